Background: an optimization exercise with open tools, aiming at small area and few clock cycles. Do not read the settings as production practice.
RTL that was checked went through simulation tests only; none was proved equivalent to the original.
Order is by start time. A run may have started before the one above it ended, and the first run may already hold edits.
Not every run is shown, and edits may drop behaviour that the tests do not exercise.
No functional check of the RTL was part of runs 2 and 5 to 9.
No activity file was given, so power comes from the tool's default toggle rates.

### flow/run.sh
#!/bin/bash
# synth_recipe.tcl (not shown) runs the flow's synth.tcl, then flattens the netlist and writes it again
# the make line also repeats each setting of config.mk as NAME=value (left out here)
make -C /OpenROAD-flow-scripts/flow DESIGN_CONFIG=/design/flow/config.mk WORK_HOME=/design/flow/orfs CLKGATE_MAP_FILE= SYNTH_SCRIPT=/design/flow/synth_recipe.tcl finish
### flow/config.mk
export PLATFORM = sky130hd
export DESIGN_NAME = min_max_column_decimator_top
export DESIGN_NICKNAME = min_max_column_decimator_top
export VERILOG_FILES = /design/flow/design.v
export SDC_FILE = /design/flow/constraint.sdc
export NUM_CORES = 4
export LEC_CHECK = 0
export CAP_MARGIN = 20
export CORE_MARGIN = 2
export CORE_UTILIZATION = 40
export SLEW_MARGIN = 20
### flow/constraint.sdc
create_clock -name core_clock -period 10.0 [get_ports {i_clk}]
set_input_delay 2.0000 -clock core_clock [delete_from_list [all_inputs] [get_ports {i_clk}]]
set_output_delay 2.0000 -clock core_clock [all_outputs]
set_load 0.01 [all_outputs]
### flow/design.v
`default_nettype none
package mmcd_pkg;
    localparam int N_BITS        = 24;
    localparam int W_BITS        = 13;
    localparam int COL_BITS      = 12;
    localparam int SAMPLE_BITS   = 16;
    localparam int CFG_IDX_BITS  = 2;
    localparam int CFG_DATA_BITS = 24;
    localparam int D_BITS        = N_BITS + 1;
    localparam logic [N_BITS-1:0]   RESET_TOTAL = N_BITS'(1024);
    localparam logic [COL_BITS-1:0] RESET_WM1   = COL_BITS'(512 - 1);
endpackage
`default_nettype wire
`default_nettype none
module min_max_column_decimator_top (
    input  wire logic                                i_clk,
    input  wire logic                                i_rst_n,
    input  wire logic                                i_cfg_we,
    input  wire logic [mmcd_pkg::CFG_IDX_BITS-1:0]   i_cfg_idx,
    input  wire logic [mmcd_pkg::CFG_DATA_BITS-1:0]  i_cfg_data,
    input  wire logic                                i_sample_valid,
    output      logic                                o_sample_ready,
    input  wire logic [mmcd_pkg::SAMPLE_BITS-1:0]    i_sample,
    output      logic                                o_result_valid,
    input  wire logic                                i_result_ready,
    output      logic [mmcd_pkg::COL_BITS-1:0]       o_result_column,
    output      logic [mmcd_pkg::SAMPLE_BITS-1:0]    o_result_low_peak,
    output      logic [mmcd_pkg::SAMPLE_BITS-1:0]    o_result_high_peak,
    output      logic                                o_result_run_last,
    output      logic                                o_result_frame_last
);
    localparam int NB = mmcd_pkg::N_BITS;
    localparam int CB = mmcd_pkg::COL_BITS;
    localparam int SB = mmcd_pkg::SAMPLE_BITS;
    localparam int DB = mmcd_pkg::D_BITS;
    logic [NB-1:0] r_n;        
    logic [CB-1:0] r_wc;       
    logic          r_rs;       
    logic          wr;
    logic [12:0]   wdat;
    logic          clamp;
    logic [CB-1:0] wm1;        
    assign wr   = i_cfg_we && (i_cfg_idx[1] == 1'b0);
    assign wdat = i_cfg_data[12:0];
    always_ff @(posedge i_clk) begin
        if (!i_rst_n) begin
            r_n  <= mmcd_pkg::RESET_TOTAL;
            r_wc <= mmcd_pkg::RESET_WM1;
        end else if (i_cfg_we && i_cfg_idx == 2'd0) begin
            r_n <= (i_cfg_data == '0) ? NB'(1) : i_cfg_data;
        end else if (i_cfg_we && i_cfg_idx == 2'd1) begin
            r_wc <= (wdat == '0) ? '0 : wdat[12] ? '1 : CB'(wdat - 1'b1);
        end
    end
    always_ff @(posedge i_clk) begin
        r_rs <= !i_rst_n || wr;
    end
    assign clamp = (r_n[NB-1:7] == '0) && (r_wc[CB-1:5] >= r_n[6:0]);
    assign wm1   = clamp ? {7'(r_n[6:0] - 1'b1), 5'h1f} : r_wc;
    logic          r_bv;
    logic [SB-1:0] r_bs;
    logic          pop;
    assign o_sample_ready = !r_bv || pop;
    always_ff @(posedge i_clk) begin
        if (!i_rst_n) r_bv <= 1'b0;
        else          r_bv <= (r_bv && !pop) || i_sample_valid;
    end
    always_ff @(posedge i_clk) begin
        if (o_sample_ready) r_bs <= i_sample;
    end
    logic [DB-1:0]        r_d;
    logic [CB-1:0]        r_c;
    logic                 r_has;
    logic signed [SB-1:0] r_min, r_max;
    logic                 act, close, fin, more, emit, fire, init;
    logic [DB-1:0]        a_op, n_op, t, u;
    logic [CB-1:0]        c_p1;
    logic signed [SB-1:0] s, a_min, a_max;
    assign s     = r_bs;
    assign act   = r_bv && !r_rs;
    assign close = !r_d[DB-1];
    assign fin   = (r_c == wm1) && (&r_d);
    assign init  = r_rs || fin;
    assign c_p1  = r_c + 1'b1;
    assign a_op = init ? '0 : r_d;
    assign n_op = (close || init) ? ~{1'b0, r_n} : '0;
    assign t    = a_op + n_op + DB'(close && !init);
    assign u    = t + DB'(wm1) + 1'b1;
    assign more = !t[DB-1] || ((c_p1 == wm1) && (&t));
    assign emit = act && (close || fin);
    assign fire = act && (!emit || i_result_ready);
    assign pop  = fire && !(close && more);
    assign a_min = (!r_has || s < r_min) ? s : r_min;
    assign a_max = (!r_has || s > r_max) ? s : r_max;
    always_ff @(posedge i_clk) begin
        if (r_rs) begin
            r_d   <= u;
            r_c   <= '0;
            r_has <= 1'b0;
        end else if (fire) begin
            if (close) begin
                r_d   <= more ? t : u;
                r_c   <= c_p1;
                r_has <= !more;
            end else if (fin) begin
                r_d   <= u;
                r_c   <= '0;
                r_has <= 1'b0;
            end else begin
                r_d   <= u;
                r_has <= 1'b1;
            end
        end
    end
    always_ff @(posedge i_clk) begin
        if (pop) begin
            r_min <= close ? s : a_min;
            r_max <= close ? s : a_max;
        end
    end
    assign o_result_valid      = emit;
    assign o_result_column     = r_c;
    assign o_result_low_peak   = close ? (r_has ? r_min : '0) : a_min;
    assign o_result_high_peak  = close ? (r_has ? r_max : '0) : a_max;
    assign o_result_run_last   = !close || !more;
    assign o_result_frame_last = !close;
endmodule
`default_nettype wire
==> summary.txt, run 1 <==
reg2reg end: r_min[10]
Reg2Reg Depth: 28
starting density of the core: 40.89%
IO Port Bufs: 94
top cells by count, synth: nand2_1 (102), nor2_1 (99), ha_1 (77)
clock skew: 0.01424 ns
launch point of the worst path: r_n[2]
global-route wire length before repair: 44270 µm
Finish-stage setup viols: 0
Final #Nets: 1362
Final min period: 9.381 ns
DR vias: 8925
Int Pwr: 1.741 mW
maximum clock rate: 0.1066 GHz
max cap viols: 0
Synth Warn #: 1
die width: 161.9 µm
cell area after synthesis: 0.009975 mm²
# clock sinks: 124
worst flop-to-flop path startpoint: r_n[2]
clock network latency to the later pin of the worst-skew pair: 0.43 ns
Worst Path Required: 8.00 ns
remaining antenna violation count: 0
cell count after synthesis: 1155
final worst-path cycle share: 93.81%
Die ar.: 0.02621 mm²
Crit. End Element: output pin
crit start category: flop
register area share after synthesis: 32.21%
Lkg Pwr: 4.575 nW
routability cong.: 0.9092
# diodes: 0
routed vias/inst: 5.677
CP max stage cell: clkdlybuf4s50_1
CP bufs+invs: 4
power per cell area: 246.1 mW/mm²
placement row count: 57
critical path's largest stage delay: 0.49 ns
Overall Global Routing Usage: 21.29%
Layout Cells excl Fill: 1572
Total Neg Setup Slack: 0 ns
Yosys top cell by area: edfxtp_1
Multi-input gate area: 0.006305 mm²
FF+latch count, synth: 124
Avg Inst Size Synth: 8.636 µm²
EDFF count, synth: 73
Post-CTS Hold Buffers: 0
register area: 0.003213 mm²
Layout area overhead: 18.63%
Wirelength per Cell: 17.73 µm
initial antenna violation count: 0
unrepaired setup endpoints after global routing: no
worst vdd ir: 0.1123 mV
DR iter-0 viols: 729
Worst Tran Pin Value: 0.9195 ns
drt first pass iters: 5
Flop pwr share: 25.8%
DRT Wirelength: 27870 µm
Clock Path Buffers: 2
P_sw: 1.171 mW
largest net degree at the start of global routing: 39
DRC violations left: 0
crit path to: o_sample_ready
Clock transition at path regs: 0.06 ns
worst-path maximum fanout: 10
Post-synth ARST share: 0%
dpl hpwl: 21200 µm
outcome: no timing/DRC/antenna violations
fillers: 2406
TritonCTS buffer count: 17
H-tree Lvls: 4
Overflow after GRT: 0
vias in the first global route: 8403
WP depth: 28
most numerous cell in the Yosys netlist: nand2_1
Logic pwr share: 53.2%
Ports: 95
share of cells above drive strength 1: 8.814%
die height: 161.9 µm
TritonCTS clock tree: built
core region area: 0.02439 mm²
Net Sw Frac: 40.21%
Crit path max-delay family: simple AND/OR/NAND/NOR gates
clock root buffer: clkbuf_16
Worst Hold Class: flop to flop
final hold vios: 0
prevailing post-synth register cell: edfxtp_1
Post-CTS Setup Inserts: 0
flop2flop setup slack: 3.00 ns
Yosys top cell area share: 21.98%
data arrival time of the critical path: 7.38 ns
clock network power share: 21.1%
top cells by area, synth: edfxtp_1 (22%), dfxtp_1 (10%), ha_1 (9.7%)
slew margin rel.: 38.70%
post-synthesis cell type count: 82
kind of critical path: flop to output pin
cts repair resizes: 0
Max Slew Vio Count: 0
Syn Nets: 1282
dpl cells: 1540
==> stage by stage <==
step	hold WS (ns)	area [µm²]	setup slack (ns)	power, mW	util (%)
finish	0.4812	11830	0.6195	2.912	48.51
global route	0.5144	11830	0.07626	3.120	48.51
CTS	0.4837	11820	0.2846	2.914	48.46
detailed placement	0.4743	11250	0.7894	2.291	46.11
global placement	0.4689	11250	0.9448	2.280	46.11
floorplan	0.4516	9975	1.279	1.849	-
==> routing by layer <==
metal  wire length, µm  vias up  GRT usage, %
met5                 0        -             0
met4               468        0         6.396
met3              1353       29         3.039
met2             12920      245         34.85
met1             13120     4236         29.22
li1                  -     4415             -
==> worst reg2reg max path: cells and delay by family (launching register included) <==
| kind | cells | cell delay [ns] |
|---|---|---|
| AND/OR/NAND/NOR | 13 | 2.71 |
| AO/OA/AOI/OAI | 7 | 1.72 |
| adder cells (fa/ha/maj) | 3 | 0.95 |
| buffers and inverters | 4 | 0.58 |
| flip-flops | 1 | 0.43 |
| XOR/XNOR | 1 | 0.34 |
==> how the worst min path moves through the flow <==
| stage | start | to | cells after the start |
|---|---|---|---|
| 6_report | r_n[5] | r_n[5] | 2 |
| 5_1_grt | r_n[21] | r_n[21] | 2 |
| 4_1_cts | r_n[5] | r_n[5] | 2 |
| 3_5_place_dp | r_n[5] | r_n[5] | 2 |
| 3_3_place_gp | r_n[5] | r_n[5] | 2 |
| 2_1_floorplan | r_n[22] | r_n[22] | 2 |
==> cell type report <==
cell class	count	share of cell area, %
tap	324	3.426
clock inverter	14	1.227
timing repair buffer	115	9.284
clock buffer	18	3.627
multi-input combinational	914	53.28
sequential	124	27.15
inverter	63	1.999
==> layout by cell type (no fill, tap or decap), types with 7 or more instances in the layout <==
| cell type | netlist | routed |
|---|---|---|
| nor2_1 | 99 | 99 |
| ha_1 | 77 | 77 |
| a22o_1 | 32 | 32 |
| and3_1 | 7 | 7 |
| o31ai_1 | 7 | 7 |
| inv_1 | 63 | 63 |
| a211oi_1 | 8 | 8 |
| dfxtp_1 | 51 | 51 |
| nor3_1 | 38 | 37 |
| nand3_1 | 24 | 24 |
| mux2_2 | 22 | 22 |
| nor2b_1 | 19 | 18 |
| xnor2_1 | 33 | 33 |
| a21oi_1 | 74 | 74 |
| buf_4 | 1 | 21 |
| nand2b_1 | 16 | 16 |
| o21ai_0 | 74 | 73 |
| nand4_1 | 25 | 25 |
| clkbuf_16 | 0 | 17 |
| o311ai_0 | 9 | 9 |
| and2_1 | 31 | 31 |
| a21boi_0 | 26 | 26 |
| clkdlybuf4s50_1 | 0 | 94 |
| xor2_1 | 28 | 28 |
| o21a_1 | 13 | 12 |
| nand2_1 | 102 | 102 |
| nor4_1 | 15 | 15 |
| edfxtp_1 | 73 | 73 |
| a21o_1 | 23 | 23 |
==> state kept, by name (all words and copies together) (netlist names) <==
signal	flops
r_d	25
r_n	24
r_bs	16
r_max	16
r_min	16
r_c	12
r_wc	12
r_bv	1
r_has	1
r_rs	1
==> cell families (layout without fill, tap and decap cells) <==
| family | count (synthesis) | in the layout | share of synthesized area [%] |
|---|---|---|---|
| xor+xnor | 61 | 61 | 5.356 |
| compound gates | 327 | 327 | 22.23 |
| flops | 124 | 124 | 32.21 |
| fa+ha+maj | 80 | 80 | 10.26 |
| simple gates | 417 | 417 | 21.73 |
| mux | 29 | 29 | 3.337 |
| buf+inv | 117 | 210 | 4.880 |
==> power by group through the flow <==
stage	registers, mW	logic, mW	clock network, mW
finish	0.750	1.55	0.613
global route	0.760	1.71	0.645
CTS	0.749	1.54	0.625
detailed placement	0.758	1.53	0
global placement	0.757	1.52	0
floorplan	0.723	1.13	0
Testbench counts, summed over its fixed seeds: cycles 149,496.
==> run 2: changes to the inputs <==
--- a/flow/design.v
+++ b/flow/design.v
@@ -68,61 +68,71 @@
     always_ff @(posedge i_clk) begin
         if (o_sample_ready) r_bs <= i_sample;
     end
-    logic [DB-1:0]        r_d;
-    logic [CB-1:0]        r_c;
-    logic                 r_has;
-    logic signed [SB-1:0] r_min, r_max;
-    logic                 act, close, fin, more, emit, fire, init;
-    logic [DB-1:0]        a_op, n_op, t, u;
-    logic [CB-1:0]        c_p1;
-    logic signed [SB-1:0] s, a_min, a_max;
+    function automatic logic [DB-1:0] add_d(input logic [DB-1:0] a,
+                                            input logic [DB-1:0] b,
+                                            input logic          ci);
+        logic cy;
+        cy = ci;
+        for (int k = 0; k < DB; k++) begin
+            add_d[k] = a[k] ^ b[k] ^ cy;
+            cy       = (a[k] & b[k]) | (cy & (a[k] ^ b[k]));
+        end
+    endfunction
+    function automatic logic lt_s(input logic [SB-1:0] a, input logic [SB-1:0] b);
+        logic bw, ak, bk;
+        bw = 1'b0;
+        for (int k = 0; k < SB; k++) begin
+            ak = (k == SB-1) ? !a[k] : a[k];
+            bk = (k == SB-1) ? !b[k] : b[k];
+            bw = (!ak & bk) | ((!ak | bk) & bw);
+        end
+        lt_s = bw;
+    endfunction
+    logic [DB-1:0] r_d;
+    logic [CB-1:0] r_c;
+    logic          r_has;
+    logic [SB-1:0] r_min, r_max;
+    logic          close, lastc, fin, init, nfin, emit, fire, take;
+    logic [DB-1:0] a_op, n_op, t, u;
+    logic [CB-1:0] c_p1;
+    logic [SB-1:0] s;
     assign s     = r_bs;
-    assign act   = r_bv && !r_rs;
     assign close = !r_d[DB-1];
-    assign fin   = (r_c == wm1) && (&r_d);
+    assign lastc = (r_c == wm1);
+    assign fin   = close && lastc;
     assign init  = r_rs || fin;
     assign c_p1  = r_c + 1'b1;
     assign a_op = init ? '0 : r_d;
-    assign n_op = (close || init) ? ~{1'b0, r_n} : '0;
-    assign t    = a_op + n_op + DB'(close && !init);
-    assign u    = t + DB'(wm1) + 1'b1;
-    assign more = !t[DB-1] || ((c_p1 == wm1) && (&t));
-    assign emit = act && (close || fin);
-    assign fire = act && (!emit || i_result_ready);
-    assign pop  = fire && !(close && more);
-    assign a_min = (!r_has || s < r_min) ? s : r_min;
-    assign a_max = (!r_has || s > r_max) ? s : r_max;
+    assign n_op = (close || r_rs) ? ~{1'b0, r_n} : '0;
+    assign t    = add_d(a_op, n_op, close && !init);
+    assign u    = add_d(t, DB'(wm1), 1'b1);
+    assign nfin = (c_p1 == wm1) && !u[DB-1];
+    assign emit = !r_rs && close && (lastc || r_bv);
+    assign fire = !r_rs && (emit ? i_result_ready : r_bv);
+    assign take = !close || t[DB-1];
+    assign pop  = fire && !fin && take;
     always_ff @(posedge i_clk) begin
-        if (r_rs) begin
+        if (init && (r_rs || fire)) begin
             r_d   <= u;
             r_c   <= '0;
             r_has <= 1'b0;
         end else if (fire) begin
-            if (close) begin
-                r_d   <= more ? t : u;
-                r_c   <= c_p1;
-                r_has <= !more;
-            end else if (fin) begin
-                r_d   <= u;
-                r_c   <= '0;
-                r_has <= 1'b0;
-            end else begin
-                r_d   <= u;
-                r_has <= 1'b1;
-            end
+            r_d   <= take ? u : t;
+            r_has <= take;
+            if (close) r_c <= c_p1;
         end
     end
     always_ff @(posedge i_clk) begin
         if (pop) begin
-            r_min <= close ? s : a_min;
-            r_max <= close ? s : a_max;
+            if (close || !r_has || lt_s(s, r_min)) r_min <= s;
+            if (close || !r_has || lt_s(r_max, s)) r_max <= s;
         end
     end
     assign o_result_valid      = emit;
     assign o_result_column     = r_c;
-    assign o_result_low_peak   = close ? (r_has ? r_min : '0) : a_min;
-    assign o_result_high_peak  = close ? (r_has ? r_max : '0) : a_max;
-    assign o_result_run_last   = !close || !more;
-    assign o_result_frame_last = !close;
+    assign o_result_low_peak   = r_has ? r_min : '0;
+    assign o_result_high_peak  = r_has ? r_max : '0;
+    assign o_result_run_last   = fin || (t[DB-1] && !nfin);
+    assign o_result_frame_last = lastc;
 endmodule
 `default_nettype wire
==> run 2 against run 1 <==
  * Now fails the layout checks on negative setup slack
  * Power shrank 13%
  * First-iteration DRC count shrank 40%
  * Global-route usage is essentially flat
  * Critical path type unchanged
  * Critical endpoint is now o_result_run_last
==> summary.txt, run 2 <==
top cells by count, synth: nand2_1 (131), edfxtp_1 (73), inv_1 (59) (was nand2_1 (102), nor2_1 (99), ha_1 (77))
DR vias: 6843 (was 8925)
Avg Inst Size Synth: 9.430 µm² (was 8.636 µm²)
TritonCTS clock tree: built (unchanged)
final worst-path cycle share: 142.6% (was 93.81%)
max cap viols: 0 (unchanged)
maximum clock rate: 0.07011 GHz (was 0.1066 GHz)
cell count after synthesis: 846 (was 1155)
crit start category: flop (unchanged)
Yosys top cell by area: edfxtp_1 (unchanged)
top cells by area, synth: edfxtp_1 (27%), dfxtp_1 (13%), fa_1 (8.8%) (was edfxtp_1 (22%), dfxtp_1 (10%), ha_1 (9.7%))
EDFF count, synth: 73 (unchanged)
largest net degree at the start of global routing: 39 (unchanged)
Clock Path Buffers: 2 (unchanged)
core region area: 0.01953 mm² (was 0.02439 mm²)
fin worst setup slack: -4.264 ns (was 0.6195 ns)
cell area after synthesis: 0.007978 mm² (was 0.009975 mm²)
Die ar.: 0.02109 mm² (was 0.02621 mm²)
Final min period: 14.26 ns (was 9.381 ns)
drt first pass iters: 5 (unchanged)
worst-path maximum fanout: 5 (was 10)
H-tree Lvls: 4 (unchanged)
Worst Hold Slack: 0.4660 ns (was 0.4812 ns)
share of cells above drive strength 1: 27.89% (was 8.814%)
routability cong.: 0.8880 (was 0.9092)
most common cell after layout, fill and taps aside: nand2_1 (unchanged)
global-route wire length before repair: 35910 µm (was 44270 µm)
clock network latency to the later pin of the worst-skew pair: 0.43 ns (about the same)
die height: 145.2 µm (was 161.9 µm)
outcome: complete, but fails checks (was no timing/DRC/antenna violations)
placed inst area: 0.01010 mm² (was 0.01125 mm²)
Worst Path Required: 8.00 ns (about the same)
M3 GR Usage: 4.025% (was 3.039%)
clock root buffer: clkbuf_16 (unchanged)
Synth Warn #: 1 (unchanged)
power per cell area: 220.2 mW/mm² (was 246.1 mW/mm²)
DR iter-0 viols: 437 (was 729)
die width: 145.2 µm (was 161.9 µm)
prevailing post-synth register cell: edfxtp_1 (unchanged)
routed vias/inst: 5.118 (was 5.677)
biggest regs: r_d (25), r_n (24) (unchanged)
starting density of the core: 40.86% (was 40.89%)
Worst Tran Pin Value: 0.9658 ns (was 0.9195 ns)
vias in the first global route: 6841 (was 8403)
post-synthesis cell type count: 65 (was 82)
initial antenna violation count: 0 (unchanged)
IO Port Bufs: 94 (unchanged)
met2 track utilization from global routing: 34.31% (was 34.85%)
remaining antenna violation count: 0 (unchanged)
# diodes: 0 (unchanged)
met1 GRT Util: 28.85% (was 29.22%)
fillers: 1670 (was 2406)
unrepaired setup endpoints after global routing: yes (was no)
most numerous cell in the Yosys netlist: nand2_1 (unchanged)
Overall Global Routing Usage: 21.34% (was 21.29%)
TritonCTS buffer count: 17 (unchanged)
Clock transition at path regs: 0.06 ns (about the same)
final hold vios: 0 (unchanged)
Syn Nets: 952 (was 1282)
setup slack after placement: -4.320 ns (was 0.7894 ns)
Ports: 95 (unchanged)
Worst Hold Class: flop to flop (unchanged)
largest reg by FF count: r_d (unchanged)
# clock sinks: 124 (unchanged)
most frequent cells in the layout: nand2_1 (113), buf_4 (112), clkdlybuf4s50_1 (92) (was nand2_1 (102), nor2_1 (99), clkdlybuf4s50_1 (94))
data arrival time of the critical path: 12.26 ns (was 7.38 ns)
final instance area: 0.01154 mm² (was 0.01183 mm²)
worst vdd ir: 0.1442 mV (was 0.1123 mV)
Largest register FFs: 25 (unchanged)
FF+latch count, synth: 124 (unchanged)
Post-synth ARST share: 0% (unchanged)
clock skew: 0.008415 ns (was 0.01424 ns)
Wirelength per Cell: 16.30 µm (was 17.73 µm)
Final #Nets: 1165 (was 1362)
Yosys top cell area share: 27.48% (was 21.98%)
Failing Checks: negative setup slack
Max Slew Vio Count: 0 (unchanged)
Lkg Pwr: 4.571 nW (was 4.575 nW)
Crit. End Element: output pin (unchanged)
kind of critical path: flop to output pin (unchanged)
DRC violations left: 0 (unchanged)
GR peak layer: met2 (unchanged)
register area share after synthesis: 40.28% (was 32.21%)
Layout area overhead: 44.70% (was 18.63%)
Finish-stage setup viols: 77 (was 0)
Overflow after GRT: 0 (unchanged)
CP max stage cell: fa_2 (was clkdlybuf4s50_1)
dpl hpwl: 15540 µm (was 21200 µm)
DRT Wirelength: 21790 µm (was 27870 µm)
slew margin rel.: 35.42% (was 38.70%)
critical path's largest stage delay: 0.43 ns (was 0.49 ns)
most used cell, CP: fa_2
placement row count: 51 (was 57)
Final Power: 2.542 mW (was 2.912 mW)
run 2: through the flow:
step           util (%)  instances  TNS (ns)
5_1_grt           59.12       1337   -180.49
2_1_floorplan         -        846    -81.56
4_1_cts           58.22       1330   -166.00
6_report          59.12       1337   -150.77
3_3_place_gp      51.71       1275   -117.55
3_5_place_dp      51.71       1275   -126.51
run 2: cell type report:
type,instances,area (µm²),area share [%]
multi-input cells,621,4862,42.12
flip-flops and latches,124,3216,27.86
repair buffers,236,2275,19.71
clock buffers,17,425.4,3.685
well taps,265,331.6,2.872
inverters,59,224.0,1.940
clock inverters,15,210.2,1.821
run 2: path summary, 6_finish.rpt:
check / startpoint / end / slack (ns) / cells after the start
worst max-delay path: r_wc[5] / o_result_run_last / -4.26 / 49
worst min-delay path: r_n[6] / r_n[6] / 0.47 / 2
worst max register to register: r_wc[5] / r_d[12] / -2.15 / 55
worst min register to register: r_n[6] / r_n[6] / 0.47 / 2
run 2: timing repair:
item,4_1_cts,5_1_grt
hold buffers,0,0
pin swaps,21,12
resized for setup,107,38
setup endpoints to repair,77,77
cloned,7,0
setup buffers,17,17
run 2: layer usage:
metal,vias up,share of wire (%)
met2,166,48
met3,37,4.3
met4,0,2.1
li1,3365,-
met5,-,0
met1,3275,46
run 2: cells by family (layout without fill, tap and decap cells):
group | count (synthesis) | count (layout) | share of synthesized area (%)
DFF | 124 | 124 | 40.28
AOI/OAI and AO/OA | 160 | 161 | 13.71
muxes | 5 | 5 | 0.6901
xor gates and xnor gates | 39 | 39 | 4.282
adders and majority gates | 74 | 74 | 14.51
and+or+nand+nor | 342 | 342 | 21.53
buffers and inverters | 102 | 327 | 5.003
run 2: worst max-delay path, delay by kind of cell, from the launching register on:
family	cells	cell delay, ns
DFF	1	0.33
AOI/OAI and AO/OA	7	1.11
and+or+nand+nor	8	1.09
adders and majority gates	26	8.59
buffers and inverters	7	0.62
xor gates and xnor gates	1	0.13
run 2: power by group:
| part | internal, mW | switching (mW) |
|---|---|---|
| combinational | 0.578 | 0.577 |
| clock | 0.421 | 0.250 |
| sequential | 0.675 | 0.0422 |
==> run 3: changes to the inputs <==
--- a/flow/design.v
+++ b/flow/design.v
@@ -91,35 +91,42 @@
     logic [DB-1:0] r_d;
     logic [CB-1:0] r_c;
     logic          r_has;
+    logic          r_lastc;    
+    logic          r_nle;      
     logic [SB-1:0] r_min, r_max;
-    logic          close, lastc, fin, init, nfin, emit, fire, take;
+    logic          close, fin, init, pen, emit, fire, take, sel;
     logic [DB-1:0] a_op, n_op, t, u;
     logic [CB-1:0] c_p1;
     logic [SB-1:0] s;
     assign s     = r_bs;
     assign close = !r_d[DB-1];
-    assign lastc = (r_c == wm1);
-    assign fin   = close && lastc;
+    assign fin   = close && r_lastc;
     assign init  = r_rs || fin;
     assign c_p1  = r_c + 1'b1;
+    assign pen   = (c_p1 == wm1);
     assign a_op = init ? '0 : r_d;
     assign n_op = (close || r_rs) ? ~{1'b0, r_n} : '0;
     assign t    = add_d(a_op, n_op, close && !init);
     assign u    = add_d(t, DB'(wm1), 1'b1);
-    assign nfin = (c_p1 == wm1) && !u[DB-1];
-    assign emit = !r_rs && close && (lastc || r_bv);
+    assign take = r_d[NB-1:0] < r_n;
+    assign sel  = !close || take;
+    assign emit = !r_rs && close && (r_lastc || r_bv);
     assign fire = !r_rs && (emit ? i_result_ready : r_bv);
-    assign take = !close || t[DB-1];
-    assign pop  = fire && !fin && take;
+    assign pop  = fire && !fin && sel;
     always_ff @(posedge i_clk) begin
-        if (init && (r_rs || fire)) begin
-            r_d   <= u;
-            r_c   <= '0;
-            r_has <= 1'b0;
+        if (r_rs || (fire && init)) begin
+            r_d     <= u;
+            r_has   <= 1'b0;
+            r_nle   <= !u[DB-1] || (&u);
         end else if (fire) begin
-            r_d   <= take ? u : t;
-            r_has <= take;
-            if (close) r_c <= c_p1;
+            r_d     <= sel ? u : t;
+            r_has   <= sel;
+        end
+    end
+    always_ff @(posedge i_clk) begin
+        if (r_rs || (fire && close)) begin
+            r_c     <= init ? '0 : c_p1;
+            r_lastc <= init ? (wm1 == '0) : pen;
         end
     end
     always_ff @(posedge i_clk) begin
@@ -132,7 +139,7 @@
     assign o_result_column     = r_c;
     assign o_result_low_peak   = r_has ? r_min : '0;
     assign o_result_high_peak  = r_has ? r_max : '0;
-    assign o_result_run_last   = fin || (t[DB-1] && !nfin);
-    assign o_result_frame_last = lastc;
+    assign o_result_run_last   = fin || (take && !(pen && r_nle));
+    assign o_result_frame_last = r_lastc;
 endmodule
 `default_nettype wire
==> run 3 against run 2 <==
  * The run now finishes clean
  * Non-clock buffer count shrank 125
  * Maximum frequency up 48%
  * Final cell count decreased by 7.1%
  * Die area increased by 5.1%
  * Combinational power about the same
  * Via count shrank 4.5%
  * Sequential power increased by about 20%
  * Final area is 11% lower
  * Critical path depth decreased by 13
  * Critical path type is now flop to flop
==> summary.txt, run 3 <==
outcome: no timing/DRC/antenna violations (was complete, but fails checks)
top cells by area, synth: edfxtp_1 (31%), dfxtp_1 (9.3%), fa_1 (8.3%) (was edfxtp_1 (27%), dfxtp_1 (13%), fa_1 (8.8%))
Clock Path Buffers: 2 (unchanged)
Total Neg Setup Slack: 0 ns (was -150.77 ns)
Layout area overhead: 22.83% (was 44.70%)
Post-synth ARST share: 0% (unchanged)
CP bufs+invs: 6 (was 7)
Syn Nets: 987 (was 952)
crit start category: flop (unchanged)
Ports: 95 (unchanged)
data arrival time of the critical path: 9.92 ns (was 12.26 ns)
FF+latch count, synth: 126 (was 124)
Wirelength per Cell: 17.10 µm (was 16.30 µm)
Die ar.: 0.02216 mm² (was 0.02109 mm²)
Avg Inst Size Synth: 9.785 µm² (was 9.430 µm²)
register area share after synthesis: 40.42% (was 40.28%)
Final min period: 9.624 ns (was 14.26 ns)
Worst Tran Pin Value: 0.8941 ns (was 0.9658 ns)
Lkg Pwr: 3.999 nW (was 4.571 nW)
Max Slew Vio Count: 0 (unchanged)
maximum clock rate: 0.1039 GHz (was 0.07011 GHz)
kind of critical path: flop to flop (was flop to output pin)
die height: 148.9 µm (was 145.2 µm)
Crit. End Element: flop (was output pin)
max cap viols: 0 (unchanged)
DR iter-0 viols: 329 (was 437)
Largest register FFs: 25 (unchanged)
DR vias: 6538 (was 6843)
DRT Wirelength: 21230 µm (was 21790 µm)
final design utilization: 50.48% (was 59.12%)
Overall Global Routing Usage: 19.70% (was 21.34%)
Overflow after GRT: 0 (unchanged)
Final #Nets: 1088 (was 1165)
Yosys top cell by area: edfxtp_1 (unchanged)
fillers: 1981 (was 1670)
final hold vios: 0 (unchanged)
uppermost layer routed: met4 (unchanged)
EDFF count, synth: 87 (was 73)
TritonCTS buffer count: 17 (unchanged)
Yosys top cell area share: 31.12% (was 27.48%)
dpl hpwl: 16210 µm (was 15540 µm)
worst-path maximum fanout: 5 (unchanged)
power per cell area: 253.5 mW/mm² (was 220.2 mW/mm²)
Worst Path Required: 10.29 ns (was 8.00 ns)
clock network latency to the later pin of the worst-skew pair: 0.43 ns (about the same)
cell count after synthesis: 858 (was 846)
most numerous cell in the Yosys netlist: nand2_1 (unchanged)
clock skew: 0.01358 ns (was 0.008415 ns)
met3 wire len: 1032 µm (was 936 µm)
largest reg by FF count: r_d (unchanged)
global-route wire length before repair: 34040 µm (was 35910 µm)
starting density of the core: 41.10% (was 40.86%)
prevailing post-synth register cell: edfxtp_1 (unchanged)
routed vias/inst: 5.264 (was 5.118)
unrepaired setup endpoints after global routing: no (was yes)
Worst Hold Class: flop to flop (unchanged)
remaining antenna violation count: 0 (unchanged)
register area: 0.003393 mm² (was 0.003216 mm²)
Synth Warn #: 1 (unchanged)
Multi-input gate area: 0.004602 mm² (was 0.004862 mm²)
IO Port Bufs: 94 (unchanged)
TritonCTS clock tree: built (unchanged)
# clock sinks: 126 (was 124)
H-tree Lvls: 4 (unchanged)
share of cells above drive strength 1: 7.819% (was 27.89%)
drt first pass iters: 5 (unchanged)
most common cell after layout, fill and taps aside: nand2_1 (unchanged)
vias in the first global route: 6446 (was 6841)
largest net degree at the start of global routing: 40 (was 39)
Crit path max-delay family: adder cells (unchanged)
core region area: 0.02043 mm² (was 0.01953 mm²)
CP max stage cell: or4_1 (was fa_2)
Metal-1 WL: 10250 µm (was 10050 µm)
DR WL met2: 9719 µm (was 10360 µm)
final worst-path cycle share: 96.24% (was 142.6%)
routability cong.: 0.8932 (was 0.8880)
worst vdd ir: 0.1378 mV (was 0.1442 mV)
Post-CTS Hold Buffers: 0 (unchanged)
placement row count: 52 (was 51)
biggest regs: r_d (25), r_n (24) (unchanged)
die width: 148.9 µm (was 145.2 µm)
DRC violations left: 0 (unchanged)
most frequent cells in the layout: nand2_1 (114), clkdlybuf4s50_1 (94), edfxtp_1 (87) (was nand2_1 (113), buf_4 (112), clkdlybuf4s50_1 (92))
most used cell, CP: fa_1 (was fa_2)
post-synthesis cell type count: 65 (unchanged)
cell area after synthesis: 0.008396 mm² (was 0.007978 mm²)
critical path's largest stage delay: 0.54 ns (was 0.43 ns)
initial antenna violation count: 0 (unchanged)
top cells by count, synth: nand2_1 (114), edfxtp_1 (87), inv_1 (83) (was nand2_1 (131), edfxtp_1 (73), inv_1 (59))
Clock transition at path regs: 0.06 ns (about the same)
slew margin rel.: 40.31% (was 35.42%)
Finish-stage setup viols: 0 (was 77)
clock root buffer: clkbuf_16 (unchanged)
# diodes: 0 (unchanged)
run 3: changes by cell type after synthesis, sizes merged, moves of 13 or more:
cell | previous run | this run
nand2 | 131 | 116
inv | 59 | 83
edfxtp | 73 | 87
ha | 24 | 47
a21oi | 36 | 22
nor2b | 21 | 8
nand2b | 41 | 17
nor2 | 34 | 65
run 3: cells by family after synthesis:
logic type / Yosys count / share of synthesized area (%)
AO/OA/AOI/OAI: 128 / 10.76
XOR/XNOR: 37 / 4.367
adder cells (fa/ha/maj): 89 / 16.18
buffers and inverters: 112 / 5.097
flip-flops: 126 / 40.42
multiplexers: 24 / 3.100
AND/OR/NAND/NOR: 342 / 20.07
run 3: where the power goes:
part	internal [mW]	switching [mW]	leakage, nW
combinational	0.535	0.611	2.55
clock	0.351	0.260	0.282
sequential	0.745	0.112	1.17
run 3: cell type report:
| type | instances | area share [%] |
|---|---|---|
| multi-input cells | 620 | 44.63 |
| clock inverters | 15 | 1.492 |
| well taps | 270 | 3.276 |
| flip-flops and latches | 126 | 32.90 |
| inverters | 83 | 3.021 |
| clock buffers | 17 | 4.125 |
| repair buffers | 111 | 10.56 |
run 3: worst paths after layout:
| path | start | end | slack, ns | cells after the start |
|---|---|---|---|---|
| setup reg to reg | r_lastc | r_nle | 0.38 | 36 |
| setup / recovery | r_lastc | r_nle | 0.38 | 36 |
| hold / removal | r_n[12] | r_n[12] | 0.47 | 2 |
| hold reg to reg | r_n[12] | r_n[12] | 0.47 | 2 |
run 3: timing repair:
item	4_1_cts	5_1_grt
hold endpoints to repair	0	0
setup endpoints to repair	0	3
setup buffers	0	4
resized for setup	0	11
run 3: metrics by stage:
step,setup WS [ns],hold slack [ns],instances,cell area (µm²),power (mW)
finish,0.3756,0.4712,1242,10310,2.614
global route,0.01786,0.4857,1242,10310,2.817
CTS,0.08075,0.4741,1237,10230,2.623
detailed placement,0.1036,0.4644,1205,9654,1.991
global placement,0.3252,0.4532,1205,9654,1.983
floorplan,0.4123,0.4435,858,8396,1.599
run 3: worst min-delay path, stage by stage, from the launching register on:
cell      delay, ns
dfxtp_1        0.31
nand2_1        0.05
a21boi_0       0.07
run 3: routing by layer:
metal / global-route usage, % / up-vias
li1: - / 3212
met1: 27.40 / 3121
met5: 0 / -
met3: 3.884 / 22
met2: 31.74 / 183
met4: 5.000 / 0
Testbench counts for the RTL of run 3, summed over its fixed seeds: cycles 149,558.
==> run 4: changes to the inputs <==
--- a/flow/config.mk
+++ b/flow/config.mk
@@ -7,5 +7,5 @@
 export LEC_CHECK = 0
 export CAP_MARGIN = 20
 export CORE_MARGIN = 2
-export CORE_UTILIZATION = 40
+export CORE_UTILIZATION = 70
 export SLEW_MARGIN = 20
==> run 4 against run 3 <==
  * Clock skew is essentially flat
  * Routed wire length grew 11%
  * Final area shrank 1.5%
  * Power grew 5.5%
  * Sequential power grew 0.7%
  * Synthesized area is the same
  * Sequential share of layout area grew 0.50 points
  * Clock-buffer cell count grew 2
  * Synthesized cell count is the same
  * Core utilization grew 37 points
  * Global-route usage grew 17 points
  * Largest power group unchanged
==> summary.txt, run 4 <==
vias in the first global route: 7250 (was 6446)
cell area after synthesis: 0.008396 mm² (unchanged)
core region area: 0.01156 mm² (was 0.02043 mm²)
Worst Hold Class: flop to flop (unchanged)
TritonCTS clock tree: built (unchanged)
routability cong.: 0.9655 (was 0.8932)
# diodes: 0 (unchanged)
clock network power share: 24.4% (was 23.4%)
Post-synth ARST share: 0% (unchanged)
share of cells above drive strength 1: 7.740% (was 7.819%)
worst vdd ir: 0.1896 mV (was 0.1378 mV)
Max Slew Vio Count: 0 (unchanged)
EDFF count, synth: 87 (unchanged)
Crit path max-delay family: adder cells (unchanged)
fillers: 526 (was 1981)
Flop pwr share: 31.3% (was 32.8%)
DRC violations left: 0 (unchanged)
die width: 113.5 µm (was 148.9 µm)
kind of critical path: flop to flop (unchanged)
Net Sw Frac: 38.08% (was 37.62%)
routed vias/inst: 6.540 (was 5.264)
crit start category: flop (unchanged)
remaining antenna violation count: 0 (unchanged)
dpl hpwl: 16280 µm (was 16210 µm)
CP max stage cell: or4_1 (unchanged)
DR vias: 7273 (was 6538)
die height: 113.5 µm (was 148.9 µm)
H-tree Lvls: 4 (unchanged)
placed inst area: 0.009473 mm² (was 0.009654 mm²)
clock skew: 0.01350 ns (was 0.01358 ns)
drt first pass iters: 11 (was 5)
maximum clock rate: 0.1017 GHz (was 0.1039 GHz)
Layout Cells excl Fill: 1112 (was 1242)
critical path's largest stage delay: 0.56 ns (was 0.54 ns)
prevailing post-synth register cell: edfxtp_1 (unchanged)
Overall Global Routing Usage: 37.19% (was 19.70%)
Final #Nets: 1085 (was 1088)
Finish-stage setup viols: 0 (unchanged)
register area share after synthesis: 40.42% (unchanged)
clock root buffer: clkbuf_16 (unchanged)
biggest regs: r_d (25), r_n (24) (unchanged)
final worst-path cycle share: 98.32% (was 96.24%)
FF+latch count, synth: 126 (unchanged)
Synth Warn #: 1 (unchanged)
top cells by area, synth: edfxtp_1 (31%), dfxtp_1 (9.3%), fa_1 (8.3%) (unchanged)
slew margin rel.: 27.73% (was 40.31%)
outcome: no timing/DRC/antenna violations (unchanged)
placement row count: 39 (was 52)
Wirelength per Cell: 21.20 µm (was 17.10 µm)
Avg Inst Size Synth: 9.785 µm² (unchanged)
Lkg Pwr: 3.996 nW (was 3.999 nW)
data arrival time of the critical path: 10.15 ns (was 9.92 ns)
IO Port Bufs: 94 (unchanged)
TritonCTS buffer count: 17 (unchanged)
cell count after synthesis: 858 (unchanged)
post-synthesis cell type count: 65 (unchanged)
Die ar.: 0.01289 mm² (was 0.02216 mm²)
CP bufs+invs: 6 (unchanged)
Clock transition at path regs: 0.07 ns (was 0.06 ns)
top cells by count, synth: nand2_1 (114), edfxtp_1 (87), inv_1 (83) (unchanged)
worst-path maximum fanout: 3 (was 5)
Clock Path Buffers: 2 (unchanged)
DR iter-0 viols: 994 (was 329)
power per cell area: 271.4 mW/mm² (was 253.5 mW/mm²)
most common cell after layout, fill and taps aside: nand2_1 (unchanged)
Syn Nets: 987 (unchanged)
Worst Tran Pin Value: 1.083 ns (was 0.8941 ns)
largest reg by FF count: r_d (unchanged)
final instance area: 0.01016 mm² (was 0.01031 mm²)
global-route wire length before repair: 36900 µm (was 34040 µm)
DRT Wirelength: 23580 µm (was 21230 µm)
largest net degree at the start of global routing: 40 (unchanged)
Ports: 95 (unchanged)
clock network latency to the later pin of the worst-skew pair: 0.45 ns (was 0.43 ns)
Logic pwr share: 44.3% (was 43.9%)
P_sw: 1.050 mW (was 0.9833 mW)
Final min period: 9.832 ns (was 9.624 ns)
# clock sinks: 126 (unchanged)
Yosys top cell area share: 31.12% (unchanged)
most used cell, CP: fa_1 (unchanged)
most numerous cell in the Yosys netlist: nand2_1 (unchanged)
Overflow after GRT: 0 (unchanged)
initial antenna violation count: 0 (unchanged)
Largest register FFs: 25 (unchanged)
starting density of the core: 72.60% (was 41.10%)
max cap viols: 0 (unchanged)
Int Pwr: 1.707 mW (was 1.631 mW)
most frequent cells in the layout: nand2_1 (114), clkdlybuf4s50_1 (93), edfxtp_1 (87) (was nand2_1 (114), clkdlybuf4s50_1 (94), edfxtp_1 (87))
Layout area overhead: 20.98% (was 22.83%)
Crit. End Element: flop (unchanged)
dpl cells: 1075 (was 1205)
Worst Path Required: 10.32 ns (was 10.29 ns)
Final Power: 2.757 mW (was 2.614 mW)
final hold vios: 0 (unchanged)
Yosys top cell by area: edfxtp_1 (unchanged)
-- run 4: final timing paths --
check                           startpoint       to  slack, ns  depth (start not counted)
worst max register to register     r_lastc    r_nle       0.17                         36
worst min register to register     r_n[21]  r_n[21]       0.49                          2
worst min-delay path               r_n[21]  r_n[21]       0.49                          2
worst max-delay path               r_lastc    r_nle       0.17                         36
-- run 4: metrics by stage --
step | setup WS, ns | hold slack (ns) | TNS, ns | util, %
2_1_floorplan | 0.4123 | 0.4435 | 0 | -
3_3_place_gp | 0.3977 | 0.4584 | 0 | 81.91
3_5_place_dp | 0.06499 | 0.4759 | 0 | 81.91
4_1_cts | 0.04034 | 0.4919 | 0 | 87.32
5_1_grt | -0.01562 | 0.5134 | -0.01562 | 87.83
6_report | 0.1676 | 0.4935 | 0 | 87.83
-- run 4: tightest hold or removal path: stages, from the launching register on --
cell and delay [ns]:
dfxtp_1 0.32, nand2_1 0.05, a21boi_0 0.07
-- run 4: power by group through the flow --
stage               Combinational, mW  Sequential [mW]  Clock, mW
finish                           1.22            0.863      0.672
global route                     1.33            0.873      0.692
CTS                              1.17            0.855      0.666
detailed placement               1.15            0.861          0
global placement                 1.07            0.851          0
floorplan                       0.778            0.821          0
-- run 4: kinds of logic (layout without fill, tap and decap cells) --
kind of cell    count (synthesis)  count (layout)  share of synthesized area (%)
buf+inv                       112             223                          5.097
simple gates                  342             342                          20.07
compound gates                128             128                          10.76
fa+ha+maj                      89              89                          16.18
mux                            24              24                          3.100
flops                         126             126                          40.42
xor+xnor                       37              37                          4.367
-- run 4: what timing repair did --
item                       CTS  global route
cloned                       0             1
pin swaps                    0             1
hold buffers                 0             0
gates resized for setup      1             9
setup buffers                0             4
setup endpoints to repair    1             3
-- run 4: layout make-up --
class,instances,area (µm²),area share (%)
repair buffers,108,1042,10.26
inverters,83,311.5,3.067
flip-flops and latches,126,3393,33.41
multi-input cells,620,4609,45.38
clock buffers,19,432.9,4.262
well taps,143,178.9,1.762
clock inverters,13,188.9,1.860
-- run 4: routing by layer --
metal,GRT usage [%],wire length [µm]
met3,9.139,2404
met2,62.40,11420
met1,44.91,8575
met5,0,0
met4,18.94,1176
==> run 5: changes to the inputs <==
--- a/flow/design.v
+++ b/flow/design.v
@@ -93,40 +93,40 @@
     logic          r_has;
     logic          r_lastc;    
     logic          r_nle;      
+    logic          r_rs2;      
     logic [SB-1:0] r_min, r_max;
-    logic          close, fin, init, pen, emit, fire, take, sel;
+    logic          close, fin, pen, emit, fire, take, sel;
     logic [DB-1:0] a_op, n_op, t, u;
     logic [CB-1:0] c_p1;
     logic [SB-1:0] s;
     assign s     = r_bs;
     assign close = !r_d[DB-1];
     assign fin   = close && r_lastc;
-    assign init  = r_rs || fin;
     assign c_p1  = r_c + 1'b1;
     assign pen   = (c_p1 == wm1);
-    assign a_op = init ? '0 : r_d;
+    assign a_op = r_rs ? '0 : r_d;
     assign n_op = (close || r_rs) ? ~{1'b0, r_n} : '0;
-    assign t    = add_d(a_op, n_op, close && !init);
+    assign t    = add_d(a_op, n_op, close && !r_rs);
     assign u    = add_d(t, DB'(wm1), 1'b1);
     assign take = r_d[NB-1:0] < r_n;
-    assign sel  = !close || take;
+    assign sel  = r_rs || !close || (take && !r_lastc);
     assign emit = !r_rs && close && (r_lastc || r_bv);
     assign fire = !r_rs && (emit ? i_result_ready : r_bv);
     assign pop  = fire && !fin && sel;
     always_ff @(posedge i_clk) begin
-        if (r_rs || (fire && init)) begin
-            r_d     <= u;
-            r_has   <= 1'b0;
-            r_nle   <= !u[DB-1] || (&u);
-        end else if (fire) begin
-            r_d     <= sel ? u : t;
-            r_has   <= sel;
+        if (r_rs || fire) begin
+            r_d   <= sel ? u : t;
+            r_has <= sel && !r_rs;
         end
     end
     always_ff @(posedge i_clk) begin
+        r_rs2 <= r_rs;
+        if (r_rs2) r_nle <= !r_d[DB-1] || (&r_d);
+    end
+    always_ff @(posedge i_clk) begin
         if (r_rs || (fire && close)) begin
-            r_c     <= init ? '0 : c_p1;
-            r_lastc <= init ? (wm1 == '0) : pen;
+            r_c     <= (r_rs || fin) ? '0 : c_p1;
+            r_lastc <= (r_rs || fin) ? (wm1 == '0) : pen;
         end
     end
     always_ff @(posedge i_clk) begin
==> flow/flow/run.sh (new file) <==
#!/bin/bash
# The standard layout (standard.sh: standard synthesis, floorplan, place, CTS, route),
# with one change: buffer_ports gives each input and output port a sky130_fd_sc_hd__buf_1
# rather than the default buffer cell. Make's full output goes to standard.log here; ORFS's own
# per-step logs stay under orfs/logs.
set -euo pipefail
export BUFFER_PORTS_ARGS="-buffer_cell sky130_fd_sc_hd__buf_1"
bash standard.sh > standard.log 2>&1
==> flow/standard.sh (new file) <==
#!/bin/bash
# synth_recipe.tcl (not shown) runs the flow's synth.tcl, then flattens the netlist and writes it again
# the make line also repeats each setting of config.mk as NAME=value (left out here)
make -C /OpenROAD-flow-scripts/flow DESIGN_CONFIG=/design/flow/config.mk WORK_HOME=/design/flow/orfs CLKGATE_MAP_FILE= SYNTH_SCRIPT=/design/flow/synth_recipe.tcl "${@:-finish}"
--- a/flow/config.mk
+++ b/flow/config.mk
@@ -7,5 +7,6 @@
 export LEC_CHECK = 0
 export CAP_MARGIN = 20
 export CORE_MARGIN = 2
-export CORE_UTILIZATION = 70
+export CORE_UTILIZATION = 40
+export CTS_BUF_LIST = sky130_fd_sc_hd__clkbuf_2 sky130_fd_sc_hd__clkbuf_4
 export SLEW_MARGIN = 20
removed: flow/run.sh
==> run 5 against run 4 <==
  * Sequential share of layout area grew 3.3 points
  * Largest cell class unchanged
  * Combinational power is 27% lower
  * Still clean
  * Critical path type unchanged
  * Clock skew rose by 0.0020 ns
==> summary.txt, run 5 <==
clock root buffer: clkbuf_4 (was clkbuf_16)
biggest regs: r_d (25), r_n (24) (unchanged)
routability cong.: 0.8329 (was 0.9655)
drt first pass iters: 4 (was 11)
beginning of the worst hold path: r_rs2 (was r_n[21])
largest reg by FF count: r_d (unchanged)
maximum clock rate: 0.1026 GHz (was 0.1017 GHz)
fillers: 1995 (was 526)
Worst Tran Pin Value: 1.033 ns (was 1.083 ns)
most used cell, CP: fa_2 (was fa_1)
unrepaired setup endpoints after global routing: no
starting density of the core: 40.71% (was 72.60%)
clock skew: 0.01553 ns (was 0.01350 ns)
slew margin rel.: 30.89% (was 27.73%)
die height: 147.3 µm (was 113.5 µm)
Wirelength per Cell: 15.30 µm (was 21.20 µm)
IO Port Bufs: 94 (unchanged)
Final Power: 2.110 mW (was 2.757 mW)
cell area after synthesis: 0.008212 mm² (was 0.008396 mm²)
Finish-stage setup viols: 0 (unchanged)
Reg2Reg Depth: 31 (was 36)
share of cells above drive strength 1: 9.623% (was 7.740%)
final hold vios: 0 (unchanged)
prevailing post-synth register cell: edfxtp_1 (unchanged)
post-synthesis cell type count: 61 (was 65)
initial antenna violation count: 1 (was 0)
DR vias: 6221 (was 7273)
top cells by area, synth: edfxtp_1 (32%), dfxtp_1 (9.5%), fa_1 (8.5%) (was edfxtp_1 (31%), dfxtp_1 (9.3%), fa_1 (8.3%))
cell count after synthesis: 839 (was 858)
Clock Path Buffers: 2 (unchanged)
placement row count: 52 (was 39)
final worst-path cycle share: 97.47% (was 98.32%)
Max Slew Vio Count: 0 (unchanged)
Crit. End Element: flop (unchanged)
Ports: 95 (unchanged)
clock network latency to the later pin of the worst-skew pair: 0.54 ns (was 0.45 ns)
Layout area overhead: 13.53% (was 20.98%)
Post-synth ARST share: 0% (unchanged)
Syn Nets: 968 (was 987)
global-route wire length before repair: 31000 µm (was 36900 µm)
# clock sinks: 127 (was 126)
dpl hpwl: 14380 µm (was 16280 µm)
most common cell after layout, fill and taps aside: nand2_1 (unchanged)
Post-CTS Hold Buffers: 0 (unchanged)
DRC violations left: 0 (unchanged)
TritonCTS clock tree: built (unchanged)
most frequent cells in the layout: nand2_1 (117), buf_1 (94), edfxtp_1 (88) (was nand2_1 (114), clkdlybuf4s50_1 (93), edfxtp_1 (87))
worst flop-to-flop path startpoint: r_d[24] (was r_lastc)
worst vdd ir: 0.07809 mV (was 0.1896 mV)
dpl cells: 1193 (was 1075)
Worst Hold Path Cells: 0 (was 2)
vias in the first global route: 6147 (was 7250)
worst-path maximum fanout: 3 (unchanged)
Worst Hold Class: flop to flop (unchanged)
top cells by count, synth: nand2_1 (117), edfxtp_1 (88), inv_1 (85) (was nand2_1 (114), edfxtp_1 (87), inv_1 (83))
core region area: 0.02017 mm² (was 0.01156 mm²)
Worst Path Required: 10.30 ns (was 10.32 ns)
flop2flop setup slack: 0.25 ns (was 0.17 ns)
remaining antenna violation count: 0 (unchanged)
Largest register FFs: 25 (unchanged)
max cap viols: 0 (unchanged)
WHS Endpoint: r_nle (was r_n[21])
EDFF count, synth: 88 (was 87)
Overflow after GRT: 0 (unchanged)
crit start category: flop (unchanged)
TritonCTS buffer count: 17 (unchanged)
Total Neg Setup Slack: 0 ns (unchanged)
CP max stage cell: edfxtp_1 (was or4_1)
Overall Global Routing Usage: 17.97% (was 37.19%)
most numerous cell in the Yosys netlist: nand2_1 (unchanged)
final design utilization: 46.22% (was 87.83%)
die width: 147.3 µm (was 113.5 µm)
DR iter-0 viols: 265 (was 994)
FF+latch count, synth: 127 (was 126)
outcome: no timing/DRC/antenna violations (unchanged)
data arrival time of the critical path: 10.05 ns (was 10.15 ns)
register area share after synthesis: 41.69% (was 40.42%)
launch point of the worst path: r_d[24] (was r_lastc)
Lkg Pwr: 3.591 nW (was 3.996 nW)
reg2reg end: r_d[23] (was r_nle)
H-tree Lvls: 4 (unchanged)
Avg Inst Size Synth: 9.787 µm² (was 9.785 µm²)
DRT Wirelength: 18770 µm (was 23580 µm)
Yosys top cell area share: 32.18% (was 31.12%)
Die ar.: 0.02169 mm² (was 0.01289 mm²)
Layout Cells excl Fill: 1227 (was 1112)
critical path's largest stage delay: 0.44 ns (was 0.56 ns)
Yosys top cell by area: edfxtp_1 (unchanged)
power per cell area: 226.3 mW/mm² (was 271.4 mW/mm²)
Synth Warn #: 1 (unchanged)
kind of critical path: flop to flop (unchanged)
largest net degree at the start of global routing: 48 (was 40)
Clock transition at path regs: 0.11 ns (was 0.07 ns)
Final #Nets: 1072 (was 1085)
Final min period: 9.747 ns (was 9.832 ns)
routed vias/inst: 5.070 (was 6.540)
run 5: changes by cell type after synthesis, sizes merged, moves of 9 or more:
cell / change
nand2b: +25
o21ai: +10
nor2: -15
nand3: -17
and2: -14
nor2b: +9
mux2: -13
run 5: logic make-up after synthesis:
group / synth area share [%]
muxes: 0.5333
adders and majority gates: 17.60
and+or+nand+nor: 19.88
xor gates and xnor gates: 3.840
AOI/OAI and AO/OA: 11.23
DFF: 41.69
buffers and inverters: 5.226
run 5: how the worst max path moves through the flow:
| stage | endpoint | cells after the start |
|---|---|---|
| global placement | r_d[23] | 31 |
| floorplan | r_d[23] | 31 |
| finish | r_d[23] | 31 |
| detailed placement | r_d[23] | 31 |
| CTS | r_d[23] | 31 |
| global route | r_d[23] | 31 |
run 5: cell type report:
| cell class | count | area [µm²] | area share, % |
|---|---|---|---|
| Clock buffer | 19 | 142.6 | 1.530 |
| Sequential cell | 127 | 3423 | 36.72 |
| Inverter | 85 | 319.1 | 3.422 |
| Tap cell | 270 | 337.8 | 3.624 |
| Clock inverter | 13 | 170.2 | 1.825 |
| Multi-Input combinational cell | 598 | 4424 | 47.46 |
| Antenna cell | 1 | 2.502 | 0.02684 |
| Timing Repair Buffer | 114 | 503.0 | 5.395 |
run 5: timing repair:
item	CTS	global route
gates resized for setup	6	5
pin swaps	2	2
gates cloned	0	0
setup buffers	1	0
setup endpoints to repair	2	2
run 5: through the flow:
step           cell area, µm²  setup slack [ns]  hold WS (ns)
2_1_floorplan            8242           0.02513        0.3621
3_3_place_gp             8972           -0.1381        0.4164
3_5_place_dp             8972           -0.2748        0.4170
4_1_cts                  9308           0.01550        0.4439
5_1_grt                  9323           0.01075        0.4540
6_report                 9323            0.2525        0.4441
run 5: critical path, delay by kind of cell (launching register included):
kind	cells	cell delay (ns)
DFF	1	0.44
adders and majority gates	25	8.44
muxes	1	0.26
and+or+nand+nor	2	0.19
buffers and inverters	3	0.20
run 5: layer usage:
metal,global-route usage [%],wire length (µm),vias to the layer above
met3,3.944,876,16
met2,29.42,8572,140
li1,-,-,3096
met5,0,0,-
met1,24.31,9094,2969
met4,4.567,227,0
run 5: power by group:
group / switching (mW) / total [mW] / internal, mW
clock: 0.195 / 0.395 / 0.200
sequential: 0.103 / 0.822 / 0.719
combinational: 0.493 / 0.893 / 0.400
total: 0.790 / 2.11 / 1.32
==> run 6: changes to the inputs <==
--- a/flow/design.v
+++ b/flow/design.v
@@ -88,6 +88,14 @@
         end
         lt_s = bw;
     endfunction
+    function automatic logic lt_u(input logic [NB-1:0] a, input logic [NB-1:0] b);
+        logic bw;
+        bw = 1'b0;
+        for (int k = 0; k < NB; k++) begin
+            bw = (!a[k] & b[k]) | ((!a[k] | b[k]) & bw);
+        end
+        lt_u = bw;
+    endfunction
     logic [DB-1:0] r_d;
     logic [CB-1:0] r_c;
     logic          r_has;
@@ -106,9 +114,9 @@
     assign pen   = (c_p1 == wm1);
     assign a_op = r_rs ? '0 : r_d;
     assign n_op = (close || r_rs) ? ~{1'b0, r_n} : '0;
-    assign t    = add_d(a_op, n_op, close && !r_rs);
+    assign t    = a_op + n_op + DB'(close && !r_rs);
     assign u    = add_d(t, DB'(wm1), 1'b1);
-    assign take = r_d[NB-1:0] < r_n;
+    assign take = t[DB-1];
     assign sel  = r_rs || !close || (take && !r_lastc);
     assign emit = !r_rs && close && (r_lastc || r_bv);
     assign fire = !r_rs && (emit ? i_result_ready : r_bv);
--- a/flow/config.mk
+++ b/flow/config.mk
@@ -8,5 +8,5 @@
 export CAP_MARGIN = 20
 export CORE_MARGIN = 2
 export CORE_UTILIZATION = 40
-export CTS_BUF_LIST = sky130_fd_sc_hd__clkbuf_2 sky130_fd_sc_hd__clkbuf_4
+export CTS_BUF_LIST = sky130_fd_sc_hd__clkbuf_4
 export SLEW_MARGIN = 20
==> run 6 against run 5 <==
  * Largest power group unchanged
  * Register-to-register slack improved by 1.1 ns
  * First-iteration DRC count up 39%
  * Core utilization is 1.0 points lower
  * Clock power decreased by about 10%
  * Via count up 0.92%
  * Final area shrank 1.9%
  * Synthesized area is 0.12% higher
  * Non-clock buffer count decreased by 10
  * Still clean
  * Routed wire length fell by 1.4%
==> summary.txt, run 6 <==
unrepaired setup endpoints after global routing: no (unchanged)
IO Port Bufs: 94 (unchanged)
kind of critical path: flop to flop (unchanged)
Logic pwr share: 43.7% (was 42.3%)
met1 GRT Util: 25.20% (was 24.31%)
DR vias: 6278 (was 6221)
FF+latch count, synth: 127 (unchanged)
CP max stage cell: edfxtp_1 (unchanged)
Flop pwr share: 39.0% (about the same)
global-route wire length before repair: 30220 µm (was 31000 µm)
Worst Hold Slack: 0.4489 ns (was 0.4441 ns)
Finish-stage setup viols: 0 (unchanged)
worst-path maximum fanout: 25 (was 3)
routed vias/inst: 5.184 (was 5.070)
post-synthesis cell type count: 76 (was 61)
most frequent cells in the layout: buf_1 (94), edfxtp_1 (88), nand2_1 (87) (was nand2_1 (117), buf_1 (94), edfxtp_1 (88))
critical path's largest stage delay: 0.49 ns (was 0.44 ns)
power per cell area: 223.7 mW/mm² (was 226.3 mW/mm²)
Die ar.: 0.02172 mm² (was 0.02169 mm²)
placement row count: 52 (unchanged)
cell count after synthesis: 833 (was 839)
most numerous cell in the Yosys netlist: edfxtp_1 (was nand2_1)
met2 track utilization from global routing: 27.15% (was 29.42%)
most common cell after layout, fill and taps aside: buf_1 (was nand2_1)
GR peak layer: met2 (unchanged)
dpl hpwl: 14090 µm (was 14380 µm)
H-tree Lvls: 4 (unchanged)
Overflow after GRT: 0 (unchanged)
Total Neg Setup Slack: 0 ns (unchanged)
prevailing post-synth register cell: edfxtp_1 (unchanged)
Worst Path Required: 10.30 ns (about the same)
clock skew: 0.02165 ns (was 0.01553 ns)
final worst-path cycle share: 86.67% (was 97.47%)
reg2reg end: r_d[23] (unchanged)
# diodes: 0 (was 1)
worst vdd ir: 0.09570 mV (was 0.07809 mV)
Worst Tran Pin Value: 0.9156 ns (was 1.033 ns)
flop2flop setup slack: 1.33 ns (was 0.25 ns)
core region area: 0.02023 mm² (was 0.02017 mm²)
Layout area overhead: 11.20% (was 13.53%)
Yosys top cell area share: 32.14% (was 32.18%)
largest net degree at the start of global routing: 39 (was 48)
largest reg by FF count: r_d (unchanged)
Int Pwr: 1.268 mW (was 1.320 mW)
DR iter-0 viols: 368 (was 265)
TritonCTS buffer count: 17 (unchanged)
initial antenna violation count: 0 (was 1)
launch point of the worst path: r_d[24] (unchanged)
max cap viols: 0 (unchanged)
DRT Wirelength: 18520 µm (was 18770 µm)
Ports: 95 (unchanged)
Post-synth ARST share: 0% (unchanged)
drt first pass iters: 5 (was 4)
slew margin rel.: 37.38% (was 30.89%)
cts repair resizes: 0 (was 6)
Largest register FFs: 25 (unchanged)
die height: 147.4 µm (was 147.3 µm)
DRC violations left: 0 (unchanged)
outcome: no timing/DRC/antenna violations (unchanged)
Avg Inst Size Synth: 9.870 µm² (was 9.787 µm²)
starting density of the core: 40.63% (was 40.71%)
M3 GR Usage: 3.292% (was 3.944%)
# clock sinks: 127 (unchanged)
vias in the first global route: 5930 (was 6147)
share of cells above drive strength 1: 7.333% (was 9.623%)
Final #Nets: 1035 (was 1072)
final hold vios: 0 (unchanged)
Post-CTS Setup Inserts: 0 (was 1)
Net Sw Frac: 37.98% (was 37.45%)
routability cong.: 0.8446 (was 0.8329)
die width: 147.4 µm (was 147.3 µm)
Worst Hold Class: flop to flop (unchanged)
top cells by count, synth: edfxtp_1 (88), nand2_1 (87), nor2_1 (74) (was nand2_1 (117), edfxtp_1 (88), inv_1 (85))
Crit. End Element: flop (unchanged)
biggest regs: r_d (25), r_n (24) (unchanged)
data arrival time of the critical path: 8.96 ns (was 10.05 ns)
clock root buffer: clkbuf_4 (unchanged)
remaining antenna violation count: 0 (unchanged)
clock network power share: 17.3% (was 18.7%)
Max Slew Vio Count: 0 (unchanged)
Clock transition at path regs: 0.11 ns (about the same)
register area share after synthesis: 41.64% (was 41.69%)
Post-CTS Hold Buffers: 0 (unchanged)
Lkg Pwr: 3.430 nW (was 3.591 nW)
top cells by area, synth: edfxtp_1 (32%), dfxtp_1 (9.5%), ha_1 (7.2%) (was edfxtp_1 (32%), dfxtp_1 (9.5%), fa_1 (8.5%))
Overall Global Routing Usage: 17.47% (was 17.97%)
Synth Warn #: 1 (unchanged)
crit path to: r_d[23] (unchanged)
maximum clock rate: 0.1154 GHz (was 0.1026 GHz)
Wirelength per Cell: 15.29 µm (was 15.30 µm)
Syn Nets: 940 (was 968)
P_sw: 0.7768 mW (was 0.7903 mW)
cell area after synthesis: 0.008222 mm² (was 0.008212 mm²)
Reg2Reg Depth: 35 (was 31)
crit start category: flop (unchanged)
clock network latency to the later pin of the worst-skew pair: 0.54 ns (about the same)
Clock Path Buffers: 2 (unchanged)
worst flop-to-flop path startpoint: r_d[24] (unchanged)
Yosys top cell by area: edfxtp_1 (unchanged)
EDFF count, synth: 88 (unchanged)
TritonCTS clock tree: built (unchanged)
Final min period: 8.667 ns (was 9.747 ns)
## run 6: changes by cell type after synthesis, sizes merged, moves of 10 or more
cell,previous run,this run
nand2b,42,17
xnor2,23,37
nand2,117,88
inv,85,47
fa,35,13
mux2,3,23
nor2b,17,37
nor2,50,74
nand3,5,18
xor2,13,23
## run 6: layout make-up
type / count / area [µm²]
Multi-Input combinational cell: 631 / 4503
Timing Repair Buffer: 104 / 427.9
Clock buffer: 18 / 135.1
Fill cell: 2009 / 11090
Clock inverter: 14 / 138.9
Tap cell: 270 / 337.8
Sequential cell: 127 / 3423
Inverter: 47 / 176.4
## run 6: metrics by stage
step                instances  worst slack [ns]  util [%]  total power [mW]  instance area (µm²)
detailed placement       1179             1.325     43.83             1.704                 8869
finish                   1211             1.333     45.18             2.045                 9143
global placement         1179             1.458     43.83             1.695                 8869
CTS                      1211             1.297     45.18             2.067                 9143
floorplan                 833             1.830         -             1.489                 8222
global route             1211            0.8451     45.18             2.219                 9143
## run 6: cell families (layout without fill, tap and decap cells)
| kind of cell | Yosys count | in the layout | share of synthesized area [%] |
|---|---|---|---|
| flip-flops | 127 | 127 | 41.64 |
| multiplexers | 30 | 30 | 4.155 |
| buffers and inverters | 75 | 183 | 3.759 |
| adder cells (fa/ha/maj) | 70 | 70 | 11.54 |
| AO/OA/AOI/OAI | 144 | 144 | 12.57 |
| XOR/XNOR | 60 | 60 | 6.392 |
| AND/OR/NAND/NOR | 327 | 327 | 19.95 |
## run 6: power groups by stage
stage	clock (mW)	combinational [mW]	sequential, mW
2_1_floorplan	0	0.704	0.785
3_3_place_gp	0	0.886	0.808
3_5_place_dp	0	0.896	0.808
4_1_cts	0.368	0.901	0.799
5_1_grt	0.387	1.02	0.815
6_report	0.355	0.893	0.798
## run 6: worst max-delay path, delay by kind of cell (launching register included)
| kind | cells | cell delay [ns] |
|---|---|---|
| adders and majority gates | 24 | 6.51 |
| buffers and inverters | 7 | 0.64 |
| DFF | 1 | 0.49 |
| xor gates and xnor gates | 1 | 0.30 |
| muxes | 1 | 0.28 |
| and+or+nand+nor | 2 | 0.21 |
## run 6: how the worst min path moves through the flow
stage / startpoint / end / slack [ns] / depth (start not counted)
after floorplan: r_rs / r_rs2 / 0.37 / 0
after global placement: r_rs2 / r_nle / 0.42 / 0
after detailed placement: r_rs2 / r_nle / 0.42 / 0
after CTS: r_rs2 / r_nle / 0.45 / 0
after global routing: r_rs2 / r_nle / 0.46 / 0
final: r_rs2 / r_nle / 0.45 / 0
## run 6: routing by layer
metal  part of all wire [%]  wire (µm)
met1                     50       9253
met4                    1.2        221
met5                      0          0
met2                     45       8240
met3                    4.3        800
==> run 7: changes to the inputs <==
--- a/flow/config.mk
+++ b/flow/config.mk
@@ -8,5 +8,5 @@
 export CAP_MARGIN = 20
 export CORE_MARGIN = 2
 export CORE_UTILIZATION = 40
-export CTS_BUF_LIST = sky130_fd_sc_hd__clkbuf_4
+export CTS_BUF_LIST = sky130_fd_sc_hd__clkbuf_4 sky130_fd_sc_hd__clkbuf_8
 export SLEW_MARGIN = 20
==> run 7 against run 6 <==
  * Core utilization increased by 0.58 points
  * Highest routed layer unchanged
  * Critical endpoint unchanged
  * Sequential share of layout area decreased by 0.47 points
  * Critical path type unchanged
  * Sequential cell count unchanged
==> summary.txt, run 7 <==
outcome: no timing/DRC/antenna violations (unchanged)
Post-CTS Setup Inserts: 0 (unchanged)
Die ar.: 0.02172 mm² (unchanged)
biggest regs: r_d (25), r_n (24) (unchanged)
Finish-stage setup viols: 0 (unchanged)
Syn Nets: 940 (unchanged)
max cap viols: 0 (unchanged)
drt first pass iters: 5 (unchanged)
maximum clock rate: 0.1152 GHz (was 0.1154 GHz)
cell area after synthesis: 0.008222 mm² (unchanged)
final worst-path cycle share: 86.82% (was 86.67%)
Overall Global Routing Usage: 17.49% (was 17.47%)
Clock Path Buffers: 2 (unchanged)
TritonCTS buffer count: 17 (unchanged)
unrepaired setup endpoints after global routing: no (unchanged)
initial antenna violation count: 0 (unchanged)
Crit. End Element: flop (unchanged)
Yosys top cell by area: edfxtp_1 (unchanged)
worst-path maximum fanout: 25 (unchanged)
H-tree Lvls: 4 (unchanged)
top cells by count, synth: edfxtp_1 (88), nand2_1 (87), nor2_1 (74) (unchanged)
final hold vios: 0 (unchanged)
cts repair resizes: 0 (unchanged)
Worst Tran Pin Value: 0.9566 ns (was 0.9156 ns)
Wirelength per Cell: 15.27 µm (was 15.29 µm)
prevailing post-synth register cell: edfxtp_1 (unchanged)
Synth Warn #: 1 (unchanged)
Layout area overhead: 12.62% (was 11.20%)
Clock transition at path regs: 0.08 ns (was 0.11 ns)
top cells by area, synth: edfxtp_1 (32%), dfxtp_1 (9.5%), ha_1 (7.2%) (unchanged)
Final #Nets: 1035 (unchanged)
launch point of the worst path: r_d[24] (unchanged)
kind of critical path: flop to flop (unchanged)
clock root buffer: clkbuf_8 (was clkbuf_4)
data arrival time of the critical path: 8.88 ns (was 8.96 ns)
Post-CTS Hold Buffers: 0 (unchanged)
clock skew: 0.01632 ns (was 0.02165 ns)
fillers: 1980 (was 2009)
Largest register FFs: 25 (unchanged)
Logic pwr share: 41.8% (was 43.7%)
FF+latch count, synth: 127 (unchanged)
largest reg by FF count: r_d (unchanged)
Overflow after GRT: 0 (unchanged)
Final min period: 8.682 ns (was 8.667 ns)
DR vias: 6241 (was 6278)
EDFF count, synth: 88 (unchanged)
Worst Hold Class: flop to flop (unchanged)
worst vdd ir: 0.1012 mV (was 0.09570 mV)
clock network latency to the later pin of the worst-skew pair: 0.45 ns (was 0.54 ns)
Net Sw Frac: 36.86% (was 37.98%)
IO Port Bufs: 94 (unchanged)
placement row count: 52 (unchanged)
Max Slew Vio Count: 0 (unchanged)
# diodes: 0 (unchanged)
Ports: 95 (unchanged)
largest net degree at the start of global routing: 39 (unchanged)
critical path's largest stage delay: 0.48 ns (was 0.49 ns)
routed vias/inst: 5.154 (was 5.184)
starting density of the core: 40.63% (unchanged)
Yosys top cell area share: 32.14% (unchanged)
die height: 147.4 µm (unchanged)
post-synthesis cell type count: 76 (unchanged)
most numerous cell in the Yosys netlist: edfxtp_1 (unchanged)
routability cong.: 0.8446 (unchanged)
Final Power: 2.138 mW (was 2.045 mW)
Avg Inst Size Synth: 9.870 µm² (unchanged)
Worst Path Required: 10.20 ns (was 10.30 ns)
Post-synth ARST share: 0% (unchanged)
worst flop-to-flop path startpoint: r_d[24] (unchanged)
reg2reg end: r_d[23] (unchanged)
Lkg Pwr: 3.477 nW (was 3.430 nW)
global-route wire length before repair: 30290 µm (was 30220 µm)
most common cell after layout, fill and taps aside: buf_1 (unchanged)
Flop pwr share: 37.4% (was 39.0%)
DR iter-0 viols: 365 (was 368)
flop2flop setup slack: 1.32 ns (was 1.33 ns)
CP max stage cell: edfxtp_1 (unchanged)
# clock sinks: 127 (unchanged)
Reg2Reg Depth: 35 (unchanged)
power per cell area: 230.9 mW/mm² (was 223.7 mW/mm²)
DRT Wirelength: 18490 µm (was 18520 µm)
cell count after synthesis: 833 (unchanged)
clock network power share: 20.8% (was 17.3%)
dpl hpwl: 14090 µm (unchanged)
slew margin rel.: 34.58% (was 37.38%)
Int Pwr: 1.350 mW (was 1.268 mW)
core region area: 0.02023 mm² (unchanged)
remaining antenna violation count: 0 (unchanged)
die width: 147.4 µm (unchanged)
DRC violations left: 0 (unchanged)
vias in the first global route: 5965 (was 5930)
crit path to: r_d[23] (unchanged)
TritonCTS clock tree: built (unchanged)
most frequent cells in the layout: buf_1 (94), edfxtp_1 (88), nand2_1 (87) (unchanged)
crit start category: flop (unchanged)
register area share after synthesis: 41.64% (unchanged)
share of cells above drive strength 1: 7.333% (unchanged)
Total Neg Setup Slack: 0 ns (unchanged)
P_sw: 0.7882 mW (was 0.7768 mW)
==> run 7: changes by cell type in the layout (fill, tap and decap cells not counted) <==
cell      change
inv_2         -1
clkbuf_8     +18
clkbuf_4     -17
==> run 7: worst min path at each step <==
stage | startpoint | to | slack, ns | depth (start not counted)
after CTS | r_rs2 | r_nle | 0.44 | 0
after global placement | r_rs2 | r_nle | 0.42 | 0
after floorplan | r_rs | r_rs2 | 0.37 | 0
final | r_rs2 | r_nle | 0.43 | 0
after detailed placement | r_rs2 | r_nle | 0.42 | 0
after global routing | r_rs2 | r_nle | 0.44 | 0
==> run 7: power by group through the flow <==
stage	registers, mW	clock network (mW)	logic (mW)
after global routing	0.815	0.477	1.02
final	0.799	0.446	0.894
after CTS	0.799	0.458	0.901
after detailed placement	0.808	0	0.896
after floorplan	0.785	0	0.704
after global placement	0.808	0	0.886
==> run 7: cells by family (layout without fill, tap and decap cells) <==
kind of cell | after synthesis | count (layout) | share of synthesized area, %
xor+xnor | 60 | 60 | 6.392
mux | 30 | 30 | 4.155
compound gates | 144 | 144 | 12.57
fa+ha+maj | 70 | 70 | 11.54
buf+inv | 75 | 183 | 3.759
flops | 127 | 127 | 41.64
simple gates | 327 | 327 | 19.95
==> run 7: per-stage QoR <==
stage	cells	area [µm²]	utilization [%]	hold slack [ns]	setup slack [ns]
floorplan	833	8222	-	0.3668	1.830
global placement	1179	8869	43.83	0.4157	1.458
detailed placement	1179	8869	43.83	0.4213	1.325
CTS	1211	9259	45.76	0.4379	1.300
global route	1211	9259	45.76	0.4422	0.8492
finish	1211	9259	45.76	0.4285	1.318
==> run 7: final cells by class <==
class	instances	area, µm²	area share, %
repair buffers	104	427.9	4.622
inverters	47	176.4	1.905
flip-flops and latches	127	3423	36.97
clock buffers	19	255.2	2.757
clock inverters	13	135.1	1.459
multi-input cells	631	4503	48.64
well taps	270	337.8	3.649
==> run 7: critical path: cells and delay by family, from the launching register on <==
kind / cells / cell delay [ns]
flops: 1 / 0.48
buf+inv: 7 / 0.64
simple gates: 2 / 0.22
fa+ha+maj: 24 / 6.51
mux: 1 / 0.28
xor+xnor: 1 / 0.30
==> run 7: per-layer routing <==
metal / track usage, % / share of wire [%] / vias to the layer above / routed length [µm]
li1: - / - / 3146 / -
met1: 25.23 / 50 / 2947 / 9285
met2: 27.17 / 44 / 132 / 8222
met3: 3.106 / 4.0 / 16 / 742
met4: 4.712 / 1.3 / 0 / 242
met5: 0 / 0 / - / 0
==> run 8: changes to the inputs <==
--- a/flow/config.mk
+++ b/flow/config.mk
@@ -8,5 +8,5 @@
 export CAP_MARGIN = 20
 export CORE_MARGIN = 2
 export CORE_UTILIZATION = 40
-export CTS_BUF_LIST = sky130_fd_sc_hd__clkbuf_4 sky130_fd_sc_hd__clkbuf_8
+export CTS_BUF_LIST = sky130_fd_sc_hd__clkbuf_8
 export SLEW_MARGIN = 20
==> run 8 against run 7 <==
  * Setup slack improved by 0.0022 ns
  * Sequential cell count unchanged
  * Global-route usage about the same
  * Power decreased by 0.10%
  * Largest cell class unchanged
  * Largest power group unchanged
==> summary.txt, run 8 <==
Ports: 95 (unchanged)
DRC violations left: 0 (unchanged)
largest net degree at the start of global routing: 39 (unchanged)
DRT Wirelength: 18510 µm (was 18490 µm)
outcome: no timing/DRC/antenna violations (unchanged)
routability cong.: 0.8446 (unchanged)
clock network latency to the later pin of the worst-skew pair: 0.45 ns (about the same)
prevailing post-synth register cell: edfxtp_1 (unchanged)
die height: 147.4 µm (unchanged)
routed vias/inst: 5.152 (was 5.154)
cts repair resizes: 0 (unchanged)
max cap viols: 0 (unchanged)
Lkg Pwr: 3.478 nW (was 3.477 nW)
setup slack after placement: 1.325 ns (unchanged)
Post-CTS Hold Buffers: 0 (unchanged)
final design utilization: 45.74% (was 45.76%)
Final #Nets: 1035 (unchanged)
Worst Hold Slack: 0.4293 ns (was 0.4285 ns)
Die ar.: 0.02172 mm² (unchanged)
cell count after synthesis: 833 (unchanged)
top cells by area, synth: edfxtp_1 (32%), dfxtp_1 (9.5%), ha_1 (7.2%) (unchanged)
launch point of the worst path: r_d[24] (unchanged)
CP max stage cell: edfxtp_1 (unchanged)
Wirelength per Cell: 15.28 µm (was 15.27 µm)
Post-synth ARST share: 0% (unchanged)
die width: 147.4 µm (unchanged)
final instance area: 0.009255 mm² (was 0.009259 mm²)
Metal-1 WL: 9372 µm (was 9285 µm)
DR iter-0 viols: 351 (was 365)
clock root buffer: clkbuf_8 (unchanged)
beginning of the worst hold path: r_rs2 (unchanged)
core region area: 0.02023 mm² (unchanged)
largest reg by FF count: r_d (unchanged)
final hold vios: 0 (unchanged)
uppermost layer routed: met4 (unchanged)
remaining antenna violation count: 0 (unchanged)
# clock sinks: 127 (unchanged)
kind of critical path: flop to flop (unchanged)
Finish-stage setup viols: 0 (unchanged)
biggest regs: r_d (25), r_n (24) (unchanged)
register area share after synthesis: 41.64% (unchanged)
Total Neg Setup Slack: 0 ns (unchanged)
Yosys top cell by area: edfxtp_1 (unchanged)
vias in the first global route: 5966 (was 5965)
Layout area overhead: 12.57% (was 12.62%)
most common cell after layout, fill and taps aside: buf_1 (unchanged)
Crit. End Element: flop (unchanged)
final worst-path cycle share: 86.80% (was 86.82%)
placed inst area: 0.008869 mm² (unchanged)
initial antenna violation count: 0 (unchanged)
Post-CTS Setup Inserts: 0 (unchanged)
Overflow after GRT: 0 (unchanged)
worst vdd ir: 0.1014 mV (was 0.1012 mV)
TritonCTS buffer count: 17 (unchanged)
dpl hpwl: 14090 µm (unchanged)
cell area after synthesis: 0.008222 mm² (unchanged)
worst flop-to-flop path startpoint: r_d[24] (unchanged)
maximum clock rate: 0.1152 GHz (about the same)
most numerous cell in the Yosys netlist: edfxtp_1 (unchanged)
Worst Path Required: 10.20 ns (about the same)
fin worst setup slack: 1.320 ns (was 1.318 ns)
Yosys top cell area share: 32.14% (unchanged)
data arrival time of the critical path: 8.88 ns (about the same)
Max Slew Vio Count: 0 (unchanged)
power per cell area: 230.8 mW/mm² (was 230.9 mW/mm²)
post-synthesis cell type count: 76 (unchanged)
worst-path maximum fanout: 25 (unchanged)
Synth Warn #: 1 (unchanged)
unrepaired setup endpoints after global routing: no (unchanged)
DR vias: 6239 (was 6241)
IO Port Bufs: 94 (unchanged)
placement row count: 52 (unchanged)
Syn Nets: 940 (unchanged)
FF+latch count, synth: 127 (unchanged)
most frequent cells in the layout: buf_1 (94), edfxtp_1 (88), nand2_1 (87) (unchanged)
global-route wire length before repair: 30300 µm (was 30290 µm)
Clock transition at path regs: 0.08 ns (about the same)
Final min period: 8.680 ns (was 8.682 ns)
Clock Path Buffers: 2 (unchanged)
crit start category: flop (unchanged)
drt first pass iters: 6 (was 5)
# diodes: 0 (unchanged)
starting density of the core: 40.63% (unchanged)
critical path's largest stage delay: 0.48 ns (about the same)
Worst Hold Class: flop to flop (unchanged)
clock skew: 0.01630 ns (was 0.01632 ns)
Avg Inst Size Synth: 9.870 µm² (unchanged)
top cells by count, synth: edfxtp_1 (88), nand2_1 (87), nor2_1 (74) (unchanged)
Overall Global Routing Usage: 17.50% (was 17.49%)
Largest register FFs: 25 (unchanged)
met3 wire len: 680 µm (was 742 µm)
Worst Tran Pin Value: 0.9566 ns (about the same)
DR WL met2: 8211 µm (was 8222 µm)
H-tree Lvls: 4 (unchanged)
EDFF count, synth: 88 (unchanged)
TritonCTS clock tree: built (unchanged)
share of cells above drive strength 1: 7.226% (was 7.333%)
slew margin rel.: 34.58% (about the same)
==> run 8: cell counts after synthesis <==
No cell type changed its count.
==> run 8: layout make-up <==
cell class,instances,area (µm²)
clock buffer,18,247.7
clock inverter,14,138.9
fill,1978,10980
multi-input combinational,631,4503
inverter,47,176.4
timing repair buffer,104,427.9
sequential,127,3423
tap,270,337.8
==> run 8: layer usage <==
metal | track usage (%) | vias up
met2 | 27.17 | 133
met4 | 4.712 | 0
met3 | 3.106 | 16
li1 | - | 3144
met1 | 25.25 | 2946
met5 | 0 | -
==> run 8: power breakdown <==
part	switching (mW)	total [mW]	internal [mW]
clock	0.215	0.443	0.227
sequential	0.0804	0.799	0.718
combinational	0.494	0.894	0.401
total	0.790	2.14	1.35
==> run 8: final timing paths <==
kind                                 to  slack, ns  cells past startpoint
worst max-delay path            r_d[23]       1.32                     35
worst max register to register  r_d[23]       1.32                     35
worst min-delay path              r_nle       0.43                      0
worst min register to register    r_nle       0.43                      0
==> run 8: logic make-up after synthesis <==
logic type / synth area share, %
compound gates: 12.57
xor+xnor: 6.392
fa+ha+maj: 11.54
buf+inv: 3.759
flops: 41.64
mux: 4.155
simple gates: 19.95
==> run 8: through the flow <==
step / power, mW / cells
floorplan: 1.489 / 833
global placement: 1.695 / 1179
detailed placement: 1.704 / 1179
CTS: 2.155 / 1211
global route: 2.309 / 1211
finish: 2.136 / 1211
==> run 8: worst max-delay path, delay by kind of cell (launching register included) <==
| kind | cells | cell delay (ns) |
|---|---|---|
| buffers and inverters | 7 | 0.64 |
| DFF | 1 | 0.48 |
| adders and majority gates | 24 | 6.52 |
| xor gates and xnor gates | 1 | 0.30 |
| muxes | 1 | 0.28 |
| and+or+nand+nor | 2 | 0.22 |
==> run 9: changes to the inputs <==
--- a/flow/config.mk
+++ b/flow/config.mk
@@ -5,8 +5,10 @@
 export SDC_FILE = /design/flow/constraint.sdc
 export NUM_CORES = 4
 export LEC_CHECK = 0
+export ABC_AREA = 1
 export CAP_MARGIN = 20
 export CORE_MARGIN = 2
 export CORE_UTILIZATION = 40
 export CTS_BUF_LIST = sky130_fd_sc_hd__clkbuf_8
+export CTS_CLUSTER_SIZE = 30
 export SLEW_MARGIN = 20
==> run 9 against run 8 <==
  * Maximum frequency increased by 2.2%
  * Via count increased by 10%
  * Critical path depth increased by 1
  * First-iteration DRC count decreased by 7.1%
  * Clock power increased by 13%
  * Sequential power decreased by 5.5%
  * Synthesized cell count increased by 26%
  * Critical path type unchanged
  * Highest routed layer unchanged
==> summary.txt, run 9 <==
die height: 147.8 µm (was 147.4 µm)
final instance area: 0.009344 mm² (was 0.009255 mm²)
cell area after synthesis: 0.008274 mm² (was 0.008222 mm²)
TritonCTS buffer count: 17 (unchanged)
routed vias/inst: 4.838 (was 5.152)
worst vdd ir: 0.09949 mV (was 0.1014 mV)
IO Port Bufs: 94 (unchanged)
remaining antenna violation count: 0 (unchanged)
Clock transition at path regs: 0.07 ns (was 0.08 ns)
# diodes: 0 (unchanged)
Yosys top cell area share: 31.94% (was 32.14%)
global-route wire length before repair: 31700 µm (was 30300 µm)
H-tree Lvls: 4 (unchanged)
Metal-1 WL: 9521 µm (was 9372 µm)
die width: 147.8 µm (was 147.4 µm)
Lkg Pwr: 4.422 nW (was 3.478 nW)
placed inst area: 0.008901 mm² (was 0.008869 mm²)
largest net degree at the start of global routing: 41 (was 39)
Total Neg Setup Slack: 0 ns (unchanged)
FF+latch count, synth: 127 (unchanged)
Avg Inst Size Synth: 7.903 µm² (was 9.870 µm²)
cell count after synthesis: 1047 (was 833)
top cells by area, synth: edfxtp_1 (32%), nand2_1 (11%), dfxtp_1 (9.4%) (was edfxtp_1 (32%), dfxtp_1 (9.5%), ha_1 (7.2%))
worst-path maximum fanout: 30 (was 25)
max cap viols: 0 (unchanged)
Largest register FFs: 25 (unchanged)
maximum clock rate: 0.1178 GHz (was 0.1152 GHz)
most frequent cells in the layout: nand2_1 (239), inv_1 (183), nor2_1 (110) (was buf_1 (94), edfxtp_1 (88), nand2_1 (87))
register area share after synthesis: 41.37% (was 41.64%)
placement row count: 52 (unchanged)
initial antenna violation count: 0 (unchanged)
fillers: 2092 (was 1978)
outcome: no timing/DRC/antenna violations (unchanged)
Overflow after GRT: 0 (unchanged)
Crit. End Element: flop (unchanged)
final worst-path cycle share: 84.89% (was 86.80%)
clock root buffer: clkbuf_8 (unchanged)
# clock sinks: 127 (unchanged)
starting density of the core: 40.76% (was 40.63%)
Ports: 95 (unchanged)
Final min period: 8.489 ns (was 8.680 ns)
Post-CTS Setup Inserts: 0 (unchanged)
Die ar.: 0.02185 mm² (was 0.02172 mm²)
Overall Global Routing Usage: 18.37% (was 17.50%)
Yosys top cell by area: edfxtp_1 (unchanged)
Layout area overhead: 12.93% (was 12.57%)
Synth Warn #: 1 (unchanged)
core region area: 0.02030 mm² (was 0.02023 mm²)
uppermost layer routed: met4 (unchanged)
Post-synth ARST share: 0% (unchanged)
Worst Hold Class: flop to flop (unchanged)
Post-CTS Hold Buffers: 0 (unchanged)
post-synthesis cell type count: 47 (was 76)
DRT Wirelength: 19660 µm (was 18510 µm)
DRC violations left: 0 (unchanged)
drt first pass iters: 5 (was 6)
CP bufs+invs: 7 (unchanged)
share of cells above drive strength 1: 5.541% (was 7.226%)
Syn Nets: 1154 (was 940)
largest reg by FF count: r_d (unchanged)
DR WL met2: 8746 µm (was 8211 µm)
DR iter-0 viols: 326 (was 351)
EDFF count, synth: 88 (unchanged)
unrepaired setup endpoints after global routing: no (unchanged)
power per cell area: 228.8 mW/mm² (was 230.8 mW/mm²)
most numerous cell in the Yosys netlist: nand2_1 (was edfxtp_1)
DR vias: 6894 (was 6239)
top cells by count, synth: nand2_1 (239), inv_1 (180), nor2_1 (111) (was edfxtp_1 (88), nand2_1 (87), nor2_1 (74))
Finish-stage setup viols: 0 (unchanged)
clock network latency to the later pin of the worst-skew pair: 0.46 ns (was 0.45 ns)
prevailing post-synth register cell: edfxtp_1 (unchanged)
Worst Path Required: 10.20 ns (about the same)
crit start category: flop (unchanged)
Worst Tran Pin Value: 1.035 ns (was 0.9566 ns)
final hold vios: 0 (unchanged)
CP max stage cell: fa_1 (was edfxtp_1)
slew margin rel.: 30.99% (was 34.58%)
Final #Nets: 1249 (was 1035)
kind of critical path: flop to flop (unchanged)
critical path's largest stage delay: 0.44 ns (was 0.48 ns)
Wirelength per Cell: 13.80 µm (was 15.28 µm)
most common cell after layout, fill and taps aside: nand2_1 (was buf_1)
Crit path max-delay family: adder cells (unchanged)
Clock Path Buffers: 2 (unchanged)
data arrival time of the critical path: 8.69 ns (was 8.88 ns)
routability cong.: 0.8871 (was 0.8446)
biggest regs: r_d (25), r_n (24) (unchanged)
cts repair resizes: 0 (unchanged)
dpl hpwl: 15480 µm (was 14090 µm)
Max Slew Vio Count: 0 (unchanged)
vias in the first global route: 6406 (was 5966)
TritonCTS clock tree: built (unchanged)
met3 wire len: 968 µm (was 680 µm)
clock skew: 0.02601 ns (was 0.01630 ns)
run 9: cell count changes in the layout (fill, tap and decap cells not counted), moves of 27 or more:
cell | before | now
inv_1 | 48 | 183
nor2b_1 | 37 | 0
nand2_1 | 87 | 239
a21oi_1 | 28 | 63
nor2_1 | 74 | 110
o21ai_0 | 19 | 46
and2_1 | 34 | 0
run 9: path summary, 6_finish.rpt:
| path | slack (ns) | start | endpoint | cells after the start |
|---|---|---|---|---|
| worst min register to register | 0.45 | r_rs2 | r_nle | 0 |
| worst min-delay path | 0.45 | r_rs2 | r_nle | 0 |
| worst max-delay path | 1.51 | r_rs | r_d[23] | 36 |
| worst max register to register | 1.51 | r_rs | r_d[23] | 36 |
run 9: cell type report:
type                       instances  area, µm²  area share [%]
inverter                         185      696.9           7.458
clock inverter                    12      167.7           1.794
timing repair buffer             100      397.9           4.258
tap                              270      337.8           3.615
sequential                       127       3423           36.64
clock buffer                      20      275.3           2.946
multi-input combinational        711       4045           43.29
run 9: layer usage:
| metal | vias up | global-route usage (%) |
|---|---|---|
| met4 | 0 | 6.810 |
| met3 | 27 | 3.179 |
| met5 | - | 0 |
| met1 | 3093 | 25.73 |
| li1 | 3609 | - |
| met2 | 165 | 28.60 |
run 9: cells by family after synthesis:
logic type / count (synthesis) / share of synthesized area [%]
buffers and inverters: 209 / 9.769
and+or+nand+nor: 445 / 22.67
AOI/OAI and AO/OA: 166 / 11.57
DFF: 127 / 41.37
adders and majority gates: 60 / 10.25
muxes: 3 / 0.3629
xor gates and xnor gates: 37 / 4.007
run 9: report_power, final:
group / switching [mW] / internal, mW / leakage (nW)
Sequential: 0.0528 / 0.702 / 1.19
Clock: 0.210 / 0.290 / 0.230
Combinational: 0.556 / 0.327 / 3.01
Total: 0.819 / 1.32 / 4.42
run 9: metrics by stage:
stage / std cells / setup slack [ns] / power, mW / util, % / hold WS (ns)
3_5_place_dp: 1393 / 1.508 / 1.651 / 43.85 / 0.4231
3_3_place_gp: 1393 / 1.682 / 1.636 / 43.85 / 0.4145
2_1_floorplan: 1047 / 2.034 / 1.433 / - / 0.3499
6_report: 1425 / 1.511 / 2.138 / 46.03 / 0.4457
4_1_cts: 1425 / 1.516 / 2.155 / 46.03 / 0.4437
5_1_grt: 1425 / 1.007 / 2.324 / 46.03 / 0.4481
==> run 10: changes to the inputs <==
--- a/flow/design.v
+++ b/flow/design.v
@@ -88,14 +88,6 @@
         end
         lt_s = bw;
     endfunction
-    function automatic logic lt_u(input logic [NB-1:0] a, input logic [NB-1:0] b);
-        logic bw;
-        bw = 1'b0;
-        for (int k = 0; k < NB; k++) begin
-            bw = (!a[k] & b[k]) | ((!a[k] | b[k]) & bw);
-        end
-        lt_u = bw;
-    endfunction
     logic [DB-1:0] r_d;
     logic [CB-1:0] r_c;
     logic          r_has;
--- a/flow/config.mk
+++ b/flow/config.mk
@@ -5,10 +5,8 @@
 export SDC_FILE = /design/flow/constraint.sdc
 export NUM_CORES = 4
 export LEC_CHECK = 0
-export ABC_AREA = 1
 export CAP_MARGIN = 20
 export CORE_MARGIN = 2
 export CORE_UTILIZATION = 40
 export CTS_BUF_LIST = sky130_fd_sc_hd__clkbuf_8
-export CTS_CLUSTER_SIZE = 30
 export SLEW_MARGIN = 20
==> run 10 against run 9 <==
  * Synthesized area fell by 0.64%
  * Final area fell by 0.95%
  * Largest power group unchanged
  * Largest cell class unchanged
  * First-iteration DRC count rose by 7.7%
  * Routed wire length fell by 5.9%
  * Final cell count fell by 15%
  * Sequential cell count did not move
  * Still clean
==> summary.txt, run 10 <==
worst flop-to-flop path startpoint: r_d[24] (was r_rs)
fillers: 1978 (was 2092)
Clock transition at path regs: 0.08 ns (was 0.07 ns)
largest net degree at the start of global routing: 39 (was 41)
beginning of the worst hold path: r_rs2 (unchanged)
top cells by count, synth: edfxtp_1 (88), nand2_1 (87), nor2_1 (74) (was nand2_1 (239), inv_1 (180), nor2_1 (111))
largest reg by FF count: r_d (unchanged)
Logic pwr share: 41.9% (was 41.3%)
critical path's largest stage delay: 0.48 ns (was 0.44 ns)
Yosys top cell area share: 32.14% (was 31.94%)
cell count after synthesis: 833 (was 1047)
Avg Inst Size Synth: 9.870 µm² (was 7.903 µm²)
EDFF count, synth: 88 (unchanged)
post-synthesis cell type count: 76 (was 47)
TritonCTS clock tree: built (unchanged)
launch point of the worst path: r_d[24] (was r_rs)
maximum clock rate: 0.1152 GHz (was 0.1178 GHz)
Final Power: 2.136 mW (was 2.138 mW)
TritonCTS buffer count: 17 (unchanged)
routability cong.: 0.8446 (was 0.8871)
Post-CTS Setup Inserts: 0 (unchanged)
placed inst area: 0.008869 mm² (was 0.008901 mm²)
Net Sw Frac: 36.97% (was 38.31%)
routed vias/inst: 5.152 (was 4.838)
Post-synth ARST share: 0% (unchanged)
die width: 147.4 µm (was 147.8 µm)
setup slack after placement: 1.325 ns (was 1.508 ns)
DRT Wirelength: 18510 µm (was 19660 µm)
Flop pwr share: 37.4% (was 35.3%)
prevailing post-synth register cell: edfxtp_1 (unchanged)
Layout Cells excl Fill: 1211 (was 1425)
Overall Global Routing Usage: 17.50% (was 18.37%)
Synth Warn #: 1 (unchanged)
Finish-stage setup viols: 0 (unchanged)
Crit. End Element: flop (unchanged)
remaining antenna violation count: 0 (unchanged)
vias in the first global route: 5966 (was 6406)
Clock Path Buffers: 2 (unchanged)
DRC violations left: 0 (unchanged)
Post-CTS Hold Buffers: 0 (unchanged)
initial antenna violation count: 0 (unchanged)
unrepaired setup endpoints after global routing: no (unchanged)
CP bufs+invs: 7 (unchanged)
kind of critical path: flop to flop (unchanged)
Yosys top cell by area: edfxtp_1 (unchanged)
Total Neg Setup Slack: 0 ns (unchanged)
Crit path max-delay family: adder cells (unchanged)
register area: 0.003423 mm² (unchanged)
core region area: 0.02023 mm² (was 0.02030 mm²)
Layout area overhead: 12.57% (was 12.93%)
fin worst setup slack: 1.320 ns (was 1.511 ns)
clock root buffer: clkbuf_8 (unchanged)
Worst Path Required: 10.20 ns (about the same)
Lkg Pwr: 3.478 nW (was 4.422 nW)
clock network power share: 20.7% (was 23.4%)
worst vdd ir: 0.1014 mV (was 0.09949 mV)
cts repair resizes: 0 (unchanged)
slew margin rel.: 34.58% (was 30.99%)
share of cells above drive strength 1: 7.226% (was 5.541%)
final instance area: 0.009255 mm² (was 0.009344 mm²)
Multi-input gate area: 0.004503 mm² (was 0.004045 mm²)
# diodes: 0 (unchanged)
top cells by area, synth: edfxtp_1 (32%), dfxtp_1 (9.5%), ha_1 (7.2%) (was edfxtp_1 (32%), nand2_1 (11%), dfxtp_1 (9.4%))
Final #Nets: 1035 (was 1249)
crit start category: flop (unchanged)
placement row count: 52 (unchanged)
clock skew: 0.01630 ns (was 0.02601 ns)
Int Pwr: 1.346 mW (was 1.319 mW)
cell area after synthesis: 0.008222 mm² (was 0.008274 mm²)
Syn Nets: 940 (was 1154)
most common cell after layout, fill and taps aside: buf_1 (was nand2_1)
biggest regs: r_d (25), r_n (24) (unchanged)
Max Slew Vio Count: 0 (unchanged)
register area share after synthesis: 41.64% (was 41.37%)
DR vias: 6239 (was 6894)
global-route wire length before repair: 30300 µm (was 31700 µm)
Largest register FFs: 25 (unchanged)
drt first pass iters: 6 (was 5)
clock network latency to the later pin of the worst-skew pair: 0.45 ns (was 0.46 ns)
data arrival time of the critical path: 8.88 ns (was 8.69 ns)
Die ar.: 0.02172 mm² (was 0.02185 mm²)
most numerous cell in the Yosys netlist: edfxtp_1 (was nand2_1)
CP max stage cell: edfxtp_1 (was fa_1)
final design utilization: 45.74% (was 46.03%)
Wirelength per Cell: 15.28 µm (was 13.80 µm)
starting density of the core: 40.63% (was 40.76%)
Overflow after GRT: 0 (unchanged)
final hold vios: 0 (unchanged)
Ports: 95 (unchanged)
Worst Tran Pin Value: 0.9566 ns (was 1.035 ns)
die height: 147.4 µm (was 147.8 µm)
outcome: no timing/DRC/antenna violations (unchanged)
final worst-path cycle share: 86.80% (was 84.89%)
IO Port Bufs: 94 (unchanged)
worst-path maximum fanout: 25 (was 30)
Worst Hold Slack: 0.4293 ns (was 0.4457 ns)
Worst Hold Class: flop to flop (unchanged)
DR iter-0 viols: 351 (was 326)
most frequent cells in the layout: buf_1 (94), edfxtp_1 (88), nand2_1 (87) (was nand2_1 (239), inv_1 (183), nor2_1 (110))
max cap viols: 0 (unchanged)
dpl hpwl: 14090 µm (was 15480 µm)
dpl cells: 1179 (was 1393)
power per cell area: 230.8 mW/mm² (was 228.8 mW/mm²)
# clock sinks: 127 (unchanged)
H-tree Lvls: 4 (unchanged)
FF+latch count, synth: 127 (unchanged)
P_sw: 0.7896 mW (was 0.8191 mW)
Final min period: 8.680 ns (was 8.489 ns)
## run 10: changes by cell type in the layout (fill, tap and decap cells not counted), sizes merged, moves of 35 or more
cell and change:
a21oi -35, inv -137, nand2 -159, nor2 -40, nor2b +37, o21ai -35
## run 10: final timing paths
path	endpoint	slack, ns	cells past startpoint
worst min register to register	r_nle	0.43	0
worst min-delay path	r_nle	0.43	0
worst max register to register	r_d[23]	1.32	35
worst max-delay path	r_d[23]	1.32	35
## run 10: cell type report
| cell class | count | area share [%] |
|---|---|---|
| clock inverter | 14 | 1.501 |
| multi-input combinational | 631 | 48.65 |
| timing repair buffer | 104 | 4.623 |
| clock buffer | 18 | 2.677 |
| tap | 270 | 3.650 |
| sequential | 127 | 36.99 |
| inverter | 47 | 1.906 |
## run 10: metal layers
layer	share of wire, %	global-route usage (%)	vias to the layer above	wire length (µm)
met5	0	0	-	0
met2	44	27.17	133	8211
met1	51	25.25	2946	9372
met3	3.7	3.106	16	680
li1	-	-	3144	-
met4	1.3	4.712	0	242
## run 10: power groups by stage
stage | Combinational, mW | Clock [mW] | Sequential (mW)
finish | 0.894 | 0.443 | 0.799
global route | 1.02 | 0.474 | 0.815
CTS | 0.901 | 0.455 | 0.799
detailed placement | 0.896 | 0 | 0.808
global placement | 0.886 | 0 | 0.808
floorplan | 0.704 | 0 | 0.785
## run 10: worst reg2reg max path, delay by kind of cell, from the launching register on
kind | cells | cell delay (ns)
flip-flops | 1 | 0.48
AND/OR/NAND/NOR | 2 | 0.22
buffers and inverters | 7 | 0.64
adder cells (fa/ha/maj) | 24 | 6.52
multiplexers | 1 | 0.28
XOR/XNOR | 1 | 0.30
## run 10: kinds of logic after synthesis
family | Yosys count | share of synthesized area, %
buf+inv | 75 | 3.759
compound gates | 144 | 12.57
flops | 127 | 41.64
fa+ha+maj | 70 | 11.54
simple gates | 327 | 19.95
mux | 30 | 4.155
xor+xnor | 60 | 6.392
Testbench counts for the RTL of run 10, summed over its fixed seeds: cycles 149,558.
==> run 11: changes to the inputs <==
--- a/flow/config.mk
+++ b/flow/config.mk
@@ -5,8 +5,8 @@
 export SDC_FILE = /design/flow/constraint.sdc
 export NUM_CORES = 4
 export LEC_CHECK = 0
-export CAP_MARGIN = 20
+export CAP_MARGIN = 5
 export CORE_MARGIN = 2
 export CORE_UTILIZATION = 40
 export CTS_BUF_LIST = sky130_fd_sc_hd__clkbuf_8
-export SLEW_MARGIN = 20
+export SLEW_MARGIN = 5
==> run 11 against run 10 <==
  * Die area is the same
  * Clock skew unchanged
  * Synthesized cell count is the same
  * Sequential cell count stayed put
  * Critical path depth stayed put
  * Maximum frequency stayed put
  * Register-to-register slack about the same
  * Largest power group unchanged
  * Highest routed layer unchanged
==> summary.txt, run 11 <==
Finish-stage setup viols: 0 (unchanged)
Ports: 95 (unchanged)
Overflow after GRT: 0 (unchanged)
clock skew: 0.01630 ns (unchanged)
register area share after synthesis: 41.64% (unchanged)
remaining antenna violation count: 0 (unchanged)
# diodes: 0 (unchanged)
cell count after synthesis: 833 (unchanged)
Worst Hold Class: flop to flop (unchanged)
TritonCTS buffer count: 17 (unchanged)
placement row count: 52 (unchanged)
TritonCTS clock tree: built (unchanged)
clock root buffer: clkbuf_8 (unchanged)
register area: 0.003423 mm² (unchanged)
DRT Wirelength: 18510 µm (unchanged)
Int Pwr: 1.346 mW (unchanged)
DRC violations left: 0 (unchanged)
# clock sinks: 127 (unchanged)
maximum clock rate: 0.1152 GHz (unchanged)
H-tree Lvls: 4 (unchanged)
prevailing post-synth register cell: edfxtp_1 (unchanged)
top cells by area, synth: edfxtp_1 (32%), dfxtp_1 (9.5%), ha_1 (7.2%) (unchanged)
FF+latch count, synth: 127 (unchanged)
most common cell after layout, fill and taps aside: buf_1 (unchanged)
fillers: 1978 (unchanged)
clock network latency to the later pin of the worst-skew pair: 0.45 ns (about the same)
Syn Nets: 940 (unchanged)
P_sw: 0.7896 mW (unchanged)
worst-path maximum fanout: 25 (unchanged)
cts repair resizes: 0 (unchanged)
flop2flop setup slack: 1.32 ns (about the same)
Overall Global Routing Usage: 17.50% (unchanged)
crit start category: flop (unchanged)
most numerous cell in the Yosys netlist: edfxtp_1 (unchanged)
global-route wire length before repair: 30300 µm (unchanged)
Post-CTS Setup Inserts: 0 (unchanged)
Worst Path Required: 10.20 ns (about the same)
largest reg by FF count: r_d (unchanged)
Worst Hold Path Cells: 0 (unchanged)
unrepaired setup endpoints after global routing: no (unchanged)
share of cells above drive strength 1: 7.226% (unchanged)
Clock Path Buffers: 2 (unchanged)
cell area after synthesis: 0.008222 mm² (unchanged)
most frequent cells in the layout: buf_1 (94), edfxtp_1 (88), nand2_1 (87) (unchanged)
final worst-path cycle share: 86.80% (unchanged)
reg2reg end: r_d[23] (unchanged)
Max Slew Vio Count: 0 (unchanged)
worst vdd ir: 0.1014 mV (unchanged)
Flop pwr share: 37.4% (about the same)
slew margin rel.: 34.58% (unchanged)
starting density of the core: 40.63% (unchanged)
top cells by count, synth: edfxtp_1 (88), nand2_1 (87), nor2_1 (74) (unchanged)
Final Power: 2.136 mW (unchanged)
IO Port Bufs: 94 (unchanged)
Net Sw Frac: 36.97% (unchanged)
Largest register FFs: 25 (unchanged)
max cap viols: 0 (unchanged)
dpl hpwl: 14090 µm (unchanged)
outcome: no timing/DRC/antenna violations (unchanged)
post-synthesis cell type count: 76 (unchanged)
Total Neg Setup Slack: 0 ns (unchanged)
Clock transition at path regs: 0.08 ns (about the same)
Worst Tran Pin Value: 0.9566 ns (unchanged)
placed inst area: 0.008869 mm² (unchanged)
Final #Nets: 1035 (unchanged)
routability cong.: 0.8446 (unchanged)
Wirelength per Cell: 15.28 µm (unchanged)
DR vias: 6239 (unchanged)
final instance area: 0.009255 mm² (unchanged)
core region area: 0.02023 mm² (unchanged)
Yosys top cell by area: edfxtp_1 (unchanged)
beginning of the worst hold path: r_rs2 (unchanged)
vias in the first global route: 5966 (unchanged)
power per cell area: 230.8 mW/mm² (unchanged)
CP max stage cell: edfxtp_1 (unchanged)
Post-synth ARST share: 0% (unchanged)
Final min period: 8.680 ns (unchanged)
data arrival time of the critical path: 8.88 ns (about the same)
Crit. End Element: flop (unchanged)
DR iter-0 viols: 351 (unchanged)
Reg2Reg Depth: 35 (unchanged)
Synth Warn #: 1 (unchanged)
biggest regs: r_d (25), r_n (24) (unchanged)
clock network power share: 20.7% (about the same)
drt first pass iters: 6 (unchanged)
Post-CTS Hold Buffers: 0 (unchanged)
Yosys top cell area share: 32.14% (unchanged)
Layout area overhead: 12.57% (unchanged)
worst flop-to-flop path startpoint: r_d[24] (unchanged)
EDFF count, synth: 88 (unchanged)
critical path's largest stage delay: 0.48 ns (about the same)
Lkg Pwr: 3.478 nW (unchanged)
Die ar.: 0.02172 mm² (unchanged)
routed vias/inst: 5.152 (unchanged)
Avg Inst Size Synth: 9.870 µm² (unchanged)
die width: 147.4 µm (unchanged)
kind of critical path: flop to flop (unchanged)
WHS Endpoint: r_nle (unchanged)
die height: 147.4 µm (unchanged)
Logic pwr share: 41.9% (about the same)
final hold vios: 0 (unchanged)
initial antenna violation count: 0 (unchanged)
largest net degree at the start of global routing: 39 (unchanged)
Multi-input gate area: 0.004503 mm² (unchanged)
==> run 11: cell counts in the layout (fill, tap and decap cells not counted) <==
Identical to the previous run, type by type.
==> run 11: cell type report <==
type                       instances  area share [%]
clock buffer                      18           2.677
clock inverter                    14           1.501
inverter                          47           1.906
multi-input combinational        631           48.65
sequential                       127           36.99
tap                              270           3.650
timing repair buffer             104           4.623
==> run 11: routing by layer <==
| metal | wire length [µm] | up-vias | track usage (%) | part of all wire [%] |
|---|---|---|---|---|
| met5 | 0 | - | 0 | 0 |
| met4 | 242 | 0 | 4.712 | 1.3 |
| met3 | 680 | 16 | 3.106 | 3.7 |
| met2 | 8211 | 133 | 27.17 | 44 |
| met1 | 9372 | 2946 | 25.25 | 51 |
| li1 | - | 3144 | - | - |
==> run 11: cells by family after synthesis <==
kind of cell	synth area share, %
and+or+nand+nor	19.95
AOI/OAI and AO/OA	12.57
DFF	41.64
buffers and inverters	3.759
adders and majority gates	11.54
xor gates and xnor gates	6.392
muxes	4.155
==> run 11: worst max-delay path by stage <==
| stage | slack, ns | depth (start not counted) | from | to |
|---|---|---|---|---|
| after floorplan | 1.83 | 34 | r_rs | r_d[23] |
| final | 1.32 | 35 | r_d[24] | r_d[23] |
| after global routing | 0.85 | 35 | r_d[24] | r_d[23] |
| after CTS | 1.30 | 35 | r_d[24] | r_d[23] |
| after detailed placement | 1.32 | 35 | r_d[24] | r_d[23] |
| after global placement | 1.46 | 35 | r_d[24] | r_d[23] |
==> run 11: per-stage QoR <==
step / worst slack (ns) / util (%) / hold WS, ns / instances
global placement: 1.458 / 43.83 / 0.4157 / 1179
finish: 1.320 / 45.74 / 0.4293 / 1211
detailed placement: 1.325 / 43.83 / 0.4213 / 1179
floorplan: 1.830 / - / 0.3668 / 833
global route: 0.8492 / 45.74 / 0.4422 / 1211
CTS: 1.300 / 45.74 / 0.4379 / 1211
==> run 11: power by group through the flow <==
stage / Sequential [mW] / Combinational [mW] / Clock, mW
after detailed placement: 0.808 / 0.896 / 0
after global placement: 0.808 / 0.886 / 0
final: 0.799 / 0.894 / 0.443
after floorplan: 0.785 / 0.704 / 0
after global routing: 0.815 / 1.02 / 0.474
after CTS: 0.799 / 0.901 / 0.455
==> run 11: critical path, delay by kind of cell (launching register included) <==
family	cells	cell delay (ns)
adders and majority gates	24	6.52
buffers and inverters	7	0.64
xor gates and xnor gates	1	0.30
DFF	1	0.48
and+or+nand+nor	2	0.22
muxes	1	0.28
==> run 12: changes to the inputs <==
--- a/flow/config.mk
+++ b/flow/config.mk
@@ -9,4 +9,6 @@
 export CORE_MARGIN = 2
 export CORE_UTILIZATION = 40
 export CTS_BUF_LIST = sky130_fd_sc_hd__clkbuf_8
+export GPL_ROUTABILITY_DRIVEN = 0
+export GPL_TIMING_DRIVEN = 0
 export SLEW_MARGIN = 5
==> run 12 against run 11 <==
  * Clock power decreased by 5.0%
  * Register-to-register slack got worse by 0.35 ns
  * Via count increased by 0.26%
  * Power decreased by 0.29%
==> summary.txt, run 12 <==
Die ar.: 0.02172 mm² (unchanged)
Largest register FFs: 25 (unchanged)
maximum clock rate: 0.1108 GHz (was 0.1152 GHz)
Ports: 95 (unchanged)
Clock transition at path regs: 0.08 ns (about the same)
Yosys top cell by area: edfxtp_1 (unchanged)
largest family of logic cells by synthesized area: simple AND/OR/NAND/NOR gates (unchanged)
worst flop-to-flop path startpoint: r_rs (was r_d[24])
DRT Wirelength: 19070 µm (was 18510 µm)
core region area: 0.02023 mm² (unchanged)
biggest regs: r_d (25), r_n (24) (unchanged)
Layout area overhead: 13.47% (was 12.57%)
adder-cell share of the synthesized area: 11.54% (unchanged)
most frequent cells in the layout: buf_1 (93), edfxtp_1 (88), nand2_1 (87) (was buf_1 (94), edfxtp_1 (88), nand2_1 (87))
vias in the first global route: 6207 (was 5966)
unrepaired setup endpoints after global routing: no (unchanged)
Final #Nets: 1055 (was 1035)
IO Port Bufs: 93 (was 94)
initial antenna violation count: 0 (unchanged)
FF+latch count, synth: 127 (unchanged)
critical path's largest stage delay: 0.56 ns (was 0.48 ns)
XOR/XNOR share of the synthesized area: 6.392% (unchanged)
drt first pass iters: 5 (was 6)
die width: 147.4 µm (unchanged)
Wirelength per Cell: 15.49 µm (was 15.28 µm)
Overall Global Routing Usage: 18.32% (was 17.50%)
TritonCTS clock tree: built (unchanged)
Finish-stage setup viols: 0 (unchanged)
flop2flop setup slack: 0.98 ns (was 1.32 ns)
Layout Cells excl Fill: 1231 (was 1211)
Simple-Gate Fraction of Synth Area: 19.95% (unchanged)
final worst-path cycle share: 90.25% (was 86.80%)
Avg Inst Size Synth: 9.870 µm² (unchanged)
Compound-Gate Fraction of Synth Area: 12.57% (unchanged)
clock skew: 0.01252 ns (was 0.01630 ns)
prevailing post-synth register cell: edfxtp_1 (unchanged)
top cells by area, synth: edfxtp_1 (32%), dfxtp_1 (9.5%), ha_1 (7.2%) (unchanged)
Worst Tran Pin Value: 1.107 ns (was 0.9566 ns)
Worst Hold Class: flop to flop (unchanged)
top cells by count, synth: edfxtp_1 (88), nand2_1 (87), nor2_1 (74) (unchanged)
GR peak layer: met2 (unchanged)
Worst Path Required: 10.21 ns (was 10.20 ns)
register area share after synthesis: 41.64% (unchanged)
CP max stage cell: nor2_1 (was edfxtp_1)
dpl hpwl: 14650 µm (was 14090 µm)
DR iter-0 viols: 346 (was 351)
Reg2Reg Depth: 34 (was 35)
# clock sinks: 127 (unchanged)
Lkg Pwr: 3.489 nW (was 3.478 nW)
crit start category: flop (unchanged)
Worst Hold Path Cells: 0 (unchanged)
Final Power: 2.130 mW (was 2.136 mW)
fraction of synthesized area in multiplexers: 4.155% (unchanged)
Crit. End Element: flop (unchanged)
Syn Nets: 940 (unchanged)
routed vias/inst: 5.081 (was 5.152)
most numerous cell in the Yosys netlist: edfxtp_1 (unchanged)
H-tree Lvls: 4 (unchanged)
Clock Path Buffers: 2 (unchanged)
met1 GRT Util: 25.24% (was 25.25%)
die height: 147.4 µm (unchanged)
dpl cells: 1199 (was 1179)
worst-path maximum fanout: 10 (was 25)
cell count after synthesis: 833 (unchanged)
remaining antenna violation count: 0 (unchanged)
post-synthesis cell type count: 76 (unchanged)
Synth Warn #: 1 (unchanged)
reg2reg end: r_d[23] (unchanged)
met2 track utilization from global routing: 29.79% (was 27.17%)
clock root buffer: clkbuf_8 (unchanged)
worst vdd ir: 0.09830 mV (was 0.1014 mV)
most common cell after layout, fill and taps aside: buf_1 (unchanged)
kind of critical path: flop to flop (unchanged)
share of cells above drive strength 1: 7.076% (was 7.226%)
Post-CTS Hold Buffers: 0 (unchanged)
outcome: no timing/DRC/antenna violations (unchanged)
slew margin rel.: 26.08% (was 34.58%)
data arrival time of the critical path: 9.23 ns (was 8.88 ns)
beginning of the worst hold path: r_rs (was r_rs2)
Post-CTS Setup Inserts: 0 (unchanged)
M3 GR Usage: 3.602% (was 3.106%)
final instance area: 0.009329 mm² (was 0.009255 mm²)
Final min period: 9.025 ns (was 8.680 ns)
final hold vios: 0 (unchanged)
cts repair resizes: 0 (unchanged)
Total Neg Setup Slack: 0 ns (unchanged)
max cap viols: 0 (unchanged)
global-route wire length before repair: 31450 µm (was 30300 µm)
largest reg by FF count: r_d (unchanged)
clock network latency to the later pin of the worst-skew pair: 0.45 ns (about the same)
placed inst area: 0.008956 mm² (was 0.008869 mm²)
Post-synth ARST share: 0% (unchanged)
Max Slew Vio Count: 0 (unchanged)
EDFF count, synth: 88 (unchanged)
largest net degree at the start of global routing: 28 (was 39)
cell area after synthesis: 0.008222 mm² (unchanged)
WHS Endpoint: r_rs2 (was r_nle)
DR vias: 6255 (was 6239)
placement row count: 52 (unchanged)
starting density of the core: 40.63% (unchanged)
# diodes: 0 (unchanged)
TritonCTS buffer count: 17 (unchanged)
power per cell area: 228.3 mW/mm² (was 230.8 mW/mm²)
Overflow after GRT: 0 (unchanged)
DRC violations left: 0 (unchanged)
Yosys top cell area share: 32.14% (unchanged)
==> run 12: cell counts after synthesis <==
No cell type changed its count.
==> run 12: report_power, final <==
group | total, mW | internal, mW | switching, mW
clock network | 0.421 | 0.200 | 0.222
logic | 0.910 | 0.404 | 0.505
registers | 0.798 | 0.719 | 0.0792
total | 2.13 | 1.32 | 0.807
==> run 12: kinds of logic after synthesis <==
group | Yosys count
simple gates | 327
compound gates | 144
flops | 127
buf+inv | 75
fa+ha+maj | 70
xor+xnor | 60
mux | 30
==> run 12: routing by layer <==
metal	up-vias	wire, µm
met1	2903	9408
met5	-	0
li1	3193	-
met3	19	818
met2	140	8614
met4	0	228
==> run 12: worst max-delay path by stage <==
stage | start | end | slack, ns | depth (start not counted)
after floorplan | r_rs | r_d[23] | 1.83 | 34
after global placement | r_rs | r_d[23] | 0.92 | 34
after detailed placement | r_rs | r_d[23] | 0.88 | 34
after CTS | r_rs | r_d[23] | 0.89 | 34
after global routing | r_rs | r_d[23] | 0.42 | 34
final | r_rs | r_d[23] | 0.98 | 34
==> run 12: through the flow <==
step | setup WS, ns | util, % | hold slack, ns
after floorplan | 1.830 | - | 0.3668
after global placement | 0.9236 | 44.03 | 0.4000
after detailed placement | 0.8831 | 44.26 | 0.4044
after CTS | 0.8859 | 46.09 | 0.4237
after global routing | 0.4243 | 46.10 | 0.4393
final | 0.9751 | 46.10 | 0.4314
==> run 12: worst max-delay path, delay by kind of cell, from the launching register on <==
kind | cells | cell delay [ns]
mux | 1 | 0.27
buf+inv | 6 | 0.56
simple gates | 2 | 0.72
flops | 1 | 0.36
fa+ha+maj | 24 | 6.59
xor+xnor | 1 | 0.28
==> run 12: layout make-up <==
class	count	area, µm²
well taps	270	337.8
plain buffers	28	132.6
multi-input cells	631	4506
fillers	1997	10910
clock inverters	11	81.33
repair buffers	96	382.9
flip-flops and latches	127	3423
inverters	47	176.4
clock buffers	21	289.0
==> run 13: changes to the inputs <==
--- a/flow/design.v
+++ b/flow/design.v
@@ -68,14 +68,14 @@
     always_ff @(posedge i_clk) begin
         if (o_sample_ready) r_bs <= i_sample;
     end
-    function automatic logic [DB-1:0] add_d(input logic [DB-1:0] a,
-                                            input logic [DB-1:0] b,
-                                            input logic          ci);
+    function automatic logic [13:0] add_lo(input logic [13:0] a,
+                                           input logic [13:0] b,
+                                           input logic        ci);
         logic cy;
         cy = ci;
-        for (int k = 0; k < DB; k++) begin
-            add_d[k] = a[k] ^ b[k] ^ cy;
-            cy       = (a[k] & b[k]) | (cy & (a[k] ^ b[k]));
+        for (int k = 0; k < 14; k++) begin
+            add_lo[k] = a[k] ^ b[k] ^ cy;
+            cy        = (a[k] & b[k]) | (cy & (a[k] ^ b[k]));
         end
     endfunction
     function automatic logic lt_s(input logic [SB-1:0] a, input logic [SB-1:0] b);
@@ -88,15 +88,21 @@
         end
         lt_s = bw;
     endfunction
+    function automatic logic lt_c(input logic [CB-1:0] a, input logic [CB-1:0] b);
+        logic bw;
+        bw = 1'b0;
+        for (int k = 0; k < CB; k++) begin
+            bw = (!a[k] & b[k]) | ((!a[k] | b[k]) & bw);
+        end
+        lt_c = bw;
+    endfunction
     logic [DB-1:0] r_d;
     logic [CB-1:0] r_c;
     logic          r_has;
     logic          r_lastc;    
     logic          r_nle;      
-    logic          r_rs2;      
     logic [SB-1:0] r_min, r_max;
     logic          close, fin, pen, emit, fire, take, sel;
-    logic [DB-1:0] a_op, n_op, t, u;
     logic [CB-1:0] c_p1;
     logic [SB-1:0] s;
     assign s     = r_bs;
@@ -104,24 +110,32 @@
     assign fin   = close && r_lastc;
     assign c_p1  = r_c + 1'b1;
     assign pen   = (c_p1 == wm1);
-    assign a_op = r_rs ? '0 : r_d;
-    assign n_op = (close || r_rs) ? ~{1'b0, r_n} : '0;
-    assign t    = a_op + n_op + DB'(close && !r_rs);
-    assign u    = add_d(t, DB'(wm1), 1'b1);
-    assign take = t[DB-1];
+    assign take = (r_n[NB-1:CB] != '0) || lt_c(r_d[CB-1:0], r_n[CB-1:0]);
     assign sel  = r_rs || !close || (take && !r_lastc);
+    localparam int LB = 13;
+    localparam int HB = DB - LB;
+    logic [LB-1:0] a_lo, n_lo, w_lo, s_lo, k_lo;
+    logic [LB:0]   lo;
+    logic [HB-1:0] h_op, hi;
+    assign a_lo = r_rs ? '0 : r_d[LB-1:0];
+    assign n_lo = (close || r_rs) ? ~r_n[LB-1:0] : '0;
+    assign w_lo = sel ? LB'(wm1) : '0;                
+    assign s_lo = a_lo ^ n_lo ^ w_lo;
+    assign k_lo = (a_lo & n_lo) | (a_lo & w_lo) | (n_lo & w_lo);
+    assign lo   = add_lo({1'b0, s_lo}, {k_lo, sel}, close && !r_rs);
+    assign h_op = (close || r_rs) ? {1'b1, ~r_n[NB-1:LB]} : r_d[DB-1:LB];
+    assign hi   = h_op + HB'(lo[LB]);
     assign emit = !r_rs && close && (r_lastc || r_bv);
     assign fire = !r_rs && (emit ? i_result_ready : r_bv);
     assign pop  = fire && !fin && sel;
     always_ff @(posedge i_clk) begin
         if (r_rs || fire) begin
-            r_d   <= sel ? u : t;
+            r_d   <= {hi, lo[LB-1:0]};
             r_has <= sel && !r_rs;
         end
     end
     always_ff @(posedge i_clk) begin
-        r_rs2 <= r_rs;
-        if (r_rs2) r_nle <= !r_d[DB-1] || (&r_d);
+        if (r_rs) r_nle <= !hi[HB-1] || ((&hi) && (&lo[LB-1:0]));
     end
     always_ff @(posedge i_clk) begin
         if (r_rs || (fire && close)) begin
==> flow/config.mk (replaced) <==
export PLATFORM = sky130hd
export DESIGN_NAME = min_max_column_decimator_top
export DESIGN_NICKNAME = min_max_column_decimator_top
export VERILOG_FILES = /design/flow/design.v
export SDC_FILE = /design/flow/constraint.sdc
export NUM_CORES = 4
export LEC_CHECK = 0
export CAP_MARGIN = 20
export CORE_MARGIN = 2
export CORE_UTILIZATION = 40
export CTS_BUF_LIST = sky130_fd_sc_hd__clkbuf_8
export SLEW_MARGIN = 20
==> run 13 against run 12 <==
  * Core utilization hardly changed
  * Maximum frequency is 4.0% lower
  * Die area decreased by 8.5%
  * Sequential cell count down 1
  * Clock power is 21% higher
  * Critical endpoint is now r_nle
==> summary.txt, run 13 <==
cts repair resizes: 0 (unchanged)
data arrival time of the critical path: 9.69 ns (was 9.23 ns)
Wirelength per Cell: 16.25 µm (was 15.49 µm)
adder-cell share of the synthesized area: 10.99% (was 11.54%)
starting density of the core: 40.39% (was 40.63%)
Final #Nets: 946 (was 1055)
top cells by count, synth: nand2_1 (91), edfxtp_1 (88), nor2_1 (69) (was edfxtp_1 (88), nand2_1 (87), nor2_1 (74))
cell count after synthesis: 766 (was 833)
Yosys top cell by area: edfxtp_1 (unchanged)
share of cells above drive strength 1: 7.225% (was 7.076%)
routability cong.: 0.8899
Int Pwr: 1.124 mW (was 1.323 mW)
Overflow after GRT: 0 (unchanged)
max cap viols: 0 (unchanged)
worst vdd ir: 0.1098 mV (was 0.09830 mV)
final hold vios: 0 (unchanged)
Finish-stage setup viols: 0 (unchanged)
global-route wire length before repair: 28800 µm (was 31450 µm)
Post-synth ARST share: 0% (unchanged)
EDFF count, synth: 88 (unchanged)
most common cell after layout, fill and taps aside: buf_1 (unchanged)
initial antenna violation count: 0 (unchanged)
fraction of synthesized area in multiplexers: 0.2834% (was 4.155%)
power per cell area: 188.0 mW/mm² (was 228.3 mW/mm²)
drt first pass iters: 6 (was 5)
core region area: 0.01858 mm² (was 0.02023 mm²)
final worst-path cycle share: 94.04% (was 90.25%)
unrepaired setup endpoints after global routing: no (unchanged)
Yosys top cell area share: 35.21% (was 32.14%)
Avg Inst Size Synth: 9.797 µm² (was 9.870 µm²)
Max Slew Vio Count: 0 (unchanged)
Syn Nets: 853 (was 940)
Layout area overhead: 14.14% (was 13.47%)
# clock sinks: 126 (was 127)
placed inst area: 0.008104 mm² (was 0.008956 mm²)
biggest regs: r_d (25), r_n (24) (unchanged)
Post-CTS Setup Inserts: 0 (unchanged)
DRC violations left: 0 (unchanged)
Clock transition at path regs: 0.08 ns (about the same)
clock root buffer: clkbuf_8 (unchanged)
prevailing post-synth register cell: edfxtp_1 (unchanged)
kind of critical path: flop to flop (unchanged)
DRT Wirelength: 17970 µm (was 19070 µm)
outcome: no timing/DRC/antenna violations (unchanged)
Worst Tran Pin Value: 0.9041 ns (was 1.107 ns)
Worst Hold Class: flop to flop (unchanged)
# diodes: 0 (unchanged)
Lkg Pwr: 3.182 nW (was 3.489 nW)
Post-CTS Hold Buffers: 0 (unchanged)
IO Port Bufs: 94 (was 93)
slew margin rel.: 39.73% (was 26.08%)
most numerous cell in the Yosys netlist: nand2_1 (was edfxtp_1)
placement row count: 50 (was 52)
die height: 141.0 µm (was 147.4 µm)
Largest register FFs: 25 (unchanged)
Total Neg Setup Slack: 0 ns (unchanged)
clock network latency to the later pin of the worst-skew pair: 0.45 ns (about the same)
Net Sw Frac: 30.17% (was 37.87%)
Ports: 95 (unchanged)
Compound-Gate Fraction of Synth Area: 12.70% (was 12.57%)
die width: 141.0 µm (was 147.4 µm)
Worst Hold Slack: 0.4801 ns (was 0.4314 ns)
Worst Path Required: 10.29 ns (was 10.21 ns)
top cells by area, synth: edfxtp_1 (35%), dfxtp_1 (10%), fa_1 (6.7%) (was edfxtp_1 (32%), dfxtp_1 (9.5%), ha_1 (7.2%))
Logic pwr share: 24.3% (was 42.7%)
dpl hpwl: 13400 µm (was 14650 µm)
remaining antenna violation count: 0 (unchanged)
cell area after synthesis: 0.007505 mm² (was 0.008222 mm²)
clock skew: 0.01938 ns (was 0.01252 ns)
clock network power share: 31.7% (was 19.8%)
Crit. End Element: flop (unchanged)
routed vias/inst: 5.180 (was 5.081)
Clock Path Buffers: 2 (unchanged)
post-synthesis cell type count: 69 (was 76)
maximum clock rate: 0.1063 GHz (was 0.1108 GHz)
Overall Global Routing Usage: 18.49% (was 18.32%)
CP max stage cell: fa_1 (was nor2_1)
Die ar.: 0.01987 mm² (was 0.02172 mm²)
register area share after synthesis: 45.35% (was 41.64%)
most used cell, CP: fa_1
largest family of logic cells by synthesized area: simple AND/OR/NAND/NOR gates (unchanged)
largest reg by FF count: r_d (unchanged)
H-tree Lvls: 4 (unchanged)
most frequent cells in the layout: buf_1 (94), nand2_1 (91), edfxtp_1 (88) (was buf_1 (93), edfxtp_1 (88), nand2_1 (87))
critical path's largest stage delay: 0.53 ns (was 0.56 ns)
FF+latch count, synth: 126 (was 127)
final instance area: 0.008566 mm² (was 0.009329 mm²)
XOR/XNOR share of the synthesized area: 5.352% (was 6.392%)
Simple-Gate Fraction of Synth Area: 20.81% (was 19.95%)
TritonCTS buffer count: 17 (unchanged)
Final min period: 9.404 ns (was 9.025 ns)
largest net degree at the start of global routing: 43 (was 28)
worst-path maximum fanout: 7 (was 10)
vias in the first global route: 5546 (was 6207)
DR vias: 5729 (was 6255)
DR iter-0 viols: 364 (was 346)
crit start category: flop (unchanged)
Synth Warn #: 1 (unchanged)
P_sw: 0.4859 mW (was 0.8065 mW)
Flop pwr share: 44.0% (was 37.5%)
TritonCTS clock tree: built (unchanged)
-- run 13: critical path: cells and delay by family, from the launching register on --
| kind | cells | cell delay (ns) |
|---|---|---|
| fa+ha+maj | 16 | 5.80 |
| compound gates | 9 | 1.44 |
| simple gates | 4 | 1.05 |
| flops | 1 | 0.40 |
| xor+xnor | 2 | 0.39 |
| buf+inv | 2 | 0.18 |
-- run 13: routing by layer --
| metal | part of all wire, % | track usage, % | wire length, µm |
|---|---|---|---|
| met3 | 4.8 | 4.314 | 864 |
| met4 | 0.91 | 4.632 | 164 |
| met1 | 48 | 25.68 | 8689 |
| met2 | 46 | 29.40 | 8250 |
| met5 | 0 | 0 | 0 |
-- run 13: final timing paths --
check	start	end	slack [ns]	cells past startpoint
setup / recovery	r_n[0]	r_nle	0.60	33
hold / removal	r_bs[9]	r_max[9]	0.48	0
setup reg to reg	r_n[0]	r_nle	0.60	33
hold reg to reg	r_bs[9]	r_max[9]	0.48	0
-- run 13: cells by family after synthesis --
family | count (synthesis)
simple gates | 313
compound gates | 140
flops | 126
buf+inv | 87
fa+ha+maj | 53
xor+xnor | 45
mux | 2
-- run 13: final cells by class --
type | count | area, µm²
clock buffers | 19 | 261.5
clock inverters | 13 | 193.9
fillers | 1850 | 10010
inverters | 59 | 221.5
multi-input cells | 553 | 3780
flip-flops and latches | 126 | 3403
well taps | 234 | 292.8
repair buffers | 102 | 412.9
-- run 13: power by group through the flow --
stage | Sequential, mW | Clock [mW] | Combinational, mW
after floorplan | 0.697 | 0 | 0.281
after global placement | 0.716 | 0 | 0.388
after detailed placement | 0.717 | 0 | 0.387
after CTS | 0.707 | 0.524 | 0.392
after global routing | 0.717 | 0.544 | 0.443
final | 0.708 | 0.511 | 0.391
-- run 13: through the flow --
stage / power (mW) / instances / setup slack [ns] / utilization, %
finish: 1.610 / 1106 / 0.5957 / 46.10
floorplan: 0.9779 / 766 / 1.123 / -
detailed placement: 1.103 / 1074 / 0.4699 / 43.62
global placement: 1.104 / 1074 / 0.7540 / 43.60
global route: 1.705 / 1106 / 0.02605 / 46.10
CTS: 1.623 / 1106 / 0.4733 / 46.07
Testbench counts for the RTL of run 13, summed over its fixed seeds: cycles 149,558.
==> run 14: changes to the inputs <==
--- a/flow/config.mk
+++ b/flow/config.mk
@@ -8,5 +8,6 @@
 export CAP_MARGIN = 20
 export CORE_MARGIN = 2
 export CORE_UTILIZATION = 40
-export CTS_BUF_LIST = sky130_fd_sc_hd__clkbuf_8
+export CTS_BUF_LIST = sky130_fd_sc_hd__clkbuf_4
+export CTS_CLUSTER_SIZE = 10
 export SLEW_MARGIN = 20
==> run 14 against run 13 <==
  * Synthesized area did not move
  * Critical path type unchanged
  * Register-to-register slack improved by 0.03 ns
  * Routed wire length decreased by 1.2%
  * Clock-buffer cell count up 1
  * Die area unchanged
  * Combinational power is essentially flat
  * Critical path depth unchanged
  * Via count rose by 0.28%
  * Critical endpoint unchanged
  * Maximum frequency rose by 0.32%
  * Synthesized cell count unchanged
  * Largest cell class unchanged
  * Sequential share of layout area increased by 0.53 points
  * Setup slack improved by 0.030 ns
==> summary.txt, run 14 <==
worst-path maximum fanout: 7 (unchanged)
crit start category: flop (unchanged)
most numerous cell in the Yosys netlist: nand2_1 (unchanged)
Avg Inst Size Synth: 9.797 µm² (unchanged)
EDFF count, synth: 88 (unchanged)
TritonCTS clock tree: built (unchanged)
largest reg by FF count: r_d (unchanged)
Layout area overhead: 12.64% (was 14.14%)
power per cell area: 179.3 mW/mm² (was 188.0 mW/mm²)
final hold vios: 0 (unchanged)
Worst Path Required: 10.37 ns (was 10.29 ns)
most used cell, CP: fa_1 (unchanged)
data arrival time of the critical path: 9.75 ns (was 9.69 ns)
die width: 141.0 µm (unchanged)
outcome: no timing/DRC/antenna violations (unchanged)
Overall Global Routing Usage: 18.31% (was 18.49%)
clock network latency to the later pin of the worst-skew pair: 0.52 ns (was 0.45 ns)
clock root buffer: clkbuf_4 (was clkbuf_8)
maximum clock rate: 0.1067 GHz (was 0.1063 GHz)
Finish-stage setup viols: 0 (unchanged)
DR iter-0 viols: 372 (was 364)
Clock transition at path regs: 0.12 ns (was 0.08 ns)
Ports: 95 (unchanged)
critical path's largest stage delay: 0.53 ns (about the same)
Clock Path Buffers: 2 (unchanged)
Final min period: 9.374 ns (was 9.404 ns)
top cells by area, synth: edfxtp_1 (35%), dfxtp_1 (10%), fa_1 (6.7%) (unchanged)
drt first pass iters: 5 (was 6)
Final #Nets: 946 (unchanged)
Multi-input gate area: 0.003780 mm² (unchanged)
Total Neg Setup Slack: 0 ns (unchanged)
Overflow after GRT: 0 (unchanged)
dpl cells: 1074 (unchanged)
cell count after synthesis: 766 (unchanged)
placed inst area: 0.008104 mm² (unchanged)
Post-synth ARST share: 0% (unchanged)
register area share after synthesis: 45.35% (unchanged)
die height: 141.0 µm (unchanged)
post-synthesis cell type count: 69 (unchanged)
placement row count: 50 (unchanged)
Die ar.: 0.01987 mm² (unchanged)
register area: 0.003403 mm² (unchanged)
CP bufs+invs: 2 (unchanged)
FF+latch count, synth: 126 (unchanged)
vias in the first global route: 5502 (was 5546)
max cap viols: 0 (unchanged)
Largest register FFs: 25 (unchanged)
biggest regs: r_d (25), r_n (24) (unchanged)
prevailing post-synth register cell: edfxtp_1 (unchanged)
core region area: 0.01858 mm² (unchanged)
worst vdd ir: 0.08613 mV (was 0.1098 mV)
final instance area: 0.008453 mm² (was 0.008566 mm²)
most common cell after layout, fill and taps aside: buf_1 (unchanged)
global-route wire length before repair: 28550 µm (was 28800 µm)
Worst Hold Class: flop to flop (unchanged)
remaining antenna violation count: 0 (unchanged)
clock skew: 0.02238 ns (was 0.01938 ns)
cell area after synthesis: 0.007505 mm² (unchanged)
unrepaired setup endpoints after global routing: no (unchanged)
fillers: 1861 (was 1850)
Layout Cells excl Fill: 1107 (was 1106)
Yosys top cell area share: 35.21% (unchanged)
Max Slew Vio Count: 0 (unchanged)
share of cells above drive strength 1: 7.339% (was 7.225%)
final worst-path cycle share: 93.74% (was 94.04%)
slew margin rel.: 39.80% (was 39.73%)
# clock sinks: 126 (unchanged)
Yosys top cell by area: edfxtp_1 (unchanged)
largest net degree at the start of global routing: 43 (unchanged)
Synth Warn #: 1 (unchanged)
IO Port Bufs: 94 (unchanged)
kind of critical path: flop to flop (unchanged)
H-tree Lvls: 4 (unchanged)
routability cong.: 0.8899 (unchanged)
starting density of the core: 40.39% (unchanged)
dpl hpwl: 13400 µm (unchanged)
Crit path max-delay family: adder cells (unchanged)
DRC violations left: 0 (unchanged)
Worst Tran Pin Value: 0.9030 ns (was 0.9041 ns)
Syn Nets: 853 (unchanged)
Crit. End Element: flop (unchanged)
Lkg Pwr: 3.125 nW (was 3.182 nW)
TritonCTS buffer count: 17 (unchanged)
initial antenna violation count: 1 (was 0)
most frequent cells in the layout: buf_1 (94), nand2_1 (91), edfxtp_1 (88) (unchanged)
DRT Wirelength: 17750 µm (was 17970 µm)
Wirelength per Cell: 16.04 µm (was 16.25 µm)
top cells by count, synth: nand2_1 (91), edfxtp_1 (88), nor2_1 (69) (unchanged)
CP max stage cell: fa_1 (unchanged)
DR vias: 5745 (was 5729)
routed vias/inst: 5.190 (was 5.180)
[run 14: cell counts after synthesis]
Identical to the previous run, type by type.
[run 14: path summary, 6_finish.rpt]
path,start,endpoint,slack (ns),cells past startpoint
worst min register to register,r_bs[9],r_max[9],0.49,0
worst max register to register,r_n[0],r_nle,0.63,33
worst min-delay path,r_bs[9],r_max[9],0.49,0
worst max-delay path,r_n[0],r_nle,0.63,33
[run 14: timing repair]
item                       4_1_cts  5_1_grt
setup buffers                    0        0
hold buffers                     0        0
resized for setup                0        1
setup endpoints to repair        0        1
[run 14: area by class of cell]
| cell class | count | area share, % |
|---|---|---|
| Timing Repair Buffer | 102 | 4.885 |
| Clock buffer | 20 | 1.776 |
| Antenna cell | 1 | 0.02960 |
| Inverter | 59 | 2.620 |
| Tap cell | 234 | 3.464 |
| Multi-Input combinational cell | 553 | 44.72 |
| Clock inverter | 12 | 2.250 |
| Sequential cell | 126 | 40.26 |
[run 14: power by group]
part / total, mW / switching (mW) / internal [mW]
Clock: 0.418 / 0.187 / 0.231
Sequential: 0.707 / 0.0562 / 0.651
Combinational: 0.391 / 0.226 / 0.165
Total: 1.52 / 0.469 / 1.05
[run 14: cells by family after synthesis]
family	after synthesis	synth area share, %
AOI/OAI and AO/OA	140	12.70
xor gates and xnor gates	45	5.352
adders and majority gates	53	10.99
and+or+nand+nor	313	20.81
muxes	2	0.2834
buffers and inverters	87	4.518
DFF	126	45.35
[run 14: through the flow]
stage	worst slack [ns]	power (mW)	util (%)	hold WS, ns
2_1_floorplan	1.123	0.9779	-	0.4450
3_3_place_gp	0.7540	1.104	43.60	0.4621
3_5_place_dp	0.4699	1.103	43.62	0.4630
4_1_cts	0.4845	1.533	45.45	0.4935
5_1_grt	0.02165	1.614	45.49	0.5040
6_report	0.6257	1.516	45.49	0.4890
[run 14: routing by layer]
layer	part of all wire [%]	GRT usage [%]
met1	48	25.50
met2	45	28.99
met3	5.2	4.416
met4	1.1	4.474
met5	0	0
==> run 15: changes to the inputs <==
--- a/flow/config.mk
+++ b/flow/config.mk
@@ -9,5 +9,5 @@
 export CORE_MARGIN = 2
 export CORE_UTILIZATION = 40
 export CTS_BUF_LIST = sky130_fd_sc_hd__clkbuf_4
-export CTS_CLUSTER_SIZE = 10
+export CTS_CLUSTER_SIZE = 8
 export SLEW_MARGIN = 20
==> run 15 against run 14 <==
  * Highest routed layer unchanged
  * Largest power group unchanged
  * Register-to-register slack barely moved
  * Synthesized cell count did not move
  * Non-clock buffer count stayed put
  * First-iteration DRC count unchanged
  * Setup slack is the same
==> summary.txt, run 15 <==
Ports: 95 (unchanged)
beginning of the worst hold path: r_bs[9] (unchanged)
Avg Inst Size Synth: 9.797 µm² (unchanged)
Lkg Pwr: 3.125 nW (unchanged)
final design utilization: 45.49% (unchanged)
H-tree Lvls: 4 (unchanged)
Largest register FFs: 25 (unchanged)
top cells by count, synth: nand2_1 (91), edfxtp_1 (88), nor2_1 (69) (unchanged)
Overflow after GRT: 0 (unchanged)
TritonCTS buffer count: 17 (unchanged)
cts repair resizes: 0 (unchanged)
power per cell area: 179.3 mW/mm² (unchanged)
Max Slew Vio Count: 0 (unchanged)
Clock transition at path regs: 0.12 ns (about the same)
starting density of the core: 40.39% (unchanged)
slew margin rel.: 39.80% (unchanged)
worst flop-to-flop path startpoint: r_n[0] (unchanged)
worst vdd ir: 0.08613 mV (unchanged)
Total Neg Setup Slack: 0 ns (unchanged)
Net Sw Frac: 30.95% (unchanged)
share of cells above drive strength 1: 7.339% (unchanged)
fillers: 1861 (unchanged)
CP max stage cell: fa_1 (unchanged)
Logic pwr share: 25.8% (about the same)
initial antenna violation count: 1 (unchanged)
IO Port Bufs: 94 (unchanged)
routed vias/inst: 5.190 (unchanged)
critical path's largest stage delay: 0.53 ns (about the same)
final hold vios: 0 (unchanged)
Post-synth ARST share: 0% (unchanged)
Wirelength per Cell: 16.04 µm (unchanged)
P_sw: 0.4692 mW (unchanged)
most frequent cells in the layout: buf_1 (94), nand2_1 (91), edfxtp_1 (88) (unchanged)
top cells by area, synth: edfxtp_1 (35%), dfxtp_1 (10%), fa_1 (6.7%) (unchanged)
Worst Path Required: 10.37 ns (about the same)
prevailing post-synth register cell: edfxtp_1 (unchanged)
core region area: 0.01858 mm² (unchanged)
most numerous cell in the Yosys netlist: nand2_1 (unchanged)
Layout area overhead: 12.64% (unchanged)
worst-path maximum fanout: 7 (unchanged)
dpl hpwl: 13400 µm (unchanged)
Overall Global Routing Usage: 18.31% (unchanged)
EDFF count, synth: 88 (unchanged)
register area share after synthesis: 45.35% (unchanged)
Worst Tran Pin Value: 0.9030 ns (unchanged)
clock network latency to the later pin of the worst-skew pair: 0.52 ns (about the same)
Syn Nets: 853 (unchanged)
Yosys top cell by area: edfxtp_1 (unchanged)
Post-CTS Setup Inserts: 0 (unchanged)
Crit. End Element: flop (unchanged)
Int Pwr: 1.047 mW (unchanged)
DRT Wirelength: 17750 µm (unchanged)
Final Power: 1.516 mW (unchanged)
most common cell after layout, fill and taps aside: buf_1 (unchanged)
outcome: no timing/DRC/antenna violations (unchanged)
vias in the first global route: 5502 (unchanged)
data arrival time of the critical path: 9.75 ns (about the same)
kind of critical path: flop to flop (unchanged)
max cap viols: 0 (unchanged)
launch point of the worst path: r_n[0] (unchanged)
clock network power share: 27.6% (about the same)
cell area after synthesis: 0.007505 mm² (unchanged)
largest net degree at the start of global routing: 43 (unchanged)
Final min period: 9.374 ns (unchanged)
DR vias: 5745 (unchanged)
TritonCTS clock tree: built (unchanged)
placement row count: 50 (unchanged)
Final #Nets: 946 (unchanged)
Post-CTS Hold Buffers: 0 (unchanged)
biggest regs: r_d (25), r_n (24) (unchanged)
clock root buffer: clkbuf_4 (unchanged)
cell count after synthesis: 766 (unchanged)
routability cong.: 0.8899 (unchanged)
Die ar.: 0.01987 mm² (unchanged)
remaining antenna violation count: 0 (unchanged)
largest reg by FF count: r_d (unchanged)
most used cell, CP: fa_1 (unchanged)
final worst-path cycle share: 93.74% (unchanged)
unrepaired setup endpoints after global routing: no (unchanged)
clock skew: 0.02238 ns (unchanged)
Flop pwr share: 46.6% (about the same)
# clock sinks: 126 (unchanged)
DRC violations left: 0 (unchanged)
die width: 141.0 µm (unchanged)
crit start category: flop (unchanged)
post-synthesis cell type count: 69 (unchanged)
die height: 141.0 µm (unchanged)
global-route wire length before repair: 28550 µm (unchanged)
FF+latch count, synth: 126 (unchanged)
Synth Warn #: 1 (unchanged)
Worst Hold Slack: 0.4890 ns (unchanged)
Clock Path Buffers: 2 (unchanged)
Finish-stage setup viols: 0 (unchanged)
Worst Hold Class: flop to flop (unchanged)
DR iter-0 viols: 372 (unchanged)
Yosys top cell area share: 35.21% (unchanged)
maximum clock rate: 0.1067 GHz (unchanged)
drt first pass iters: 5 (unchanged)
## run 15: cell counts after synthesis
Identical to the previous run, type by type.
## run 15: critical path: cells and delay by family, from the launching register on
kind / cells / cell delay (ns)
AO/OA/AOI/OAI: 9 / 1.43
AND/OR/NAND/NOR: 4 / 1.05
XOR/XNOR: 2 / 0.39
buffers and inverters: 2 / 0.17
flip-flops: 1 / 0.40
adder cells (fa/ha/maj): 16 / 5.81
## run 15: stage by stage
step / cells / cell area, µm² / worst slack, ns
after floorplan: 766 / 7505 / 1.123
after global routing: 1107 / 8453 / 0.02165
after detailed placement: 1074 / 8104 / 0.4699
final: 1107 / 8453 / 0.6257
after global placement: 1074 / 8100 / 0.7540
after CTS: 1106 / 8444 / 0.4845
## run 15: layer usage
layer,GRT usage (%),up-vias,wire length (µm)
met2,28.99,162,8050
met5,0,-,0
li1,-,2881,-
met1,25.50,2689,8583
met3,4.416,13,918
met4,4.474,0,199
## run 15: worst paths after layout
check	to	slack (ns)	depth (start not counted)
setup reg to reg	r_nle	0.63	33
hold reg to reg	r_max[9]	0.49	0
hold / removal	r_max[9]	0.49	0
setup / recovery	r_nle	0.63	33
## run 15: final cells by class
| cell class | count | area (µm²) | area share (%) |
|---|---|---|---|
| Antenna cell | 1 | 2.502 | 0.02960 |
| Clock buffer | 20 | 150.1 | 1.776 |
| Clock inverter | 12 | 190.2 | 2.250 |
| Inverter | 59 | 221.5 | 2.620 |
| Multi-Input combinational cell | 553 | 3780 | 44.72 |
| Sequential cell | 126 | 3403 | 40.26 |
| Tap cell | 234 | 292.8 | 3.464 |
| Timing Repair Buffer | 102 | 412.9 | 4.885 |
## run 15: power groups by stage
| stage | Clock, mW | Sequential, mW | Combinational [mW] |
|---|---|---|---|
| global placement | 0 | 0.716 | 0.388 |
| global route | 0.454 | 0.717 | 0.443 |
| detailed placement | 0 | 0.717 | 0.387 |
| CTS | 0.435 | 0.706 | 0.392 |
| finish | 0.418 | 0.707 | 0.391 |
| floorplan | 0 | 0.697 | 0.281 |
## run 15: cells by family (layout without fill, tap and decap cells)
family	after synthesis	count (layout)	share of synthesized area (%)
compound gates	140	140	12.70
xor+xnor	45	45	5.352
fa+ha+maj	53	53	10.99
buf+inv	87	193	4.518
flops	126	126	45.35
mux	2	2	0.2834
other cells	0	1	0
simple gates	313	313	20.81
==> run 16: changes to the inputs <==
--- a/flow/config.mk
+++ b/flow/config.mk
@@ -9,5 +9,5 @@
 export CORE_MARGIN = 2
 export CORE_UTILIZATION = 40
 export CTS_BUF_LIST = sky130_fd_sc_hd__clkbuf_4
-export CTS_CLUSTER_SIZE = 8
+export CTS_CLUSTER_SIZE = 6
 export SLEW_MARGIN = 20
==> run 16 against run 15 <==
  * Non-clock buffer count stayed put
  * Global-route usage did not move
  * Sequential power about the same
  * Largest power group unchanged
  * Combinational power about the same
  * Final area unchanged
  * Sequential share of layout area unchanged
  * Clock power about the same
  * Still clean
  * Critical endpoint unchanged
  * Final cell count unchanged
  * Via count stayed put
  * Critical path type unchanged
  * Clock-buffer cell count unchanged
==> summary.txt, run 16 <==
critical path's largest stage delay: 0.53 ns (about the same)
Worst Tran Pin Value: 0.9030 ns (unchanged)
TritonCTS clock tree: built (unchanged)
most frequent cells in the layout: buf_1 (94), nand2_1 (91), edfxtp_1 (88) (unchanged)
global-route wire length before repair: 28550 µm (unchanged)
share of cells above drive strength 1: 7.339% (unchanged)
Layout area overhead: 12.64% (unchanged)
Post-CTS Hold Buffers: 0 (unchanged)
most used cell, CP: fa_1 (unchanged)
FF+latch count, synth: 126 (unchanged)
Final Power: 1.516 mW (unchanged)
Yosys top cell by area: edfxtp_1 (unchanged)
cts repair resizes: 0 (unchanged)
Syn Nets: 853 (unchanged)
post-synthesis cell type count: 69 (unchanged)
remaining antenna violation count: 0 (unchanged)
# clock sinks: 126 (unchanged)
top cells by count, synth: nand2_1 (91), edfxtp_1 (88), nor2_1 (69) (unchanged)
CP bufs+invs: 2 (unchanged)
Wirelength per Cell: 16.04 µm (unchanged)
Crit path max-delay family: adder cells (unchanged)
worst-path maximum fanout: 7 (unchanged)
Yosys top cell area share: 35.21% (unchanged)
DR vias: 5745 (unchanged)
core region area: 0.01858 mm² (unchanged)
vias in the first global route: 5502 (unchanged)
starting density of the core: 40.39% (unchanged)
Final #Nets: 946 (unchanged)
register area share after synthesis: 45.35% (unchanged)
cell count after synthesis: 766 (unchanged)
final worst-path cycle share: 93.74% (unchanged)
slew margin rel.: 39.80% (unchanged)
outcome: no timing/DRC/antenna violations (unchanged)
most numerous cell in the Yosys netlist: nand2_1 (unchanged)
max cap viols: 0 (unchanged)
final instance area: 0.008453 mm² (unchanged)
IO Port Bufs: 94 (unchanged)
initial antenna violation count: 1 (unchanged)
die width: 141.0 µm (unchanged)
maximum clock rate: 0.1067 GHz (unchanged)
clock network latency to the later pin of the worst-skew pair: 0.52 ns (about the same)
fillers: 1861 (unchanged)
Post-CTS Setup Inserts: 0 (unchanged)
dpl hpwl: 13400 µm (unchanged)
Die ar.: 0.01987 mm² (unchanged)
placed inst area: 0.008104 mm² (unchanged)
TritonCTS buffer count: 17 (unchanged)
EDFF count, synth: 88 (unchanged)
DRT Wirelength: 17750 µm (unchanged)
cell area after synthesis: 0.007505 mm² (unchanged)
Post-synth ARST share: 0% (unchanged)
kind of critical path: flop to flop (unchanged)
Layout Cells excl Fill: 1107 (unchanged)
placement row count: 50 (unchanged)
H-tree Lvls: 4 (unchanged)
DRC violations left: 0 (unchanged)
CP max stage cell: fa_1 (unchanged)
Overflow after GRT: 0 (unchanged)
Avg Inst Size Synth: 9.797 µm² (unchanged)
most common cell after layout, fill and taps aside: buf_1 (unchanged)
Max Slew Vio Count: 0 (unchanged)
power per cell area: 179.3 mW/mm² (unchanged)
biggest regs: r_d (25), r_n (24) (unchanged)
Lkg Pwr: 3.125 nW (unchanged)
Ports: 95 (unchanged)
crit start category: flop (unchanged)
die height: 141.0 µm (unchanged)
routability cong.: 0.8899 (unchanged)
data arrival time of the critical path: 9.75 ns (about the same)
final hold vios: 0 (unchanged)
Clock Path Buffers: 2 (unchanged)
worst vdd ir: 0.08613 mV (unchanged)
top cells by area, synth: edfxtp_1 (35%), dfxtp_1 (10%), fa_1 (6.7%) (unchanged)
register area: 0.003403 mm² (unchanged)
largest reg by FF count: r_d (unchanged)
dpl cells: 1074 (unchanged)
largest net degree at the start of global routing: 43 (unchanged)
Clock transition at path regs: 0.12 ns (about the same)
Total Neg Setup Slack: 0 ns (unchanged)
DR iter-0 viols: 372 (unchanged)
clock skew: 0.02238 ns (unchanged)
prevailing post-synth register cell: edfxtp_1 (unchanged)
Multi-input gate area: 0.003780 mm² (unchanged)
Largest register FFs: 25 (unchanged)
Finish-stage setup viols: 0 (unchanged)
drt first pass iters: 5 (unchanged)
Synth Warn #: 1 (unchanged)
Overall Global Routing Usage: 18.31% (unchanged)
Worst Hold Class: flop to flop (unchanged)
final design utilization: 45.49% (unchanged)
clock root buffer: clkbuf_4 (unchanged)
Final min period: 9.374 ns (unchanged)
unrepaired setup endpoints after global routing: no (unchanged)
Worst Path Required: 10.37 ns (about the same)
Crit. End Element: flop (unchanged)
routed vias/inst: 5.190 (unchanged)
## run 16: cell counts after synthesis
Identical to the previous run, type by type.
## run 16: path summary, 6_finish.rpt
check | start | end | slack (ns) | cells after the start
max | r_n[0] | r_nle | 0.63 | 33
min | r_bs[9] | r_max[9] | 0.49 | 0
max reg2reg | r_n[0] | r_nle | 0.63 | 33
min reg2reg | r_bs[9] | r_max[9] | 0.49 | 0
## run 16: per-layer routing
layer	global-route usage (%)	vias to the layer above	part of all wire [%]
met5	0	-	0
met4	4.474	0	1.1
met3	4.416	13	5.2
met2	28.99	162	45
met1	25.50	2689	48
li1	-	2881	-
## run 16: report_power, final
group | switching, mW | leakage (nW) | internal [mW]
clock network | 0.187 | 0.187 | 0.231
registers | 0.0562 | 1.17 | 0.651
logic | 0.226 | 1.77 | 0.165
total | 0.469 | 3.12 | 1.05
## run 16: cell type report
cell class	instances	area share, %
Inverter	59	2.620
Tap cell	234	3.464
Multi-Input combinational cell	553	44.72
Timing Repair Buffer	102	4.885
Clock buffer	20	1.776
Sequential cell	126	40.26
Antenna cell	1	0.02960
Clock inverter	12	2.250
## run 16: metrics by stage
step,setup WS [ns],hold slack (ns)
after detailed placement,0.4699,0.4630
after floorplan,1.123,0.4450
final,0.6257,0.4890
after CTS,0.4845,0.4935
after global routing,0.02165,0.5040
after global placement,0.7540,0.4621
## run 16: cells by family (layout without fill, tap and decap cells)
family / Yosys count / count (layout) / share of synthesized area [%]
DFF: 126 / 126 / 45.35
and+or+nand+nor: 313 / 313 / 20.81
adders and majority gates: 53 / 53 / 10.99
AOI/OAI and AO/OA: 140 / 140 / 12.70
other: 0 / 1 / 0
buffers and inverters: 87 / 193 / 4.518
xor gates and xnor gates: 45 / 45 / 5.352
muxes: 2 / 2 / 0.2834
==> run 17: changes to the inputs <==
--- a/flow/design.v
+++ b/flow/design.v
@@ -101,6 +101,7 @@
     logic          r_has;
     logic          r_lastc;    
     logic          r_nle;      
+    logic          r_rs2;      
     logic [SB-1:0] r_min, r_max;
     logic          close, fin, pen, emit, fire, take, sel;
     logic [CB-1:0] c_p1;
@@ -117,25 +118,27 @@
     logic [LB-1:0] a_lo, n_lo, w_lo, s_lo, k_lo;
     logic [LB:0]   lo;
     logic [HB-1:0] h_op, hi;
+    logic          gn, gw;
     assign a_lo = r_rs ? '0 : r_d[LB-1:0];
-    assign n_lo = (close || r_rs) ? ~r_n[LB-1:0] : '0;
-    assign w_lo = sel ? LB'(wm1) : '0;                
+    assign gn   = r_rs || (fire && close);
+    assign gw   = r_rs || (fire && sel);
+    assign n_lo = gn ? ~r_n[LB-1:0] : '0;
+    assign w_lo = gw ? LB'(wm1) : '0;                 
     assign s_lo = a_lo ^ n_lo ^ w_lo;
     assign k_lo = (a_lo & n_lo) | (a_lo & w_lo) | (n_lo & w_lo);
-    assign lo   = add_lo({1'b0, s_lo}, {k_lo, sel}, close && !r_rs);
-    assign h_op = (close || r_rs) ? {1'b1, ~r_n[NB-1:LB]} : r_d[DB-1:LB];
+    assign lo   = add_lo({1'b0, s_lo}, {k_lo, gw}, fire && close);
+    assign h_op = gn ? {1'b1, ~r_n[NB-1:LB]} : r_d[DB-1:LB];
     assign hi   = h_op + HB'(lo[LB]);
     assign emit = !r_rs && close && (r_lastc || r_bv);
     assign fire = !r_rs && (emit ? i_result_ready : r_bv);
     assign pop  = fire && !fin && sel;
     always_ff @(posedge i_clk) begin
-        if (r_rs || fire) begin
-            r_d   <= {hi, lo[LB-1:0]};
-            r_has <= sel && !r_rs;
-        end
+        r_d <= {hi, lo[LB-1:0]};
+        if (r_rs || fire) r_has <= sel && !r_rs;
     end
     always_ff @(posedge i_clk) begin
-        if (r_rs) r_nle <= !hi[HB-1] || ((&hi) && (&lo[LB-1:0]));
+        r_rs2 <= r_rs;
+        if (r_rs2) r_nle <= !r_d[DB-1] || (&r_d);
     end
     always_ff @(posedge i_clk) begin
         if (r_rs || (fire && close)) begin
--- a/flow/config.mk
+++ b/flow/config.mk
@@ -9,5 +9,5 @@
 export CORE_MARGIN = 2
 export CORE_UTILIZATION = 40
 export CTS_BUF_LIST = sky130_fd_sc_hd__clkbuf_4
-export CTS_CLUSTER_SIZE = 6
+export CTS_CLUSTER_DIAMETER = 20
 export SLEW_MARGIN = 20
==> run 17 against run 16 <==
  * Still clean
  * Core utilization increased by 0.22 points
  * Die area decreased by 1.1%
  * Routed wire length increased by 0.31%
  * Via count increased by 3.1%
  * Highest routed layer unchanged
==> summary.txt, run 17 <==
outcome: no timing/DRC/antenna violations (unchanged)
worst vdd ir: 0.08066 mV (was 0.08613 mV)
Layout area overhead: 11.43% (was 12.64%)
Worst Hold Class: flop to flop (unchanged)
XOR/XNOR share of the synthesized area: 4.486% (was 5.352%)
core region area: 0.01809 mm² (was 0.01858 mm²)
data arrival time of the critical path: 9.26 ns (was 9.75 ns)
vias in the first global route: 5633 (was 5502)
max cap viols: 0 (unchanged)
cell area after synthesis: 0.007420 mm² (was 0.007505 mm²)
Yosys top cell area share: 25.50% (was 35.21%)
TritonCTS buffer count: 17 (unchanged)
Wirelength per Cell: 15.87 µm (was 16.04 µm)
Yosys top cell by area: edfxtp_1 (unchanged)
# clock sinks: 127 (was 126)
biggest regs: r_d (25), r_n (24) (unchanged)
Simple-Gate Fraction of Synth Area: 22.83% (was 20.81%)
final design utilization: 45.71% (was 45.49%)
DR vias: 5923 (was 5745)
Max Slew Vio Count: 0 (unchanged)
largest family of logic cells by synthesized area: simple AND/OR/NAND/NOR gates (unchanged)
DRC violations left: 0 (unchanged)
Clock transition at path regs: 0.11 ns (was 0.12 ns)
prevailing post-synth register cell: dfxtp_1 (was edfxtp_1)
cts repair resizes: 0 (unchanged)
Crit. End Element: flop (unchanged)
CP max stage cell: fa_1 (unchanged)
initial antenna violation count: 2 (was 1)
crit start category: input port (was flop)
DRT Wirelength: 17810 µm (was 17750 µm)
Post-CTS Hold Buffers: 0 (unchanged)
Worst Tran Pin Value: 0.8425 ns (was 0.9030 ns)
Post-synth ARST share: 0% (unchanged)
adder-cell share of the synthesized area: 10.59% (was 10.99%)
most numerous cell in the Yosys netlist: nand2_1 (unchanged)
Reg2Reg Depth: 33 (unchanged)
final hold vios: 0 (unchanged)
Synth Warn #: 1 (unchanged)
maximum clock rate: 0.1137 GHz (was 0.1067 GHz)
FF+latch count, synth: 127 (was 126)
Finish-stage setup viols: 0 (unchanged)
Ports: 95 (unchanged)
clock network latency to the later pin of the worst-skew pair: 0.54 ns (was 0.52 ns)
H-tree Lvls: 4 (unchanged)
unrepaired setup endpoints after global routing: no (unchanged)
worst-path maximum fanout: 3 (was 7)
top cells by area, synth: edfxtp_1 (25%), dfxtp_1 (17%), fa_1 (6.7%) (was edfxtp_1 (35%), dfxtp_1 (10%), fa_1 (6.7%))
routability cong.: 0.8668 (was 0.8899)
final worst-path cycle share: 87.92% (was 93.74%)
slew margin rel.: 43.83% (was 39.80%)
Total Neg Setup Slack: 0 ns (unchanged)
Syn Nets: 871 (was 853)
EDFF count, synth: 63 (was 88)
die width: 140.2 µm (was 141.0 µm)
IO Port Bufs: 94 (unchanged)
starting density of the core: 41.02% (was 40.39%)
Worst Path Required: 10.47 ns (was 10.37 ns)
cell count after synthesis: 785 (was 766)
Final min period: 8.792 ns (was 9.374 ns)
largest net degree at the start of global routing: 49 (was 43)
global-route wire length before repair: 29190 µm (was 28550 µm)
fraction of synthesized area in multiplexers: 0% (was 0.2834%)
remaining antenna violation count: 0 (unchanged)
Post-CTS Setup Inserts: 0 (unchanged)
critical path's largest stage delay: 0.51 ns (was 0.53 ns)
Overall Global Routing Usage: 18.88% (was 18.31%)
top cells by count, synth: nand2_1 (88), dfxtp_1 (64), edfxtp_1 (63) (was nand2_1 (91), edfxtp_1 (88), nor2_1 (69))
most common cell after layout, fill and taps aside: buf_1 (unchanged)
clock skew: 0.01692 ns (was 0.02238 ns)
Worst Hold Path Cells: 0 (unchanged)
die height: 140.2 µm (was 141.0 µm)
drt first pass iters: 5 (unchanged)
clock root buffer: clkbuf_4 (unchanged)
most frequent cells in the layout: buf_1 (94), nand2_1 (88), dfxtp_1 (64) (was buf_1 (94), nand2_1 (91), edfxtp_1 (88))
post-synthesis cell type count: 62 (was 69)
TritonCTS clock tree: built (unchanged)
Clock Path Buffers: 2 (unchanged)
Compound-Gate Fraction of Synth Area: 14.76% (was 12.70%)
largest reg by FF count: r_d (unchanged)
most used cell, CP: fa_1 (unchanged)
kind of critical path: input port to flop (was flop to flop)
Largest register FFs: 25 (unchanged)
share of cells above drive strength 1: 5.612% (was 7.339%)
Final #Nets: 964 (was 946)
routed vias/inst: 5.279 (was 5.190)
register area share after synthesis: 42.77% (was 45.35%)
Overflow after GRT: 0 (unchanged)
Avg Inst Size Synth: 9.452 µm² (was 9.797 µm²)
DR iter-0 viols: 357 (was 372)
placement row count: 49 (was 50)
power per cell area: 170.1 mW/mm² (was 179.3 mW/mm²)
Lkg Pwr: 3.052 nW (was 3.125 nW)
dpl hpwl: 13370 µm (was 13400 µm)
Die ar.: 0.01965 mm² (was 0.01987 mm²)
-- run 17: changes by cell type after synthesis, moves of 5 or more --
cell | before | now
nand2b_1 | 13 | 23
a31oi_1 | 7 | 14
nor2_1 | 69 | 51
edfxtp_1 | 88 | 63
dfxtp_1 | 38 | 64
nand4_1 | 5 | 12
o21ai_1 | 7 | 1
o211ai_1 | 0 | 10
maj3_2 | 5 | 0
-- run 17: where the power goes --
group | internal (mW) | switching (mW)
sequential | 0.627 | 0.0817
clock | 0.125 | 0.200
combinational | 0.163 | 0.208
-- run 17: kinds of logic after synthesis --
| kind of cell | Yosys count |
|---|---|
| simple gates | 325 |
| xor+xnor | 38 |
| buf+inv | 87 |
| fa+ha+maj | 50 |
| flops | 127 |
| compound gates | 158 |
-- run 17: cell type report --
type,count,area (µm²)
Antenna cell,2,5.005
Timing Repair Buffer,102,412.9
Multi-Input combinational cell,571,3916
Tap cell,229,286.5
Inverter,59,221.5
Fill cell,1778,9818
Clock buffer,18,135.1
Sequential cell,127,3173
Clock inverter,14,117.6
-- run 17: worst max-delay path, delay by kind of cell --
kind                     cells  cell delay [ns]
buffers and inverters        5             0.41
adder cells (fa/ha/maj)     16             5.29
XOR/XNOR                     2             0.25
AO/OA/AOI/OAI                4             0.64
AND/OR/NAND/NOR              3             0.69
-- run 17: final timing paths --
path / from / end / slack [ns]
hold reg to reg: r_rs2 / r_nle / 0.45
setup reg to reg: r_n[0] / r_d[23] / 1.27
setup / recovery: i_result_ready / r_d[23] / 1.21
hold / removal: r_rs2 / r_nle / 0.45
-- run 17: layer usage --
metal	GRT usage [%]	part of all wire, %	up-vias
li1	-	-	2970
met4	5.263	1.5	0
met3	4.274	5.4	21
met2	28.30	43	165
met5	0	0	-
met1	27.49	50	2767
-- run 17: metrics by stage --
stage | power [mW] | cell area [µm²] | hold WS (ns) | setup WS (ns) | cells
2_1_floorplan | 0.9710 | 7420 | 0.3605 | 0.5366 | 785
3_3_place_gp | 1.089 | 8010 | 0.4171 | 0.7803 | 1088
3_5_place_dp | 1.093 | 8010 | 0.4176 | 0.6528 | 1088
4_1_cts | 1.419 | 8263 | 0.4750 | 1.248 | 1120
5_1_grt | 1.510 | 8268 | 0.4818 | 0.7883 | 1122
6_report | 1.406 | 8268 | 0.4547 | 1.208 | 1122
Testbench counts for the RTL of run 17, summed over its fixed seeds: cycles 149,558.
==> run 18: changes to the inputs <==
--- a/flow/config.mk
+++ b/flow/config.mk
@@ -8,6 +8,5 @@
 export CAP_MARGIN = 20
 export CORE_MARGIN = 2
 export CORE_UTILIZATION = 40
-export CTS_BUF_LIST = sky130_fd_sc_hd__clkbuf_4
-export CTS_CLUSTER_DIAMETER = 20
+export CTS_BUF_LIST = sky130_fd_sc_hd__clkbuf_8
 export SLEW_MARGIN = 20
==> run 18 against run 17 <==
  * Synthesized area is the same
  * Sequential power barely moved
  * Hold slack lost 0.011 ns
  * Highest routed layer unchanged
  * Global-route usage about the same
  * Final area grew 1.2%
==> summary.txt, run 18 <==
prevailing post-synth register cell: dfxtp_1 (unchanged)
flop2flop setup slack: 1.26 ns (was 1.27 ns)
Flop pwr share: 47.7% (was 50.4%)
cts repair resizes: 0 (unchanged)
DRT Wirelength: 17830 µm (was 17810 µm)
Overall Global Routing Usage: 18.89% (was 18.88%)
DR vias: 5913 (was 5923)
Synth Warn #: 1 (unchanged)
drt first pass iters: 5 (unchanged)
Clock transition at path regs: 0.07 ns (was 0.11 ns)
vias in the first global route: 5655 (was 5633)
most common cell after layout, fill and taps aside: buf_1 (unchanged)
die height: 140.2 µm (unchanged)
Net Sw Frac: 33.72% (was 34.88%)
initial antenna violation count: 0 (was 2)
Int Pwr: 0.9853 mW (was 0.9156 mW)
dpl hpwl: 13370 µm (unchanged)
Worst Tran Pin Value: 0.8404 ns (was 0.8425 ns)
Final #Nets: 964 (unchanged)
unrepaired setup endpoints after global routing: no (unchanged)
Die ar.: 0.01965 mm² (unchanged)
Layout area overhead: 12.75% (was 11.43%)
Total Neg Setup Slack: 0 ns (unchanged)
max cap viols: 0 (unchanged)
Overflow after GRT: 0 (unchanged)
setup slack after placement: 0.6528 ns (unchanged)
most frequent cells in the layout: buf_1 (94), nand2_1 (88), dfxtp_1 (64) (unchanged)
final worst-path cycle share: 89.04% (was 87.92%)
cell count after synthesis: 785 (unchanged)
biggest regs: r_d (25), r_n (24) (unchanged)
clock root buffer: clkbuf_8 (was clkbuf_4)
EDFF count, synth: 63 (unchanged)
IO Port Bufs: 94 (unchanged)
Crit. End Element: flop (unchanged)
Post-CTS Hold Buffers: 0 (unchanged)
outcome: no timing/DRC/antenna violations (unchanged)
worst-path maximum fanout: 3 (unchanged)
DR iter-0 viols: 390 (was 357)
top cells by area, synth: edfxtp_1 (25%), dfxtp_1 (17%), fa_1 (6.7%) (unchanged)
share of cells above drive strength 1: 5.499% (was 5.612%)
fin worst setup slack: 1.096 ns (was 1.208 ns)
clock skew: 0.008491 ns (was 0.01692 ns)
critical path's largest stage delay: 0.51 ns (about the same)
clock network power share: 27.2% (was 23.2%)
worst vdd ir: 0.09267 mV (was 0.08066 mV)
Yosys top cell area share: 25.50% (unchanged)
Lkg Pwr: 3.097 nW (was 3.052 nW)
remaining antenna violation count: 0 (unchanged)
cell area after synthesis: 0.007420 mm² (unchanged)
global-route wire length before repair: 29280 µm (was 29190 µm)
routed vias/inst: 5.279 (about the same)
Final min period: 8.904 ns (was 8.792 ns)
crit start category: input port (unchanged)
Ports: 95 (unchanged)
Worst Hold Class: flop to flop (unchanged)
placed inst area: 0.008010 mm² (unchanged)
fillers: 1772 (was 1778)
top cells by count, synth: nand2_1 (88), dfxtp_1 (64), edfxtp_1 (63) (unchanged)
Worst Path Required: 10.37 ns (was 10.47 ns)
power per cell area: 177.7 mW/mm² (was 170.1 mW/mm²)
H-tree Lvls: 4 (unchanged)
CP max stage cell: fa_1 (unchanged)
# diodes: 0 (was 2)
maximum clock rate: 0.1123 GHz (was 0.1137 GHz)
register area share after synthesis: 42.77% (unchanged)
Post-synth ARST share: 0% (unchanged)
clock network latency to the later pin of the worst-skew pair: 0.44 ns (was 0.54 ns)
Worst Hold Path Cells: 0 (unchanged)
Finish-stage setup viols: 0 (unchanged)
largest reg by FF count: r_d (unchanged)
placement row count: 49 (unchanged)
die width: 140.2 µm (unchanged)
most numerous cell in the Yosys netlist: nand2_1 (unchanged)
DRC violations left: 0 (unchanged)
kind of critical path: input port to flop (unchanged)
final hold vios: 0 (unchanged)
P_sw: 0.5014 mW (was 0.4904 mW)
Syn Nets: 871 (unchanged)
Max Slew Vio Count: 0 (unchanged)
TritonCTS buffer count: 17 (unchanged)
Yosys top cell by area: edfxtp_1 (unchanged)
Logic pwr share: 25.1% (was 26.4%)
Post-CTS Setup Inserts: 0 (unchanged)
FF+latch count, synth: 127 (unchanged)
largest net degree at the start of global routing: 49 (unchanged)
starting density of the core: 41.02% (unchanged)
Wirelength per Cell: 15.92 µm (was 15.87 µm)
data arrival time of the critical path: 9.27 ns (was 9.26 ns)
most used cell, CP: fa_1 (unchanged)
slew margin rel.: 43.97% (was 43.83%)
core region area: 0.01809 mm² (unchanged)
Avg Inst Size Synth: 9.452 µm² (unchanged)
Clock Path Buffers: 2 (unchanged)
routability cong.: 0.8668 (unchanged)
Reg2Reg Depth: 33 (unchanged)
TritonCTS clock tree: built (unchanged)
# clock sinks: 127 (unchanged)
post-synthesis cell type count: 62 (unchanged)
Largest register FFs: 25 (unchanged)
final instance area: 0.008366 mm² (was 0.008268 mm²)
## run 18: cell counts after synthesis
Identical to the previous run, type by type.
## run 18: layout make-up
| class | instances | area, µm² | area share [%] |
|---|---|---|---|
| Multi-Input combinational cell | 571 | 3916 | 46.81 |
| Sequential cell | 127 | 3173 | 37.93 |
| Timing Repair Buffer | 102 | 412.9 | 4.936 |
| Tap cell | 229 | 286.5 | 3.425 |
| Clock buffer | 17 | 234.0 | 2.797 |
| Inverter | 59 | 221.5 | 2.647 |
| Clock inverter | 15 | 121.4 | 1.451 |
## run 18: critical path, delay by kind of cell
family,cells,cell delay (ns)
AND/OR/NAND/NOR,3,0.69
adder cells (fa/ha/maj),16,5.31
AO/OA/AOI/OAI,4,0.64
XOR/XNOR,2,0.26
buffers and inverters,5,0.42
## run 18: cell families after synthesis
group	after synthesis	share of synthesized area, %
simple gates	325	22.83
compound gates	158	14.76
buf+inv	87	4.570
xor+xnor	38	4.486
fa+ha+maj	50	10.59
flops	127	42.77
## run 18: power groups by stage
stage	Clock (mW)	Combinational, mW	Sequential [mW]
2_1_floorplan	0	0.283	0.688
3_3_place_gp	0	0.370	0.719
3_5_place_dp	0	0.375	0.717
4_1_cts	0.417	0.376	0.708
5_1_grt	0.437	0.431	0.721
6_report	0.405	0.373	0.709
## run 18: path summary, 6_finish.rpt
kind / startpoint / end
setup / recovery: i_result_ready / r_d[23]
hold reg to reg: r_rs2 / r_nle
setup reg to reg: r_n[0] / r_d[23]
hold / removal: r_rs2 / r_nle
## run 18: metrics by stage
step	total power, mW	utilization, %	hold WS, ns	instances
floorplan	0.9710	-	0.3605	785
global placement	1.089	44.29	0.4171	1088
detailed placement	1.093	44.29	0.4176	1088
CTS	1.501	46.25	0.4575	1120
global route	1.589	46.25	0.4624	1120
finish	1.487	46.25	0.4432	1120
## run 18: layer usage
metal  vias up  global-route usage, %  wire length, µm
met2       157                  28.82             7811
li1       2956                      -                -
met1      2786                  27.56             8879
met3        14                  3.385              958
met4         0                  5.529              177
met5         -                      0                0
==> run 19: changes to the inputs <==
==> flow/flow/run.sh (replaced) <==
#!/bin/bash
# The standard layout (standard.sh: standard synthesis, floorplan, place, CTS, route),
# with two changes: buffer_ports gives each input and output port a sky130_fd_sc_hd__buf_1
# rather than the default buffer cell, and clock tree synthesis uses a clkbuf_16 at the root,
# clkbuf_8 inside the tree and clkbuf_4 at the register clusters. Make's full output goes to
# standard.log here; ORFS's own per-step logs stay under orfs/logs.
set -euo pipefail
export BUFFER_PORTS_ARGS="-buffer_cell sky130_fd_sc_hd__buf_1"
export CTS_ARGS="-sink_clustering_enable -repair_clock_nets -buf_list sky130_fd_sc_hd__clkbuf_4 -root_buf sky130_fd_sc_hd__clkbuf_16 -tree_buf sky130_fd_sc_hd__clkbuf_8 -sink_clustering_buffer sky130_fd_sc_hd__clkbuf_4"
bash standard.sh > standard.log 2>&1
--- a/flow/config.mk
+++ b/flow/config.mk
@@ -8,5 +8,4 @@
 export CAP_MARGIN = 20
 export CORE_MARGIN = 2
 export CORE_UTILIZATION = 40
-export CTS_BUF_LIST = sky130_fd_sc_hd__clkbuf_8
 export SLEW_MARGIN = 20
==> run 19 against run 18 <==
  * Still clean on timing, DRC and antenna
  * Critical path depth unchanged
  * Sequential power about the same
  * Final area is 0.18% higher
  * Combinational power about the same
  * Register-to-register slack about the same
  * Core utilization grew 0.083 points
  * Synthesized cell count unchanged
  * Highest routed layer unchanged
==> summary.txt, run 19 <==
prevailing post-synth register cell: dfxtp_1 (unchanged)
biggest regs: r_d (25), r_n (24) (unchanged)
starting density of the core: 41.02% (unchanged)
Post-CTS Setup Inserts: 0 (unchanged)
Crit. End Element: flop (unchanged)
Lkg Pwr: 3.102 nW (was 3.097 nW)
Int Pwr: 0.9997 mW (was 0.9853 mW)
Final min period: 8.973 ns (was 8.904 ns)
final design utilization: 46.34% (was 46.25%)
slew margin rel.: 44.06% (was 43.97%)
most numerous cell in the Yosys netlist: nand2_1 (unchanged)
most frequent cells in the layout: buf_1 (94), nand2_1 (88), dfxtp_1 (64) (unchanged)
cts repair resizes: 0 (unchanged)
most used cell, CP: fa_1 (unchanged)
Multi-input gate area: 0.003916 mm² (unchanged)
# diodes: 0 (unchanged)
Logic pwr share: 24.8% (was 25.1%)
critical path's largest stage delay: 0.51 ns (about the same)
Finish-stage setup viols: 0 (unchanged)
TritonCTS clock tree: built (unchanged)
share of cells above drive strength 1: 5.612% (was 5.499%)
worst-path maximum fanout: 3 (unchanged)
die height: 140.2 µm (unchanged)
fillers: 1768 (was 1772)
TritonCTS buffer count: 17 (unchanged)
top cells by area, synth: edfxtp_1 (25%), dfxtp_1 (17%), fa_1 (6.7%) (unchanged)
Post-synth ARST share: 0% (unchanged)
Clock Path Buffers: 2 (unchanged)
DRC violations left: 0 (unchanged)
largest net degree at the start of global routing: 49 (unchanged)
cell area after synthesis: 0.007420 mm² (unchanged)
initial antenna violation count: 0 (unchanged)
DR iter-0 viols: 347 (was 390)
routed vias/inst: 5.282 (was 5.279)
max cap viols: 0 (unchanged)
Reg2Reg Depth: 33 (unchanged)
crit path to: r_d[23] (unchanged)
remaining antenna violation count: 0 (unchanged)
maximum clock rate: 0.1114 GHz (was 0.1123 GHz)
# clock sinks: 127 (unchanged)
drt first pass iters: 5 (unchanged)
Overall Global Routing Usage: 18.89% (unchanged)
P_sw: 0.5024 mW (was 0.5014 mW)
cell count after synthesis: 785 (unchanged)
IO Port Bufs: 94 (unchanged)
CP max stage cell: fa_1 (unchanged)
reg2reg end: r_d[23] (unchanged)
Synth Warn #: 1 (unchanged)
EDFF count, synth: 63 (unchanged)
H-tree Lvls: 4 (unchanged)
Overflow after GRT: 0 (unchanged)
worst vdd ir: 0.09990 mV (was 0.09267 mV)
Final #Nets: 964 (unchanged)
final hold vios: 0 (unchanged)
Max Slew Vio Count: 0 (unchanged)
dpl hpwl: 13370 µm (unchanged)
DR vias: 5916 (was 5913)
launch point of the worst path: i_result_ready (unchanged)
vias in the first global route: 5654 (was 5655)
die width: 140.2 µm (unchanged)
register area share after synthesis: 42.77% (unchanged)
core region area: 0.01809 mm² (unchanged)
clock skew: 0.007880 ns (was 0.008491 ns)
kind of critical path: input port to flop (unchanged)
clock root buffer: clkbuf_16 (was clkbuf_8)
most common cell after layout, fill and taps aside: buf_1 (unchanged)
FF+latch count, synth: 127 (unchanged)
Syn Nets: 871 (unchanged)
post-synthesis cell type count: 62 (unchanged)
final worst-path cycle share: 89.73% (was 89.04%)
Worst Hold Class: flop to flop (unchanged)
Yosys top cell area share: 25.50% (unchanged)
Flop pwr share: 47.2% (was 47.7%)
Net Sw Frac: 33.45% (was 33.72%)
global-route wire length before repair: 29290 µm (was 29280 µm)
top cells by count, synth: nand2_1 (88), dfxtp_1 (64), edfxtp_1 (63) (unchanged)
Yosys top cell by area: edfxtp_1 (unchanged)
clock network power share: 27.9% (was 27.2%)
Layout area overhead: 12.95% (was 12.75%)
data arrival time of the critical path: 9.27 ns (about the same)
worst flop-to-flop path startpoint: r_n[0] (unchanged)
Post-CTS Hold Buffers: 0 (unchanged)
placement row count: 49 (unchanged)
crit start category: input port (unchanged)
flop2flop setup slack: 1.27 ns (was 1.26 ns)
power per cell area: 179.2 mW/mm² (was 177.7 mW/mm²)
Worst Path Required: 10.30 ns (was 10.37 ns)
Clock transition at path regs: 0.07 ns (about the same)
unrepaired setup endpoints after global routing: no (unchanged)
outcome: no timing/DRC/antenna violations (unchanged)
Largest register FFs: 25 (unchanged)
Die ar.: 0.01965 mm² (unchanged)
Worst Tran Pin Value: 0.8390 ns (was 0.8404 ns)
Avg Inst Size Synth: 9.452 µm² (unchanged)
Total Neg Setup Slack: 0 ns (unchanged)
Ports: 95 (unchanged)
register area: 0.003173 mm² (unchanged)
Wirelength per Cell: 15.94 µm (was 15.92 µm)
largest reg by FF count: r_d (unchanged)
DRT Wirelength: 17860 µm (was 17830 µm)
routability cong.: 0.8668 (unchanged)
clock network latency to the later pin of the worst-skew pair: 0.37 ns (was 0.44 ns)
[run 19: cell counts after synthesis]
No cell type changed its count.
[run 19: how the worst min path moves through the flow]
| stage | startpoint | to | slack [ns] | cells after the start |
|---|---|---|---|---|
| CTS | r_rs2 | r_nle | 0.46 | 0 |
| detailed placement | r_rs2 | r_nle | 0.42 | 0 |
| global route | r_rs2 | r_nle | 0.46 | 0 |
| global placement | r_rs2 | r_nle | 0.42 | 0 |
| floorplan | r_rs | r_rs2 | 0.36 | 0 |
| finish | r_rs2 | r_nle | 0.44 | 0 |
[run 19: worst max-delay path: cells and delay by family]
family                     cells  cell delay, ns
AOI/OAI and AO/OA              4            0.64
xor gates and xnor gates       2            0.26
adders and majority gates     16            5.30
buffers and inverters          5            0.42
and+or+nand+nor                3            0.69
[run 19: area by class of cell]
cell class	count	share of cell area (%)
clock buffers	18	3.016
clock inverters	14	1.403
inverters	59	2.643
multi-input cells	571	46.73
flip-flops and latches	127	37.86
well taps	229	3.419
repair buffers	102	4.927
[run 19: power groups by stage]
| stage | logic (mW) | registers (mW) | clock network [mW] |
|---|---|---|---|
| 6_report | 0.373 | 0.709 | 0.420 |
| 4_1_cts | 0.376 | 0.708 | 0.431 |
| 2_1_floorplan | 0.283 | 0.688 | 0 |
| 5_1_grt | 0.431 | 0.721 | 0.452 |
| 3_5_place_dp | 0.375 | 0.717 | 0 |
| 3_3_place_gp | 0.370 | 0.719 | 0 |
[run 19: metrics by stage]
stage          area [µm²]  std cells  setup slack, ns  hold slack [ns]  power (mW)
6_report             8381       1120            1.027           0.4431       1.502
5_1_grt              8381       1120           0.6270           0.4619       1.603
4_1_cts              8381       1120            1.024           0.4571       1.515
3_5_place_dp         8010       1088           0.6528           0.4176       1.093
3_3_place_gp         8010       1088           0.7803           0.4171       1.089
2_1_floorplan        7420        785           0.5366           0.3605      0.9710
[run 19: logic make-up after synthesis]
| family | after synthesis | share of synthesized area [%] |
|---|---|---|
| DFF | 127 | 42.77 |
| AOI/OAI and AO/OA | 158 | 14.76 |
| xor gates and xnor gates | 38 | 4.486 |
| buffers and inverters | 87 | 4.570 |
| adders and majority gates | 50 | 10.59 |
| and+or+nand+nor | 325 | 22.83 |
[run 19: metal layers]
layer | track usage (%) | vias up | wire [µm]
met4 | 5.369 | 0 | 176
li1 | - | 2956 | -
met1 | 27.56 | 2799 | 8877
met2 | 28.82 | 147 | 7816
met3 | 3.487 | 14 | 984
met5 | 0 | - | 0
==> run 20: changes to the inputs <==
==> flow/flow/run.sh (replaced) <==
#!/bin/bash
# The standard layout (standard.sh: standard synthesis, floorplan, place, CTS, route),
# with one change: buffer_ports gives each input and output port a sky130_fd_sc_hd__buf_1
# rather than the default buffer cell. Make's full output goes to standard.log here; ORFS's own
# per-step logs stay under orfs/logs.
set -euo pipefail
export BUFFER_PORTS_ARGS="-buffer_cell sky130_fd_sc_hd__buf_1"
bash standard.sh > standard.log 2>&1
--- a/flow/config.mk
+++ b/flow/config.mk
@@ -8,4 +8,6 @@
 export CAP_MARGIN = 20
 export CORE_MARGIN = 2
 export CORE_UTILIZATION = 40
+export CTS_BUF_LIST = sky130_fd_sc_hd__clkbuf_8
+export PLACE_DENSITY = 0.8
 export SLEW_MARGIN = 20
==> run 20 against run 19 <==
  * Still clean on timing, DRC and antenna
  * Die area is the same
  * Maximum frequency is 0.57% higher
  * Final area is essentially flat
  * Routed wire length decreased by 2.0%
  * Largest power group unchanged
==> summary.txt, run 20 <==
clock skew: 0.01717 ns (was 0.007880 ns)
TritonCTS buffer count: 17 (unchanged)
Avg Inst Size Synth: 9.452 µm² (unchanged)
Clock transition at path regs: 0.08 ns (was 0.07 ns)
largest net degree at the start of global routing: 50 (was 49)
most used cell, CP: fa_1 (unchanged)
unrepaired setup endpoints after global routing: no (unchanged)
core region area: 0.01809 mm² (unchanged)
Yosys top cell area share: 25.50% (unchanged)
register area share after synthesis: 42.77% (unchanged)
clock root buffer: clkbuf_8 (was clkbuf_16)
remaining antenna violation count: 0 (unchanged)
slew margin rel.: 45.62% (was 44.06%)
die height: 140.2 µm (unchanged)
Largest register FFs: 25 (unchanged)
global-route wire length before repair: 28590 µm (was 29290 µm)
most numerous cell in the Yosys netlist: nand2_1 (unchanged)
Synth Warn #: 1 (unchanged)
final hold vios: 0 (unchanged)
worst vdd ir: 0.1265 mV (was 0.09990 mV)
# clock sinks: 127 (unchanged)
Post-CTS Setup Inserts: 0 (unchanged)
Worst Path Required: 10.38 ns (was 10.30 ns)
outcome: no timing/DRC/antenna violations (unchanged)
kind of critical path: input port to flop (unchanged)
initial antenna violation count: 0 (unchanged)
EDFF count, synth: 63 (unchanged)
TritonCTS clock tree: built (unchanged)
largest reg by FF count: r_d (unchanged)
DRT Wirelength: 17490 µm (was 17860 µm)
most frequent cells in the layout: buf_1 (94), nand2_1 (88), dfxtp_1 (64) (unchanged)
CP max stage cell: fa_1 (unchanged)
power per cell area: 179.7 mW/mm² (was 179.2 mW/mm²)
Post-synth ARST share: 0% (unchanged)
IO Port Bufs: 94 (unchanged)
Die ar.: 0.01965 mm² (unchanged)
Ports: 95 (unchanged)
FF+latch count, synth: 127 (unchanged)
Worst Hold Path Cells: 0 (unchanged)
Final min period: 8.922 ns (was 8.973 ns)
DR vias: 6110 (was 5916)
post-synthesis cell type count: 62 (unchanged)
Worst Tran Pin Value: 0.8158 ns (was 0.8390 ns)
Finish-stage setup viols: 0 (unchanged)
fin worst setup slack: 1.078 ns (was 1.027 ns)
most common cell after layout, fill and taps aside: buf_1 (unchanged)
Final #Nets: 963 (was 964)
top cells by count, synth: nand2_1 (88), dfxtp_1 (64), edfxtp_1 (63) (unchanged)
Syn Nets: 871 (unchanged)
DRC violations left: 0 (unchanged)
setup slack after placement: 0.6155 ns (was 0.6528 ns)
cts repair resizes: 0 (unchanged)
placement row count: 49 (unchanged)
cell count after synthesis: 785 (unchanged)
Lkg Pwr: 3.094 nW (was 3.102 nW)
top cells by area, synth: edfxtp_1 (25%), dfxtp_1 (17%), fa_1 (6.7%) (unchanged)
share of cells above drive strength 1: 5.730% (was 5.612%)
Layout area overhead: 12.87% (was 12.95%)
Overflow after GRT: 0 (unchanged)
routed vias/inst: 5.460 (was 5.282)
Overall Global Routing Usage: 18.26% (was 18.89%)
Total Neg Setup Slack: 0 ns (unchanged)
critical path's largest stage delay: 0.50 ns (was 0.51 ns)
Max Slew Vio Count: 0 (unchanged)
DR iter-0 viols: 363 (was 347)
H-tree Lvls: 4 (unchanged)
Reg2Reg Depth: 33 (unchanged)
biggest regs: r_d (25), r_n (24) (unchanged)
cell area after synthesis: 0.007420 mm² (unchanged)
max cap viols: 0 (unchanged)
worst-path maximum fanout: 49 (was 3)
routability cong.: 0.8833 (was 0.8668)
dpl hpwl: 13060 µm (was 13370 µm)
die width: 140.2 µm (unchanged)
Clock Path Buffers: 2 (unchanged)
Crit. End Element: flop (unchanged)
vias in the first global route: 5787 (was 5654)
Post-CTS Hold Buffers: 0 (unchanged)
clock network latency to the later pin of the worst-skew pair: 0.46 ns (was 0.37 ns)
data arrival time of the critical path: 9.31 ns (was 9.27 ns)
Worst Hold Class: flop to flop (unchanged)
starting density of the core: 41.02% (unchanged)
Yosys top cell by area: edfxtp_1 (unchanged)
prevailing post-synth register cell: dfxtp_1 (unchanged)
# diodes: 0 (unchanged)
drt first pass iters: 5 (unchanged)
Wirelength per Cell: 15.63 µm (was 15.94 µm)
crit start category: input port (unchanged)
maximum clock rate: 0.1121 GHz (was 0.1114 GHz)
final worst-path cycle share: 89.22% (was 89.73%)
## run 20: cell counts after synthesis
Identical to the previous run, type by type.
## run 20: cell families after synthesis
family	after synthesis	synth area share [%]
and+or+nand+nor	325	22.83
AOI/OAI and AO/OA	158	14.76
DFF	127	42.77
buffers and inverters	87	4.570
adders and majority gates	50	10.59
xor gates and xnor gates	38	4.486
## run 20: through the flow
| step | instance area, µm² | util (%) | cells | hold slack [ns] | total power [mW] |
|---|---|---|---|---|---|
| after floorplan | 7420 | - | 785 | 0.3605 | 0.9710 |
| after global placement | 8003 | 44.25 | 1087 | 0.4149 | 1.072 |
| after detailed placement | 8003 | 44.25 | 1087 | 0.4203 | 1.094 |
| after CTS | 8374 | 46.30 | 1119 | 0.4428 | 1.512 |
| after global routing | 8374 | 46.30 | 1119 | 0.4605 | 1.601 |
| final | 8374 | 46.30 | 1119 | 0.4415 | 1.505 |
## run 20: final timing paths
| kind | startpoint | slack [ns] | end |
|---|---|---|---|
| setup reg to reg | r_n[0] | 1.27 | r_d[23] |
| setup / recovery | i_result_ready | 1.08 | r_d[23] |
| hold reg to reg | r_rs2 | 0.44 | r_nle |
| hold / removal | r_rs2 | 0.44 | r_nle |
## run 20: worst max-delay path, delay by kind of cell
| family | cells | cell delay [ns] |
|---|---|---|
| xor gates and xnor gates | 2 | 0.24 |
| adders and majority gates | 16 | 5.29 |
| buffers and inverters | 7 | 0.82 |
| and+or+nand+nor | 3 | 0.66 |
| AOI/OAI and AO/OA | 2 | 0.28 |
## run 20: report_power, final
part | switching (mW) | internal [mW]
logic | 0.208 | 0.165
clock network | 0.221 | 0.198
registers | 0.0853 | 0.627
total | 0.514 | 0.991
## run 20: area by class of cell
class                   count  area (µm²)
well taps                 229       286.5
flip-flops and latches    127        3173
repair buffers            101       405.4
clock inverters            15       137.6
multi-input cells         571        3916
fillers                  1700        9712
inverters                  59       221.5
clock buffers              17       234.0
## run 20: metal layers
metal  track usage, %  vias to the layer above  wire length [µm]
met5                0                        -                 0
met4            7.549                        0               421
met3            3.624                       33              1104
met2            28.15                      200              7772
met1            25.24                     2911              8190
li1                 -                     2966                 -
==> run 21: changes to the inputs <==
--- a/flow/config.mk
+++ b/flow/config.mk
@@ -7,7 +7,7 @@
 export LEC_CHECK = 0
 export CAP_MARGIN = 20
 export CORE_MARGIN = 2
-export CORE_UTILIZATION = 40
+export CORE_UTILIZATION = 60
 export CTS_BUF_LIST = sky130_fd_sc_hd__clkbuf_8
-export PLACE_DENSITY = 0.8
+export PLACE_DENSITY = 0.75
 export SLEW_MARGIN = 20
==> run 21 against run 20 <==
  * Still clean on timing, DRC and antenna
  * Synthesized area is the same
  * Global-route usage grew 9.5 points
  * First-iteration DRC count grew 19%
  * Critical endpoint unchanged
  * Highest routed layer unchanged
==> summary.txt, run 21 <==
kind of critical path: input port to flop (unchanged)
CP bufs+invs: 7 (unchanged)
routed vias/inst: 5.871 (was 5.460)
top cells by area, synth: edfxtp_1 (25%), dfxtp_1 (17%), fa_1 (6.7%) (unchanged)
DR vias: 6206 (was 6110)
H-tree Lvls: 4 (unchanged)
biggest regs: r_d (25), r_n (24) (unchanged)
final hold vios: 0 (unchanged)
launch point of the worst path: i_result_ready (unchanged)
share of cells above drive strength 1: 5.399% (was 5.730%)
Worst Hold Class: flop to flop (unchanged)
Crit. End Element: flop (unchanged)
die height: 115.2 µm (was 140.2 µm)
global-route wire length before repair: 28430 µm (was 28590 µm)
final design utilization: 69.02% (was 46.30%)
clock skew: 0.01091 ns (was 0.01717 ns)
most frequent cells in the layout: buf_1 (94), nand2_1 (88), dfxtp_1 (64) (unchanged)
final worst-path cycle share: 90.61% (was 89.22%)
Ports: 95 (unchanged)
TritonCTS buffer count: 17 (unchanged)
worst-path maximum fanout: 49 (unchanged)
vias in the first global route: 5807 (was 5787)
cts repair resizes: 0 (unchanged)
die width: 115.2 µm (was 140.2 µm)
Yosys top cell area share: 25.50% (unchanged)
most used cell, CP: fa_1 (unchanged)
outcome: no timing/DRC/antenna violations (unchanged)
cell count after synthesis: 785 (unchanged)
fin worst setup slack: 0.9394 ns (was 1.078 ns)
flop2flop setup slack: 1.17 ns (was 1.27 ns)
IO Port Bufs: 94 (unchanged)
dpl hpwl: 13680 µm (was 13060 µm)
Final min period: 9.061 ns (was 8.922 ns)
Post-CTS Setup Inserts: 0 (unchanged)
Yosys top cell by area: edfxtp_1 (unchanged)
drt first pass iters: 5 (unchanged)
clock network latency to the later pin of the worst-skew pair: 0.44 ns (was 0.46 ns)
dpl cells: 1025 (was 1087)
Synth Warn #: 1 (unchanged)
largest reg by FF count: r_d (unchanged)
top cells by count, synth: nand2_1 (88), dfxtp_1 (64), edfxtp_1 (63) (unchanged)
Max Slew Vio Count: 0 (unchanged)
max cap viols: 0 (unchanged)
setup slack after placement: 0.4338 ns (was 0.6155 ns)
register area share after synthesis: 42.77% (unchanged)
Clock Path Buffers: 2 (unchanged)
Largest register FFs: 25 (unchanged)
critical path's largest stage delay: 0.51 ns (was 0.50 ns)
# diodes: 0 (unchanged)
TritonCTS clock tree: built (unchanged)
crit path to: r_d[23] (unchanged)
Overall Global Routing Usage: 27.75% (was 18.26%)
EDFF count, synth: 63 (unchanged)
clock root buffer: clkbuf_8 (unchanged)
cell area after synthesis: 0.007420 mm² (unchanged)
WP depth: 30 (unchanged)
Post-CTS Hold Buffers: 0 (unchanged)
largest net degree at the start of global routing: 50 (unchanged)
Wirelength per Cell: 16.98 µm (was 15.63 µm)
power per cell area: 185.9 mW/mm² (was 179.7 mW/mm²)
FF+latch count, synth: 127 (unchanged)
Worst Hold Slack: 0.4341 ns (was 0.4415 ns)
most common cell after layout, fill and taps aside: buf_1 (unchanged)
DRC violations left: 0 (unchanged)
Final #Nets: 962 (was 963)
most numerous cell in the Yosys netlist: nand2_1 (unchanged)
slew margin rel.: 40.25% (was 45.62%)
Clock transition at path regs: 0.07 ns (was 0.08 ns)
Worst Path Required: 10.37 ns (was 10.38 ns)
CP max stage cell: fa_1 (unchanged)
post-synthesis cell type count: 62 (unchanged)
Lkg Pwr: 3.119 nW (was 3.094 nW)
placement row count: 40 (was 49)
worst vdd ir: 0.1345 mV (was 0.1265 mV)
Die ar.: 0.01327 mm² (was 0.01965 mm²)
Avg Inst Size Synth: 9.452 µm² (unchanged)
core region area: 0.01206 mm² (was 0.01809 mm²)
data arrival time of the critical path: 9.43 ns (was 9.31 ns)
unrepaired setup endpoints after global routing: no (unchanged)
# clock sinks: 127 (unchanged)
reg2reg end: r_d[23] (unchanged)
crit start category: input port (unchanged)
Finish-stage setup viols: 0 (unchanged)
DRT Wirelength: 17950 µm (was 17490 µm)
Layout area overhead: 12.21% (was 12.87%)
initial antenna violation count: 0 (unchanged)
Post-synth ARST share: 0% (unchanged)
worst flop-to-flop path startpoint: r_n[1] (was r_n[0])
Crit path max-delay family: adder cells (unchanged)
Overflow after GRT: 0 (unchanged)
maximum clock rate: 0.1104 GHz (was 0.1121 GHz)
Syn Nets: 871 (unchanged)
DR iter-0 viols: 432 (was 363)
routability cong.: 0.9381 (was 0.8833)
Reg2Reg Depth: 33 (unchanged)
Total Neg Setup Slack: 0 ns (unchanged)
prevailing post-synth register cell: dfxtp_1 (unchanged)
remaining antenna violation count: 0 (unchanged)
Layout Cells excl Fill: 1057 (was 1119)
starting density of the core: 61.51% (was 41.02%)
Worst Tran Pin Value: 0.8962 ns (was 0.8158 ns)
run 21: layer usage:
metal | up-vias | global-route usage (%) | part of all wire [%]
li1 | 2963 | - | -
met1 | 2930 | 36.66 | 43
met2 | 259 | 44.59 | 47
met3 | 54 | 5.113 | 6.4
met4 | 0 | 12.93 | 3.4
met5 | - | 0 | 0
run 21: cells by family (layout without fill, tap and decap cells):
| logic type | after synthesis | after routing | synth area share (%) |
|---|---|---|---|
| simple gates | 325 | 325 | 22.83 |
| compound gates | 158 | 158 | 14.76 |
| flops | 127 | 127 | 42.77 |
| buf+inv | 87 | 191 | 4.570 |
| fa+ha+maj | 50 | 50 | 10.59 |
| xor+xnor | 38 | 38 | 4.486 |
run 21: power breakdown:
part / internal (mW) / switching, mW / total (mW) / leakage (nW)
sequential: 0.628 / 0.0863 / 0.714 / 1.14
clock: 0.255 / 0.195 / 0.450 / 0.209
combinational: 0.166 / 0.217 / 0.383 / 1.77
total: 1.05 / 0.498 / 1.55 / 3.12
run 21: final cells by class:
type	instances	area, µm²
Inverter	59	221.5
Tap cell	168	210.2
Fill cell	1019	3736
Sequential cell	127	3173
Timing Repair Buffer	100	397.9
Multi-Input combinational cell	571	3916
Clock inverter	13	145.1
Clock buffer	19	261.5
run 21: stage by stage:
step | cell area [µm²] | total power [mW]
floorplan | 7420 | 0.9710
global placement | 7919 | 1.078
detailed placement | 7919 | 1.100
CTS | 8325 | 1.557
global route | 8325 | 1.640
finish | 8325 | 1.548
run 21: worst min path at each step:
stage,startpoint,to,slack [ns],cells past startpoint
2_1_floorplan,r_rs,r_rs2,0.36,0
6_report,r_rs2,r_nle,0.43,0
4_1_cts,r_rs2,r_nle,0.44,0
3_3_place_gp,r_rs2,r_nle,0.41,0
3_5_place_dp,r_rs2,r_nle,0.42,0
5_1_grt,r_rs2,r_nle,0.45,0

==> afterwards: timing with drivers on the ports <==
In the flow no input, the clock included, has a driving cell. The finished layouts below were timed again as built, in two steps. Step 1 (the two cells are an assumption about what drives the block):
set clk [get_ports {i_clk}]
set_driving_cell -lib_cell sky130_fd_sc_hd__clkbuf_16 $clk
set_driving_cell -lib_cell sky130_fd_sc_hd__buf_2 [delete_from_list [all_inputs] $clk]
Step 2 adds t to the input delays and takes it off the output delays; t is the mean of the earliest and latest rising clock arrival at the registers after step 1. Input paths then give back, and output paths get back, about the clock's delay inside the block. Slacks: ideal ports / drivers / drivers and shift; pairs: ideal ports / drivers.
run | t, ns | slack for setup (ns) | hold slack, ns | worst setup path at the end | cell pins on the clock port's net
run 1 | 0.471 | 0.619 / 0.568 / 1.039 | 0.481 / 0.481 / 0.481 | register to output | 1
run 2 | 0.469 | -4.264 / -4.310 / -3.841 | 0.466 / 0.466 / 0.466 | register to output | 1
run 3 | 0.463 | 0.376 / 0.376 / 0.376 | 0.471 / 0.471 / 0.471 | register to register | 1
run 4 | 0.484 | 0.168 / 0.168 / 0.168 | 0.493 / 0.493 / 0.493 | register to register | 1
run 5 | 0.570 | 0.253 / 0.253 / 0.253 | 0.444 / 0.444 / 0.444 | register to register | 1
run 6 | 0.569 | 1.333 / 1.333 / 1.333 | 0.449 / 0.449 / 0.449 | register to register | 1
run 7 | 0.480 | 1.318 / 1.318 / 1.318 | 0.428 / 0.428 / 0.428 | register to register | 1
run 8 | 0.481 | 1.320 / 1.320 / 1.320 | 0.429 / 0.429 / 0.429 | register to register | 1
run 9 | 0.488 | 1.511 / 1.511 / 1.511 | 0.446 / 0.446 / 0.446 | register to register | 1
run 10 | 0.481 | 1.320 / 1.320 / 1.320 | 0.429 / 0.429 / 0.429 | register to register | 1
run 11 | 0.481 | 1.320 / 1.320 / 1.320 | 0.429 / 0.429 / 0.429 | register to register | 1
run 12 | 0.486 | 0.975 / 0.975 / 0.975 | 0.431 / 0.431 / 0.431 | register to register | 1
run 13 | 0.478 | 0.596 / 0.596 / 0.596 | 0.480 / 0.480 / 0.480 | register to register | 1
run 14 | 0.551 | 0.626 / 0.626 / 0.626 | 0.489 / 0.489 / 0.489 | register to register | 1
run 15 | 0.551 | 0.626 / 0.626 / 0.626 | 0.489 / 0.489 / 0.489 | register to register | 1
run 16 | 0.551 | 0.626 / 0.626 / 0.626 | 0.489 / 0.489 / 0.489 | register to register | 1
run 17 | 0.575 | 1.208 / 1.191 / 0.615 | 0.455 / 0.455 / 0.455 | input to register | 1
run 18 | 0.477 | 1.096 / 1.080 / 0.603 | 0.443 / 0.443 / 0.443 | input to register | 1
run 19 | 0.413 | 1.027 / 1.017 / 0.604 | 0.443 / 0.443 / 0.443 | input to register | 1
run 20 | 0.491 | 1.078 / 1.054 / 0.562 | 0.441 / 0.441 / 0.441 | input to register | 1
run 21 | 0.468 | 0.939 / 0.916 / 0.449 | 0.434 / 0.434 / 0.434 | input to register | 1
For run 17, which loses most, drivers alone change the setup slack by -0.017 ns; drivers and shift together by -0.593 ns.
